Context: an optimization exercise on an open-source flow, tuned for small area, a short achievable clock period and few clock cycles per item. The choices shown serve that exercise and are no tape-out recipe.
Where RTL was checked, it was by simulation tests only, not by an equivalence proof against the original.
Order is by start time. A run may have started before the one above it ended, and the first run may already hold edits.
Not every run is shown, and edits may drop behaviour that the tests do not exercise.
No functional check of the RTL was part of run 2.
No activity file was given, so power comes from the tool's default toggle rates.

`flow/run.sh`:
```
#!/bin/bash
# synth_recipe.tcl (not shown) runs the flow's synth.tcl, then flattens the netlist and writes it again
# the make line also repeats each setting of config.mk as NAME=value (left out here)
make -C /OpenROAD-flow-scripts/flow DESIGN_CONFIG=/design/flow/config.mk WORK_HOME=/design/flow/orfs CLKGATE_MAP_FILE= SYNTH_SCRIPT=/design/flow/synth_recipe.tcl finish
```
`flow/config.mk`:
```
export PLATFORM = sky130hd
export DESIGN_NAME = sha1_cumulative_part_digest
export DESIGN_NICKNAME = sha1_cumulative_part_digest
export VERILOG_FILES = /design/flow/design.v
export SDC_FILE = /design/flow/constraint.sdc
export NUM_CORES = 4
export LEC_CHECK = 0
export CAP_MARGIN = 20
export CORE_MARGIN = 2
export CORE_UTILIZATION = 40
export PLACE_DENSITY = 0.6
export SLEW_MARGIN = 20
```
`flow/constraint.sdc`:
```
create_clock -name core_clock -period 10.0 [get_ports {i_clk}]
set_input_delay 2.0000 -clock core_clock [delete_from_list [all_inputs] [get_ports {i_clk}]]
set_output_delay 2.0000 -clock core_clock [all_outputs]
set_load 0.01 [all_outputs]
```
`flow/design.v`:
```
`default_nettype none
package scpd_pkg;
    localparam logic [26:0] PART_SIZE_RESET = 27'd32768;    
    localparam logic [26:0] PART_SIZE_MAX   = 27'd67108864;
    localparam logic [60:0] TOTAL_MAX       = {61{1'b1}};
    localparam logic [1:0] KIND_PART  = 2'd1;
    localparam logic [1:0] KIND_FINAL = 2'd2;
    localparam logic [1:0] KIND_EMPTY = 2'd3;
    localparam logic [31:0] IV_A = 32'h67452301;
    localparam logic [31:0] IV_B = 32'hEFCDAB89;
    localparam logic [31:0] IV_C = 32'h98BADCFE;
    localparam logic [31:0] IV_D = 32'h10325476;
    localparam logic [31:0] IV_E = 32'hC3D2E1F0;
    localparam logic [31:0] K0 = 32'h5A827999;
    localparam logic [31:0] K1 = 32'h6ED9EBA1;
    localparam logic [31:0] K2 = 32'h8F1BBCDC;
    localparam logic [31:0] K3 = 32'hCA62C1D6;
endpackage
`default_nettype wire
`default_nettype none
module sha1_cumulative_part_digest (
    input  wire logic        i_clk,
    input  wire logic        i_rst_n,
    input  wire logic        psel,
    input  wire logic        penable,
    input  wire logic        pwrite,
    input  wire logic [2:0]  paddr,
    input  wire logic [31:0] pwdata,
    output logic [31:0]      prdata,
    output logic             pready,
    input  wire logic        i_push,
    output logic             o_full,
    input  wire logic [63:0] i_data_word,
    input  wire logic [3:0]  i_bytes_valid,
    input  wire logic        i_last_of_file,
    output logic             o_empty,
    input  wire logic        i_pop,
    output logic [31:0]      o_hash_a,
    output logic [31:0]      o_hash_b,
    output logic [31:0]      o_hash_c,
    output logic [31:0]      o_hash_d,
    output logic [31:0]      o_hash_e,
    output logic [31:0]      o_part_number,
    output logic [60:0]      o_end_offset,
    output logic             o_is_final,
    output logic             o_status
);
    logic [26:0] r_psize;
    logic        r_a2;
    assign pready = 1'b1;
    assign prdata = r_a2 ? 32'd0 : {5'd0, r_psize};
    always_ff @(posedge i_clk) begin
        r_a2 <= paddr[2];    
        if (!i_rst_n) begin
            r_psize <= scpd_pkg::PART_SIZE_RESET;
        end else if (psel && penable && pwrite && !paddr[2]) begin
            r_psize <= pwdata[26:0];
        end
    end
    logic [6:0]  r_c;
    logic        r_run;
    logic [31:0] w [16];
    logic [31:0] r_a, r_b, r_cc, r_d;
    logic [31:0] r_ekw;              
    logic [31:0] h [5];
    logic        r_f;                
    logic        r_run_res, r_run_fin;
    logic [2:0]  r_wj;               
    logic        r_wfull;            
    logic        r_blk_res, r_blk_fin;
    logic        r_gact, r_gmark;    
    logic [60:0] r_total;
    logic [31:0] r_pcount;
    logic [26:0] r_bcnt;
    logic        r_pend, r_fdone;
    logic [1:0]  r_pkind;
    logic [31:0] r_opart;
    logic [60:0] r_oend;
    logic        r_ofinal, r_ostatus, r_ovalid, r_oshown;
    logic       tail, wr_opp, acc_ok, accept, wr_gen, wr, is_empty, complete, load;
    logic [2:0] s;
    logic [3:0] js;
    logic [2:0] q;
    logic [3:0] nb;
    assign tail   = r_run && (r_c >= 7'd66);
    assign s      = 3'd0 - r_c[3:1];          
    assign js     = {1'b0, r_wj} + {1'b0, s};
    assign q      = js[2:0];
    assign wr_opp = !r_wfull && r_c[0] && (r_run ? (tail && !js[3]) : 1'b1);
    assign acc_ok = wr_opp && !r_gact && !r_pend && !r_fdone;
    assign o_full = !acc_ok;
    assign accept = i_push && acc_ok;
    assign wr_gen = wr_opp && r_gact;
    assign wr     = accept || wr_gen;
    assign nb       = (!i_last_of_file || i_bytes_valid > 4'd8) ? 4'd8 : i_bytes_valid;
    assign is_empty = i_last_of_file && (nb == 4'd0) && (r_total == 61'd0);
    logic [60:0] tp8, tot_n;
    logic [31:0] pc_inc;
    logic [27:0] bc_inc;
    logic [26:0] bsz;
    logic        part_hit;
    assign tp8    = (&r_total[60:3]) ? scpd_pkg::TOTAL_MAX : r_total + 61'd8;
    assign tot_n  = (nb == 4'd8) ? tp8 : {r_total[60:3], r_total[2:0] | nb[2:0]};
    assign pc_inc = (&r_pcount) ? r_pcount : r_pcount + 32'd1;
    assign bc_inc = {1'b0, r_bcnt} + 28'd1;
    always_comb begin
        if (r_psize == 27'd0)                         bsz = 27'd1;
        else if (r_psize > scpd_pkg::PART_SIZE_MAX)   bsz = scpd_pkg::PART_SIZE_MAX;
        else                                          bsz = r_psize;
    end
    assign part_hit = (bc_inc >= {1'b0, bsz});
    logic [63:0] pin, gword, wdata;
    always_comb begin
        for (int k = 0; k < 8; k++) begin
            if (!i_last_of_file || 4'(k) < nb)  pin[63-8*k -: 8] = i_data_word[63-8*k -: 8];
            else if (4'(k) == nb)               pin[63-8*k -: 8] = 8'h80;
            else                                pin[63-8*k -: 8] = 8'h00;
        end
    end
    assign gword = r_gmark ? {8'h80, 56'd0} : ((r_wj == 3'd7) ? {r_total, 3'b000} : 64'd0);
    assign wdata = r_gact ? gword : pin;
    logic res7, fin7;
    assign res7 = r_gact ? !r_gmark : (!i_last_of_file && part_hit);
    assign fin7 = r_gact && !r_gmark;
    assign complete = r_wfull || ((r_wj == 3'd7) && wr);
    assign load     = !r_run && (r_c == 7'd81) && complete && (!r_oshown || i_pop);
    logic        c81, add, add4, sched;
    logic [31:0] fv, temp, w_new, kn;
    logic [31:0] lb [5];             
    logic [31:0] hb [5];             
    assign c81   = !r_run && (r_c == 7'd81);
    assign add   = r_run && (r_c == 7'd80);
    assign add4  = r_run && (r_c == 7'd79);
    assign sched = r_run && (r_c < 7'd64);
    assign lb[0] = r_f ? scpd_pkg::IV_A : h[0];
    assign lb[1] = r_f ? scpd_pkg::IV_B : h[1];
    assign lb[2] = r_f ? scpd_pkg::IV_C : h[2];
    assign lb[3] = r_f ? scpd_pkg::IV_D : h[3];
    assign lb[4] = r_f ? scpd_pkg::IV_E : h[4];
    assign hb[0] = (r_f && add)  ? scpd_pkg::IV_A : h[0];
    assign hb[1] = (r_f && add)  ? scpd_pkg::IV_B : h[1];
    assign hb[2] = (r_f && add)  ? scpd_pkg::IV_C : h[2];
    assign hb[3] = (r_f && add)  ? scpd_pkg::IV_D : h[3];
    assign hb[4] = (r_f && add4) ? scpd_pkg::IV_E : h[4];
    always_comb begin
        if (r_c < 7'd20)      fv = (r_b & r_cc) | (~r_b & r_d);
        else if (r_c < 7'd40) fv = r_b ^ r_cc ^ r_d;
        else if (r_c < 7'd60) fv = (r_b & r_cc) | (r_b & r_d) | (r_cc & r_d);
        else                  fv = r_b ^ r_cc ^ r_d;
        if (c81)              kn = scpd_pkg::K0;
        else if (r_c < 7'd19) kn = scpd_pkg::K0;
        else if (r_c < 7'd39) kn = scpd_pkg::K1;
        else if (r_c < 7'd59) kn = scpd_pkg::K2;
        else                  kn = scpd_pkg::K3;
    end
    assign temp  = {r_a[26:0], r_a[31:27]} + fv + r_ekw;
    assign w_new = {w[13][30:0] ^ w[8][30:0] ^ w[2][30:0] ^ w[0][30:0],
                    w[13][31] ^ w[8][31] ^ w[2][31] ^ w[0][31]};
    always_ff @(posedge i_clk) begin
        for (int i = 0; i < 16; i++) begin
            if (wr_opp && (q == 3'(i / 2))) begin
                w[i] <= (i % 2 == 0) ? wdata[63:32] : wdata[31:0];
            end else if (i == 15) begin
                w[15] <= sched ? w_new : w[0];
            end else begin
                w[i] <= w[i+1];
            end
        end
        if (c81) begin
            r_a  <= lb[0];
            r_b  <= lb[1];
            r_cc <= lb[2];
            r_d  <= lb[3];
        end else begin
            r_a  <= temp;
            r_b  <= r_a;
            r_cc <= {r_b[1:0], r_b[31:2]};
            r_d  <= r_cc;
        end
        r_ekw <= (c81 ? lb[4] : r_d) + kn + w[1];
        h[0] <= hb[0] + (add  ? r_a  : 32'd0);
        h[1] <= hb[1] + (add  ? r_b  : 32'd0);
        h[2] <= hb[2] + (add  ? r_cc : 32'd0);
        h[3] <= hb[3] + (add  ? r_d  : 32'd0);
        h[4] <= hb[4] + (add4 ? r_d  : 32'd0);
    end
    logic popping, xfer, clr;
    assign popping = i_pop && r_oshown;
    assign xfer    = r_pend && (!r_ovalid || popping);
    assign clr     = r_fdone && !r_pend && !r_gact;
    always_ff @(posedge i_clk) begin
        if (!i_rst_n) begin
            r_run     <= 1'b0;
            r_c       <= 7'd66;
            r_f       <= 1'b1;
            r_run_res <= 1'b0;
            r_run_fin <= 1'b0;
            r_wj      <= 3'd0;
            r_wfull   <= 1'b0;
            r_blk_res <= 1'b0;
            r_blk_fin <= 1'b0;
            r_gact    <= 1'b0;
            r_gmark   <= 1'b0;
            r_pend    <= 1'b0;
            r_fdone   <= 1'b0;
            r_pkind   <= 2'd0;
            r_ovalid  <= 1'b0;
            r_oshown  <= 1'b0;
        end else begin
            if (r_run) begin
                if (r_c == 7'd80) begin
                    r_run <= 1'b0;
                    r_c   <= 7'd81;
                    r_f   <= r_run_fin;
                end else begin
                    r_c <= r_c + 7'd1;
                end
            end else if (r_c == 7'd81) begin
                if (load) begin
                    r_run <= 1'b1;
                    r_c   <= 7'd0;
                end else begin
                    r_c <= 7'd66;
                end
            end else begin
                r_c <= r_c + 7'd1;
            end
            if (wr && !(accept && is_empty)) begin
                r_wj <= r_wj + 3'd1;
                if (r_wj == 3'd7) begin
                    r_blk_res <= res7;
                    r_blk_fin <= fin7;
                    if (!load) r_wfull <= 1'b1;
                end
            end
            if (load) begin
                r_wfull   <= 1'b0;
                r_run_res <= r_wfull ? r_blk_res : res7;
                r_run_fin <= r_wfull ? r_blk_fin : fin7;
            end
            if (wr_gen) begin
                r_gmark <= 1'b0;
                if (!r_gmark && r_wj == 3'd7) r_gact <= 1'b0;
            end
            if (accept) begin
                if (i_last_of_file) begin
                    r_pend  <= 1'b1;
                    r_pkind <= is_empty ? scpd_pkg::KIND_EMPTY : scpd_pkg::KIND_FINAL;
                    if (!is_empty) begin
                        r_fdone <= 1'b1;
                        r_gact  <= 1'b1;
                        r_gmark <= (nb == 4'd8);
                    end
                end else if (r_wj == 3'd7 && part_hit) begin
                    r_pend  <= 1'b1;
                    r_pkind <= scpd_pkg::KIND_PART;
                end
            end
            if (xfer) r_pend <= 1'b0;
            if (clr) r_fdone <= 1'b0;
            if (popping) begin
                r_ovalid <= 1'b0;
                r_oshown <= 1'b0;
            end
            if (add && r_run_res) r_oshown <= 1'b1;
            if (xfer) begin
                r_ovalid <= 1'b1;
                r_oshown <= (r_pkind == scpd_pkg::KIND_EMPTY);
            end
        end
    end
    always_ff @(posedge i_clk) begin
        if (!i_rst_n || clr) begin
            r_total  <= 61'd0;
            r_pcount <= 32'd0;
            r_bcnt   <= 27'd0;
        end else if (accept) begin
            r_total <= tot_n;
            if (i_last_of_file) begin
                if (!is_empty) r_pcount <= pc_inc;
            end else if (r_wj == 3'd7) begin
                if (part_hit) begin
                    r_pcount <= pc_inc;
                    r_bcnt   <= 27'd0;
                end else begin
                    r_bcnt <= bc_inc[26:0];
                end
            end
        end
    end
    always_ff @(posedge i_clk) begin
        if (xfer) begin
            r_opart   <= r_pcount;
            r_oend    <= r_total;
            r_ofinal  <= (r_pkind != scpd_pkg::KIND_PART);
            r_ostatus <= (r_pkind == scpd_pkg::KIND_EMPTY);
        end
    end
    assign o_empty       = !r_oshown;
    assign o_hash_a      = r_ostatus ? 32'd0 : h[0];
    assign o_hash_b      = r_ostatus ? 32'd0 : h[1];
    assign o_hash_c      = r_ostatus ? 32'd0 : h[2];
    assign o_hash_d      = r_ostatus ? 32'd0 : h[3];
    assign o_hash_e      = r_ostatus ? 32'd0 : h[4];
    assign o_part_number = r_opart;
    assign o_end_offset  = r_oend;
    assign o_is_final    = r_ofinal;
    assign o_status      = r_ostatus;
endmodule
`default_nettype wire
```
==> results of run 1 <==
[where the power goes]
part           leakage [nW]  total, W  internal, W  switching (W)
combinational          16.3   0.00937      0.00397        0.00540
sequential             9.34   0.00702      0.00600        0.00103
clock                  1.98   0.00450      0.00259        0.00192
[worst paths after layout]
| kind | cells after the start | slack, ps | endpoint |
|---|---|---|---|
| worst min register to register | 2 | 410 | w[5][2] |
| worst max register to register | 21 | 3380 | r_ekw[30] |
| worst min-delay path | 2 | 410 | w[5][2] |
| worst max-delay path | 21 | 3380 | r_ekw[30] |
[worst max-delay path: cells and delay by family (launching register included)]
family,cells,cell delay (ps)
buffers and inverters,4,570
DFF,1,650
muxes,1,230
and+or+nand+nor,8,2150
adders and majority gates,2,740
AOI/OAI and AO/OA,6,2110
[cells by family after synthesis]
kind of cell,count (synthesis)
other cells,2
compound gates,1613
simple gates,2372
mux,46
buf+inv,605
fa+ha+maj,359
flops,1100
xor+xnor,357
[sequential cells by signal (all words and copies together), names as in the netlist, 61 cells and up]
register  cells
h           160
r_oend       61
w           512
r_total      61
[layout make-up]
cell class	count	area, um^2
diodes	6	15.0
clock buffers	174	3580
clock inverters	43	453
fillers	13300	72500
inverters	267	1000
multi-input cells	4753	30000
flip-flops and latches	1100	23000
well taps	1794	2240
repair buffers	432	4220
[Yosys cell counts (9+ instances only)]
cell                       number  area [um^2]
sky130_fd_sc_hd__a21o_1        86          646
sky130_fd_sc_hd__a31oi_1       33          206
sky130_fd_sc_hd__or3_1         30          188
sky130_fd_sc_hd__and2_1       194         1210
sky130_fd_sc_hd__nor2b_1      236         1480
sky130_fd_sc_hd__and4_1        14          123
sky130_fd_sc_hd__o21bai_1      25          188
sky130_fd_sc_hd__o41ai_1       17          149
sky130_fd_sc_hd__dfxtp_1     1005        20100
sky130_fd_sc_hd__or2_2          9         56.3
sky130_fd_sc_hd__and3_1        67          419
sky130_fd_sc_hd__o211ai_1      55          413
sky130_fd_sc_hd__nand3_1      191          956
sky130_fd_sc_hd__inv_1        265          995
sky130_fd_sc_hd__clkbuf_1     317         1190
sky130_fd_sc_hd__a221oi_1      10         87.6
sky130_fd_sc_hd__nand2_1     1000         3750
sky130_fd_sc_hd__mux2i_1       28          280
sky130_fd_sc_hd__a21oi_1      293         1470
sky130_fd_sc_hd__edfxtp_1      95         2850
sky130_fd_sc_hd__o31ai_1       18          135
sky130_fd_sc_hd__nand3b_1      17          128
sky130_fd_sc_hd__o21a_1        22          165
sky130_fd_sc_hd__nor3_1        66          330
sky130_fd_sc_hd__a22oi_1       63          473
sky130_fd_sc_hd__a21boi_0      36          270
sky130_fd_sc_hd__a211oi_1      38          285
sky130_fd_sc_hd__nand2b_1     132          826
sky130_fd_sc_hd__mux2_2        18          203
sky130_fd_sc_hd__xnor2_1      268         2350
sky130_fd_sc_hd__fa_1          98         1960
sky130_fd_sc_hd__nor2_1       288         1080
sky130_fd_sc_hd__nand4_1       55          344
sky130_fd_sc_hd__a211o_1       11         96.3
sky130_fd_sc_hd__ha_1         261         3270
sky130_fd_sc_hd__o21ai_0      817         4090
sky130_fd_sc_hd__xor2_1        89          780
sky130_fd_sc_hd__o311ai_0      17          149
sky130_fd_sc_hd__nor4_1        36          225
[per-stage QoR]
stage,cells,power (W),util
floorplan,6458,0.0137,-
global placement,8344,0.0162,0.441
detailed placement,8346,0.0164,0.441
CTS,8563,0.0210,0.470
global route,8567,0.0225,0.470
finish,8569,0.0209,0.471
[metal layers]
| layer | global-route usage | share of wire | up-vias |
|---|---|---|---|
| li1 | - | - | 22600 |
| met1 | 0.306 | 0.44 | 22100 |
| met2 | 0.391 | 0.46 | 1251 |
| met3 | 0.0312 | 0.050 | 312 |
| met4 | 0.107 | 0.048 | 0 |
| met5 | 0 | 0 | - |
==> notes.md, run 1 <==
----------------------------------------------------
[Cells and area]
  Top library cells by usage in the layout, fill and taps aside ... sky130_fd_sc_hd__dfxtp_1, sky130_fd_sc_hd__nand2_1, sky130_fd_sc_hd__o21ai_0
  Final Net Count ... just over 7000
  Leading cell type in the layout, fill and taps excluded ... sky130_fd_sc_hd__dfxtp_1
  Area Growth Syn to Fin ... 17.1%
  Final standard cell area without fillers ... 64500 um^2
  Fraction of layout instances using a drive strength above 1 ... 0.0467

[Synthesis]
  Area of the mapped netlist ... between 50000 and 60000 um^2
  Syn. warnings ... 5
  Dominant synthesized flop cell ... sky130_fd_sc_hd__dfxtp_1
  Adder-cell share of the synthesized area ... 0.0950
  Fraction of registers with async set/reset ... 0
  Xor and xnor fraction of the mapped netlist area ... 0.0568
  Number of distinct standard cells referenced by the synthesized netlist ... 84
  Number of register bits inferred by synthesis ... 1100
  Gate Count Post-Synth ... ~6500
  Dominant combinational cell family by area after synthesis ... simple AND/OR/NAND/NOR gates
  Mux contribution to synthesized area ... 0.00877
  Synthesized-area fraction occupied by and/or/nand/nor cells ... 0.208
  Sequential cell area fraction in the yosys report ... 0.417
  Mean instance size in the synthesized netlist ... 8.53 um^2
  EDFF count, synth ... 95
  Synthesized-area fraction occupied by ao, oa, aoi and oai cells ... 0.172

[Timing]
  Hold Slack ... between 400 and 500 ps
  Setup TNS after final layout ... 0 ps
  Final clock skew ... 82.7 ps
  Final setup slack of the worst path ... 3380 ps
  Number of endpoints failing setup at the final stage ... 0
  Rel. slew slack ... 0.241
  Final cycle utilization of the critical path ... 0.662
  RSZ-0062 raised after global routing ... false
  Peak clock frequency supported by timing ... 0.151 GHz
  Max-slew violation count ... 0
  Number of hold violations in the final report ... 0
  Minimum period implied by the final worst setup slack ... about 6600 ps
  Transition time of the tightest slew-check pin ... between 1000 and 1500 ps

[Floorplan]
  Chip height ... between 300 and 400 um
  Die area ... 141000 um^2
  Core footprint ... 137000 um^2
  Effective utilization at floorplan ... 0.402
  Number of placed I/O pins ... ~400
  Die Width ... approximately 370 um
  Placement Rows ... between 100 and 150

[CTS]
  Clock tree from TritonCTS ... done
  Setup bufs post-CTS ... 0
  Clock buffer depth ... 3
  Buffer cell driving the clock tree root ... sky130_fd_sc_hd__clkbuf_16
  Count of H-tree levels built during CTS ... 3
  Number of resized instances in the post-cts repair step ... 0
  Clock network latency to the later pin of the worst-skew pair ... a little under 800 ps
  Clock tree sinks ... 1100
  Worst-path clk slew ... approximately 60 ps
  Hold-fix buffer count after cts ... 0
  TritonCTS buffer count ... 120

[Placement]
  HPWL after detailed placement ... approximately 120000 um
  Number of port buffers ... between 300 and 400
  Standard cell area after detailed placement ... 60400 um^2
  Gp weighted congestion ... 0.929
  Post-Place Worst Slack ... around 3400 ps

[Power and ir drop]
  Static leakage power ... 27.6 nW
  Largest vdd supply drop ... roughly 0.33 mV
  Power density over the cells ... between 300 and 400 nW/um^2

[Route]
  DR pass1 iterations ... 6
  Initial DRC Count ... 3659
  Wirelength, routed ... roughly 170000 um
  Total vias in the final route ... between 40000 and 50000
  DR vias/cell ... around 5.4
  Remaining DRCs ... 0
  Antenna-violating nets left ... 0
  Average wire per standard cell ... 19.9 um

[GRT]
  Sum of overflow across all layers after global routing ... 0
  Aggregate global-route resource usage ... 0.236
  Via count of the first global-routing pass ... ~44000
  First-pass GRT wire length ... roughly 260000 um
  Maximum number of pins on one net before global-route repair ... 200
  Initial antenna violation count ... 7

[Worst setup path]
  Critical Path Sink Type ... flip-flop
  Max stage delay cell, worst path ... sky130_fd_sc_hd__dfxtp_1
  Largest stage delay on the critical path ... ~650 ps
  Critical path launch point type ... flip-flop
  Endpoint arrival time on the critical path ... between 7000 and 8000 ps
  Dominant cell type by count on the critical path ... sky130_fd_sc_hd__inv_1
  Worst path cell trace ... nor2b_1, nand4_1, nand2b_4, o21ai_0, inv_1, nand2_1, inv_1, nand2_1, inv_1, fa_1, inv_1, ha_1, and2_1, or4b_2, a22oi_1, o22ai_1, o311ai_0, a21oi_1, a41oi_1, mux2i_1, nand3_1
  Critical path fanouts, max ... 32
  Critical Path Source ... r_c[6]
  Worst path required time ... around 11000 ps
  Startpoint of the worst register-to-register path ... r_c[6]
  CP Class ... reg2reg

[Run]
  Number of max-cap violations ... 0

[Outcome]
  Result of the run ... finished clean

[Min path]
  Startpoint of the worst hold path ... w[6][2]
  Worst min-delay path class ... reg2reg

----------------------------------------------------
Testbench counts, summed over its fixed seeds: cycles 64,414, bytes 47,624.
==> inputs of run 2 (changes only) <==
--- a/flow/design.v
+++ b/flow/design.v
@@ -57,11 +57,12 @@
             r_psize <= pwdata[26:0];
         end
     end
-    logic [6:0]  r_c;
+    logic [5:0]  r_c;
+    logic [1:0]  r_ph, r_phn;        
     logic        r_run;
     logic [31:0] w [16];
     logic [31:0] r_a, r_b, r_cc, r_d;
-    logic [31:0] r_ekw;              
+    logic [31:0] r_ekw, r_ekw1;      
     logic [31:0] h [5];
     logic        r_f;                
     logic        r_run_res, r_run_fin;
@@ -82,11 +83,11 @@
     logic [3:0] js;
     logic [2:0] q;
     logic [3:0] nb;
-    assign tail   = r_run && (r_c >= 7'd66);
-    assign s      = 3'd0 - r_c[3:1];          
+    assign tail   = r_run && (r_c >= 6'd34);
+    assign s      = 3'd1 - r_c[2:0];          
     assign js     = {1'b0, r_wj} + {1'b0, s};
     assign q      = js[2:0];
-    assign wr_opp = !r_wfull && r_c[0] && (r_run ? (tail && !js[3]) : 1'b1);
+    assign wr_opp = !r_wfull && (r_run ? (tail && !js[3]) : 1'b1);
     assign acc_ok = wr_opp && !r_gact && !r_pend && !r_fdone;
     assign o_full = !acc_ok;
     assign accept = i_push && acc_ok;
@@ -123,15 +124,15 @@
     assign res7 = r_gact ? !r_gmark : (!i_last_of_file && part_hit);
     assign fin7 = r_gact && !r_gmark;
     assign complete = r_wfull || ((r_wj == 3'd7) && wr);
-    assign load     = !r_run && (r_c == 7'd81) && complete && (!r_oshown || i_pop);
-    logic        c81, add, add4, sched;
-    logic [31:0] fv, temp, w_new, kn;
+    assign load     = !r_run && (r_c == 6'd41) && complete && (!r_oshown || i_pop);
+    logic        c41, add, add4, sched;
+    logic [31:0] kn, f1, f2, t1, t2, z2, wn0, wn1;
     logic [31:0] lb [5];             
     logic [31:0] hb [5];             
-    assign c81   = !r_run && (r_c == 7'd81);
-    assign add   = r_run && (r_c == 7'd80);
-    assign add4  = r_run && (r_c == 7'd79);
-    assign sched = r_run && (r_c < 7'd64);
+    assign c41   = !r_run && (r_c == 6'd41);
+    assign add   = r_run && (r_c == 6'd40);
+    assign add4  = r_run && (r_c == 6'd39);
+    assign sched = r_run && (r_c < 6'd32);
     assign lb[0] = r_f ? scpd_pkg::IV_A : h[0];
     assign lb[1] = r_f ? scpd_pkg::IV_B : h[1];
     assign lb[2] = r_f ? scpd_pkg::IV_C : h[2];
@@ -142,47 +143,66 @@
     assign hb[2] = (r_f && add)  ? scpd_pkg::IV_C : h[2];
     assign hb[3] = (r_f && add)  ? scpd_pkg::IV_D : h[3];
     assign hb[4] = (r_f && add4) ? scpd_pkg::IV_E : h[4];
-    always_comb begin
-        if (r_c < 7'd20)      fv = (r_b & r_cc) | (~r_b & r_d);
-        else if (r_c < 7'd40) fv = r_b ^ r_cc ^ r_d;
-        else if (r_c < 7'd60) fv = (r_b & r_cc) | (r_b & r_d) | (r_cc & r_d);
-        else                  fv = r_b ^ r_cc ^ r_d;
-        if (c81)              kn = scpd_pkg::K0;
-        else if (r_c < 7'd19) kn = scpd_pkg::K0;
-        else if (r_c < 7'd39) kn = scpd_pkg::K1;
-        else if (r_c < 7'd59) kn = scpd_pkg::K2;
-        else                  kn = scpd_pkg::K3;
-    end
-    assign temp  = {r_a[26:0], r_a[31:27]} + fv + r_ekw;
-    assign w_new = {w[13][30:0] ^ w[8][30:0] ^ w[2][30:0] ^ w[0][30:0],
-                    w[13][31] ^ w[8][31] ^ w[2][31] ^ w[0][31]};
+    function automatic logic [31:0] kof(input logic [1:0] ph);
+        logic [31:0] k;
+        unique case (ph)
+            2'd0:    k = scpd_pkg::K0;
+            2'd1:    k = scpd_pkg::K1;
+            2'd2:    k = scpd_pkg::K2;
+            default: k = scpd_pkg::K3;
+        endcase
+        kof = k;
+    endfunction
+    function automatic logic [31:0] fof(input logic [1:0] ph, input logic [31:0] x,
+                                        input logic [31:0] y, input logic [31:0] z);
+        logic [31:0] f;
+        unique case (ph)
+            2'd0:    f = (x & y) | (~x & z);
+            2'd2:    f = (x & y) | (x & z) | (y & z);
+            default: f = x ^ y ^ z;
+        endcase
+        fof = f;
+    endfunction
+    assign kn   = c41 ? scpd_pkg::K0 : kof(r_phn);
+    assign f1   = fof(r_ph, r_b, r_cc, r_d);
+    assign f2   = fof(r_ph, r_a, {r_b[1:0], r_b[31:2]}, r_cc);
+    assign t1   = {r_a[26:0], r_a[31:27]} + f1 + r_ekw;
+    assign z2   = f2 + r_ekw1;
+    assign t2   = {t1[26:0], t1[31:27]} + z2;
+    assign wn0  = {w[13][30:0] ^ w[8][30:0] ^ w[2][30:0] ^ w[0][30:0],
+                   w[13][31] ^ w[8][31] ^ w[2][31] ^ w[0][31]};
+    assign wn1  = {w[14][30:0] ^ w[9][30:0] ^ w[3][30:0] ^ w[1][30:0],
+                   w[14][31] ^ w[9][31] ^ w[3][31] ^ w[1][31]};
     always_ff @(posedge i_clk) begin
         for (int i = 0; i < 16; i++) begin
             if (wr_opp && (q == 3'(i / 2))) begin
                 w[i] <= (i % 2 == 0) ? wdata[63:32] : wdata[31:0];
+            end else if (i == 14) begin
+                w[14] <= sched ? wn0 : w[0];
             end else if (i == 15) begin
-                w[15] <= sched ? w_new : w[0];
+                w[15] <= sched ? wn1 : w[1];
             end else begin
-                w[i] <= w[i+1];
+                w[i] <= w[i+2];
             end
         end
-        if (c81) begin
+        if (c41) begin
             r_a  <= lb[0];
             r_b  <= lb[1];
             r_cc <= lb[2];
             r_d  <= lb[3];
         end else begin
-            r_a  <= temp;
-            r_b  <= r_a;
-            r_cc <= {r_b[1:0], r_b[31:2]};
-            r_d  <= r_cc;
+            r_a  <= t2;
+            r_b  <= t1;
+            r_cc <= {r_a[1:0], r_a[31:2]};
+            r_d  <= {r_b[1:0], r_b[31:2]};
         end
-        r_ekw <= (c81 ? lb[4] : r_d) + kn + w[1];
+        r_ekw  <= (c41 ? lb[4] : r_cc) + kn + w[2];
+        r_ekw1 <= (c41 ? lb[3] : {r_b[1:0], r_b[31:2]}) + kn + w[3];
         h[0] <= hb[0] + (add  ? r_a  : 32'd0);
         h[1] <= hb[1] + (add  ? r_b  : 32'd0);
         h[2] <= hb[2] + (add  ? r_cc : 32'd0);
         h[3] <= hb[3] + (add  ? r_d  : 32'd0);
-        h[4] <= hb[4] + (add4 ? r_d  : 32'd0);
+        h[4] <= hb[4] + (add4 ? r_cc : 32'd0);
     end
     logic popping, xfer, clr;
     assign popping = i_pop && r_oshown;
@@ -191,7 +211,9 @@
     always_ff @(posedge i_clk) begin
         if (!i_rst_n) begin
             r_run     <= 1'b0;
-            r_c       <= 7'd66;
+            r_c       <= 6'd34;
+            r_ph      <= 2'd0;
+            r_phn     <= 2'd0;
             r_f       <= 1'b1;
             r_run_res <= 1'b0;
             r_run_fin <= 1'b0;
@@ -208,22 +230,29 @@
             r_oshown  <= 1'b0;
         end else begin
             if (r_run) begin
-                if (r_c == 7'd80) begin
+                if (r_c == 6'd40) begin
                     r_run <= 1'b0;
-                    r_c   <= 7'd81;
+                    r_c   <= 6'd41;
                     r_f   <= r_run_fin;
                 end else begin
-                    r_c <= r_c + 7'd1;
+                    r_c <= r_c + 6'd1;
                 end
-            end else if (r_c == 7'd81) begin
+            end else if (r_c == 6'd41) begin
                 if (load) begin
                     r_run <= 1'b1;
-                    r_c   <= 7'd0;
+                    r_c   <= 6'd0;
                 end else begin
-                    r_c <= 7'd66;
+                    r_c <= 6'd34;
                 end
             end else begin
-                r_c <= r_c + 7'd1;
+                r_c <= r_c + 6'd1;
+            end
+            if (load) begin
+                r_ph  <= 2'd0;
+                r_phn <= 2'd0;
+            end else if (r_run) begin
+                r_ph <= r_phn;
+                if (r_c == 6'd8 || r_c == 6'd18 || r_c == 6'd28) r_phn <= r_phn + 2'd1;
             end
             if (wr && !(accept && is_empty)) begin
                 r_wj <= r_wj + 3'd1;
--- a/flow/config.mk
+++ b/flow/config.mk
@@ -5,8 +5,10 @@
 export SDC_FILE = /design/flow/constraint.sdc
 export NUM_CORES = 4
 export LEC_CHECK = 0
+export ABC_AREA = 1
 export CAP_MARGIN = 20
 export CORE_MARGIN = 2
 export CORE_UTILIZATION = 40
 export PLACE_DENSITY = 0.6
+export SETUP_SLACK_MARGIN = 5
 export SLEW_MARGIN = 20
==> run 2 against run 1 <==
Net effect: highest routed layer is now met5; critical path depth is 6 higher; global-route usage is 8.1 points higher; synthesized cell count is 36% higher; sequential share of layout area is 5.4 points lower; register-to-register slack better by 1100 ps; non-clock buffer count is 106 higher; worst hold slack better by 1.3 ps; sequential cell count is 35 higher; first-iteration DRC count is 59% higher.
==> notes.md, run 2 <==
----------------------------------------------------
[Worst setup path]
  Worst path required time ... about 11000 ps
  Buffering stage count on the worst path with inverters included ... 5
  Critical path fanouts, max ... 4
  Delay-heaviest family, CP ... adder cells
  Largest stage delay on the critical path ... 560 ps
  Critical path launch point type ... flip-flop
  Critical Path Sink Type ... flip-flop
  Endpoint arrival time on the critical path ... approximately 6200 ps
  Max stage delay cell, worst path ... sky130_fd_sc_hd__fa_1
  CP Class ... reg2reg

[Floorplan]
  Number of placed I/O pins ... 401
  Die Width ... just over 400 um
  Core footprint ... roughly 160000 um^2
  Placement Rows ... 148
  Effective utilization at floorplan ... 0.403
  Die area ... roughly 170000 um^2
  Chip height ... about 400 um

[Route]
  Antenna-violating nets left ... 0
  Initial DRC Count ... around 5800
  Total vias in the final route ... around 62000
  Wirelength, routed ... between 200000 and 300000 um
  DR pass1 iterations ... 8
  DR vias/cell ... between 5 and 6
  Average wire per standard cell ... 24.1 um
  Remaining DRCs ... 0

[Synthesis]
  Number of distinct standard cells referenced by the synthesized netlist ... between 60 and 70
  Syn. warnings ... 5
  Most repeated cell in the gate-level netlist after synthesis ... sky130_fd_sc_hd__nand2_1
  Dominant synthesized flop cell ... sky130_fd_sc_hd__dfxtp_1
  Top cells by area, synth ... sky130_fd_sc_hd__dfxtp_1, sky130_fd_sc_hd__nand2_1, sky130_fd_sc_hd__inv_1
  Leading cell types by count after synthesis ... sky130_fd_sc_hd__nand2_1, sky130_fd_sc_hd__inv_1, sky130_fd_sc_hd__dfxtp_1
  Mean instance size in the synthesized netlist ... about 7.5 um^2
  Post-synth top area share ... 0.318
  Number of register bits inferred by synthesis ... approximately 1100
  Cell taking the most area after synthesis ... sky130_fd_sc_hd__dfxtp_1
  Fraction of registers with async set/reset ... 0
  Gate Count Post-Synth ... a little under 9000
  Sequential cell area fraction in the yosys report ... 0.361
  Area of the mapped netlist ... approximately 65000 um^2
  EDFF count, synth ... 95

[Cells and area]
  Top flop regs ... w x512, h x160
  Top library cells by usage in the layout, fill and taps aside ... sky130_fd_sc_hd__nand2_1, sky130_fd_sc_hd__inv_1, sky130_fd_sc_hd__dfxtp_1
  Final Net Count ... roughly 9800
  Count of fill cells added during filler insertion ... about 16000
  Area Growth Syn to Fin ... 20.3%
  Leading cell type in the layout, fill and taps excluded ... sky130_fd_sc_hd__nand2_1
  Register with the most flip-flops ... w
  Final std cells w/o fill ... roughly 11000
  Fraction of layout instances using a drive strength above 1 ... 0.0855
  Multi-input logic area ... about 38000 um^2
  Max reg flops ... approximately 510
  Area occupied by registers ... between 20000 and 25000 um^2

[GRT]
  Sum of overflow across all layers after global routing ... 0
  First-pass GRT wire length ... roughly 390000 um
  Initial antenna violation count ... 14
  Aggregate global-route resource usage ... 0.317
  Via count of the first global-routing pass ... roughly 58000
  Maximum number of pins on one net before global-route repair ... between 100 and 150

[Min path]
  Worst min-delay path class ... reg2reg

[CTS]
  TritonCTS buffer count ... about 130
  Buffer cell driving the clock tree root ... sky130_fd_sc_hd__clkbuf_16
  Clock network latency to the later pin of the worst-skew pair ... a little under 800 ps
  Clock tree from TritonCTS ... done
  Count of H-tree levels built during CTS ... 4
  Clock buffer depth ... 3
  Worst-path clk slew ... roughly 60 ps
  Clock tree sinks ... 1135
  Hold-fix buffer count after cts ... 0

[Placement]
  Post-Place Worst Slack ... around 2900 ps
  HPWL after detailed placement ... 212000 um
  Number of port buffers ... 387
  Gp weighted congestion ... just over 1
  Number of placed instances, taps included ... ~11000

[Timing]
  Max-slew violation count ... 0
  Final clock skew ... roughly 45 ps
  Final cycle utilization of the critical path ... 0.553
  Setup TNS after final layout ... 0 ps
  Minimum period implied by the final worst setup slack ... ~5500 ps
  Number of endpoints failing setup at the final stage ... 0
  RSZ-0062 raised after global routing ... true
  Rel. slew slack ... 0.261
  Transition time of the tightest slew-check pin ... ~1100 ps
  Final setup slack of the worst path ... about 4500 ps
  Number of hold violations in the final report ... 0
  Peak clock frequency supported by timing ... about 0.18 GHz

[Outcome]
  Result of the run ... finished clean

[Run]
  Number of max-cap violations ... 0

----------------------------------------------------
==> run 2: cell count changes in the layout (fill, tap and decap cells not counted), sizes merged, moves of 65 or more <==
cell and change:
inv +857, nand2b -131, ha +68, nand2 +863, o21ai +93, and2 -189, o22ai +103, and3 -65
nor2b -236, fa +92, xor2 +186, buf +98, a21oi +220, nor2 +596
==> run 2: path summary, 6_finish.rpt <==
kind | from | end | slack (ps) | depth (start not counted)
worst max-delay path | r_cc[1] | r_a[11] | 4470 | 27
worst min-delay path | w[10][19] | w[8][19] | 410 | 2
worst max register to register | r_cc[1] | r_a[11] | 4470 | 27
worst min register to register | w[10][19] | w[8][19] | 410 | 2
==> run 2: what timing repair did <==
item,CTS,global route
setup endpoints to repair,107,135
setup buffers,71,25
resized for setup,428,125
cloned,6,6
pin swaps,108,71
==> run 2: logic make-up after synthesis <==
family          count (synthesis)  share of synthesized area
fa+ha+maj                     519                      0.121
compound gates               1874                      0.160
other cells                     2                   0.000115
xor+xnor                      537                     0.0718
simple gates                 3233                      0.200
buf+inv                      1454                     0.0856
flops                        1135                      0.361
==> run 2: layout make-up <==
type / count / area share
inverters: 1144 / 0.0564
diodes: 2 / 0.0000635
clock inverters: 39 / 0.00723
well taps: 2175 / 0.0345
flip-flops and latches: 1135 / 0.303
clock buffers: 202 / 0.0499
repair buffers: 538 / 0.0678
repair inverters: 2 / 0.000143
multi-input cells: 6172 / 0.481
==> run 2: stage by stage <==
step	util	area, um^2	hold slack (ps)
final	0.485	78800	407
after global routing	0.484	78800	438
after CTS	0.480	78000	405
after detailed placement	0.438	71300	414
after global placement	0.438	71300	406
after floorplan	-	65600	403
==> run 2: layer usage <==
metal | wire length, um | part of all wire | GRT usage | up-vias
met3 | 19200 | 0.070 | 0.0530 | 625
li1 | - | - | - | 29200
met4 | 18900 | 0.069 | 0.181 | 16
met5 | 98 | 0.00036 | 0 | -
met1 | 111000 | 0.40 | 0.394 | 29400
met2 | 126000 | 0.46 | 0.521 | 2492
==> run 2: worst reg2reg max path, cell delays in order (launching register included) <==
cell,delay (ps)
sky130_fd_sc_hd__dfxtp_4,370
sky130_fd_sc_hd__inv_6,40
sky130_fd_sc_hd__fa_1,560
sky130_fd_sc_hd__o22ai_2,100
sky130_fd_sc_hd__nor2_2,130
sky130_fd_sc_hd__fa_1,420
sky130_fd_sc_hd__inv_2,80
sky130_fd_sc_hd__ha_4,140
sky130_fd_sc_hd__inv_2,40
sky130_fd_sc_hd__fa_2,380
sky130_fd_sc_hd__nand3b_1,200
sky130_fd_sc_hd__nand2_4,150
sky130_fd_sc_hd__nand3_4,90
sky130_fd_sc_hd__o2111ai_4,130
sky130_fd_sc_hd__nand3_2,140
sky130_fd_sc_hd__nand2_4,120
sky130_fd_sc_hd__xor2_4,260
sky130_fd_sc_hd__fa_1,490
sky130_fd_sc_hd__fa_2,450
sky130_fd_sc_hd__o21ai_4,180
sky130_fd_sc_hd__a21oi_4,110
sky130_fd_sc_hd__o21ai_4,220
sky130_fd_sc_hd__inv_2,80
sky130_fd_sc_hd__o21ai_4,170
sky130_fd_sc_hd__buf_6,130
sky130_fd_sc_hd__a21oi_2,40
sky130_fd_sc_hd__o21ai_1,80
sky130_fd_sc_hd__o21ai_1,70
Power of run 2 is left out: the tool's default activity adds up to more than one toggle a clock period on the data nets, which glitch-free logic cannot reach.
==> inputs of run 3 (changes only) <==
--- a/flow/design.v
+++ b/flow/design.v
@@ -18,6 +18,26 @@
 endpackage
 `default_nettype wire
 `default_nettype none
+module scpd_inc #(
+    parameter int unsigned W = 8
+) (
+    input  wire logic [W-1:0] a,
+    output logic [W-1:0]      y,
+    output logic              co
+);
+    logic [W:0] c;
+    always_comb begin
+        c[0] = 1'b1;
+        for (int i = 0; i < W; i++) begin
+            if (i % 4 == 0 && i + 4 <= W) c[i+4] = c[i] & (&a[i +: 4]);
+            if (i % 4 != 3 || i + 1 > W - (W % 4)) c[i+1] = c[i] & a[i];
+        end
+        y  = a ^ c[W-1:0];
+        co = c[W];
+    end
+endmodule
+`default_nettype wire
+`default_nettype none
 module sha1_cumulative_part_digest (
     input  wire logic        i_clk,
     input  wire logic        i_rst_n,
@@ -100,10 +120,17 @@
     logic [27:0] bc_inc;
     logic [26:0] bsz;
     logic        part_hit;
-    assign tp8    = (&r_total[60:3]) ? scpd_pkg::TOTAL_MAX : r_total + 61'd8;
+    logic [57:0] tw_i;
+    logic [31:0] pc_i;
+    logic [26:0] bc_i;
+    logic        tw_co, pc_co, bc_co;
+    scpd_inc #(.W(58)) u_inc_total (.a(r_total[60:3]), .y(tw_i), .co(tw_co));
+    scpd_inc #(.W(32)) u_inc_parts (.a(r_pcount), .y(pc_i), .co(pc_co));
+    scpd_inc #(.W(27)) u_inc_blocks (.a(r_bcnt), .y(bc_i), .co(bc_co));
+    assign tp8    = tw_co ? scpd_pkg::TOTAL_MAX : {tw_i, r_total[2:0]};
     assign tot_n  = (nb == 4'd8) ? tp8 : {r_total[60:3], r_total[2:0] | nb[2:0]};
-    assign pc_inc = (&r_pcount) ? r_pcount : r_pcount + 32'd1;
-    assign bc_inc = {1'b0, r_bcnt} + 28'd1;
+    assign pc_inc = pc_co ? r_pcount : pc_i;
+    assign bc_inc = {bc_co, bc_i};
     always_comb begin
         if (r_psize == 27'd0)                         bsz = 27'd1;
         else if (r_psize > scpd_pkg::PART_SIZE_MAX)   bsz = scpd_pkg::PART_SIZE_MAX;
@@ -125,24 +152,25 @@
     assign fin7 = r_gact && !r_gmark;
     assign complete = r_wfull || ((r_wj == 3'd7) && wr);
     assign load     = !r_run && (r_c == 6'd41) && complete && (!r_oshown || i_pop);
-    logic        c41, add, add4, sched;
+    logic        c41, sched, hp_sh, hq_sh;
+    logic [31:0] xp, xq, ivp, ivq, sp, sq;
     logic [31:0] kn, f1, f2, t1, t2, z2, wn0, wn1;
     logic [31:0] lb [5];             
-    logic [31:0] hb [5];             
     assign c41   = !r_run && (r_c == 6'd41);
-    assign add   = r_run && (r_c == 6'd40);
-    assign add4  = r_run && (r_c == 6'd39);
     assign sched = r_run && (r_c < 6'd32);
     assign lb[0] = r_f ? scpd_pkg::IV_A : h[0];
     assign lb[1] = r_f ? scpd_pkg::IV_B : h[1];
     assign lb[2] = r_f ? scpd_pkg::IV_C : h[2];
     assign lb[3] = r_f ? scpd_pkg::IV_D : h[3];
     assign lb[4] = r_f ? scpd_pkg::IV_E : h[4];
-    assign hb[0] = (r_f && add)  ? scpd_pkg::IV_A : h[0];
-    assign hb[1] = (r_f && add)  ? scpd_pkg::IV_B : h[1];
-    assign hb[2] = (r_f && add)  ? scpd_pkg::IV_C : h[2];
-    assign hb[3] = (r_f && add)  ? scpd_pkg::IV_D : h[3];
-    assign hb[4] = (r_f && add4) ? scpd_pkg::IV_E : h[4];
+    assign hp_sh = r_run && (r_c >= 6'd38) && (r_c <= 6'd40);
+    assign hq_sh = r_run && (r_c >= 6'd39) && (r_c <= 6'd40);
+    assign xp    = (r_c == 6'd40) ? r_a : {r_a[1:0], r_a[31:2]};
+    assign xq    = (r_c == 6'd40) ? r_b : {r_b[1:0], r_b[31:2]};
+    assign ivp   = (r_c == 6'd38) ? scpd_pkg::IV_E : ((r_c == 6'd39) ? scpd_pkg::IV_C : scpd_pkg::IV_A);
+    assign ivq   = (r_c == 6'd39) ? scpd_pkg::IV_D : scpd_pkg::IV_B;
+    assign sp    = (r_f ? ivp : h[4]) + xp;
+    assign sq    = (r_f ? ivq : h[3]) + xq;
     function automatic logic [31:0] kof(input logic [1:0] ph);
         logic [31:0] k;
         unique case (ph)
@@ -198,11 +226,15 @@
         end
         r_ekw  <= (c41 ? lb[4] : r_cc) + kn + w[2];
         r_ekw1 <= (c41 ? lb[3] : {r_b[1:0], r_b[31:2]}) + kn + w[3];
-        h[0] <= hb[0] + (add  ? r_a  : 32'd0);
-        h[1] <= hb[1] + (add  ? r_b  : 32'd0);
-        h[2] <= hb[2] + (add  ? r_cc : 32'd0);
-        h[3] <= hb[3] + (add  ? r_d  : 32'd0);
-        h[4] <= hb[4] + (add4 ? r_cc : 32'd0);
+        if (hp_sh) begin
+            h[0] <= sp;
+            h[2] <= h[0];
+            h[4] <= h[2];
+        end
+        if (hq_sh) begin
+            h[1] <= sq;
+            h[3] <= h[1];
+        end
     end
     logic popping, xfer, clr;
     assign popping = i_pop && r_oshown;
@@ -291,7 +323,7 @@
                 r_ovalid <= 1'b0;
                 r_oshown <= 1'b0;
             end
-            if (add && r_run_res) r_oshown <= 1'b1;
+            if (r_run && r_c == 6'd40 && r_run_res) r_oshown <= 1'b1;
             if (xfer) begin
                 r_ovalid <= 1'b1;
                 r_oshown <= (r_pkind == scpd_pkg::KIND_EMPTY);
==> run 3 against run 2 <==
Net effect: setup slack got worse by 130 ps; cell area decreased by 4.5%; non-clock buffer count increased by 37; largest cell class unchanged; sequential cell count unchanged; sequential share of layout area increased by 3.5 points; area after synthesis decreased by 6.4%; worst hold slack improved by 1.3 ps; still clean on timing, DRC and antenna; first-iteration DRC count increased by 3.3%; clock skew decreased by 10 ps; critical path depth increased by 5.
==> notes.md, run 3 <==
----------------------------------------------------
[Outcome]
  Result of the run ... finished clean

[Synthesis]
  Post-synth top area share ... 0.287
  Dominant synthesized flop cell ... sky130_fd_sc_hd__dfxtp_1
  Area of the mapped netlist ... 61300 um^2
  Most repeated cell in the gate-level netlist after synthesis ... sky130_fd_sc_hd__nand2_1
  Gate Count Post-Synth ... 7415
  Top cells by area, synth ... sky130_fd_sc_hd__dfxtp_1, sky130_fd_sc_hd__edfxtp_1, sky130_fd_sc_hd__nand2_1
  EDFF count, synth ... approximately 260
  Syn. warnings ... 7
  Sequential cell area fraction in the yosys report ... 0.412
  Fraction of registers with async set/reset ... 0
  Mean instance size in the synthesized netlist ... a little over 8 um^2
  Leading cell types by count after synthesis ... sky130_fd_sc_hd__nand2_1, sky130_fd_sc_hd__o21ai_0, sky130_fd_sc_hd__inv_1
  Number of distinct standard cells referenced by the synthesized netlist ... 60
  Number of register bits inferred by synthesis ... about 1100
  Cell taking the most area after synthesis ... sky130_fd_sc_hd__dfxtp_1

[Timing]
  Rel. slew slack ... 0.141
  Transition time of the tightest slew-check pin ... approximately 1300 ps
  Minimum period implied by the final worst setup slack ... about 5700 ps
  Peak clock frequency supported by timing ... about 0.18 GHz
  Max-slew violation count ... 0
  Number of hold violations in the final report ... 0
  Setup TNS after final layout ... 0 ps
  Final clock skew ... approximately 35 ps
  Final cycle utilization of the critical path ... 0.566
  Number of endpoints failing setup at the final stage ... 0
  RSZ-0062 raised after global routing ... true

[GRT]
  Maximum number of pins on one net before global-route repair ... 98
  Initial antenna violation count ... 22
  Aggregate global-route resource usage ... 0.299
  Sum of overflow across all layers after global routing ... 0
  Via count of the first global-routing pass ... 51600
  First-pass GRT wire length ... around 350000 um

[Route]
  Antenna-violating nets left ... 0
  Wirelength, routed ... roughly 240000 um
  Initial DRC Count ... between 6000 and 7000
  Remaining DRCs ... 0
  Average wire per standard cell ... around 24 um
  DR vias/cell ... ~5.5
  Total vias in the final route ... 54600
  DR pass1 iterations ... 6

[CTS]
  Buffer cell driving the clock tree root ... sky130_fd_sc_hd__clkbuf_16
  Worst-path clk slew ... around 60 ps
  TritonCTS buffer count ... ~130
  Clock network latency to the later pin of the worst-skew pair ... approximately 800 ps
  Clock tree from TritonCTS ... done
  Count of H-tree levels built during CTS ... 4
  Clock buffer depth ... 3
  Hold-fix buffer count after cts ... 0
  Clock tree sinks ... between 1000 and 1500

[Worst setup path]
  Critical Path Sink Type ... flip-flop
  Critical path launch point type ... flip-flop
  Worst path required time ... approximately 11000 ps
  Largest stage delay on the critical path ... between 500 and 600 ps
  CP Class ... reg2reg
  Endpoint arrival time on the critical path ... about 6300 ps
  Critical path fanouts, max ... 7
  Register-to-register setup slack ... around 4300 ps
  Max stage delay cell, worst path ... sky130_fd_sc_hd__fa_1

[Cells and area]
  Area Growth Syn to Fin ... 22.6%
  Top flop regs ... w x512, h x160
  Top library cells by usage in the layout, fill and taps aside ... sky130_fd_sc_hd__nand2_1, sky130_fd_sc_hd__o21ai_0, sky130_fd_sc_hd__inv_1
  Final Net Count ... between 8000 and 9000
  Max reg flops ... approximately 510
  Fraction of layout instances using a drive strength above 1 ... 0.124
  Leading cell type in the layout, fill and taps excluded ... sky130_fd_sc_hd__nand2_1
  Count of fill cells added during filler insertion ... about 15000
  Register with the most flip-flops ... w

[Floorplan]
  Number of placed I/O pins ... roughly 400
  Die area ... about 160000 um^2
  Core footprint ... around 150000 um^2
  Die Width ... between 300 and 400 um
  Placement Rows ... 143
  Effective utilization at floorplan ... 0.403
  Chip height ... around 400 um

[Placement]
  Gp weighted congestion ... ~1.0
  Number of port buffers ... roughly 390
  HPWL after detailed placement ... approximately 180000 um

[Min path]
  Worst min-delay path class ... reg2reg

[Run]
  Number of max-cap violations ... 0

----------------------------------------------------
run 3: cell types whose count changed after synthesis, sizes merged, moves of 124 or more:
cell / change
nand2: -522
inv: -219
o21ai: +124
edfxtp: +160
nor2: -370
dfxtp: -160
xor2: -167
run 3: worst max-delay path: cells and delay by family (launching register included):
family	cells	cell delay [ps]
adder cells (fa/ha/maj)	4	1650
AND/OR/NAND/NOR	12	1270
buffers and inverters	7	1160
AO/OA/AOI/OAI	9	1070
flip-flops	1	350
run 3: layer usage:
layer | track usage | routed length [um] | vias to the layer above
met3 | 0.0622 | 21500 | 421
met1 | 0.423 | 106000 | 26300
li1 | - | - | 25500
met5 | 0 | 30 | -
met2 | 0.440 | 102000 | 2393
met4 | 0.131 | 11400 | 4
run 3: final timing paths:
check | start | endpoint | cells past startpoint
worst min-delay path | w[15][25] | w[13][25] | 2
worst max register to register | r_ph[1] | r_a[19] | 32
worst min register to register | w[15][25] | w[13][25] | 2
worst max-delay path | r_ph[1] | r_a[19] | 32
run 3: repair_timing:
action | CTS | global route
pin swaps | 58 | 98
setup buffers | 83 | 39
gates resized for setup | 412 | 248
gates cloned | 5 | 2
endpoints found under the setup margin | 209 | 114
run 3: area by class of cell:
class / instances / area (um^2) / area share
Inverter: 926 / 3520 / 0.0468
Multi-Input combinational cell: 5047 / 33500 / 0.445
Timing Repair Buffer: 575 / 5760 / 0.0765
Clock inverter: 52 / 674 / 0.00897
Sequential cell: 1135 / 25400 / 0.337
Clock buffer: 189 / 3840 / 0.0511
Tap cell: 2030 / 2540 / 0.0338
Antenna cell: 11 / 27.5 / 0.000366
run 3: stage by stage:
step           hold WS (ps)  utilization  setup WS [ps]  instance area, um^2  std cells
6_report                409        0.494           4340                75200       9965
4_1_cts                 414        0.486           4500                73900       9911
2_1_floorplan           406            -           5020                61400       7419
5_1_grt                 428        0.494           4230                75200       9963
3_5_place_dp            413        0.440           2830                66900       9582
3_3_place_gp            407        0.439           2840                66800       9580
run 3: cell families after synthesis:
family	after synthesis	share of synthesized area
AO/OA/AOI/OAI	1905	0.179
XOR/XNOR	354	0.0506
adder cells (fa/ha/maj)	507	0.126
buffers and inverters	1237	0.0797
flip-flops	1135	0.412
other	2	0.000122
AND/OR/NAND/NOR	2275	0.152
Testbench counts for the RTL of run 3, summed over its fixed seeds: cycles 32,966, bytes 47,624.
Power of run 3 is left out for the same reason.
==> inputs of run 4 (changes only) <==
--- a/flow/design.v
+++ b/flow/design.v
@@ -78,7 +78,8 @@
         end
     end
     logic [5:0]  r_c;
-    logic [1:0]  r_ph, r_phn;        
+    logic [1:0]  r_phn;              
+    logic        r_fch, r_fmaj;      
     logic        r_run;
     logic [31:0] w [16];
     logic [31:0] r_a, r_b, r_cc, r_d;
@@ -101,13 +102,11 @@
     logic       tail, wr_opp, acc_ok, accept, wr_gen, wr, is_empty, complete, load;
     logic [2:0] s;
     logic [3:0] js;
-    logic [2:0] q;
     logic [3:0] nb;
     assign tail   = r_run && (r_c >= 6'd34);
     assign s      = 3'd1 - r_c[2:0];          
     assign js     = {1'b0, r_wj} + {1'b0, s};
-    assign q      = js[2:0];
-    assign wr_opp = !r_wfull && (r_run ? (tail && !js[3]) : 1'b1);
+    assign wr_opp = !r_wfull && (js[2:0] == 3'd7) && (!r_run || tail);
     assign acc_ok = wr_opp && !r_gact && !r_pend && !r_fdone;
     assign o_full = !acc_ok;
     assign accept = i_push && acc_ok;
@@ -181,19 +180,17 @@
         endcase
         kof = k;
     endfunction
-    function automatic logic [31:0] fof(input logic [1:0] ph, input logic [31:0] x,
+    function automatic logic [31:0] fof(input logic ch, input logic maj, input logic [31:0] x,
                                         input logic [31:0] y, input logic [31:0] z);
         logic [31:0] f;
-        unique case (ph)
-            2'd0:    f = (x & y) | (~x & z);
-            2'd2:    f = (x & y) | (x & z) | (y & z);
-            default: f = x ^ y ^ z;
-        endcase
+        if (ch)       f = (x & y) | (~x & z);
+        else if (maj) f = (x & y) | (x & z) | (y & z);
+        else          f = x ^ y ^ z;
         fof = f;
     endfunction
     assign kn   = c41 ? scpd_pkg::K0 : kof(r_phn);
-    assign f1   = fof(r_ph, r_b, r_cc, r_d);
-    assign f2   = fof(r_ph, r_a, {r_b[1:0], r_b[31:2]}, r_cc);
+    assign f1   = fof(r_fch, r_fmaj, r_b, r_cc, r_d);
+    assign f2   = fof(r_fch, r_fmaj, r_a, {r_b[1:0], r_b[31:2]}, r_cc);
     assign t1   = {r_a[26:0], r_a[31:27]} + f1 + r_ekw;
     assign z2   = f2 + r_ekw1;
     assign t2   = {t1[26:0], t1[31:27]} + z2;
@@ -202,16 +199,13 @@
     assign wn1  = {w[14][30:0] ^ w[9][30:0] ^ w[3][30:0] ^ w[1][30:0],
                    w[14][31] ^ w[9][31] ^ w[3][31] ^ w[1][31]};
     always_ff @(posedge i_clk) begin
-        for (int i = 0; i < 16; i++) begin
-            if (wr_opp && (q == 3'(i / 2))) begin
-                w[i] <= (i % 2 == 0) ? wdata[63:32] : wdata[31:0];
-            end else if (i == 14) begin
-                w[14] <= sched ? wn0 : w[0];
-            end else if (i == 15) begin
-                w[15] <= sched ? wn1 : w[1];
-            end else begin
-                w[i] <= w[i+2];
-            end
+        for (int i = 0; i < 14; i++) w[i] <= w[i+2];
+        if (wr_opp) begin
+            w[14] <= wdata[63:32];
+            w[15] <= wdata[31:0];
+        end else begin
+            w[14] <= sched ? wn0 : w[0];
+            w[15] <= sched ? wn1 : w[1];
         end
         if (c41) begin
             r_a  <= lb[0];
@@ -244,8 +238,9 @@
         if (!i_rst_n) begin
             r_run     <= 1'b0;
             r_c       <= 6'd34;
-            r_ph      <= 2'd0;
             r_phn     <= 2'd0;
+            r_fch     <= 1'b1;
+            r_fmaj    <= 1'b0;
             r_f       <= 1'b1;
             r_run_res <= 1'b0;
             r_run_fin <= 1'b0;
@@ -280,10 +275,12 @@
                 r_c <= r_c + 6'd1;
             end
             if (load) begin
-                r_ph  <= 2'd0;
-                r_phn <= 2'd0;
+                r_phn  <= 2'd0;
+                r_fch  <= 1'b1;
+                r_fmaj <= 1'b0;
             end else if (r_run) begin
-                r_ph <= r_phn;
+                r_fch  <= (r_phn == 2'd0);
+                r_fmaj <= (r_phn == 2'd2);
                 if (r_c == 6'd8 || r_c == 6'd18 || r_c == 6'd28) r_phn <= r_phn + 2'd1;
             end
             if (wr && !(accept && is_empty)) begin
--- a/flow/config.mk
+++ b/flow/config.mk
@@ -9,6 +9,7 @@
 export CAP_MARGIN = 20
 export CORE_MARGIN = 2
 export CORE_UTILIZATION = 40
+export CTS_BUF_LIST = sky130_fd_sc_hd__clkbuf_4 sky130_fd_sc_hd__clkbuf_8
 export PLACE_DENSITY = 0.6
 export SETUP_SLACK_MARGIN = 5
 export SLEW_MARGIN = 20
==> run 4 against run 3 <==
Net effect: non-clock buffer count fell by 36; setup slack improved by 320 ps; worst hold slack got worse by 120 ps; sequential share of layout area rose by 2.6 points; still clean; critical path depth fell by 5; clock skew rose by 41 ps; synthesized cell count fell by 14%; via count fell by 13%; critical path type unchanged; cell area fell by 7.0%; fmax rose by 6.0%.
==> notes.md, run 4 <==
----------------------------------------------------
[Worst setup path]
  Critical Path Sink Type ... flip-flop
  Critical path fanouts, max ... 5
  Endpoint arrival time on the critical path ... around 6200 ps
  Register-to-register setup slack ... 4660 ps
  Critical path launch point type ... flip-flop
  Logic depth of the worst register-to-register path ... 27
  Reg-to-reg critical path endpoint ... r_a[25]
  Startpoint of the worst register-to-register path ... r_b[30]
  Worst path required time ... 10880 ps
  CP Class ... reg2reg

[CTS]
  Count of H-tree levels built during CTS ... 4
  Clock buffer depth ... 3
  Clock tree sinks ... ~1100
  Worst-path clk slew ... 70 ps
  Clock tree from TritonCTS ... done
  TritonCTS buffer count ... approximately 190
  Clock network latency to the later pin of the worst-skew pair ... around 950 ps
  Hold-fix buffer count after cts ... 0
  Buffer cell driving the clock tree root ... sky130_fd_sc_hd__clkbuf_8

[Timing]
  Number of endpoints failing setup at the final stage ... 0
  Max-slew violation count ... 0
  Final cycle utilization of the critical path ... 0.534
  Rel. slew slack ... 0.178
  RSZ-0062 raised after global routing ... true
  Number of hold violations in the final report ... 0
  Minimum period implied by the final worst setup slack ... 5340 ps
  Transition time of the tightest slew-check pin ... 1220 ps
  Peak clock frequency supported by timing ... between 0.15 and 0.2 GHz
  Setup TNS after final layout ... 0 ps
  Final clock skew ... roughly 76 ps

[Route]
  Met3 wirelength from detailed routing ... 14500 um
  Antenna-violating nets left ... 0
  Wirelength, routed ... between 200000 and 250000 um
  Remaining DRCs ... 0
  DR vias/cell ... 5.33
  DR pass1 iterations ... 6
  Total vias in the final route ... around 48000
  Initial DRC Count ... 4183
  Average wire per standard cell ... 23.8 um
  M1 WL ... about 92000 um
  Met2 WL post-DR ... a little over 90000 um
  Uppermost metal layer occupied by signal nets ... met5

[Cells and area]
  Register with the most flip-flops ... w
  Top flop regs ... w x512, h x160
  Leading cell type in the layout, fill and taps excluded ... sky130_fd_sc_hd__nand2_1
  Max reg flops ... roughly 510
  Top library cells by usage in the layout, fill and taps aside ... sky130_fd_sc_hd__nand2_1, sky130_fd_sc_hd__dfxtp_1, sky130_fd_sc_hd__inv_1
  Fraction of layout instances using a drive strength above 1 ... 0.139
  Final Net Count ... ~7500
  Area Growth Syn to Fin ... 25.0%
  Count of fill cells added during filler insertion ... approximately 13000

[Synthesis]
  Sequential cell area fraction in the yosys report ... 0.452
  Top cells by area, synth ... sky130_fd_sc_hd__dfxtp_1, sky130_fd_sc_hd__edfxtp_1, sky130_fd_sc_hd__ha_1
  Fraction of registers with async set/reset ... 0
  Dominant synthesized flop cell ... sky130_fd_sc_hd__dfxtp_1
  EDFF count, synth ... approximately 260
  Leading cell types by count after synthesis ... sky130_fd_sc_hd__nand2_1, sky130_fd_sc_hd__dfxtp_1, sky130_fd_sc_hd__inv_1
  Post-synth top area share ... 0.315
  Cell taking the most area after synthesis ... sky130_fd_sc_hd__dfxtp_1
  Mean instance size in the synthesized netlist ... between 8 and 9 um^2
  Number of distinct standard cells referenced by the synthesized netlist ... 59
  Syn. warnings ... 7
  Area of the mapped netlist ... around 56000 um^2
  Gate Count Post-Synth ... around 6400
  Most repeated cell in the gate-level netlist after synthesis ... sky130_fd_sc_hd__nand2_1
  Number of register bits inferred by synthesis ... approximately 1100

[Min path]
  Worst min-delay path class ... reg2reg
  Startpoint of the worst hold path ... w[5][31]
  Instance count along the most critical hold path ... 0
  Endpoint of the worst hold path ... w[3][31]

[Floorplan]
  Die Width ... between 300 and 400 um
  Die area ... around 140000 um^2
  Number of placed I/O pins ... 401
  Core footprint ... about 140000 um^2
  Chip height ... roughly 380 um
  Effective utilization at floorplan ... 0.402
  Placement Rows ... approximately 140

[Outcome]
  Result of the run ... finished clean

[Placement]
  Gp weighted congestion ... around 1.0
  Number of port buffers ... roughly 390
  HPWL after detailed placement ... between 150000 and 200000 um

[GRT]
  First-pass GRT wire length ... roughly 310000 um
  Via count of the first global-routing pass ... 46200
  Aggregate global-route resource usage ... 0.291
  Maximum number of pins on one net before global-route repair ... 93
  Initial antenna violation count ... 6
  Sum of overflow across all layers after global routing ... 0

[Run]
  Number of max-cap violations ... 0

----------------------------------------------------
## run 4: cell count changes after synthesis, moves of 67 or more
| cell | previous run | this run |
|---|---|---|
| sky130_fd_sc_hd__nand2_1 | 1336 | 1037 |
| sky130_fd_sc_hd__xor2_1 | 108 | 190 |
| sky130_fd_sc_hd__o21ai_0 | 958 | 511 |
| sky130_fd_sc_hd__a31oi_1 | 13 | 80 |
| sky130_fd_sc_hd__xnor2_1 | 246 | 173 |
| sky130_fd_sc_hd__inv_1 | 916 | 847 |
| sky130_fd_sc_hd__a21oi_1 | 516 | 442 |
## run 4: final cells by class
class,count,area (um^2),share of cell area
repair buffers,539,5430,0.0776
multi-input cells,4195,29200,0.417
clock buffers,281,3550,0.0507
diodes,6,15.0,0.000215
flip-flops and latches,1135,25400,0.363
well taps,1876,2350,0.0336
clock inverters,70,797,0.0114
inverters,858,3250,0.0464
## run 4: worst max path at each step
| stage | start | depth (start not counted) | slack [ps] | end |
|---|---|---|---|---|
| after global routing | r_b[7] | 29 | 4460 | r_a[23] |
| after CTS | r_d[8] | 32 | 4690 | r_a[23] |
| final | r_b[30] | 27 | 4660 | r_a[25] |
| after global placement | r_fmaj | 31 | 2770 | r_a[23] |
| after detailed placement | r_fmaj | 31 | 2710 | r_a[23] |
| after floorplan | r_b[1] | 28 | 4960 | r_a[23] |
## run 4: logic make-up after synthesis
kind of cell	Yosys count	synth area share
AOI/OAI and AO/OA	1310	0.132
xor gates and xnor gates	363	0.0568
adders and majority gates	504	0.138
buffers and inverters	1069	0.0733
DFF	1135	0.452
other	2	0.000134
and+or+nand+nor	2011	0.148
## run 4: through the flow
step | cells | setup WS, ps | hold slack (ps) | util | instance area, um^2
CTS | 8906 | 4690 | 276 | 0.493 | 68600
detailed placement | 8500 | 2710 | 312 | 0.444 | 61800
finish | 8960 | 4660 | 287 | 0.502 | 69900
floorplan | 6398 | 4960 | 310 | - | 56000
global placement | 8500 | 2770 | 310 | 0.444 | 61800
global route | 8958 | 4460 | 293 | 0.502 | 69900
## run 4: worst max-delay path: stages (launching register included)
cell and delay, ps:
sky130_fd_sc_hd__dfxtp_2 370, sky130_fd_sc_hd__inv_1 120, sky130_fd_sc_hd__fa_1 480, sky130_fd_sc_hd__a21oi_1 150
sky130_fd_sc_hd__nand2_1 110, sky130_fd_sc_hd__o21ai_4 130, sky130_fd_sc_hd__fa_1 520, sky130_fd_sc_hd__ha_4 310
sky130_fd_sc_hd__inv_2 70, sky130_fd_sc_hd__nor3_4 220, sky130_fd_sc_hd__inv_1 120, sky130_fd_sc_hd__nor2_4 150
sky130_fd_sc_hd__a21oi_2 90, sky130_fd_sc_hd__nand2_4 110, sky130_fd_sc_hd__or2_4 130, sky130_fd_sc_hd__nand2_2 60
sky130_fd_sc_hd__fa_1 550, sky130_fd_sc_hd__inv_2 50, sky130_fd_sc_hd__ha_4 340, sky130_fd_sc_hd__buf_6 110
sky130_fd_sc_hd__nand3_2 90, sky130_fd_sc_hd__nand2_4 120, sky130_fd_sc_hd__buf_6 110, sky130_fd_sc_hd__a31oi_4 120
sky130_fd_sc_hd__o211ai_1 340, sky130_fd_sc_hd__xor2_1 180, sky130_fd_sc_hd__nand2_1 60, sky130_fd_sc_hd__nand2_1 70
## run 4: repair_timing
item,CTS,global route
pin swaps,81,124
resized for setup,468,254
cloned,5,4
setup endpoints to repair,224,129
setup buffers,50,44
## run 4: metal layers
metal,GRT usage,up-vias
met3,0.0562,494
li1,-,22200
met1,0.384,23100
met2,0.449,1906
met4,0.157,4
met5,0,-
Testbench counts for the RTL of run 4, summed over its fixed seeds: cycles 32,966, bytes 47,624.
Power of run 4 is left out for the same reason.
==> inputs of run 5 (changes only) <==
--- a/flow/design.v
+++ b/flow/design.v
@@ -91,14 +91,16 @@
     logic        r_wfull;            
     logic        r_blk_res, r_blk_fin;
     logic        r_gact, r_gmark;    
-    logic [60:0] r_total;
-    logic [31:0] r_pcount;
-    logic [26:0] r_bcnt;
-    logic        r_pend, r_fdone;
-    logic [1:0]  r_pkind;
-    logic [31:0] r_opart;
-    logic [60:0] r_oend;
-    logic        r_ofinal, r_ostatus, r_ovalid, r_oshown;
+    logic [60:0] r_total;            
+    logic [31:0] r_pcount;           
+    logic [1:0]  r_ckind;            
+    logic        r_held, r_oshown;   
+    logic [26:0] r_bcnt;             
+    logic [3:0]  r_dn;               
+    logic        r_dx;               
+    logic        r_dr;               
+    logic [1:0]  r_dk;               
+    logic [3:0]  r_dnb;              
     logic       tail, wr_opp, acc_ok, accept, wr_gen, wr, is_empty, complete, load;
     logic [2:0] s;
     logic [3:0] js;
@@ -107,29 +109,44 @@
     assign s      = 3'd1 - r_c[2:0];          
     assign js     = {1'b0, r_wj} + {1'b0, s};
     assign wr_opp = !r_wfull && (js[2:0] == 3'd7) && (!r_run || tail);
-    assign acc_ok = wr_opp && !r_gact && !r_pend && !r_fdone;
+    assign acc_ok = wr_opp && !r_gact && !r_dr;
     assign o_full = !acc_ok;
     assign accept = i_push && acc_ok;
     assign wr_gen = wr_opp && r_gact;
     assign wr     = accept || wr_gen;
     assign nb       = (!i_last_of_file || i_bytes_valid > 4'd8) ? 4'd8 : i_bytes_valid;
-    assign is_empty = i_last_of_file && (nb == 4'd0) && (r_total == 61'd0);
-    logic [60:0] tp8, tot_n;
-    logic [31:0] pc_inc;
+    logic        d_empty, newf, dfin, lzero, pinc;
+    logic [3:0]  m;
+    logic [2:0]  pb;
+    logic [4:0]  lo;
+    logic [60:0] live_total;
+    logic [31:0] live_pcount;
     logic [27:0] bc_inc;
     logic [26:0] bsz;
     logic        part_hit;
-    logic [57:0] tw_i;
+    logic [53:0] tw_i;
     logic [31:0] pc_i;
     logic [26:0] bc_i;
     logic        tw_co, pc_co, bc_co;
-    scpd_inc #(.W(58)) u_inc_total (.a(r_total[60:3]), .y(tw_i), .co(tw_co));
+    assign d_empty = (r_dn == 4'd0) && !r_dr;
+    assign newf    = r_dx && !(r_gact && d_empty);
+    assign dfin    = r_dr && (r_dk == scpd_pkg::KIND_FINAL);
+    assign m       = r_dn + {3'd0, dfin && r_dnb[3]};
+    assign pb      = (dfin && !r_dnb[3]) ? r_dnb[2:0] : 3'd0;
+    assign lo      = {1'b0, r_total[6:3]} + {1'b0, m};
+    scpd_inc #(.W(54)) u_inc_total (.a(r_total[60:7]), .y(tw_i), .co(tw_co));
     scpd_inc #(.W(32)) u_inc_parts (.a(r_pcount), .y(pc_i), .co(pc_co));
     scpd_inc #(.W(27)) u_inc_blocks (.a(r_bcnt), .y(bc_i), .co(bc_co));
-    assign tp8    = tw_co ? scpd_pkg::TOTAL_MAX : {tw_i, r_total[2:0]};
-    assign tot_n  = (nb == 4'd8) ? tp8 : {r_total[60:3], r_total[2:0] | nb[2:0]};
-    assign pc_inc = pc_co ? r_pcount : pc_i;
-    assign bc_inc = {bc_co, bc_i};
+    always_comb begin
+        if (newf)              live_total = {54'd0, m, pb};
+        else if (lo[4] && tw_co) live_total = scpd_pkg::TOTAL_MAX;
+        else                   live_total = {lo[4] ? tw_i : r_total[60:7], lo[3:0], r_total[2:0] | pb};
+    end
+    assign pinc        = r_dr && (r_dk != scpd_pkg::KIND_EMPTY);
+    assign live_pcount = newf ? {31'd0, pinc} : ((pinc && !pc_co) ? pc_i : r_pcount);
+    assign lzero       = (r_dn == 4'd0) && (newf || (r_total == 61'd0));
+    assign is_empty    = i_last_of_file && (nb == 4'd0) && lzero;
+    assign bc_inc      = {bc_co, bc_i};
     always_comb begin
         if (r_psize == 27'd0)                         bsz = 27'd1;
         else if (r_psize > scpd_pkg::PART_SIZE_MAX)   bsz = scpd_pkg::PART_SIZE_MAX;
@@ -144,7 +161,7 @@
             else                                pin[63-8*k -: 8] = 8'h00;
         end
     end
-    assign gword = r_gmark ? {8'h80, 56'd0} : ((r_wj == 3'd7) ? {r_total, 3'b000} : 64'd0);
+    assign gword = r_gmark ? {8'h80, 56'd0} : ((r_wj == 3'd7) ? {live_total, 3'b000} : 64'd0);
     assign wdata = r_gact ? gword : pin;
     logic res7, fin7;
     assign res7 = r_gact ? !r_gmark : (!i_last_of_file && part_hit);
@@ -230,10 +247,9 @@
             h[3] <= h[1];
         end
     end
-    logic popping, xfer, clr;
+    logic popping, commit;
     assign popping = i_pop && r_oshown;
-    assign xfer    = r_pend && (!r_ovalid || popping);
-    assign clr     = r_fdone && !r_pend && !r_gact;
+    assign commit  = !r_held || popping;
     always_ff @(posedge i_clk) begin
         if (!i_rst_n) begin
             r_run     <= 1'b0;
@@ -250,11 +266,17 @@
             r_blk_fin <= 1'b0;
             r_gact    <= 1'b0;
             r_gmark   <= 1'b0;
-            r_pend    <= 1'b0;
-            r_fdone   <= 1'b0;
-            r_pkind   <= 2'd0;
-            r_ovalid  <= 1'b0;
+            r_held    <= 1'b0;
             r_oshown  <= 1'b0;
+            r_ckind   <= 2'd0;
+            r_total   <= 61'd0;
+            r_pcount  <= 32'd0;
+            r_bcnt    <= 27'd0;
+            r_dn      <= 4'd0;
+            r_dx      <= 1'b0;
+            r_dr      <= 1'b0;
+            r_dk      <= 2'd0;
+            r_dnb     <= 4'd0;
         end else begin
             if (r_run) begin
                 if (r_c == 6'd40) begin
@@ -300,69 +322,57 @@
                 r_gmark <= 1'b0;
                 if (!r_gmark && r_wj == 3'd7) r_gact <= 1'b0;
             end
+            if (commit) begin
+                r_dn <= 4'd0;
+                r_dx <= r_dr ? (r_dk != scpd_pkg::KIND_PART) : (r_dx && d_empty);
+                r_dr <= 1'b0;
+            end
             if (accept) begin
                 if (i_last_of_file) begin
-                    r_pend  <= 1'b1;
-                    r_pkind <= is_empty ? scpd_pkg::KIND_EMPTY : scpd_pkg::KIND_FINAL;
+                    r_dr   <= 1'b1;
+                    r_dk   <= is_empty ? scpd_pkg::KIND_EMPTY : scpd_pkg::KIND_FINAL;
+                    r_dnb  <= nb;
+                    r_bcnt <= 27'd0;
                     if (!is_empty) begin
-                        r_fdone <= 1'b1;
                         r_gact  <= 1'b1;
                         r_gmark <= (nb == 4'd8);
                     end
-                end else if (r_wj == 3'd7 && part_hit) begin
-                    r_pend  <= 1'b1;
-                    r_pkind <= scpd_pkg::KIND_PART;
+                end else begin
+                    r_dn <= (commit ? 4'd0 : r_dn) + 4'd1;
+                    if (r_wj == 3'd7) begin
+                        if (part_hit) begin
+                            r_dr   <= 1'b1;
+                            r_dk   <= scpd_pkg::KIND_PART;
+                            r_bcnt <= 27'd0;
+                        end else begin
+                            r_bcnt <= bc_inc[26:0];
+                        end
+                    end
                 end
             end
-            if (xfer) r_pend <= 1'b0;
-            if (clr) r_fdone <= 1'b0;
             if (popping) begin
-                r_ovalid <= 1'b0;
+                r_held   <= 1'b0;
                 r_oshown <= 1'b0;
             end
-            if (r_run && r_c == 6'd40 && r_run_res) r_oshown <= 1'b1;
-            if (xfer) begin
-                r_ovalid <= 1'b1;
-                r_oshown <= (r_pkind == scpd_pkg::KIND_EMPTY);
-            end
-        end
-    end
-    always_ff @(posedge i_clk) begin
-        if (!i_rst_n || clr) begin
-            r_total  <= 61'd0;
-            r_pcount <= 32'd0;
-            r_bcnt   <= 27'd0;
-        end else if (accept) begin
-            r_total <= tot_n;
-            if (i_last_of_file) begin
-                if (!is_empty) r_pcount <= pc_inc;
-            end else if (r_wj == 3'd7) begin
-                if (part_hit) begin
-                    r_pcount <= pc_inc;
-                    r_bcnt   <= 27'd0;
-                end else begin
-                    r_bcnt <= bc_inc[26:0];
-                end
+            if (commit) begin
+                r_total  <= live_total;
+                r_pcount <= live_pcount;
+                r_ckind  <= r_dk;
+                r_held   <= r_dr;
+                if (r_dr && r_dk == scpd_pkg::KIND_EMPTY) r_oshown <= 1'b1;
             end
-        end
-    end
-    always_ff @(posedge i_clk) begin
-        if (xfer) begin
-            r_opart   <= r_pcount;
-            r_oend    <= r_total;
-            r_ofinal  <= (r_pkind != scpd_pkg::KIND_PART);
-            r_ostatus <= (r_pkind == scpd_pkg::KIND_EMPTY);
+            if (r_run && r_c == 6'd40 && r_run_res) r_oshown <= 1'b1;
         end
     end
     assign o_empty       = !r_oshown;
-    assign o_hash_a      = r_ostatus ? 32'd0 : h[0];
-    assign o_hash_b      = r_ostatus ? 32'd0 : h[1];
-    assign o_hash_c      = r_ostatus ? 32'd0 : h[2];
-    assign o_hash_d      = r_ostatus ? 32'd0 : h[3];
-    assign o_hash_e      = r_ostatus ? 32'd0 : h[4];
-    assign o_part_number = r_opart;
-    assign o_end_offset  = r_oend;
-    assign o_is_final    = r_ofinal;
-    assign o_status      = r_ostatus;
+    assign o_status      = (r_ckind == scpd_pkg::KIND_EMPTY);
+    assign o_is_final    = (r_ckind != scpd_pkg::KIND_PART);
+    assign o_hash_a      = o_status ? 32'd0 : h[0];
+    assign o_hash_b      = o_status ? 32'd0 : h[1];
+    assign o_hash_c      = o_status ? 32'd0 : h[2];
+    assign o_hash_d      = o_status ? 32'd0 : h[3];
+    assign o_hash_e      = o_status ? 32'd0 : h[4];
+    assign o_part_number = r_pcount;
+    assign o_end_offset  = r_total;
 endmodule
 `default_nettype wire
==> run 5 against run 4 <==
Net effect: critical path depth is the same; sequential share of layout area decreased by 2.1 points; via count up 0.14%; sequential cell count decreased by 85.
==> notes.md, run 5 <==
----------------------------------------------------
[Route]
  Average wire per standard cell ... about 26 um
  Remaining DRCs ... 0
  Antenna-violating nets left ... 0
  Wirelength, routed ... 226000 um
  DR pass1 iterations ... 6
  Initial DRC Count ... roughly 5000
  Total vias in the final route ... 47800
  DR vias/cell ... between 5 and 6

[Timing]
  Final clock skew ... between 60 and 70 ps
  Setup TNS after final layout ... 0 ps
  Final cycle utilization of the critical path ... 0.565
  Peak clock frequency supported by timing ... roughly 0.18 GHz
  Hold Slack ... 297 ps
  Number of endpoints failing setup at the final stage ... 0
  Max-slew violation count ... 0
  Number of hold violations in the final report ... 0
  Transition time of the tightest slew-check pin ... between 1000 and 1500 ps
  Minimum period implied by the final worst setup slack ... between 5000 and 6000 ps
  RSZ-0062 raised after global routing ... true
  Rel. slew slack ... 0.188

[Synthesis]
  Cell taking the most area after synthesis ... sky130_fd_sc_hd__dfxtp_1
  Sequential cell area fraction in the yosys report ... 0.419
  Area of the mapped netlist ... between 50000 and 60000 um^2
  Most repeated cell in the gate-level netlist after synthesis ... sky130_fd_sc_hd__dfxtp_1
  Number of distinct standard cells referenced by the synthesized netlist ... 59
  Post-synth top area share ... 0.330
  Number of register bits inferred by synthesis ... ~1100
  Syn. warnings ... 7
  EDFF count, synth ... 160
  Gate Count Post-Synth ... roughly 6400
  Dominant synthesized flop cell ... sky130_fd_sc_hd__dfxtp_1
  Top cells by area, synth ... sky130_fd_sc_hd__dfxtp_1, sky130_fd_sc_hd__edfxtp_1, sky130_fd_sc_hd__ha_1
  Leading cell types by count after synthesis ... sky130_fd_sc_hd__dfxtp_1, sky130_fd_sc_hd__nand2_1, sky130_fd_sc_hd__inv_1
  Mean instance size in the synthesized netlist ... roughly 8.5 um^2
  Fraction of registers with async set/reset ... 0

[Cells and area]
  Share of the core filled with cells ... 0.498
  Final Net Count ... between 7000 and 8000
  Register with the most flip-flops ... w
  Top library cells by usage in the layout, fill and taps aside ... sky130_fd_sc_hd__dfxtp_1, sky130_fd_sc_hd__nand2_1, sky130_fd_sc_hd__inv_1
  Final standard cell area without fillers ... approximately 67000 um^2
  Max reg flops ... 512
  Leading cell type in the layout, fill and taps excluded ... sky130_fd_sc_hd__dfxtp_1
  Area Growth Syn to Fin ... 23.2%
  Top flop regs ... w x512, h x160, r_total x61
  Fraction of layout instances using a drive strength above 1 ... 0.119

[GRT]
  Aggregate global-route resource usage ... 0.319
  First-pass GRT wire length ... 316000 um
  Initial antenna violation count ... 14
  Via count of the first global-routing pass ... between 40000 and 50000
  Sum of overflow across all layers after global routing ... 0
  Maximum number of pins on one net before global-route repair ... 131

[Floorplan]
  Placement Rows ... 134
  Effective utilization at floorplan ... 0.404
  Core footprint ... 134000 um^2
  Chip height ... roughly 370 um
  Die area ... approximately 140000 um^2
  Die Width ... roughly 370 um
  Number of placed I/O pins ... around 400

[Placement]
  Gp weighted congestion ... 1.05
  Number of port buffers ... slightly below 400
  Standard cell area after detailed placement ... between 50000 and 60000 um^2
  HPWL after detailed placement ... 176000 um

[Worst setup path]
  CP Class ... reg2reg
  Crit path depth ... 27
  Critical path launch point type ... flip-flop
  Worst path required time ... 10780 ps
  Critical Path Sink Type ... flip-flop
  Max stage delay cell, worst path ... sky130_fd_sc_hd__fa_1
  Delay-heaviest family, CP ... adder cells
  Endpoint arrival time on the critical path ... around 6400 ps
  Largest stage delay on the critical path ... around 540 ps
  Critical path fanouts, max ... 4
  Buffering stage count on the worst path with inverters included ... 4
  Logic depth of the worst register-to-register path ... 27

[CTS]
  Clock network latency to the later pin of the worst-skew pair ... around 940 ps
  Buffer cell driving the clock tree root ... sky130_fd_sc_hd__clkbuf_8
  Worst-path clk slew ... roughly 70 ps
  TritonCTS buffer count ... ~180
  Clock buffer depth ... 3
  Clock tree from TritonCTS ... done
  Clock tree sinks ... about 1100
  Count of H-tree levels built during CTS ... 4

[Run]
  Number of max-cap violations ... 0

[Min path]
  Worst min-delay path class ... reg2reg
  Instance count along the most critical hold path ... 0

[Outcome]
  Result of the run ... finished clean

----------------------------------------------------
run 5: changes by cell type in the layout (fill, tap and decap cells not counted), sizes merged, moves of 13 or more:
cell    before  now
o21ai      518  605
a21oi      442  554
inv        867  822
o221ai      43   80
nor2       572  551
edfxtp     255  160
a31oi       80   28
xnor2      173  191
nand3      218  297
nand4       76   58
clkbuf     285  272
nand2     1037  853
run 5: logic make-up (layout without fill, tap and decap cells):
family,Yosys count,after routing,share of synthesized area
compound gates,1499,1499,0.156
xor+xnor,370,370,0.0600
fa+ha+maj,510,510,0.144
buf+inv,1045,1680,0.0739
flops,1050,1050,0.419
other cells,2,11,0.000139
simple gates,1881,1881,0.147
run 5: through the flow:
step,instances,setup slack (ps)
after detailed placement,8347,3070
after CTS,8745,4510
after global routing,8766,4220
after global placement,8346,3090
final,8769,4350
after floorplan,6361,5000
run 5: routing by layer:
metal | GRT usage | share of wire | wire length, um
met5 | 0 | 0.00019 | 44
met4 | 0.154 | 0.053 | 12000
met3 | 0.0919 | 0.10 | 23500
met2 | 0.454 | 0.41 | 92600
met1 | 0.442 | 0.43 | 98000
run 5: timing repair:
item                       in CTS  in global routing
pin swaps                      70                 45
resized for setup             334                129
hold buffers                    0                  0
setup endpoints to repair     174                115
setup buffers                  55                 17
gates cloned                    6                  2
run 5: path summary, 6_finish.rpt:
path	start	end	slack [ps]
setup reg to reg	r_b[18]	r_a[27]	4350
hold / removal	w[5][20]	w[3][20]	300
setup / recovery	r_b[18]	r_a[27]	4350
hold reg to reg	w[5][20]	w[3][20]	300
run 5: layout make-up:
type	instances	area, um^2
fill	12900	67100
sequential	1050	22700
multi-input combinational	4266	29000
clock inverter	68	682
inverter	812	3110
antenna	5	12.5
timing repair inverter	1	6.26
tap	1768	2210
clock buffer	269	3420
timing repair buffer	530	5330
Testbench counts for the RTL of run 5, summed over its fixed seeds: cycles 32,966, bytes 47,624.
Power of run 5 is left out for the same reason.
==> inputs of run 6 (changes only) <==
--- a/flow/design.v
+++ b/flow/design.v
@@ -197,6 +197,20 @@
         endcase
         kof = k;
     endfunction
+    function automatic logic [31:0] ks_add(input logic [31:0] x, input logic [31:0] y);
+        logic [31:0] g, p, gg, pp;
+        g  = x & y;
+        p  = x ^ y;
+        gg = g;
+        pp = p;
+        for (int d = 1; d < 32; d = d * 2) begin
+            for (int i = 31; i >= d; i--) begin
+                gg[i] = gg[i] | (pp[i] & gg[i-d]);
+                pp[i] = pp[i] & pp[i-d];
+            end
+        end
+        ks_add = p ^ {gg[30:0], 1'b0};
+    endfunction
     function automatic logic [31:0] fof(input logic ch, input logic maj, input logic [31:0] x,
                                         input logic [31:0] y, input logic [31:0] z);
         logic [31:0] f;
@@ -210,7 +224,7 @@
     assign f2   = fof(r_fch, r_fmaj, r_a, {r_b[1:0], r_b[31:2]}, r_cc);
     assign t1   = {r_a[26:0], r_a[31:27]} + f1 + r_ekw;
     assign z2   = f2 + r_ekw1;
-    assign t2   = {t1[26:0], t1[31:27]} + z2;
+    assign t2   = ks_add({t1[26:0], t1[31:27]}, z2);
     assign wn0  = {w[13][30:0] ^ w[8][30:0] ^ w[2][30:0] ^ w[0][30:0],
                    w[13][31] ^ w[8][31] ^ w[2][31] ^ w[0][31]};
     assign wn1  = {w[14][30:0] ^ w[9][30:0] ^ w[3][30:0] ^ w[1][30:0],
@@ -298,11 +312,11 @@
             end
             if (load) begin
                 r_phn  <= 2'd0;
-                r_fch  <= 1'b1;
-                r_fmaj <= 1'b0;
+                r_fch   <= 1'b1;
+                r_fmaj  <= 1'b0;
             end else if (r_run) begin
-                r_fch  <= (r_phn == 2'd0);
-                r_fmaj <= (r_phn == 2'd2);
+                r_fch   <= (r_phn == 2'd0);
+                r_fmaj  <= (r_phn == 2'd2);
                 if (r_c == 6'd8 || r_c == 6'd18 || r_c == 6'd28) r_phn <= r_phn + 2'd1;
             end
             if (wr && !(accept && is_empty)) begin
==> run 6 against run 5 <==
Net effect: worst hold slack worse by 5.1 ps; synthesized cell count down 2.8%; via count down 1.6%; fmax up 13%; register-to-register slack better by 650 ps; utilization about the same; cell area down 0.48%; area after synthesis down 1.1%; setup slack better by 650 ps; die area down 1.1%; sequential share of layout area up 0.17 points; routed wire length down 8.7%; critical path type unchanged.
==> notes.md, run 6 <==
----------------------------------------------------
[GRT]
  First-pass GRT wire length ... 296000 um
  Sum of overflow across all layers after global routing ... 0
  Aggregate global-route resource usage ... 0.293
  Via count of the first global-routing pass ... between 40000 and 50000
  Maximum number of pins on one net before global-route repair ... approximately 130
  Met3 Use GR ... 0.0565
  Met2 global-route usage ... 0.454
  GRT busiest layer ... met2
  Initial antenna violation count ... 9
  GR Layer Usage met1 ... 0.401

[Synthesis]
  Sequential cell area fraction in the yosys report ... 0.424
  Number of distinct standard cells referenced by the synthesized netlist ... 68
  Gate Count Post-Synth ... 6179
  Dominant synthesized flop cell ... sky130_fd_sc_hd__dfxtp_1
  Fraction of registers with async set/reset ... 0
  Post-synth top area share ... 0.334
  Top cells by area, synth ... sky130_fd_sc_hd__dfxtp_1, sky130_fd_sc_hd__edfxtp_1, sky130_fd_sc_hd__ha_1
  Number of register bits inferred by synthesis ... 1050
  Syn. warnings ... 7
  Leading cell types by count after synthesis ... sky130_fd_sc_hd__dfxtp_1, sky130_fd_sc_hd__nand2_1, sky130_fd_sc_hd__inv_1
  Most repeated cell in the gate-level netlist after synthesis ... sky130_fd_sc_hd__dfxtp_1
  Cell taking the most area after synthesis ... sky130_fd_sc_hd__dfxtp_1
  EDFF count, synth ... 160
  Mean instance size in the synthesized netlist ... approximately 8.6 um^2
  Area of the mapped netlist ... between 50000 and 60000 um^2

[CTS]
  Clock tree from TritonCTS ... done
  Clock network latency to the later pin of the worst-skew pair ... around 960 ps
  Count of H-tree levels built during CTS ... 4
  Clock buffer depth ... 3
  Worst-path clk slew ... ~70 ps
  Buffer cell driving the clock tree root ... sky130_fd_sc_hd__clkbuf_8
  Clock tree sinks ... ~1100
  TritonCTS buffer count ... between 150 and 200

[Min path]
  Instance count along the most critical hold path ... 0
  Startpoint of the worst hold path ... w[15][27]
  Endpoint of the worst hold path ... w[13][27]
  Worst min-delay path class ... reg2reg

[Floorplan]
  Core footprint ... 133000 um^2
  Die Width ... between 300 and 400 um
  Effective utilization at floorplan ... 0.402
  Chip height ... approximately 370 um
  Die area ... between 100000 and 150000 um^2
  Number of placed I/O pins ... 401
  Placement Rows ... about 130

[Route]
  Antenna-violating nets left ... 0
  Total vias in the final route ... 47000
  Remaining DRCs ... 0
  Initial DRC Count ... roughly 4200
  Wirelength, routed ... 207000 um
  DR vias/cell ... between 5 and 6
  Average wire per standard cell ... about 24 um
  DR pass1 iterations ... 6

[Placement]
  HPWL after detailed placement ... ~160000 um
  Gp weighted congestion ... 1.02
  Number of port buffers ... a little under 400
  Post-Place Worst Slack ... between 3000 and 4000 ps

[Timing]
  Transition time of the tightest slew-check pin ... roughly 1100 ps
  Number of hold violations in the final report ... 0
  Max-slew violation count ... 0
  Number of endpoints failing setup at the final stage ... 0
  RSZ-0062 raised after global routing ... true
  Setup TNS after final layout ... 0 ps
  Rel. slew slack ... 0.275
  Final cycle utilization of the critical path ... 0.500
  Minimum period implied by the final worst setup slack ... 5000 ps
  Hold Slack ... about 290 ps
  Peak clock frequency supported by timing ... roughly 0.20 GHz
  Final setup slack of the worst path ... 5000 ps
  Final clock skew ... between 80 and 90 ps

[Worst setup path]
  Endpoint arrival time on the critical path ... 5770 ps
  Worst path cell trace ... fa_1, nand2_1, a21oi_2, fa_1, ha_4, a21oi_1, nand2_2, a21oi_2, nand2_4, nand2_2, nand2_2, buf_4, xor2_2, ha_2, a21oi_1, o21ai_1, a221oi_2, o21ai_4, buf_4, a21oi_2, nor2_1
  Critical path launch point type ... flip-flop
  Register-to-register setup slack ... about 5000 ps
  Startpoint of the worst register-to-register path ... r_cc[9]
  Worst path required time ... ~11000 ps
  Reg-to-reg critical path endpoint ... r_a[24]
  Critical Path Source ... r_cc[9]
  Max stage delay cell, worst path ... sky130_fd_sc_hd__fa_1
  CP Class ... reg2reg
  Largest stage delay on the critical path ... approximately 520 ps
  Critical Path Sink Type ... flip-flop
  Logic depth of the worst register-to-register path ... 21
  Critical path fanouts, max ... 5

[Cells and area]
  Top flop regs ... w x512, h x160, r_total x61
  Final Net Count ... 7282
  Register with the most flip-flops ... w
  Area Growth Syn to Fin ... 24.0%
  Top library cells by usage in the layout, fill and taps aside ... sky130_fd_sc_hd__dfxtp_1, sky130_fd_sc_hd__nand2_1, sky130_fd_sc_hd__inv_1
  Max reg flops ... around 510
  Fraction of layout instances using a drive strength above 1 ... 0.130
  Leading cell type in the layout, fill and taps excluded ... sky130_fd_sc_hd__dfxtp_1

[Run]
  Number of max-cap violations ... 0

[Outcome]
  Result of the run ... finished clean

----------------------------------------------------
run 6: worst max path at each step:
stage / depth (start not counted) / to
global route: 22 / r_a[24]
floorplan: 33 / r_a[22]
finish: 21 / r_a[24]
global placement: 26 / r_a[24]
detailed placement: 26 / r_a[24]
CTS: 22 / r_a[24]
run 6: cell type report:
cell class / instances / area (um^2)
clock inverters: 63 / 892
flip-flops and latches: 1050 / 22700
repair buffers: 519 / 5310
fillers: 12600 / 66800
well taps: 1768 / 2210
repair inverters: 1 / 8.76
multi-input cells: 4174 / 28800
diodes: 3 / 7.51
clock buffers: 268 / 3390
inverters: 739 / 2820
run 6: worst max-delay path: cells and delay by family (launching register included):
kind / cells / cell delay (ps)
and+or+nand+nor: 6 / 460
DFF: 1 / 380
xor gates and xnor gates: 1 / 260
buffers and inverters: 2 / 300
AOI/OAI and AO/OA: 8 / 1710
adders and majority gates: 4 / 1710
run 6: kinds of logic after synthesis:
| family | count (synthesis) | share of synthesized area |
|---|---|---|
| fa+ha+maj | 509 | 0.141 |
| simple gates | 1658 | 0.133 |
| xor+xnor | 396 | 0.0649 |
| buf+inv | 959 | 0.0687 |
| other cells | 2 | 0.000141 |
| flops | 1050 | 0.424 |
| mux | 1 | 0.000211 |
| compound gates | 1604 | 0.168 |
run 6: through the flow:
stage	cell area, um^2	utilization	cells
finish	66200	0.498	8585
global route	66200	0.498	8585
floorplan	53400	-	6183
detailed placement	59000	0.444	8161
CTS	64600	0.486	8518
global placement	59000	0.444	8161
run 6: per-layer routing:
| metal | up-vias | share of wire |
|---|---|---|
| met5 | - | 0.00012 |
| met4 | 4 | 0.045 |
| met3 | 375 | 0.081 |
| met2 | 2074 | 0.44 |
| met1 | 22700 | 0.43 |
| li1 | 21800 | - |
run 6: timing repair:
item,CTS,global route
gates resized for setup,236,268
pin swaps,28,82
setup buffers,18,61
hold buffers,0,0
setup endpoints to repair,201,112
gates cloned,8,3
hold endpoints to repair,0,0
Testbench counts for the RTL of run 6, summed over its fixed seeds: cycles 32,966, bytes 47,624.
Power of run 6 is left out for the same reason.
==> inputs of run 7 (changes only) <==
--- a/flow/config.mk
+++ b/flow/config.mk
@@ -8,8 +8,9 @@
 export ABC_AREA = 1
 export CAP_MARGIN = 20
 export CORE_MARGIN = 2
-export CORE_UTILIZATION = 40
+export CORE_UTILIZATION = 55
 export CTS_BUF_LIST = sky130_fd_sc_hd__clkbuf_4 sky130_fd_sc_hd__clkbuf_8
-export PLACE_DENSITY = 0.6
+export CTS_CLUSTER_SIZE = 20
+export PLACE_DENSITY = 0.7
 export SETUP_SLACK_MARGIN = 5
 export SLEW_MARGIN = 20
==> run 7 against run 6 <==
Net effect: still clean; fmax down 2.3%; count of clock-buffer cells in the layout down 8; cell area decreased by 2.3%; first-iteration DRC count rose by 23%; sequential cell count is the same; setup slack lost 120 ps; register-to-register slack worse by 120 ps; area after synthesis did not move; via count up 1.0%; worst hold slack got worse by 2.0 ps; routed wire length down 5.5%; critical endpoint unchanged.
==> notes.md, run 7 <==
----------------------------------------------------
[Cells and area]
  Top flop regs ... w x512, h x160, r_total x61
  Register with the most flip-flops ... w
  Final Net Count ... approximately 7300
  Fraction of layout instances using a drive strength above 1 ... 0.118
  Leading cell type in the layout, fill and taps excluded ... sky130_fd_sc_hd__dfxtp_1
  Max reg flops ... 512
  Top library cells by usage in the layout, fill and taps aside ... sky130_fd_sc_hd__dfxtp_1, sky130_fd_sc_hd__nand2_1, sky130_fd_sc_hd__inv_1
  Area Growth Syn to Fin ... 21.1%

[Worst setup path]
  Logic depth of the worst register-to-register path ... 19
  Register-to-register setup slack ... between 4000 and 5000 ps
  Max stage delay cell, worst path ... sky130_fd_sc_hd__xnor2_1
  Critical Path Sink Type ... flip-flop
  CP Class ... reg2reg
  Worst path required time ... 10730 ps
  Reg-to-reg critical path endpoint ... r_a[24]
  Critical path fanouts, max ... 5
  Critical path launch point type ... flip-flop
  Worst path cell trace ... fa_1, nor2_1, o22ai_2, fa_1, ha_4, nand2_1, nand3b_1, nand2_2, nand2_2, nand2_4, a31oi_1, xnor2_1, ha_1, a21oi_1, o21ai_0, a221oi_1, o21ai_4, a21oi_2, nor2_1
  Startpoint of the worst register-to-register path ... r_cc[5]
  Endpoint arrival time on the critical path ... just under 6000 ps
  Largest stage delay on the critical path ... between 500 and 600 ps

[Synthesis]
  Top cells by area, synth ... sky130_fd_sc_hd__dfxtp_1, sky130_fd_sc_hd__edfxtp_1, sky130_fd_sc_hd__ha_1
  Leading cell types by count after synthesis ... sky130_fd_sc_hd__dfxtp_1, sky130_fd_sc_hd__nand2_1, sky130_fd_sc_hd__inv_1
  Gate Count Post-Synth ... ~6200
  Most repeated cell in the gate-level netlist after synthesis ... sky130_fd_sc_hd__dfxtp_1
  Area of the mapped netlist ... 53400 um^2
  EDFF count, synth ... 160
  Number of distinct standard cells referenced by the synthesized netlist ... a little under 70
  Mean instance size in the synthesized netlist ... a little under 9 um^2
  Dominant synthesized flop cell ... sky130_fd_sc_hd__dfxtp_1
  Cell taking the most area after synthesis ... sky130_fd_sc_hd__dfxtp_1
  Number of register bits inferred by synthesis ... roughly 1100
  Post-synth top area share ... 0.334
  Sequential cell area fraction in the yosys report ... 0.424
  Syn. warnings ... 7
  Fraction of registers with async set/reset ... 0

[Run]
  Number of max-cap violations ... 0

[Min path]
  Worst min-delay path class ... reg2reg
  Startpoint of the worst hold path ... w[4][11]
  Endpoint of the worst hold path ... w[2][11]
  Instance count along the most critical hold path ... 0

[Timing]
  Setup TNS after final layout ... 0 ps
  Minimum period implied by the final worst setup slack ... 5110 ps
  Number of endpoints failing setup at the final stage ... 0
  Rel. slew slack ... 0.151
  Peak clock frequency supported by timing ... about 0.2 GHz
  Max-slew violation count ... 0
  Final clock skew ... around 52 ps
  Transition time of the tightest slew-check pin ... ~1300 ps
  RSZ-0062 raised after global routing ... true
  Number of hold violations in the final report ... 0
  Final cycle utilization of the critical path ... 0.511

[Route]
  DR pass1 iterations ... 6
  Wirelength, routed ... between 150000 and 200000 um
  Average wire per standard cell ... between 20 and 25 um
  Total vias in the final route ... 47500
  Antenna-violating nets left ... 0
  Remaining DRCs ... 0
  DR vias/cell ... between 5 and 6
  Initial DRC Count ... roughly 5200

[GRT]
  First-pass GRT wire length ... about 280000 um
  Via count of the first global-routing pass ... around 44000
  Aggregate global-route resource usage ... 0.382
  Maximum number of pins on one net before global-route repair ... between 100 and 150
  Sum of overflow across all layers after global routing ... 0
  Initial antenna violation count ... 4

[CTS]
  Clock buffer depth ... 3
  Clock tree from TritonCTS ... done
  Hold-fix buffer count after cts ... 0
  TritonCTS buffer count ... 170
  Clock network latency to the later pin of the worst-skew pair ... 890 ps
  Buffer cell driving the clock tree root ... sky130_fd_sc_hd__clkbuf_8
  Count of H-tree levels built during CTS ... 4
  Clock tree sinks ... roughly 1100
  Worst-path clk slew ... roughly 60 ps

[Floorplan]
  Die area ... approximately 100000 um^2
  Chip height ... between 300 and 400 um
  Number of placed I/O pins ... 401
  Effective utilization at floorplan ... 0.554
  Placement Rows ... between 100 and 150
  Die Width ... roughly 320 um
  Core footprint ... 96400 um^2

[Outcome]
  Result of the run ... finished clean

[Placement]
  Number of port buffers ... around 390
  Gp weighted congestion ... 1.03
  HPWL after detailed placement ... between 100000 and 150000 um

----------------------------------------------------
## run 7: cell counts after synthesis
No cell type changed its count.
## run 7: routing by layer
| layer | global-route usage | part of all wire | vias up |
|---|---|---|---|
| met3 | 0.0844 | 0.098 | 578 |
| li1 | - | - | 21800 |
| met1 | 0.510 | 0.40 | 22600 |
| met2 | 0.563 | 0.42 | 2590 |
| met4 | 0.243 | 0.075 | 2 |
| met5 | 0 | 0.000061 | - |
## run 7: area by class of cell
cell class / instances / area [um^2]
repair buffers: 515 / 5200
well taps: 1276 / 1600
clock buffers: 260 / 3270
diodes: 2 / 5.00
inverters: 739 / 2820
fillers: 7988 / 31800
flip-flops and latches: 1050 / 22700
multi-input cells: 4174 / 28400
clock inverters: 55 / 628
## run 7: worst max-delay path, delay by kind of cell, from the launching register on
family / cells / cell delay, ps
compound gates: 7 / 1600
xor+xnor: 1 / 570
fa+ha+maj: 4 / 1760
flops: 1 / 380
simple gates: 7 / 680
## run 7: worst max-delay path by stage
stage          startpoint       to  slack (ps)  cells past startpoint
2_1_floorplan       r_fch  r_a[22]        5350                     33
3_3_place_gp        r_fch  r_a[24]        3330                     30
3_5_place_dp        r_fch  r_a[24]        3330                     30
4_1_cts           r_b[30]  r_a[24]        4950                     23
5_1_grt            r_b[9]  r_a[20]        4710                     33
6_report          r_cc[5]  r_a[24]        4890                     19
## run 7: per-stage QoR
| step | instances | util | hold slack, ps | setup slack (ps) | cell area (um^2) |
|---|---|---|---|---|---|
| 6_report | 8071 | 0.671 | 290 | 4890 | 64700 |
| 5_1_grt | 8071 | 0.671 | 316 | 4710 | 64700 |
| 4_1_cts | 8029 | 0.660 | 300 | 4950 | 63600 |
| 3_5_place_dp | 7670 | 0.606 | 312 | 3330 | 58400 |
| 3_3_place_gp | 7670 | 0.606 | 309 | 3330 | 58400 |
| 2_1_floorplan | 6183 | - | 310 | 5350 | 53400 |
## run 7: kinds of logic (layout without fill, tap and decap cells)
kind of cell / Yosys count / count (layout) / share of synthesized area
flip-flops: 1050 / 1050 / 0.424
adder cells (fa/ha/maj): 509 / 509 / 0.141
XOR/XNOR: 396 / 396 / 0.0649
multiplexers: 1 / 1 / 0.000211
AO/OA/AOI/OAI: 1604 / 1604 / 0.168
other: 2 / 8 / 0.000141
buffers and inverters: 959 / 1569 / 0.0687
AND/OR/NAND/NOR: 1658 / 1658 / 0.133
## run 7: what timing repair did
action | 4_1_cts | 5_1_grt
pin swaps | 39 | 73
gates cloned | 5 | 1
setup endpoints to repair | 181 | 133
resized for setup | 199 | 199
setup buffers | 39 | 39
Power of run 7 is left out for the same reason.
==> inputs of run 8 (changes only) <==
--- a/flow/design.v
+++ b/flow/design.v
@@ -185,8 +185,8 @@
     assign xq    = (r_c == 6'd40) ? r_b : {r_b[1:0], r_b[31:2]};
     assign ivp   = (r_c == 6'd38) ? scpd_pkg::IV_E : ((r_c == 6'd39) ? scpd_pkg::IV_C : scpd_pkg::IV_A);
     assign ivq   = (r_c == 6'd39) ? scpd_pkg::IV_D : scpd_pkg::IV_B;
-    assign sp    = (r_f ? ivp : h[4]) + xp;
-    assign sq    = (r_f ? ivq : h[3]) + xq;
+    assign sp    = bk_add(r_f ? ivp : h[4], xp);
+    assign sq    = bk_add(r_f ? ivq : h[3], xq);
     function automatic logic [31:0] kof(input logic [1:0] ph);
         logic [31:0] k;
         unique case (ph)
@@ -211,13 +211,37 @@
         end
         ks_add = p ^ {gg[30:0], 1'b0};
     endfunction
+    function automatic logic [31:0] bk_add(input logic [31:0] x, input logic [31:0] y);
+        logic [31:0] g, p, gg, pp;
+        g  = x & y;
+        p  = x ^ y;
+        gg = g;
+        pp = p;
+        for (int d = 1; d < 32; d = d * 2) begin
+            for (int i = 2 * d - 1; i < 32; i = i + 2 * d) begin
+                gg[i] = gg[i] | (pp[i] & gg[i-d]);
+                pp[i] = pp[i] & pp[i-d];
+            end
+        end
+        for (int d = 8; d >= 1; d = d / 2) begin
+            for (int i = 3 * d - 1; i < 32; i = i + 2 * d) begin
+                gg[i] = gg[i] | (pp[i] & gg[i-d]);
+                pp[i] = pp[i] & pp[i-d];
+            end
+        end
+        bk_add = p ^ {gg[30:0], 1'b0};
+    endfunction
+    function automatic logic [31:0] bk_add3(input logic [31:0] x, input logic [31:0] y,
+                                            input logic [31:0] z);
+        bk_add3 = bk_add(x ^ y ^ z, {(x[30:0] & y[30:0]) | (x[30:0] & z[30:0]) | (y[30:0] & z[30:0]), 1'b0});
+    endfunction
     function automatic logic [31:0] fof(input logic ch, input logic maj, input logic [31:0] x,
                                         input logic [31:0] y, input logic [31:0] z);
-        logic [31:0] f;
-        if (ch)       f = (x & y) | (~x & z);
-        else if (maj) f = (x & y) | (x & z) | (y & z);
-        else          f = x ^ y ^ z;
-        fof = f;
+        logic [31:0] u, p, q;
+        u   = y ^ z;
+        q   = u & (x | {32{!(ch || maj)}});
+        p   = ch ? z : (maj ? (y & z) : x);
+        fof = p ^ q;
     endfunction
     assign kn   = c41 ? scpd_pkg::K0 : kof(r_phn);
     assign f1   = fof(r_fch, r_fmaj, r_b, r_cc, r_d);
@@ -249,8 +273,8 @@
             r_cc <= {r_a[1:0], r_a[31:2]};
             r_d  <= {r_b[1:0], r_b[31:2]};
         end
-        r_ekw  <= (c41 ? lb[4] : r_cc) + kn + w[2];
-        r_ekw1 <= (c41 ? lb[3] : {r_b[1:0], r_b[31:2]}) + kn + w[3];
+        r_ekw  <= bk_add3(c41 ? lb[4] : r_cc, kn, w[2]);
+        r_ekw1 <= bk_add3(c41 ? lb[3] : {r_b[1:0], r_b[31:2]}, kn, w[3]);
         if (hp_sh) begin
             h[0] <= sp;
             h[2] <= h[0];
--- a/flow/config.mk
+++ b/flow/config.mk
@@ -8,9 +8,8 @@
 export ABC_AREA = 1
 export CAP_MARGIN = 20
 export CORE_MARGIN = 2
-export CORE_UTILIZATION = 55
+export CORE_UTILIZATION = 40
 export CTS_BUF_LIST = sky130_fd_sc_hd__clkbuf_4 sky130_fd_sc_hd__clkbuf_8
-export CTS_CLUSTER_SIZE = 20
-export PLACE_DENSITY = 0.7
+export PLACE_DENSITY = 0.6
 export SETUP_SLACK_MARGIN = 5
 export SLEW_MARGIN = 20
==> run 8 against run 7 <==
Net effect: worst hold slack worse by 3.7 ps; non-clock buffer count is 78 higher; still clean; sequential cell count stayed put; highest routed layer unchanged; critical path type unchanged.
==> notes.md, run 8 <==
----------------------------------------------------
[CTS]
  Hold-fix buffer count after cts ... 0
  Clock network latency to the later pin of the worst-skew pair ... about 940 ps
  TritonCTS buffer count ... 180
  Clock buffer depth ... 3
  Count of H-tree levels built during CTS ... 4
  Clock tree sinks ... ~1100
  Worst-path clk slew ... 60 ps
  Clock tree from TritonCTS ... done
  Buffer cell driving the clock tree root ... sky130_fd_sc_hd__clkbuf_8

[Worst setup path]
  Worst path required time ... 10790 ps
  Max stage delay cell, worst path ... sky130_fd_sc_hd__fa_1
  Critical Path Sink Type ... flip-flop
  Largest stage delay on the critical path ... roughly 480 ps
  Buffering stage count on the worst path with inverters included ... 7
  Critical path launch point type ... flip-flop
  Dominant cell type by count on the critical path ... sky130_fd_sc_hd__nand2_4
  CP Class ... reg2reg
  Critical path fanouts, max ... 11
  Delay-heaviest family, CP ... simple AND/OR/NAND/NOR gates
  Endpoint arrival time on the critical path ... 5980 ps

[Timing]
  Final clock skew ... about 54 ps
  Number of hold violations in the final report ... 0
  Number of endpoints failing setup at the final stage ... 0
  Rel. slew slack ... 0.214
  Final cycle utilization of the critical path ... 0.518
  Minimum period implied by the final worst setup slack ... a little over 5000 ps
  Peak clock frequency supported by timing ... approximately 0.19 GHz
  Max-slew violation count ... 0
  Setup TNS after final layout ... 0 ps
  Transition time of the tightest slew-check pin ... 1170 ps
  RSZ-0062 raised after global routing ... true

[GRT]
  First-pass GRT wire length ... about 270000 um
  Aggregate global-route resource usage ... 0.272
  Sum of overflow across all layers after global routing ... 0
  Via count of the first global-routing pass ... approximately 42000
  Initial antenna violation count ... 3
  Maximum number of pins on one net before global-route repair ... 100

[Floorplan]
  Die area ... between 100000 and 150000 um^2
  Core footprint ... between 100000 and 150000 um^2
  Chip height ... around 360 um
  Die Width ... roughly 360 um
  Placement Rows ... about 130
  Number of placed I/O pins ... ~400
  Effective utilization at floorplan ... 0.402

[Route]
  DR vias/cell ... between 5 and 6
  Wirelength, routed ... about 190000 um
  DR pass1 iterations ... 6
  Average wire per standard cell ... approximately 22 um
  Remaining DRCs ... 0
  Total vias in the final route ... roughly 44000
  Initial DRC Count ... slightly below 4000
  Antenna-violating nets left ... 0

[Cells and area]
  Leading cell type in the layout, fill and taps excluded ... sky130_fd_sc_hd__dfxtp_1
  Max reg flops ... a little over 500
  Register with the most flip-flops ... w
  Final Net Count ... a little over 7000
  Area Growth Syn to Fin ... 27.0%
  Top flop regs ... w x512, h x160, r_total x61
  Fraction of layout instances using a drive strength above 1 ... 0.150
  Top library cells by usage in the layout, fill and taps aside ... sky130_fd_sc_hd__dfxtp_1, sky130_fd_sc_hd__nand2_1, sky130_fd_sc_hd__inv_1

[Synthesis]
  Number of register bits inferred by synthesis ... approximately 1100
  Syn. warnings ... 7
  Sequential cell area fraction in the yosys report ... 0.436
  Mean instance size in the synthesized netlist ... 8.91 um^2
  Gate Count Post-Synth ... 5829
  Most repeated cell in the gate-level netlist after synthesis ... sky130_fd_sc_hd__dfxtp_1
  Leading cell types by count after synthesis ... sky130_fd_sc_hd__dfxtp_1, sky130_fd_sc_hd__nand2_1, sky130_fd_sc_hd__inv_1
  Top cells by area, synth ... sky130_fd_sc_hd__dfxtp_1, sky130_fd_sc_hd__ha_1, sky130_fd_sc_hd__edfxtp_1
  Post-synth top area share ... 0.343
  Cell taking the most area after synthesis ... sky130_fd_sc_hd__dfxtp_1
  Number of distinct standard cells referenced by the synthesized netlist ... 68
  Dominant synthesized flop cell ... sky130_fd_sc_hd__dfxtp_1
  Area of the mapped netlist ... a little over 50000 um^2
  EDFF count, synth ... 160
  Fraction of registers with async set/reset ... 0

[Outcome]
  Result of the run ... finished clean

[Placement]
  HPWL after detailed placement ... between 100000 and 150000 um
  Gp weighted congestion ... around 0.96
  Number of port buffers ... just under 400

[Run]
  Number of max-cap violations ... 0

[Min path]
  Worst min-delay path class ... reg2reg

----------------------------------------------------
[run 8: kinds of logic (layout without fill, tap and decap cells)]
family,count (synthesis),in the layout,share of synthesized area
compound gates,1337,1337,0.144
xor+xnor,402,402,0.0678
fa+ha+maj,561,561,0.157
buf+inv,883,1569,0.0653
flops,1050,1050,0.436
other cells,2,13,0.000145
simple gates,1594,1595,0.130
[run 8: final timing paths]
check | start | endpoint | slack (ps) | cells past startpoint
worst max-delay path | r_fmaj | r_a[10] | 4820 | 29
worst min-delay path | w[10][8] | w[8][8] | 290 | 0
worst max register to register | r_fmaj | r_a[10] | 4820 | 29
worst min register to register | w[10][8] | w[8][8] | 290 | 0
[run 8: per-layer routing]
metal / vias up / global-route usage / wire, um
met5: - / 0 / 13
met4: 2 / 0.113 / 8020
met3: 341 / 0.0544 / 14600
met2: 1789 / 0.420 / 81600
met1: 21000 / 0.371 / 81600
li1: 20600 / - / -
[run 8: layout make-up]
type	instances	area, um^2
Fill cell	12100	63200
Multi-Input combinational cell	3901	28200
Sequential cell	1050	22700
Timing Repair Buffer	593	6330
Clock buffer	288	3630
Inverter	647	2500
Tap cell	1742	2180
Clock inverter	40	435
Antenna cell	7	17.5
Timing Repair inverter	1	8.76
[run 8: metrics by stage]
step	std cells	util	setup WS [ps]	hold WS (ps)	cell area, um^2
final	8269	0.511	4820	286	65900
after global routing	8267	0.511	4610	296	65900
after CTS	8199	0.498	4730	295	64300
after detailed placement	7764	0.445	2930	312	57400
after global placement	7764	0.445	2940	310	57400
after floorplan	5833	-	5010	310	52000
[run 8: worst reg2reg max path: cells and delay by family (launching register included)]
kind            cells  cell delay (ps)
fa+ha+maj           4             1250
simple gates       12             1300
flops               1              380
compound gates      4              640
xor+xnor            2              580
buf+inv             7              950
[run 8: what timing repair did]
action,CTS,global route
pin swaps,90,107
setup buffers,89,57
resized for setup,380,256
endpoints found under the setup margin,204,106
cloned,18,6
Testbench counts for the RTL of run 8, summed over its fixed seeds: cycles 32,966, bytes 47,624.
Power of run 8 is left out for the same reason.
==> inputs of run 9 (changes only) <==
==> flow/flow/run.sh (new file) <==
#!/bin/bash
# Layout: the standard flow (standard.sh) with two changes to the cells it
# picks: the port buffers are buf_1, the smallest buffer, and clock tree synthesis
# adds no dummy loads. make's output goes to flow_standard.log; each ORFS step
# keeps its own log under orfs/logs.
set -uo pipefail
export BUFFER_PORTS_ARGS="-buffer_cell sky130_fd_sc_hd__buf_1"
export CTS_ARGS="-sink_clustering_enable -repair_clock_nets -dont_use_dummy_load -buf_list {sky130_fd_sc_hd__clkbuf_4 sky130_fd_sc_hd__clkbuf_8}"
bash standard.sh > flow_standard.log 2>&1
==> flow/standard.sh (new file) <==
#!/bin/bash
# synth_recipe.tcl (not shown) runs the flow's synth.tcl, then flattens the netlist and writes it again
# the make line also repeats each setting of config.mk as NAME=value (left out here)
make -C /OpenROAD-flow-scripts/flow DESIGN_CONFIG=/design/flow/config.mk WORK_HOME=/design/flow/orfs CLKGATE_MAP_FILE= SYNTH_SCRIPT=/design/flow/synth_recipe.tcl "${@:-finish}"
removed: flow/run.sh
==> run 9 against run 8 <==
Net effect: largest cell class unchanged; count of clock-buffer cells in the layout decreased by 109; non-clock buffer count decreased by 28; clock skew increased by 29 ps; sequential share of layout area increased by 2.8 points; sequential cell count unchanged; routed wire length decreased by 2.4%; register-to-register slack got worse by 180 ps; critical path type unchanged; critical path depth increased by 7; via count decreased by 0.42%; area after synthesis unchanged; die area unchanged.
==> notes.md, run 9 <==
----------------------------------------------------
[Floorplan]
  Number of placed I/O pins ... between 400 and 500
  Die Width ... roughly 360 um
  Die area ... between 100000 and 150000 um^2
  Effective utilization at floorplan ... 0.402
  Chip height ... ~360 um
  Placement Rows ... around 130
  Core footprint ... roughly 130000 um^2

[GRT]
  Via count of the first global-routing pass ... between 40000 and 50000
  Sum of overflow across all layers after global routing ... 0
  Aggregate global-route resource usage ... 0.264
  First-pass GRT wire length ... about 260000 um
  Initial antenna violation count ... 11
  Maximum number of pins on one net before global-route repair ... around 110

[Timing]
  Final cycle utilization of the critical path ... 0.536
  Number of endpoints failing setup at the final stage ... 0
  Rel. slew slack ... 0.238
  Transition time of the tightest slew-check pin ... 1130 ps
  RSZ-0062 raised after global routing ... true
  Minimum period implied by the final worst setup slack ... 5360 ps
  Max-slew violation count ... 0
  Peak clock frequency supported by timing ... 0.186 GHz
  Number of hold violations in the final report ... 0
  Setup TNS after final layout ... 0 ps
  Final clock skew ... 83.6 ps

[Synthesis]
  Sequential cell area fraction in the yosys report ... 0.436
  Dominant synthesized flop cell ... sky130_fd_sc_hd__dfxtp_1
  Cell taking the most area after synthesis ... sky130_fd_sc_hd__dfxtp_1
  Top cells by area, synth ... sky130_fd_sc_hd__dfxtp_1, sky130_fd_sc_hd__ha_1, sky130_fd_sc_hd__edfxtp_1
  EDFF count, synth ... between 150 and 200
  Number of distinct standard cells referenced by the synthesized netlist ... 68
  Mean instance size in the synthesized netlist ... around 9 um^2
  Gate Count Post-Synth ... just under 6000
  Syn. warnings ... 7
  Most repeated cell in the gate-level netlist after synthesis ... sky130_fd_sc_hd__dfxtp_1
  Leading cell types by count after synthesis ... sky130_fd_sc_hd__dfxtp_1, sky130_fd_sc_hd__nand2_1, sky130_fd_sc_hd__inv_1
  Area of the mapped netlist ... between 50000 and 60000 um^2
  Number of register bits inferred by synthesis ... approximately 1100
  Post-synth top area share ... 0.343
  Fraction of registers with async set/reset ... 0

[Outcome]
  Result of the run ... finished clean

[Min path]
  Worst min-delay path class ... reg2reg

[Worst setup path]
  Max stage delay cell, worst path ... sky130_fd_sc_hd__fa_1
  Critical path launch point type ... flip-flop
  Largest stage delay on the critical path ... 410 ps
  Critical path fanouts, max ... 12
  CP Class ... reg2reg
  Critical Path Sink Type ... flip-flop
  Endpoint arrival time on the critical path ... between 6000 and 7000 ps
  Worst path required time ... 10740 ps

[CTS]
  TritonCTS buffer count ... roughly 180
  Clock tree sinks ... 1050
  Buffer cell driving the clock tree root ... sky130_fd_sc_hd__clkbuf_8
  Count of H-tree levels built during CTS ... 4
  Clock buffer depth ... 3
  Hold-fix buffer count after cts ... 0
  Clock network latency to the later pin of the worst-skew pair ... roughly 910 ps
  Worst-path clk slew ... ~50 ps
  Clock tree from TritonCTS ... done

[Route]
  Total vias in the final route ... roughly 44000
  DR pass1 iterations ... 6
  Initial DRC Count ... between 4000 and 5000
  Wirelength, routed ... 181000 um
  Remaining DRCs ... 0
  Average wire per standard cell ... approximately 22 um
  Antenna-violating nets left ... 0
  DR vias/cell ... ~5.4

[Cells and area]
  Max reg flops ... just over 500
  Leading cell type in the layout, fill and taps excluded ... sky130_fd_sc_hd__dfxtp_1
  Fraction of layout instances using a drive strength above 1 ... 0.112
  Area Growth Syn to Fin ... 17.5%
  Final Net Count ... ~7000
  Register with the most flip-flops ... w
  Count of fill cells added during filler insertion ... about 13000
  Top flop regs ... w x512, h x160, r_total x61
  Top library cells by usage in the layout, fill and taps aside ... sky130_fd_sc_hd__dfxtp_1, sky130_fd_sc_hd__nand2_1, sky130_fd_sc_hd__inv_1

[Placement]
  Number of port buffers ... about 390
  Gp weighted congestion ... 1.02
  HPWL after detailed placement ... about 130000 um

[Run]
  Number of max-cap violations ... 0

----------------------------------------------------
run 9: cell type report:
| type | instances | area [um^2] | area share |
|---|---|---|---|
| Multi-Input combinational cell | 3903 | 27600 | 0.452 |
| Sequential cell | 1050 | 22700 | 0.371 |
| Timing Repair Buffer | 565 | 3610 | 0.0592 |
| Inverter | 647 | 2490 | 0.0408 |
| Clock buffer | 179 | 2460 | 0.0404 |
| Tap cell | 1742 | 2180 | 0.0357 |
| Timing Repair inverter | 1 | 11.3 | 0.000185 |
| Antenna cell | 3 | 7.51 | 0.000123 |
run 9: final timing paths:
kind,slack [ps],from,depth (start not counted),endpoint
setup / recovery,4640,r_fmaj,36,r_a[24]
hold / removal,270,w[5][12],0,w[3][12]
setup reg to reg,4640,r_fmaj,36,r_a[24]
hold reg to reg,270,w[5][12],0,w[3][12]
run 9: what timing repair did:
action / in CTS / in global routing
pin swaps: 69 / 89
gates cloned: 14 / 9
endpoints found under the setup margin: 212 / 48
resized for setup: 290 / 208
setup buffers: 72 / 52
run 9: cells by family (layout without fill, tap and decap cells):
group / Yosys count / in the layout / share of synthesized area
and+or+nand+nor: 1594 / 1597 / 0.130
buffers and inverters: 883 / 1392 / 0.0653
xor gates and xnor gates: 402 / 402 / 0.0678
DFF: 1050 / 1050 / 0.436
AOI/OAI and AO/OA: 1337 / 1337 / 0.144
other: 2 / 9 / 0.000145
adders and majority gates: 561 / 561 / 0.157
run 9: per-stage QoR:
stage	setup slack [ps]	std cells	hold WS [ps]	instance area (um^2)	util
final	4640	8090	274	61000	0.473
after detailed placement	2620	7761	312	55000	0.426
after CTS	4710	8026	274	59600	0.462
after global routing	4480	8089	276	61000	0.473
after floorplan	5010	5833	310	52000	-
after global placement	2700	7761	310	55000	0.426
run 9: worst max-delay path, delay by kind of cell, from the launching register on:
family	cells	cell delay (ps)
AOI/OAI and AO/OA	3	610
DFF	1	360
xor gates and xnor gates	2	280
buffers and inverters	6	620
and+or+nand+nor	20	1820
adders and majority gates	5	1550
run 9: routing by layer:
layer,track usage,wire [um],up-vias
li1,-,-,20500
met1,0.367,79600,21000
met4,0.0856,6250,2
met2,0.415,80800,1818
met5,0,20,-
met3,0.0457,14800,332
Power of run 9 is left out for the same reason.
==> inputs of run 10 (changes only) <==
--- a/flow/design.v
+++ b/flow/design.v
@@ -66,11 +66,9 @@
     output logic             o_status
 );
     logic [26:0] r_psize;
-    logic        r_a2;
     assign pready = 1'b1;
-    assign prdata = r_a2 ? 32'd0 : {5'd0, r_psize};
+    assign prdata = paddr[2] ? 32'd0 : {5'd0, r_psize};
     always_ff @(posedge i_clk) begin
-        r_a2 <= paddr[2];    
         if (!i_rst_n) begin
             r_psize <= scpd_pkg::PART_SIZE_RESET;
         end else if (psel && penable && pwrite && !paddr[2]) begin
@@ -237,11 +235,11 @@
     endfunction
     function automatic logic [31:0] fof(input logic ch, input logic maj, input logic [31:0] x,
                                         input logic [31:0] y, input logic [31:0] z);
-        logic [31:0] u, p, q;
-        u   = y ^ z;
-        q   = u & (x | {32{!(ch || maj)}});
-        p   = ch ? z : (maj ? (y & z) : x);
-        fof = p ^ q;
+        logic [31:0] f;
+        if (ch)       f = (x & y) | (~x & z);
+        else if (maj) f = (x & y) | (x & z) | (y & z);
+        else          f = x ^ y ^ z;
+        fof = f;
     endfunction
     assign kn   = c41 ? scpd_pkg::K0 : kof(r_phn);
     assign f1   = fof(r_fch, r_fmaj, r_b, r_cc, r_d);
==> run 10 against run 9 <==
Net effect: setup slack better by 80 ps; non-clock buffer count increased by 20; sequential share of layout area is essentially flat; global-route usage shrank 0.16 points; still clean; critical endpoint unchanged.
==> notes.md, run 10 <==
----------------------------------------------------
[Cells and area]
  Final Net Count ... slightly above 7000
  Top library cells by usage in the layout, fill and taps aside ... sky130_fd_sc_hd__dfxtp_1, sky130_fd_sc_hd__nand2_1, sky130_fd_sc_hd__inv_1
  Fraction of layout instances using a drive strength above 1 ... 0.119
  Count of fill cells added during filler insertion ... roughly 13000
  Max reg flops ... around 510
  Leading cell type in the layout, fill and taps excluded ... sky130_fd_sc_hd__dfxtp_1
  Area Growth Syn to Fin ... 17.6%
  Register with the most flip-flops ... w
  Top flop regs ... w x512, h x160, r_total x61

[Timing]
  Hold Slack ... 267 ps
  Final clock skew ... around 97 ps
  Transition time of the tightest slew-check pin ... about 1200 ps
  Number of hold violations in the final report ... 0
  Number of endpoints failing setup at the final stage ... 0
  Rel. slew slack ... 0.168
  RSZ-0062 raised after global routing ... true
  Setup TNS after final layout ... 0 ps
  Final cycle utilization of the critical path ... 0.528
  Minimum period implied by the final worst setup slack ... approximately 5300 ps
  Max-slew violation count ... 0
  Peak clock frequency supported by timing ... between 0.15 and 0.2 GHz

[Route]
  DR vias/cell ... 5.37
  Antenna-violating nets left ... 0
  Remaining DRCs ... 0
  Average wire per standard cell ... 22.1 um
  Wirelength, routed ... between 150000 and 200000 um
  DR pass1 iterations ... 7
  Initial DRC Count ... approximately 3600
  Total vias in the final route ... approximately 44000

[Worst setup path]
  CP Class ... reg2reg
  Crit path depth ... 32
  Largest stage delay on the critical path ... 530 ps
  Register-to-register setup slack ... around 4700 ps
  Endpoint arrival time on the critical path ... 5980 ps
  Dominant cell type by count on the critical path ... sky130_fd_sc_hd__nand2_4
  Critical path fanouts, max ... 4
  Startpoint of the worst register-to-register path ... r_b[1]
  Delay-heaviest family, CP ... adder cells
  Critical Path Source ... r_b[1]
  Logic depth of the worst register-to-register path ... 32
  Max stage delay cell, worst path ... sky130_fd_sc_hd__fa_1
  Buffering stage count on the worst path with inverters included ... 6
  Worst path required time ... 10700 ps
  Critical Path Sink Type ... flip-flop
  Critical path launch point type ... flip-flop

[GRT]
  Sum of overflow across all layers after global routing ... 0
  Aggregate global-route resource usage ... 0.262
  First-pass GRT wire length ... 260000 um
  Maximum number of pins on one net before global-route repair ... around 100
  Via count of the first global-routing pass ... ~41000
  Initial antenna violation count ... 13

[CTS]
  Clock tree from TritonCTS ... done
  Count of H-tree levels built during CTS ... 4
  TritonCTS buffer count ... ~180
  Worst-path clk slew ... approximately 60 ps
  Buffer cell driving the clock tree root ... sky130_fd_sc_hd__clkbuf_8
  Clock tree sinks ... roughly 1000
  Clock network latency to the later pin of the worst-skew pair ... 890 ps
  Hold-fix buffer count after cts ... 0
  Clock buffer depth ... 3

[Synthesis]
  Leading cell types by count after synthesis ... sky130_fd_sc_hd__dfxtp_1, sky130_fd_sc_hd__nand2_1, sky130_fd_sc_hd__inv_1
  Mux contribution to synthesized area ... 0
  Cell taking the most area after synthesis ... sky130_fd_sc_hd__dfxtp_1
  Fraction of registers with async set/reset ... 0
  Number of distinct standard cells referenced by the synthesized netlist ... between 60 and 70
  Post-synth top area share ... 0.343
  Gate Count Post-Synth ... between 5000 and 6000
  Area of the mapped netlist ... slightly above 50000 um^2
  Sequential cell area fraction in the yosys report ... 0.435
  Synthesized-area fraction occupied by and/or/nand/nor cells ... 0.134
  Syn. warnings ... 7
  Mean instance size in the synthesized netlist ... 8.92 um^2
  EDFF count, synth ... 160
  Adder-cell share of the synthesized area ... 0.167
  Most repeated cell in the gate-level netlist after synthesis ... sky130_fd_sc_hd__dfxtp_1
  Synthesized-area fraction occupied by ao, oa, aoi and oai cells ... 0.141
  Dominant synthesized flop cell ... sky130_fd_sc_hd__dfxtp_1
  Number of register bits inferred by synthesis ... between 1000 and 1500
  Top cells by area, synth ... sky130_fd_sc_hd__dfxtp_1, sky130_fd_sc_hd__edfxtp_1, sky130_fd_sc_hd__ha_1
  Dominant combinational cell family by area after synthesis ... adder cells
  Xor and xnor fraction of the mapped netlist area ... 0.0570

[Outcome]
  Result of the run ... finished clean

[Floorplan]
  Die area ... between 100000 and 150000 um^2
  Chip height ... approximately 360 um
  Core footprint ... approximately 130000 um^2
  Placement Rows ... 132
  Die Width ... approximately 360 um
  Effective utilization at floorplan ... 0.402
  Number of placed I/O pins ... ~400

[Min path]
  Instance count along the most critical hold path ... 0
  Worst min-delay path class ... reg2reg
  Startpoint of the worst hold path ... w[12][28]

[Placement]
  Gp weighted congestion ... 0.960
  Number of port buffers ... slightly below 400
  HPWL after detailed placement ... roughly 130000 um

[Run]
  Number of max-cap violations ... 0

----------------------------------------------------
==> run 10: cell count changes in the layout (fill, tap and decap cells not counted), moves of 20 or more <==
cell,previous run,this run
sky130_fd_sc_hd__a21oi_1,386,476
sky130_fd_sc_hd__ha_1,384,318
sky130_fd_sc_hd__o21ai_0,536,476
sky130_fd_sc_hd__nand2_1,746,805
sky130_fd_sc_hd__fa_1,147,202
sky130_fd_sc_hd__xor2_1,264,211
sky130_fd_sc_hd__nand3_1,221,182
sky130_fd_sc_hd__o211ai_1,91,62
sky130_fd_sc_hd__buf_4,120,145
sky130_fd_sc_hd__dfxtp_1,881,857
sky130_fd_sc_hd__inv_1,613,635
sky130_fd_sc_hd__dfxtp_2,2,22
==> run 10: stage by stage <==
step	worst slack, ps	instances	area (um^2)	utilization
after CTS	4770	8040	59700	0.462
final	4720	8109	61100	0.473
after global placement	2980	7775	55100	0.427
after floorplan	5000	5828	52000	-
after detailed placement	2970	7776	55100	0.427
after global routing	4550	8107	61100	0.473
==> run 10: final timing paths <==
check         endpoint
max            r_a[24]
min          w[10][28]
max reg2reg    r_a[24]
min reg2reg  w[10][28]
==> run 10: metal layers <==
layer  wire (um)  share of wire  track usage
met2       80900           0.45        0.414
met5         137        0.00077            0
met4        5930          0.033       0.0869
met1       77500           0.43        0.356
met3       14500          0.081       0.0558
==> run 10: cell families (layout without fill, tap and decap cells) <==
| kind of cell | after synthesis | in the layout |
|---|---|---|
| buffers and inverters | 896 | 1432 |
| xor gates and xnor gates | 338 | 338 |
| other | 2 | 9 |
| adders and majority gates | 562 | 562 |
| DFF | 1049 | 1049 |
| AOI/OAI and AO/OA | 1323 | 1323 |
| and+or+nand+nor | 1654 | 1654 |
==> run 10: what timing repair did <==
| item | in CTS | in global routing |
|---|---|---|
| gates resized for setup | 327 | 218 |
| setup buffers | 79 | 62 |
| pin swaps | 67 | 84 |
| setup endpoints to repair | 225 | 58 |
| gates cloned | 7 | 4 |
==> run 10: cell type report <==
cell class                      instances  area [um^2]  area share
Clock buffer                          178         2450      0.0401
Antenna cell                            3         7.51    0.000123
Multi-Input combinational cell       3883        27700       0.453
Inverter                              669         2570      0.0421
Sequential cell                      1049        22700       0.371
Tap cell                             1742         2180      0.0357
Timing Repair Buffer                  585         3520      0.0577
Testbench counts for the RTL of run 10, summed over its fixed seeds: cycles 32,966, bytes 47,624.
Power of run 10 is left out for the same reason.
==> inputs of run 11 (changes only) <==
==> flow/flow/run.sh (replaced) <==
#!/bin/bash
# Layout: the standard flow (standard.sh) with three changes to how cells are
# picked: synthesis leaves adders to ABC instead of mapping them onto the
# library's full- and half-adder cells (ADDER_MAP_FILE empty; registers are
# untouched), the port buffers are buf_1, the smallest buffer, and clock tree
# synthesis adds no dummy loads. make's output goes to flow_standard.log; each
# ORFS step keeps its own log under orfs/logs.
set -uo pipefail
export ADDER_MAP_FILE=
export BUFFER_PORTS_ARGS="-buffer_cell sky130_fd_sc_hd__buf_1"
export CTS_ARGS="-sink_clustering_enable -repair_clock_nets -dont_use_dummy_load -buf_list {sky130_fd_sc_hd__clkbuf_4 sky130_fd_sc_hd__clkbuf_8}"
bash standard.sh > flow_standard.log 2>&1
==> run 11 against run 10 <==
Net effect: still clean on timing, DRC and antenna; fmax grew 9.1%; utilization shrank 2.5 points; worst hold slack gained 8.4 ps; die area grew 7.9%; critical path depth shrank 29; sequential share of layout area shrank 0.82 points; synthesized cell count grew 39%; area after synthesis grew 8.0%; largest cell class unchanged.
==> notes.md, run 11 <==
----------------------------------------------------
[Outcome]
  Result of the run ... finished clean

[Timing]
  Hold Slack ... ~280 ps
  Rel. slew slack ... 0.223
  Transition time of the tightest slew-check pin ... about 1200 ps
  Final clock skew ... 104 ps
  Final setup slack of the worst path ... about 5200 ps
  RSZ-0062 raised after global routing ... true
  Minimum period implied by the final worst setup slack ... between 4000 and 5000 ps
  Setup TNS after final layout ... 0 ps
  Number of hold violations in the final report ... 0
  Number of endpoints failing setup at the final stage ... 0
  Peak clock frequency supported by timing ... 0.207 GHz
  Final cycle utilization of the critical path ... 0.484
  Max-slew violation count ... 0

[Synthesis]
  Gate Count Post-Synth ... just over 8000
  Fraction of registers with async set/reset ... 0
  Leading cell types by count after synthesis ... sky130_fd_sc_hd__nand2_1, sky130_fd_sc_hd__inv_1, sky130_fd_sc_hd__dfxtp_1
  Mean instance size in the synthesized netlist ... 6.94 um^2
  Post-synth top area share ... 0.317
  Number of register bits inferred by synthesis ... 1049
  Top cells by area, synth ... sky130_fd_sc_hd__dfxtp_1, sky130_fd_sc_hd__nand2_1, sky130_fd_sc_hd__edfxtp_1
  Area of the mapped netlist ... ~56000 um^2
  Syn. warnings ... 7
  Number of distinct standard cells referenced by the synthesized netlist ... roughly 80
  EDFF count, synth ... 160
  Cell taking the most area after synthesis ... sky130_fd_sc_hd__dfxtp_1
  Most repeated cell in the gate-level netlist after synthesis ... sky130_fd_sc_hd__nand2_1
  Sequential cell area fraction in the yosys report ... 0.403
  Dominant synthesized flop cell ... sky130_fd_sc_hd__dfxtp_1

[CTS]
  Clock tree from TritonCTS ... done
  Worst-path clk slew ... roughly 60 ps
  Buffer cell driving the clock tree root ... sky130_fd_sc_hd__clkbuf_8
  Clock buffer depth ... 3
  TritonCTS buffer count ... roughly 180
  Clock network latency to the later pin of the worst-skew pair ... 920 ps
  Hold-fix buffer count after cts ... 0
  Clock tree sinks ... between 1000 and 1500
  Count of H-tree levels built during CTS ... 4

[Worst setup path]
  Startpoint of the worst register-to-register path ... r_c[2]
  Endpoint arrival time on the critical path ... 2840 ps
  CP Class ... in2out
  Worst path required time ... around 8000 ps
  Critical Path Source ... paddr[2]
  Register-to-register setup slack ... about 5200 ps
  Critical path launch point type ... input pin
  Critical path fanouts, max ... 28
  Logic depth of the worst register-to-register path ... 29
  Reg-to-reg critical path endpoint ... r_ekw1[31]
  Critical Path Sink Type ... output pin

[GRT]
  First-pass GRT wire length ... approximately 310000 um
  Aggregate global-route resource usage ... 0.296
  Sum of overflow across all layers after global routing ... 0
  Maximum number of pins on one net before global-route repair ... between 100 and 150
  Via count of the first global-routing pass ... 49600
  Initial antenna violation count ... 15

[Floorplan]
  Chip height ... ~380 um
  Placement Rows ... around 140
  Core footprint ... 139000 um^2
  Die area ... 143000 um^2
  Effective utilization at floorplan ... 0.403
  Number of placed I/O pins ... 401
  Die Width ... ~380 um

[Run]
  Number of max-cap violations ... 0

[Cells and area]
  Leading cell type in the layout, fill and taps excluded ... sky130_fd_sc_hd__nand2_1
  Register with the most flip-flops ... w
  Count of fill cells added during filler insertion ... approximately 15000
  Top library cells by usage in the layout, fill and taps aside ... sky130_fd_sc_hd__nand2_1, sky130_fd_sc_hd__inv_1, sky130_fd_sc_hd__dfxtp_1
  Final standard cell area without fillers ... 62400 um^2
  Fraction of layout instances using a drive strength above 1 ... 0.0675
  Max reg flops ... around 510
  Top flop regs ... w x512, h x160, r_total x61
  Area Growth Syn to Fin ... 11.2%
  Final Net Count ... approximately 8600

[Placement]
  Number of port buffers ... approximately 390
  Standard cell area after detailed placement ... just under 60000 um^2
  Post-Place Worst Slack ... ~3800 ps
  HPWL after detailed placement ... around 170000 um
  Gp weighted congestion ... roughly 1

[Route]
  Remaining DRCs ... 0
  DR pass1 iterations ... 7
  Antenna-violating nets left ... 0
  DR vias/cell ... 5.23
  Initial DRC Count ... 4597
  Wirelength, routed ... approximately 220000 um
  Average wire per standard cell ... between 20 and 25 um
  Total vias in the final route ... 54200

[Min path]
  Worst min-delay path class ... reg2reg
  Endpoint of the worst hold path ... w[5][29]
  Startpoint of the worst hold path ... w[7][29]
  Instance count along the most critical hold path ... 0

----------------------------------------------------
## run 11: worst max path at each step
stage,to,cells after the start
finish,prdata[1],3
floorplan,prdata[10],3
detailed placement,r_a[26],31
global placement,r_a[26],30
CTS,r_a[31],30
global route,r_a[31],30
## run 11: cells by family (layout without fill, tap and decap cells)
| logic type | Yosys count | in the layout | share of synthesized area |
|---|---|---|---|
| compound gates | 1360 | 1360 | 0.137 |
| buf+inv | 1324 | 1719 | 0.0936 |
| other cells | 2 | 9 | 0.000134 |
| fa+ha+maj | 5 | 5 | 0.000892 |
| xor+xnor | 518 | 518 | 0.0810 |
| flops | 1049 | 1049 | 0.403 |
| simple gates | 3825 | 3829 | 0.285 |
## run 11: repair_timing
item | in CTS | in global routing
gates cloned | 3 | 3
setup endpoints to repair | 139 | 42
resized for setup | 46 | 83
pin swaps | 4 | 8
setup buffers | 14 | 14
## run 11: layer usage
| metal | vias up | part of all wire | track usage |
|---|---|---|---|
| met5 | - | 0.00047 | 0 |
| met4 | 16 | 0.042 | 0.119 |
| met3 | 383 | 0.076 | 0.0521 |
| met2 | 1904 | 0.45 | 0.478 |
| met1 | 25300 | 0.43 | 0.391 |
| li1 | 26600 | - | - |
## run 11: through the flow
stage / instances / utilization
floorplan: 8087 / -
global placement: 10100 / 0.424
detailed placement: 10100 / 0.424
CTS: 10300 / 0.444
global route: 10400 / 0.447
finish: 10400 / 0.447
## run 11: final cells by class
| type | instances | area, um^2 | share of cell area |
|---|---|---|---|
| multi-input cells | 5718 | 28600 | 0.458 |
| flip-flops and latches | 1049 | 22600 | 0.363 |
| inverters | 1077 | 4120 | 0.0661 |
| clock buffers | 181 | 2490 | 0.0399 |
| well taps | 1876 | 2350 | 0.0376 |
| repair buffers | 461 | 2180 | 0.0349 |
| diodes | 3 | 7.51 | 0.000120 |
## run 11: critical path, cell delays in order
cell	delay (ps)
sky130_fd_sc_hd__clkdlybuf4s15_2	420
sky130_fd_sc_hd__nor2_1	230
sky130_fd_sc_hd__buf_1	180
Power of run 11 is left out for the same reason.
==> inputs of run 12 (changes only) <==
==> flow/flow/run.sh (replaced) <==
#!/bin/bash
# Layout: the standard flow (standard.sh) with three changes to how cells are
# picked: synthesis leaves adders to ABC instead of mapping them onto the
# library's full- and half-adder cells (ADDER_MAP_FILE empty; registers are
# untouched), the port buffers are buf_1, the smallest buffer, and clock tree
# synthesis adds no dummy loads and uses clkbuf_4 only. make's output goes to flow_standard.log; each
# ORFS step keeps its own log under orfs/logs.
set -uo pipefail
export ADDER_MAP_FILE=
export BUFFER_PORTS_ARGS="-buffer_cell sky130_fd_sc_hd__buf_1"
export CTS_ARGS="-sink_clustering_enable -repair_clock_nets -dont_use_dummy_load -buf_list {sky130_fd_sc_hd__clkbuf_4}"
bash standard.sh > flow_standard.log 2>&1
==> run 12 against run 11 <==
Net effect: still clean; register-to-register slack about the same; utilization decreased by 0.20 points; die area unchanged; global-route usage increased by 0.18 points; sequential share of layout area increased by 0.15 points; largest cell class unchanged; highest routed layer unchanged.
==> notes.md, run 12 <==
----------------------------------------------------
[Timing]
  Transition time of the tightest slew-check pin ... between 1000 and 1500 ps
  Peak clock frequency supported by timing ... between 0.2 and 0.25 GHz
  Minimum period implied by the final worst setup slack ... about 4900 ps
  Final setup slack of the worst path ... 5110 ps
  RSZ-0062 raised after global routing ... true
  Final cycle utilization of the critical path ... 0.489
  Max-slew violation count ... 0
  Rel. slew slack ... 0.254
  Final clock skew ... 139 ps
  Setup TNS after final layout ... 0 ps
  Number of endpoints failing setup at the final stage ... 0
  Number of hold violations in the final report ... 0

[Floorplan]
  Placement Rows ... around 140
  Core footprint ... 139000 um^2
  Effective utilization at floorplan ... 0.403
  Number of placed I/O pins ... between 400 and 500
  Die Width ... around 380 um
  Chip height ... approximately 380 um
  Die area ... between 100000 and 150000 um^2

[Route]
  DR vias/cell ... between 5 and 6
  DR pass1 iterations ... 8
  Average wire per standard cell ... about 21 um
  Wirelength, routed ... about 220000 um
  Remaining DRCs ... 0
  Antenna-violating nets left ... 0
  Initial DRC Count ... ~4600
  Total vias in the final route ... 55000

[Synthesis]
  Number of distinct standard cells referenced by the synthesized netlist ... between 70 and 80
  Number of register bits inferred by synthesis ... around 1000
  Cell taking the most area after synthesis ... sky130_fd_sc_hd__dfxtp_1
  Fraction of registers with async set/reset ... 0
  Gate Count Post-Synth ... about 8100
  Dominant synthesized flop cell ... sky130_fd_sc_hd__dfxtp_1
  Area of the mapped netlist ... 56100 um^2
  Most repeated cell in the gate-level netlist after synthesis ... sky130_fd_sc_hd__nand2_1
  Sequential cell area fraction in the yosys report ... 0.403
  Mean instance size in the synthesized netlist ... 6.94 um^2
  Syn. warnings ... 7
  Top cells by area, synth ... sky130_fd_sc_hd__dfxtp_1, sky130_fd_sc_hd__nand2_1, sky130_fd_sc_hd__edfxtp_1
  Post-synth top area share ... 0.317
  Leading cell types by count after synthesis ... sky130_fd_sc_hd__nand2_1, sky130_fd_sc_hd__inv_1, sky130_fd_sc_hd__dfxtp_1
  EDFF count, synth ... 160

[CTS]
  Count of H-tree levels built during CTS ... 5
  Hold-fix buffer count after cts ... 0
  Clock network latency to the later pin of the worst-skew pair ... approximately 1300 ps
  Clock tree sinks ... 1049
  Buffer cell driving the clock tree root ... sky130_fd_sc_hd__clkbuf_4
  Clock buffer depth ... 4
  Clock tree from TritonCTS ... done
  TritonCTS buffer count ... about 300
  Worst-path clk slew ... 70 ps

[Cells and area]
  Final std cells w/o fill ... roughly 10000
  Top library cells by usage in the layout, fill and taps aside ... sky130_fd_sc_hd__nand2_1, sky130_fd_sc_hd__inv_1, sky130_fd_sc_hd__dfxtp_1
  Top flop regs ... w x512, h x160, r_total x61
  Register with the most flip-flops ... w
  Final Net Count ... 8714
  Fraction of layout instances using a drive strength above 1 ... 0.0791
  Multi-input logic area ... 28500 um^2
  Max reg flops ... just over 500
  Leading cell type in the layout, fill and taps excluded ... sky130_fd_sc_hd__nand2_1
  Count of fill cells added during filler insertion ... 14600
  Area occupied by registers ... ~23000 um^2
  Area Growth Syn to Fin ... 10.7%

[Worst setup path]
  Worst path cell trace ... nand2_1, bufinv_16, buf_16, nor2_1, buf_1
  Critical Path Sink Type ... output pin
  Logic depth of the worst register-to-register path ... 27
  Critical Path Source ... r_ckind[0]
  Max stage delay cell, worst path ... sky130_fd_sc_hd__nor2_1
  Critical path fanouts, max ... 84
  Endpoint arrival time on the critical path ... about 2900 ps
  Endpoint of the worst setup timing path ... o_hash_c[30]
  Register-to-register setup slack ... 5200 ps
  Startpoint of the worst register-to-register path ... r_f
  Worst path required time ... around 8000 ps
  CP Class ... reg2out
  Largest stage delay on the critical path ... around 430 ps
  Reg-to-reg critical path endpoint ... h[0][31]
  Critical path launch point type ... flip-flop

[GRT]
  First-pass GRT wire length ... 316000 um
  Aggregate global-route resource usage ... 0.298
  Via count of the first global-routing pass ... approximately 51000
  Maximum number of pins on one net before global-route repair ... between 100 and 150
  Sum of overflow across all layers after global routing ... 0
  Initial antenna violation count ... 15

[Placement]
  Number of port buffers ... about 390
  Gp weighted congestion ... approximately 1.0
  Number of placed instances, taps included ... 10100
  HPWL after detailed placement ... 169000 um
  Post-Place Worst Slack ... just under 4000 ps

[Run]
  Number of max-cap violations ... 0

[Min path]
  Instance count along the most critical hold path ... 0
  Worst min-delay path class ... reg2reg

[Outcome]
  Result of the run ... finished clean

----------------------------------------------------
run 12: changes by cell type in the layout (fill, tap and decap cells not counted), moves of 7 or more:
| cell | change |
|---|---|
| sky130_fd_sc_hd__clkbuf_4 | +303 |
| sky130_fd_sc_hd__clkbuf_8 | -181 |
| sky130_fd_sc_hd__dfxtp_1 | +8 |
| sky130_fd_sc_hd__diode_2 | +8 |
| sky130_fd_sc_hd__dfxtp_2 | -7 |
run 12: worst min-delay path by stage:
stage / startpoint / endpoint
final: w[12][26] / w[10][26]
after global routing: w[12][16] / w[10][16]
after CTS: w[11][28] / w[9][28]
after detailed placement: w[12][3] / w[10][3]
after global placement: w[6][25] / w[4][25]
after floorplan: w[12][0] / w[10][0]
run 12: stage by stage:
stage	utilization	hold slack (ps)	cell area, um^2
2_1_floorplan	-	310	56100
6_report	0.445	251	62100
4_1_cts	0.443	251	61700
3_3_place_gp	0.424	310	59100
5_1_grt	0.445	264	62100
3_5_place_dp	0.424	312	59100
run 12: layout make-up:
| class | count | area share |
|---|---|---|
| repair buffers | 456 | 0.0343 |
| clock buffers | 303 | 0.0366 |
| well taps | 1876 | 0.0378 |
| inverters | 1077 | 0.0664 |
| diodes | 11 | 0.000443 |
| flip-flops and latches | 1049 | 0.364 |
| multi-input cells | 5716 | 0.460 |
run 12: cell families (layout without fill, tap and decap cells):
family	count (synthesis)	count (layout)	share of synthesized area
xor+xnor	518	518	0.0810
other cells	2	17	0.000134
fa+ha+maj	5	5	0.000892
buf+inv	1324	1836	0.0936
flops	1049	1049	0.403
simple gates	3825	3827	0.285
compound gates	1360	1360	0.137
run 12: worst max-delay path, delay by kind of cell, from the launching register on:
kind / cells / cell delay, ps
flip-flops: 1 / 310
buffers and inverters: 3 / 710
AND/OR/NAND/NOR: 2 / 630
run 12: repair_timing:
item	in CTS	in global routing
cloned	3	1
gates resized for setup	47	69
setup endpoints to repair	171	44
pin swaps	3	7
setup buffers	9	14
run 12: routing by layer:
metal,up-vias,global-route usage,part of all wire,routed length (um)
met1,25700,0.386,0.43,94800
met5,-,0,0.00047,104
li1,26900,-,-,-
met2,2061,0.478,0.45,98300
met4,16,0.122,0.041,8910
met3,379,0.0660,0.077,17000
Power of run 12 is left out for the same reason.
==> inputs of run 13 (changes only) <==
--- a/flow/design.v
+++ b/flow/design.v
@@ -79,6 +79,7 @@
     logic [1:0]  r_phn;              
     logic        r_fch, r_fmaj;      
     logic        r_run;
+    logic        r_c40, r_c41;       
     logic [31:0] w [16];
     logic [31:0] r_a, r_b, r_cc, r_d;
     logic [31:0] r_ekw, r_ekw1;      
@@ -170,7 +171,7 @@
     logic [31:0] xp, xq, ivp, ivq, sp, sq;
     logic [31:0] kn, f1, f2, t1, t2, z2, wn0, wn1;
     logic [31:0] lb [5];             
-    assign c41   = !r_run && (r_c == 6'd41);
+    assign c41   = r_c41;
     assign sched = r_run && (r_c < 6'd32);
     assign lb[0] = r_f ? scpd_pkg::IV_A : h[0];
     assign lb[1] = r_f ? scpd_pkg::IV_B : h[1];
@@ -179,8 +180,8 @@
     assign lb[4] = r_f ? scpd_pkg::IV_E : h[4];
     assign hp_sh = r_run && (r_c >= 6'd38) && (r_c <= 6'd40);
     assign hq_sh = r_run && (r_c >= 6'd39) && (r_c <= 6'd40);
-    assign xp    = (r_c == 6'd40) ? r_a : {r_a[1:0], r_a[31:2]};
-    assign xq    = (r_c == 6'd40) ? r_b : {r_b[1:0], r_b[31:2]};
+    assign xp    = r_c40 ? r_a : {r_a[1:0], r_a[31:2]};
+    assign xq    = r_c40 ? r_b : {r_b[1:0], r_b[31:2]};
     assign ivp   = (r_c == 6'd38) ? scpd_pkg::IV_E : ((r_c == 6'd39) ? scpd_pkg::IV_C : scpd_pkg::IV_A);
     assign ivq   = (r_c == 6'd39) ? scpd_pkg::IV_D : scpd_pkg::IV_B;
     assign sp    = bk_add(r_f ? ivp : h[4], xp);
@@ -229,10 +230,6 @@
         end
         bk_add = p ^ {gg[30:0], 1'b0};
     endfunction
-    function automatic logic [31:0] bk_add3(input logic [31:0] x, input logic [31:0] y,
-                                            input logic [31:0] z);
-        bk_add3 = bk_add(x ^ y ^ z, {(x[30:0] & y[30:0]) | (x[30:0] & z[30:0]) | (y[30:0] & z[30:0]), 1'b0});
-    endfunction
     function automatic logic [31:0] fof(input logic ch, input logic maj, input logic [31:0] x,
                                         input logic [31:0] y, input logic [31:0] z);
         logic [31:0] f;
@@ -271,8 +268,8 @@
             r_cc <= {r_a[1:0], r_a[31:2]};
             r_d  <= {r_b[1:0], r_b[31:2]};
         end
-        r_ekw  <= bk_add3(c41 ? lb[4] : r_cc, kn, w[2]);
-        r_ekw1 <= bk_add3(c41 ? lb[3] : {r_b[1:0], r_b[31:2]}, kn, w[3]);
+        r_ekw  <= (c41 ? lb[4] : r_cc) + kn + w[2];
+        r_ekw1 <= (c41 ? lb[3] : {r_b[1:0], r_b[31:2]}) + kn + w[3];
         if (hp_sh) begin
             h[0] <= sp;
             h[2] <= h[0];
@@ -290,6 +287,8 @@
         if (!i_rst_n) begin
             r_run     <= 1'b0;
             r_c       <= 6'd34;
+            r_c40     <= 1'b0;
+            r_c41     <= 1'b0;
             r_phn     <= 2'd0;
             r_fch     <= 1'b1;
             r_fmaj    <= 1'b0;
@@ -314,6 +313,8 @@
             r_dk      <= 2'd0;
             r_dnb     <= 4'd0;
         end else begin
+            r_c40 <= (r_c == 6'd39);
+            r_c41 <= (r_c == 6'd40);
             if (r_run) begin
                 if (r_c == 6'd40) begin
                     r_run <= 1'b0;
==> flow/flow/run.sh (replaced) <==
#!/bin/bash
# Layout: the standard flow (standard.sh) with three changes to how cells are
# picked: synthesis leaves adders to ABC instead of mapping them onto the
# library's full- and half-adder cells (ADDER_MAP_FILE empty; registers are
# untouched), the port buffers are buf_1, the smallest buffer, and clock tree
# synthesis adds no dummy loads. make's output goes to flow_standard.log; each
# ORFS step keeps its own log under orfs/logs.
set -uo pipefail
export ADDER_MAP_FILE=
export BUFFER_PORTS_ARGS="-buffer_cell sky130_fd_sc_hd__buf_1"
export CTS_ARGS="-sink_clustering_enable -repair_clock_nets -dont_use_dummy_load -buf_list {sky130_fd_sc_hd__clkbuf_4 sky130_fd_sc_hd__clkbuf_8}"
bash standard.sh > flow_standard.log 2>&1
==> run 13 against run 12 <==
Net effect: sequential share of layout area fell by 0.53 points; via count is essentially flat; highest routed layer unchanged; register-to-register slack lost 30 ps; fmax rose by 0.66%; clock skew shrank 63 ps; first-iteration DRC count decreased by 1.3%; utilization increased by 0.13 points; synthesized cell count up 3.1%; critical path type is now in2out; still clean; final cell count is 1.2% higher.
==> notes.md, run 13 <==
----------------------------------------------------
[Outcome]
  Result of the run ... finished clean

[Min path]
  Instance count along the most critical hold path ... 0
  Worst min-delay path class ... reg2reg

[Timing]
  Final cycle utilization of the critical path ... 0.485
  Setup TNS after final layout ... 0 ps
  Max-slew violation count ... 0
  RSZ-0062 raised after global routing ... true
  Peak clock frequency supported by timing ... 0.206 GHz
  Transition time of the tightest slew-check pin ... about 1200 ps
  Minimum period implied by the final worst setup slack ... roughly 4900 ps
  Rel. slew slack ... 0.159
  Hold Slack ... between 200 and 300 ps
  Number of hold violations in the final report ... 0
  Number of endpoints failing setup at the final stage ... 0
  Final clock skew ... 75.5 ps
  Final setup slack of the worst path ... 5150 ps

[Route]
  DR vias/cell ... between 5 and 6
  Met2 WL post-DR ... approximately 96000 um
  Total vias in the final route ... between 50000 and 60000
  DR pass1 iterations ... 9
  Uppermost metal layer occupied by signal nets ... met5
  M1 WL ... 91100 um
  Wirelength, routed ... between 200000 and 250000 um
  Remaining DRCs ... 0
  Met3 wirelength from detailed routing ... 16400 um
  Average wire per standard cell ... roughly 20 um
  Antenna-violating nets left ... 0
  Initial DRC Count ... about 4500

[Placement]
  Gp weighted congestion ... around 1
  Post-Place Worst Slack ... ~3800 ps
  HPWL after detailed placement ... 168000 um
  Number of placed instances, taps included ... around 10000
  Number of port buffers ... around 390

[CTS]
  Clock tree from TritonCTS ... done
  Worst-path clk slew ... approximately 60 ps
  Buffer cell driving the clock tree root ... sky130_fd_sc_hd__clkbuf_8
  Clock buffer depth ... 3
  TritonCTS buffer count ... roughly 190
  Count of H-tree levels built during CTS ... 4
  Clock tree sinks ... approximately 1100
  Clock network latency to the later pin of the worst-skew pair ... ~900 ps

[Synthesis]
  Fraction of registers with async set/reset ... 0
  Dominant synthesized flop cell ... sky130_fd_sc_hd__dfxtp_1
  Mean instance size in the synthesized netlist ... approximately 6.8 um^2
  EDFF count, synth ... 160
  Sequential cell area fraction in the yosys report ... 0.399
  Cell taking the most area after synthesis ... sky130_fd_sc_hd__dfxtp_1
  Gate Count Post-Synth ... roughly 8300
  Most repeated cell in the gate-level netlist after synthesis ... sky130_fd_sc_hd__nand2_1
  Syn. warnings ... 7
  Area of the mapped netlist ... between 50000 and 60000 um^2
  Top cells by area, synth ... sky130_fd_sc_hd__dfxtp_1, sky130_fd_sc_hd__nand2_1, sky130_fd_sc_hd__edfxtp_1
  Number of distinct standard cells referenced by the synthesized netlist ... 72
  Leading cell types by count after synthesis ... sky130_fd_sc_hd__nand2_1, sky130_fd_sc_hd__inv_1, sky130_fd_sc_hd__dfxtp_1
  Post-synth top area share ... 0.314
  Number of register bits inferred by synthesis ... approximately 1100

[Floorplan]
  Die area ... around 140000 um^2
  Placement Rows ... 138
  Core footprint ... about 140000 um^2
  Chip height ... 381 um
  Effective utilization at floorplan ... 0.402
  Number of placed I/O pins ... 401
  Die Width ... roughly 380 um

[Run]
  Number of max-cap violations ... 0

[GRT]
  Initial antenna violation count ... 19
  Via count of the first global-routing pass ... about 50000
  Aggregate global-route resource usage ... 0.285
  Sum of overflow across all layers after global routing ... 0
  Maximum number of pins on one net before global-route repair ... roughly 130
  First-pass GRT wire length ... between 300000 and 400000 um

[Worst setup path]
  CP Class ... in2out
  Logic depth of the worst register-to-register path ... 26
  Register-to-register setup slack ... 5170 ps
  Worst path required time ... 8000 ps
  Endpoint arrival time on the critical path ... around 2900 ps
  Critical path fanouts, max ... 28
  Critical path launch point type ... input pin
  Critical Path Sink Type ... output pin
  Reg-to-reg critical path endpoint ... r_a[20]
  Critical Path Source ... paddr[2]
  Startpoint of the worst register-to-register path ... r_a[1]
  Endpoint of the worst setup timing path ... prdata[12]

[Cells and area]
  Leading cell type in the layout, fill and taps excluded ... sky130_fd_sc_hd__nand2_1
  Register with the most flip-flops ... w
  Top flop regs ... w x512, h x160, r_total x61
  Max reg flops ... a little over 500
  Top library cells by usage in the layout, fill and taps aside ... sky130_fd_sc_hd__nand2_1, sky130_fd_sc_hd__inv_1, sky130_fd_sc_hd__dfxtp_1
  Fraction of layout instances using a drive strength above 1 ... 0.0606
  Area Growth Syn to Fin ... 11.2%
  Final Net Count ... ~9000
  Final std cells w/o fill ... between 10000 and 15000

----------------------------------------------------
[run 13: worst max-delay path, cell delays in order]
cell and delay [ps]:
sky130_fd_sc_hd__clkdlybuf4s15_2 430, sky130_fd_sc_hd__nor2_1 230, sky130_fd_sc_hd__buf_1 180
[run 13: final cells by class]
type / instances / area (um^2)
multi-input combinational: 5913 / 29200
antenna: 6 / 15.0
fill: 14800 / 78100
sequential: 1051 / 22700
tap: 1890 / 2360
clock buffer: 185 / 2550
timing repair buffer: 444 / 2020
inverter: 1125 / 4290
[run 13: what timing repair did]
action,4_1_cts,5_1_grt
hold buffers,0,0
resized for setup,31,87
setup endpoints to repair,184,130
setup buffers,0,10
pin swaps,0,2
[run 13: how the worst min path moves through the flow]
| stage | from | endpoint | slack [ps] |
|---|---|---|---|
| final | w[4][24] | w[2][24] | 290 |
| after global placement | w[5][11] | w[3][11] | 310 |
| after detailed placement | w[12][0] | w[10][0] | 310 |
| after global routing | w[11][7] | w[9][7] | 290 |
| after floorplan | w[12][0] | w[10][0] | 310 |
| after CTS | w[11][7] | w[9][7] | 290 |
[run 13: stage by stage]
stage                     utilization  cell area (um^2)
after floorplan                     -             56800
after global placement          0.425             60000
after detailed placement        0.425             60000
after CTS                       0.444             62600
after global routing            0.447             63100
final                           0.447             63100
[run 13: logic make-up (layout without fill, tap and decap cells)]
family	after synthesis	after routing	share of synthesized area
AOI/OAI and AO/OA	1352	1352	0.133
adders and majority gates	7	7	0.00123
and+or+nand+nor	4038	4038	0.295
DFF	1051	1051	0.399
buffers and inverters	1373	1754	0.0933
xor gates and xnor gates	510	510	0.0787
other	2	12	0.000132
[run 13: layer usage]
metal | vias up | global-route usage
li1 | 27200 | -
met1 | 25400 | 0.370
met2 | 1940 | 0.464
met3 | 389 | 0.0508
met4 | 18 | 0.124
met5 | - | 0
Testbench counts for the RTL of run 13, summed over its fixed seeds: cycles 32,966, bytes 47,624.
Power of run 13 is left out for the same reason.
==> inputs of run 14 (changes only) <==
--- a/flow/design.v
+++ b/flow/design.v
@@ -66,9 +66,11 @@
     output logic             o_status
 );
     logic [26:0] r_psize;
+    logic        r_a2;
     assign pready = 1'b1;
-    assign prdata = paddr[2] ? 32'd0 : {5'd0, r_psize};
+    assign prdata = r_a2 ? 32'd0 : {5'd0, r_psize};
     always_ff @(posedge i_clk) begin
+        r_a2 <= paddr[2];    
         if (!i_rst_n) begin
             r_psize <= scpd_pkg::PART_SIZE_RESET;
         end else if (psel && penable && pwrite && !paddr[2]) begin
@@ -92,31 +94,28 @@
     logic        r_gact, r_gmark;    
     logic [60:0] r_total;            
     logic [31:0] r_pcount;           
-    logic [1:0]  r_ckind;            
+    logic        r_cfin, r_cstat;    
     logic        r_held, r_oshown;   
     logic [26:0] r_bcnt;             
     logic [3:0]  r_dn;               
+    logic [2:0]  r_dpb;              
+    logic        r_dinc;             
     logic        r_dx;               
     logic        r_dr;               
     logic [1:0]  r_dk;               
-    logic [3:0]  r_dnb;              
-    logic       tail, wr_opp, acc_ok, accept, wr_gen, wr, is_empty, complete, load;
-    logic [2:0] s;
-    logic [3:0] js;
+    logic [2:0]  r_jc;               
+    logic        r_ok;               
+    logic       wr_opp, acc_ok, accept, wr_gen, wr, adv, is_empty, complete, load;
     logic [3:0] nb;
-    assign tail   = r_run && (r_c >= 6'd34);
-    assign s      = 3'd1 - r_c[2:0];          
-    assign js     = {1'b0, r_wj} + {1'b0, s};
-    assign wr_opp = !r_wfull && (js[2:0] == 3'd7) && (!r_run || tail);
+    assign wr_opp = !r_wfull && (r_jc == 3'd7) && r_ok;
     assign acc_ok = wr_opp && !r_gact && !r_dr;
     assign o_full = !acc_ok;
     assign accept = i_push && acc_ok;
     assign wr_gen = wr_opp && r_gact;
     assign wr     = accept || wr_gen;
+    assign adv    = wr && !(accept && is_empty);    
     assign nb       = (!i_last_of_file || i_bytes_valid > 4'd8) ? 4'd8 : i_bytes_valid;
-    logic        d_empty, newf, dfin, lzero, pinc;
-    logic [3:0]  m;
-    logic [2:0]  pb;
+    logic        d_empty, newf, lzero;
     logic [4:0]  lo;
     logic [60:0] live_total;
     logic [31:0] live_pcount;
@@ -129,20 +128,16 @@
     logic        tw_co, pc_co, bc_co;
     assign d_empty = (r_dn == 4'd0) && !r_dr;
     assign newf    = r_dx && !(r_gact && d_empty);
-    assign dfin    = r_dr && (r_dk == scpd_pkg::KIND_FINAL);
-    assign m       = r_dn + {3'd0, dfin && r_dnb[3]};
-    assign pb      = (dfin && !r_dnb[3]) ? r_dnb[2:0] : 3'd0;
-    assign lo      = {1'b0, r_total[6:3]} + {1'b0, m};
+    assign lo      = {1'b0, r_total[6:3]} + {1'b0, r_dn};
     scpd_inc #(.W(54)) u_inc_total (.a(r_total[60:7]), .y(tw_i), .co(tw_co));
     scpd_inc #(.W(32)) u_inc_parts (.a(r_pcount), .y(pc_i), .co(pc_co));
     scpd_inc #(.W(27)) u_inc_blocks (.a(r_bcnt), .y(bc_i), .co(bc_co));
     always_comb begin
-        if (newf)              live_total = {54'd0, m, pb};
+        if (newf)              live_total = {54'd0, r_dn, r_dpb};
         else if (lo[4] && tw_co) live_total = scpd_pkg::TOTAL_MAX;
-        else                   live_total = {lo[4] ? tw_i : r_total[60:7], lo[3:0], r_total[2:0] | pb};
+        else                   live_total = {lo[4] ? tw_i : r_total[60:7], lo[3:0], r_total[2:0] | r_dpb};
     end
-    assign pinc        = r_dr && (r_dk != scpd_pkg::KIND_EMPTY);
-    assign live_pcount = newf ? {31'd0, pinc} : ((pinc && !pc_co) ? pc_i : r_pcount);
+    assign live_pcount = newf ? {31'd0, r_dinc} : ((r_dinc && !pc_co) ? pc_i : r_pcount);
     assign lzero       = (r_dn == 4'd0) && (newf || (r_total == 61'd0));
     assign is_empty    = i_last_of_file && (nb == 4'd0) && lzero;
     assign bc_inc      = {bc_co, bc_i};
@@ -184,8 +179,8 @@
     assign xq    = r_c40 ? r_b : {r_b[1:0], r_b[31:2]};
     assign ivp   = (r_c == 6'd38) ? scpd_pkg::IV_E : ((r_c == 6'd39) ? scpd_pkg::IV_C : scpd_pkg::IV_A);
     assign ivq   = (r_c == 6'd39) ? scpd_pkg::IV_D : scpd_pkg::IV_B;
-    assign sp    = bk_add(r_f ? ivp : h[4], xp);
-    assign sq    = bk_add(r_f ? ivq : h[3], xq);
+    assign sp    = (r_f ? ivp : h[4]) + xp;
+    assign sq    = (r_f ? ivq : h[3]) + xq;
     function automatic logic [31:0] kof(input logic [1:0] ph);
         logic [31:0] k;
         unique case (ph)
@@ -210,26 +205,6 @@
         end
         ks_add = p ^ {gg[30:0], 1'b0};
     endfunction
-    function automatic logic [31:0] bk_add(input logic [31:0] x, input logic [31:0] y);
-        logic [31:0] g, p, gg, pp;
-        g  = x & y;
-        p  = x ^ y;
-        gg = g;
-        pp = p;
-        for (int d = 1; d < 32; d = d * 2) begin
-            for (int i = 2 * d - 1; i < 32; i = i + 2 * d) begin
-                gg[i] = gg[i] | (pp[i] & gg[i-d]);
-                pp[i] = pp[i] & pp[i-d];
-            end
-        end
-        for (int d = 8; d >= 1; d = d / 2) begin
-            for (int i = 3 * d - 1; i < 32; i = i + 2 * d) begin
-                gg[i] = gg[i] | (pp[i] & gg[i-d]);
-                pp[i] = pp[i] & pp[i-d];
-            end
-        end
-        bk_add = p ^ {gg[30:0], 1'b0};
-    endfunction
     function automatic logic [31:0] fof(input logic ch, input logic maj, input logic [31:0] x,
                                         input logic [31:0] y, input logic [31:0] z);
         logic [31:0] f;
@@ -280,13 +255,35 @@
             h[3] <= h[1];
         end
     end
-    logic popping, commit;
+    logic       popping, commit, run_n;
+    logic [5:0] c_n;
+    logic [2:0] wj_n;
     assign popping = i_pop && r_oshown;
-    assign commit  = !r_held || popping;
+    assign commit  = !r_held;
+    always_comb begin
+        c_n   = r_c + 6'd1;
+        run_n = r_run;
+        if (r_run) begin
+            if (r_c == 6'd40) begin
+                run_n = 1'b0;
+                c_n   = 6'd41;
+            end
+        end else if (r_c == 6'd41) begin
+            if (load) begin
+                run_n = 1'b1;
+                c_n   = 6'd0;
+            end else begin
+                c_n = 6'd34;
+            end
+        end
+        wj_n = r_wj + {2'd0, adv};
+    end
     always_ff @(posedge i_clk) begin
         if (!i_rst_n) begin
             r_run     <= 1'b0;
             r_c       <= 6'd34;
+            r_jc      <= 3'd7;
+            r_ok      <= 1'b1;
             r_c40     <= 1'b0;
             r_c41     <= 1'b0;
             r_phn     <= 2'd0;
@@ -303,7 +300,8 @@
             r_gmark   <= 1'b0;
             r_held    <= 1'b0;
             r_oshown  <= 1'b0;
-            r_ckind   <= 2'd0;
+            r_cfin    <= 1'b0;
+            r_cstat   <= 1'b0;
             r_total   <= 61'd0;
             r_pcount  <= 32'd0;
             r_bcnt    <= 27'd0;
@@ -311,28 +309,16 @@
             r_dx      <= 1'b0;
             r_dr      <= 1'b0;
             r_dk      <= 2'd0;
-            r_dnb     <= 4'd0;
+            r_dpb     <= 3'd0;
+            r_dinc    <= 1'b0;
         end else begin
             r_c40 <= (r_c == 6'd39);
             r_c41 <= (r_c == 6'd40);
-            if (r_run) begin
-                if (r_c == 6'd40) begin
-                    r_run <= 1'b0;
-                    r_c   <= 6'd41;
-                    r_f   <= r_run_fin;
-                end else begin
-                    r_c <= r_c + 6'd1;
-                end
-            end else if (r_c == 6'd41) begin
-                if (load) begin
-                    r_run <= 1'b1;
-                    r_c   <= 6'd0;
-                end else begin
-                    r_c <= 6'd34;
-                end
-            end else begin
-                r_c <= r_c + 6'd1;
-            end
+            r_c   <= c_n;
+            r_run <= run_n;
+            r_jc  <= wj_n + 3'd1 - c_n[2:0];
+            r_ok  <= !run_n || (c_n >= 6'd34);
+            if (r_run && r_c == 6'd40) r_f <= r_run_fin;
             if (load) begin
                 r_phn  <= 2'd0;
                 r_fch   <= 1'b1;
@@ -342,8 +328,8 @@
                 r_fmaj  <= (r_phn == 2'd2);
                 if (r_c == 6'd8 || r_c == 6'd18 || r_c == 6'd28) r_phn <= r_phn + 2'd1;
             end
-            if (wr && !(accept && is_empty)) begin
-                r_wj <= r_wj + 3'd1;
+            r_wj <= wj_n;
+            if (adv) begin
                 if (r_wj == 3'd7) begin
                     r_blk_res <= res7;
                     r_blk_fin <= fin7;
@@ -360,15 +346,19 @@
                 if (!r_gmark && r_wj == 3'd7) r_gact <= 1'b0;
             end
             if (commit) begin
-                r_dn <= 4'd0;
-                r_dx <= r_dr ? (r_dk != scpd_pkg::KIND_PART) : (r_dx && d_empty);
-                r_dr <= 1'b0;
+                r_dn   <= 4'd0;
+                r_dpb  <= 3'd0;
+                r_dinc <= 1'b0;
+                r_dx   <= r_dr ? (r_dk != scpd_pkg::KIND_PART) : (r_dx && d_empty);
+                r_dr   <= 1'b0;
             end
             if (accept) begin
                 if (i_last_of_file) begin
                     r_dr   <= 1'b1;
                     r_dk   <= is_empty ? scpd_pkg::KIND_EMPTY : scpd_pkg::KIND_FINAL;
-                    r_dnb  <= nb;
+                    r_dn   <= (commit ? 4'd0 : r_dn) + {3'd0, nb[3]};
+                    r_dpb  <= nb[3] ? 3'd0 : nb[2:0];
+                    r_dinc <= !is_empty;
                     r_bcnt <= 27'd0;
                     if (!is_empty) begin
                         r_gact  <= 1'b1;
@@ -380,6 +370,7 @@
                         if (part_hit) begin
                             r_dr   <= 1'b1;
                             r_dk   <= scpd_pkg::KIND_PART;
+                            r_dinc <= 1'b1;
                             r_bcnt <= 27'd0;
                         end else begin
                             r_bcnt <= bc_inc[26:0];
@@ -394,7 +385,8 @@
             if (commit) begin
                 r_total  <= live_total;
                 r_pcount <= live_pcount;
-                r_ckind  <= r_dk;
+                r_cfin   <= (r_dk != scpd_pkg::KIND_PART);
+                r_cstat  <= (r_dk == scpd_pkg::KIND_EMPTY);
                 r_held   <= r_dr;
                 if (r_dr && r_dk == scpd_pkg::KIND_EMPTY) r_oshown <= 1'b1;
             end
@@ -402,8 +394,8 @@
         end
     end
     assign o_empty       = !r_oshown;
-    assign o_status      = (r_ckind == scpd_pkg::KIND_EMPTY);
-    assign o_is_final    = (r_ckind != scpd_pkg::KIND_PART);
+    assign o_status      = r_cstat;
+    assign o_is_final    = r_cfin;
     assign o_hash_a      = o_status ? 32'd0 : h[0];
     assign o_hash_b      = o_status ? 32'd0 : h[1];
     assign o_hash_c      = o_status ? 32'd0 : h[2];
==> flow/flow/run.sh (replaced) <==
#!/bin/bash
# Layout: the standard flow (standard.sh) with three changes to how cells are
# picked: synthesis leaves adders to ABC instead of mapping them onto the
# library's full- and half-adder cells (ADDER_MAP_FILE empty; registers are
# untouched), the port buffers are buf_1, the smallest buffer, and clock tree
# synthesis adds no dummy loads and uses clkbuf_4 only. make's output goes to flow_standard.log; each
# ORFS step keeps its own log under orfs/logs.
set -uo pipefail
export ADDER_MAP_FILE=
export BUFFER_PORTS_ARGS="-buffer_cell sky130_fd_sc_hd__buf_1"
export CTS_ARGS="-sink_clustering_enable -repair_clock_nets -dont_use_dummy_load -buf_list {sky130_fd_sc_hd__clkbuf_4}"
bash standard.sh > flow_standard.log 2>&1
==> run 14 against run 13 <==
Net effect: critical path depth up 23; clock skew increased by 30 ps; sequential share of layout area about the same; still clean; critical path type is now reg2reg; count of clock-buffer cells in the layout up 122; setup slack improved by 36 ps; cell area rose by 0.56%.
==> notes.md, run 14 <==
----------------------------------------------------
[Outcome]
  Result of the run ... finished clean

[Cells and area]
  Final Net Count ... about 9000
  Area Growth Syn to Fin ... 10.7%
  Top flop regs ... w x512, h x160, r_total x61
  Max reg flops ... about 510
  Fraction of layout instances using a drive strength above 1 ... 0.0863
  Top library cells by usage in the layout, fill and taps aside ... sky130_fd_sc_hd__nand2_1, sky130_fd_sc_hd__inv_1, sky130_fd_sc_hd__dfxtp_1
  Register with the most flip-flops ... w
  Leading cell type in the layout, fill and taps excluded ... sky130_fd_sc_hd__nand2_1

[Synthesis]
  Gate Count Post-Synth ... about 8300
  Area of the mapped netlist ... between 50000 and 60000 um^2
  Syn. warnings ... 7
  Xor and xnor fraction of the mapped netlist area ... 0.0782
  Number of distinct standard cells referenced by the synthesized netlist ... slightly above 70
  Dominant combinational cell family by area after synthesis ... simple AND/OR/NAND/NOR gates
  Synthesized-area fraction occupied by and/or/nand/nor cells ... 0.290
  Sequential cell area fraction in the yosys report ... 0.397
  Synthesized-area fraction occupied by ao, oa, aoi and oai cells ... 0.140
  Most repeated cell in the gate-level netlist after synthesis ... sky130_fd_sc_hd__nand2_1
  EDFF count, synth ... 160
  Number of register bits inferred by synthesis ... ~1100
  Adder-cell share of the synthesized area ... 0.00105
  Dominant synthesized flop cell ... sky130_fd_sc_hd__dfxtp_1
  Fraction of registers with async set/reset ... 0
  Leading cell types by count after synthesis ... sky130_fd_sc_hd__nand2_1, sky130_fd_sc_hd__inv_1, sky130_fd_sc_hd__dfxtp_1
  Post-synth top area share ... 0.313
  Top cells by area, synth ... sky130_fd_sc_hd__dfxtp_1, sky130_fd_sc_hd__nand2_1, sky130_fd_sc_hd__edfxtp_1
  Mean instance size in the synthesized netlist ... between 6 and 7 um^2
  Cell taking the most area after synthesis ... sky130_fd_sc_hd__dfxtp_1
  Mux contribution to synthesized area ... 0

[Floorplan]
  Placement Rows ... ~140
  Core footprint ... around 140000 um^2
  Die Width ... roughly 380 um
  Die area ... roughly 150000 um^2
  Effective utilization at floorplan ... 0.404
  Number of placed I/O pins ... around 400
  Chip height ... between 300 and 400 um

[CTS]
  TritonCTS buffer count ... approximately 310
  Count of H-tree levels built during CTS ... 5
  Clock buffer depth ... 4
  Worst-path clk slew ... 70 ps
  Clock tree sinks ... approximately 1100
  Buffer cell driving the clock tree root ... sky130_fd_sc_hd__clkbuf_4
  Clock tree from TritonCTS ... done
  Clock network latency to the later pin of the worst-skew pair ... ~1300 ps

[Route]
  Uppermost metal layer occupied by signal nets ... met5
  M1 WL ... about 100000 um
  Remaining DRCs ... 0
  Total vias in the final route ... between 50000 and 60000
  Initial DRC Count ... 4774
  Met2 WL post-DR ... ~100000 um
  Antenna-violating nets left ... 0
  Met3 wirelength from detailed routing ... between 15000 and 20000 um
  Average wire per standard cell ... between 20 and 25 um
  DR pass1 iterations ... 6
  DR vias/cell ... 5.27
  Wirelength, routed ... 232000 um

[Timing]
  RSZ-0062 raised after global routing ... true
  Setup TNS after final layout ... 0 ps
  Transition time of the tightest slew-check pin ... roughly 1200 ps
  Number of hold violations in the final report ... 0
  Peak clock frequency supported by timing ... around 0.21 GHz
  Rel. slew slack ... 0.228
  Number of endpoints failing setup at the final stage ... 0
  Minimum period implied by the final worst setup slack ... 4820 ps
  Final clock skew ... 105 ps
  Max-slew violation count ... 0
  Final cycle utilization of the critical path ... 0.482

[Placement]
  Gp weighted congestion ... about 0.98
  HPWL after detailed placement ... between 150000 and 200000 um
  Number of port buffers ... ~390

[GRT]
  Initial antenna violation count ... 15
  Maximum number of pins on one net before global-route repair ... between 100 and 150
  Sum of overflow across all layers after global routing ... 0
  First-pass GRT wire length ... roughly 330000 um
  Via count of the first global-routing pass ... between 50000 and 60000
  Aggregate global-route resource usage ... 0.308

[Run]
  Number of max-cap violations ... 0

[Worst setup path]
  Critical path launch point type ... flip-flop
  Endpoint arrival time on the critical path ... between 5000 and 6000 ps
  CP Class ... reg2reg
  Critical path fanouts, max ... just under 70
  Critical Path Sink Type ... flip-flop
  Worst path required time ... 10980 ps

[Min path]
  Worst min-delay path class ... reg2reg

----------------------------------------------------
run 14: cell types whose count changed after synthesis, moves of 28 or more:
cell,before,now
sky130_fd_sc_hd__or2_2,77,49
sky130_fd_sc_hd__nor2_1,815,859
sky130_fd_sc_hd__o21ai_1,64,120
sky130_fd_sc_hd__inv_2,67,137
sky130_fd_sc_hd__nand3_1,497,456
sky130_fd_sc_hd__inv_1,1048,977
sky130_fd_sc_hd__nand2_1,2366,2300
sky130_fd_sc_hd__o211ai_1,65,123
sky130_fd_sc_hd__o21ai_0,567,472
run 14: layout make-up:
class	count	area, um^2
clock buffers	307	2300
fillers	15000	78500
repair buffers	447	2070
multi-input cells	5918	29600
flip-flops and latches	1056	22800
diodes	7	17.5
inverters	1134	4290
well taps	1890	2360
run 14: cells by family (layout without fill, tap and decap cells):
group                      Yosys count  count (layout)
buffers and inverters             1376            1888
DFF                               1056            1056
and+or+nand+nor                   3991            3991
adders and majority gates            6               6
AOI/OAI and AO/OA                 1403            1403
xor gates and xnor gates           512             512
other                                2              13
run 14: metal layers:
metal | global-route usage | vias to the layer above
li1 | - | 27700
met5 | 0 | -
met3 | 0.0577 | 411
met1 | 0.404 | 26300
met2 | 0.490 | 2215
met4 | 0.136 | 12
run 14: worst paths after layout:
check        slack (ps)      start  cells past startpoint        end
max                5180        r_f                     26   h[0][28]
min reg2reg         240  w[12][23]                      0  w[10][23]
max reg2reg        5180        r_f                     26   h[0][28]
min                 240  w[12][23]                      0  w[10][23]
run 14: what timing repair did:
item                                    4_1_cts  5_1_grt
hold buffers                                  0        0
endpoints found under the setup margin      146       42
gates cloned                                  0        1
gates resized for setup                      38       90
setup buffers                                 5       11
run 14: critical path, cell delays in order, from the launching register on:
cell and delay (ps):
sky130_fd_sc_hd__dfxtp_4 360, sky130_fd_sc_hd__inv_2 180, sky130_fd_sc_hd__buf_12 340, sky130_fd_sc_hd__nor2_2 80, sky130_fd_sc_hd__buf_4 240, sky130_fd_sc_hd__inv_2 360, sky130_fd_sc_hd__nand2_1 150, sky130_fd_sc_hd__nor2_1 180
sky130_fd_sc_hd__inv_1 60, sky130_fd_sc_hd__nand2_1 110, sky130_fd_sc_hd__nor2_1 50, sky130_fd_sc_hd__nand2_1 60, sky130_fd_sc_hd__nand2_1 80, sky130_fd_sc_hd__nand2_1 70, sky130_fd_sc_hd__nand2_1 90, sky130_fd_sc_hd__nand2_1 110
sky130_fd_sc_hd__nand2_1 120, sky130_fd_sc_hd__nand2_1 90, sky130_fd_sc_hd__nand2_1 240, sky130_fd_sc_hd__a31oi_1 440, sky130_fd_sc_hd__o21ai_1 180, sky130_fd_sc_hd__a31oi_1 380, sky130_fd_sc_hd__o21ai_1 200, sky130_fd_sc_hd__nand2_1 120
sky130_fd_sc_hd__nand2_1 50, sky130_fd_sc_hd__nand2_1 60, sky130_fd_sc_hd__nand2_1 70
run 14: through the flow:
step | hold WS, ps | worst slack (ps) | cells | instance area, um^2 | util
final | 238 | 5180 | 10800 | 63500 | 0.447
after global routing | 248 | 4980 | 10800 | 63400 | 0.447
after CTS | 219 | 4950 | 10700 | 63000 | 0.444
after detailed placement | 312 | 4120 | 10400 | 60500 | 0.426
after global placement | 310 | 4110 | 10400 | 60400 | 0.426
after floorplan | 310 | 5400 | 8350 | 57300 | -
Testbench counts for the RTL of run 14, summed over its fixed seeds: cycles 32,966, bytes 47,624.
Power of run 14 is left out for the same reason.
==> inputs of run 15 (changes only) <==
--- a/flow/design.v
+++ b/flow/design.v
@@ -179,8 +179,8 @@
     assign xq    = r_c40 ? r_b : {r_b[1:0], r_b[31:2]};
     assign ivp   = (r_c == 6'd38) ? scpd_pkg::IV_E : ((r_c == 6'd39) ? scpd_pkg::IV_C : scpd_pkg::IV_A);
     assign ivq   = (r_c == 6'd39) ? scpd_pkg::IV_D : scpd_pkg::IV_B;
-    assign sp    = (r_f ? ivp : h[4]) + xp;
-    assign sq    = (r_f ? ivq : h[3]) + xq;
+    assign sp    = bk_add(r_f ? ivp : h[4], xp);
+    assign sq    = bk_add(r_f ? ivq : h[3], xq);
     function automatic logic [31:0] kof(input logic [1:0] ph);
         logic [31:0] k;
         unique case (ph)
@@ -205,6 +205,30 @@
         end
         ks_add = p ^ {gg[30:0], 1'b0};
     endfunction
+    function automatic logic [31:0] bk_add(input logic [31:0] x, input logic [31:0] y);
+        logic [31:0] g, p, gg, pp;
+        g  = x & y;
+        p  = x ^ y;
+        gg = g;
+        pp = p;
+        for (int d = 1; d < 32; d = d * 2) begin
+            for (int i = 2 * d - 1; i < 32; i = i + 2 * d) begin
+                gg[i] = gg[i] | (pp[i] & gg[i-d]);
+                pp[i] = pp[i] & pp[i-d];
+            end
+        end
+        for (int d = 8; d >= 1; d = d / 2) begin
+            for (int i = 3 * d - 1; i < 32; i = i + 2 * d) begin
+                gg[i] = gg[i] | (pp[i] & gg[i-d]);
+                pp[i] = pp[i] & pp[i-d];
+            end
+        end
+        bk_add = p ^ {gg[30:0], 1'b0};
+    endfunction
+    function automatic logic [31:0] bk_add3(input logic [31:0] x, input logic [31:0] y,
+                                            input logic [31:0] z);
+        bk_add3 = bk_add(x ^ y ^ z, {(x[30:0] & y[30:0]) | (x[30:0] & z[30:0]) | (y[30:0] & z[30:0]), 1'b0});
+    endfunction
     function automatic logic [31:0] fof(input logic ch, input logic maj, input logic [31:0] x,
                                         input logic [31:0] y, input logic [31:0] z);
         logic [31:0] f;
@@ -243,8 +267,8 @@
             r_cc <= {r_a[1:0], r_a[31:2]};
             r_d  <= {r_b[1:0], r_b[31:2]};
         end
-        r_ekw  <= (c41 ? lb[4] : r_cc) + kn + w[2];
-        r_ekw1 <= (c41 ? lb[3] : {r_b[1:0], r_b[31:2]}) + kn + w[3];
+        r_ekw  <= bk_add3(c41 ? lb[4] : r_cc, kn, w[2]);
+        r_ekw1 <= bk_add3(c41 ? lb[3] : {r_b[1:0], r_b[31:2]}, kn, w[3]);
         if (hp_sh) begin
             h[0] <= sp;
             h[2] <= h[0];
==> run 15 against run 14 <==
Net effect: register-to-register slack gained 130 ps; die area is 2.2% lower; global-route usage down 1.3 points; still clean; sequential cell count unchanged; sequential share of layout area increased by 0.83 points; critical path type is now reg2out; clock skew up 58 ps; via count fell by 3.5%; fmax rose by 0.72%.
==> notes.md, run 15 <==
----------------------------------------------------
[Cells and area]
  Final standard cell area without fillers ... 62000 um^2
  Count of fill cells added during filler insertion ... roughly 15000
  Area Growth Syn to Fin ... 10.7%
  Max reg flops ... just over 500
  Final Net Count ... 8698
  Register with the most flip-flops ... w
  Top library cells by usage in the layout, fill and taps aside ... sky130_fd_sc_hd__nand2_1, sky130_fd_sc_hd__inv_1, sky130_fd_sc_hd__dfxtp_1
  Fraction of layout instances using a drive strength above 1 ... 0.0714
  Top flop regs ... w x512, h x160, r_total x61
  Leading cell type in the layout, fill and taps excluded ... sky130_fd_sc_hd__nand2_1

[Route]
  Average wire per standard cell ... a little over 20 um
  Initial DRC Count ... about 4700
  DR vias/cell ... 5.22
  Antenna-violating nets left ... 0
  Remaining DRCs ... 0
  Total vias in the final route ... roughly 55000
  Wirelength, routed ... 216000 um
  DR pass1 iterations ... 7

[Worst setup path]
  Max stage delay cell, worst path ... sky130_fd_sc_hd__dfxtp_1
  Critical path launch point type ... flip-flop
  Reg-to-reg critical path endpoint ... r_a[18]
  Worst path required time ... approximately 8000 ps
  Register-to-register setup slack ... around 5300 ps
  CP Class ... reg2out
  Worst path cell trace ... inv_1, nand3_2, buf_12, nor2_4, buf_12, nand2_1, buf_1
  Critical Path Sink Type ... output pin
  Dominant cell type by count on the critical path ... sky130_fd_sc_hd__buf_12
  Endpoint arrival time on the critical path ... ~2800 ps
  Largest stage delay on the critical path ... 320 ps
  Logic depth of the worst register-to-register path ... 31
  Startpoint of the worst register-to-register path ... r_b[1]
  Critical path fanouts, max ... 68

[CTS]
  Buffer cell driving the clock tree root ... sky130_fd_sc_hd__clkbuf_4
  TritonCTS buffer count ... about 300
  Clock tree from TritonCTS ... done
  Worst-path clk slew ... 60 ps
  Clock network latency to the later pin of the worst-skew pair ... about 1300 ps
  Clock tree sinks ... 1056
  Count of H-tree levels built during CTS ... 5
  Clock buffer depth ... 4
  Hold-fix buffer count after cts ... 0

[Timing]
  Transition time of the tightest slew-check pin ... between 1000 and 1500 ps
  Rel. slew slack ... 0.224
  Final setup slack of the worst path ... around 5200 ps
  Max-slew violation count ... 0
  Setup TNS after final layout ... 0 ps
  Number of endpoints failing setup at the final stage ... 0
  Hold Slack ... 253 ps
  Peak clock frequency supported by timing ... 0.209 GHz
  Minimum period implied by the final worst setup slack ... 4780 ps
  Number of hold violations in the final report ... 0
  Final cycle utilization of the critical path ... 0.478
  Final clock skew ... 164 ps
  RSZ-0062 raised after global routing ... false

[Min path]
  Startpoint of the worst hold path ... w[5][19]
  Endpoint of the worst hold path ... w[3][19]
  Instance count along the most critical hold path ... 0
  Worst min-delay path class ... reg2reg

[Floorplan]
  Die area ... 143000 um^2
  Chip height ... 378 um
  Effective utilization at floorplan ... 0.403
  Die Width ... approximately 380 um
  Number of placed I/O pins ... 401
  Placement Rows ... ~140
  Core footprint ... 139000 um^2

[Synthesis]
  Fraction of registers with async set/reset ... 0
  Area of the mapped netlist ... 56000 um^2
  Gate Count Post-Synth ... between 8000 and 9000
  EDFF count, synth ... 160
  Cell taking the most area after synthesis ... sky130_fd_sc_hd__dfxtp_1
  Dominant synthesized flop cell ... sky130_fd_sc_hd__dfxtp_1
  Sequential cell area fraction in the yosys report ... 0.406
  Mean instance size in the synthesized netlist ... approximately 6.9 um^2
  Post-synth top area share ... 0.320
  Top cells by area, synth ... sky130_fd_sc_hd__dfxtp_1, sky130_fd_sc_hd__nand2_1, sky130_fd_sc_hd__edfxtp_1
  Number of distinct standard cells referenced by the synthesized netlist ... 71
  Syn. warnings ... 7
  Number of register bits inferred by synthesis ... 1056
  Leading cell types by count after synthesis ... sky130_fd_sc_hd__nand2_1, sky130_fd_sc_hd__inv_1, sky130_fd_sc_hd__dfxtp_1
  Most repeated cell in the gate-level netlist after synthesis ... sky130_fd_sc_hd__nand2_1

[Placement]
  Gp weighted congestion ... between 1 and 1.5
  Number of port buffers ... between 300 and 400
  HPWL after detailed placement ... roughly 170000 um
  Post-Place Worst Slack ... around 4400 ps
  Standard cell area after detailed placement ... 59200 um^2

[GRT]
  Sum of overflow across all layers after global routing ... 0
  Initial antenna violation count ... 12
  Maximum number of pins on one net before global-route repair ... roughly 110
  First-pass GRT wire length ... around 310000 um
  Via count of the first global-routing pass ... 50700
  Aggregate global-route resource usage ... 0.294

[Run]
  Number of max-cap violations ... 0

[Outcome]
  Result of the run ... finished clean

----------------------------------------------------
run 15: changes by cell type in the layout (fill, tap and decap cells not counted), sizes merged, moves of 20 or more:
cell / before / now
nor2: 900 / 768
nand4: 90 / 67
inv: 1114 / 1094
nand2: 2329 / 2303
a21oi: 400 / 358
run 15: worst max path at each step:
stage                     endpoint  cells past startpoint     from  slack [ps]
after CTS                  r_a[15]                     28    r_fch        4980
after detailed placement   r_a[15]                     28    r_fch        4360
after floorplan            h[1][0]                      6   r_c[3]        5390
after global placement     r_a[15]                     28    r_fch        4370
after global routing        o_full                      7  r_wfull        5010
final                       o_full                      7  r_wfull        5220
run 15: final cells by class:
type                    instances  area [um^2]  area share
diodes                         11         27.5    0.000444
flip-flops and latches       1056        22800       0.368
well taps                    1876         2350      0.0378
clock buffers                 301         2260      0.0364
repair buffers                453         2110      0.0340
inverters                    1103         4180      0.0674
multi-input cells            5671        28300       0.456
repair inverters                1         8.76    0.000141
run 15: worst max-delay path, delay by kind of cell (launching register included):
kind | cells | cell delay [ps]
buffers and inverters | 4 | 740
and+or+nand+nor | 3 | 360
DFF | 1 | 320
run 15: metrics by stage:
step / util / std cells
CTS: 0.442 / 10500
floorplan: - / 8073
finish: 0.446 / 10500
global route: 0.446 / 10500
global placement: 0.425 / 10100
detailed placement: 0.425 / 10100
run 15: cell families after synthesis:
group | synth area share
DFF | 0.406
other | 0.000134
and+or+nand+nor | 0.285
buffers and inverters | 0.0940
xor gates and xnor gates | 0.0800
adders and majority gates | 0.00127
AOI/OAI and AO/OA | 0.134
run 15: per-layer routing:
metal  GRT usage  part of all wire  wire length, um
met4       0.132             0.045             9790
met5           0           0.00019               41
met3      0.0606             0.082            17700
met1       0.399              0.44            95800
met2       0.449              0.43            92800
run 15: what timing repair did:
item	CTS	global route
setup buffers	8	10
pin swaps	3	3
endpoints found under the setup margin	128	71
resized for setup	22	90
gates cloned	0	1
Testbench counts for the RTL of run 15, summed over its fixed seeds: cycles 32,966, bytes 47,624.
Power of run 15 is left out for the same reason.
==> inputs of run 16 (changes only) <==
==> flow/flow/run.sh (replaced) <==
#!/bin/bash
# Layout: the standard flow (standard.sh) with changes to how cells are
# picked and how hard timing is repaired: synthesis leaves adders to ABC instead
# of mapping them onto the library's full- and half-adder cells (ADDER_MAP_FILE
# empty; registers are untouched), the port buffers are buf_1, the smallest
# buffer, clock tree synthesis uses clkbuf_4 and adds no dummy loads, and the
# setup repair aims at 6 ns of slack. make's output goes to flow_standard.log;
# each ORFS step keeps its own log under orfs/logs.
set -uo pipefail
export ADDER_MAP_FILE=
export BUFFER_PORTS_ARGS="-buffer_cell sky130_fd_sc_hd__buf_1"
export CTS_ARGS="-sink_clustering_enable -repair_clock_nets -dont_use_dummy_load -buf_list {sky130_fd_sc_hd__clkbuf_4}"
bash standard.sh SETUP_SLACK_MARGIN=6 finish > flow_standard.log 2>&1
--- a/flow/config.mk
+++ b/flow/config.mk
@@ -9,7 +9,5 @@
 export CAP_MARGIN = 20
 export CORE_MARGIN = 2
 export CORE_UTILIZATION = 40
-export CTS_BUF_LIST = sky130_fd_sc_hd__clkbuf_4 sky130_fd_sc_hd__clkbuf_8
 export PLACE_DENSITY = 0.6
-export SETUP_SLACK_MARGIN = 5
 export SLEW_MARGIN = 20
==> run 16 against run 15 <==
Net effect: critical path depth fell by 3; still clean on timing, DRC and antenna; clock skew fell by 31 ps; critical path type unchanged; cell area rose by 11%; sequential cell count did not move; register-to-register slack improved by 770 ps.
==> notes.md, run 16 <==
----------------------------------------------------
[Worst setup path]
  Max stage delay cell, worst path ... sky130_fd_sc_hd__dfxtp_4
  Buffering stage count on the worst path with inverters included ... 3
  Delay-heaviest family, CP ... buffers and inverters
  CP Class ... reg2out
  Critical Path Sink Type ... output pin
  Endpoint arrival time on the critical path ... about 2300 ps
  Largest stage delay on the critical path ... roughly 400 ps
  Worst path cell trace ... buf_12, buf_16, nor2_4, buf_2
  Critical path fanouts, max ... 21
  Critical path launch point type ... flip-flop
  Worst path required time ... ~8000 ps

[Floorplan]
  Die area ... approximately 140000 um^2
  Chip height ... approximately 380 um
  Die Width ... ~380 um
  Core footprint ... roughly 140000 um^2
  Effective utilization at floorplan ... 0.403
  Placement Rows ... 137
  Number of placed I/O pins ... about 400

[GRT]
  GR Layer Usage met1 ... 0.408
  GRT busiest layer ... met2
  Initial antenna violation count ... 15
  Maximum number of pins on one net before global-route repair ... 113
  Met2 global-route usage ... 0.468
  Met3 Use GR ... 0.0560
  Aggregate global-route resource usage ... 0.304
  First-pass GRT wire length ... 322000 um
  Sum of overflow across all layers after global routing ... 0
  Via count of the first global-routing pass ... 51700

[Timing]
  Final clock skew ... ~130 ps
  RSZ-0062 raised after global routing ... true
  Peak clock frequency supported by timing ... 0.230 GHz
  Transition time of the tightest slew-check pin ... roughly 1100 ps
  Max-slew violation count ... 0
  Number of hold violations in the final report ... 0
  Rel. slew slack ... 0.266
  Number of endpoints failing setup at the final stage ... 0
  Minimum period implied by the final worst setup slack ... between 4000 and 5000 ps
  Final cycle utilization of the critical path ... 0.434
  Setup TNS after final layout ... 0 ps

[CTS]
  Count of H-tree levels built during CTS ... 5
  Clock buffer depth ... 4
  TritonCTS buffer count ... 302
  Hold-fix buffer count after cts ... 0
  Clock tree from TritonCTS ... done
  Worst-path clk slew ... 70 ps
  Buffer cell driving the clock tree root ... sky130_fd_sc_hd__clkbuf_4
  Clock tree sinks ... about 1100
  Clock network latency to the later pin of the worst-skew pair ... between 1000 and 1500 ps

[Synthesis]
  Most repeated cell in the gate-level netlist after synthesis ... sky130_fd_sc_hd__nand2_1
  Top cells by area, synth ... sky130_fd_sc_hd__dfxtp_1, sky130_fd_sc_hd__nand2_1, sky130_fd_sc_hd__edfxtp_1
  Gate Count Post-Synth ... between 8000 and 9000
  Sequential cell area fraction in the yosys report ... 0.406
  Syn. warnings ... 7
  Fraction of registers with async set/reset ... 0
  Number of distinct standard cells referenced by the synthesized netlist ... 71
  EDFF count, synth ... 160
  Leading cell types by count after synthesis ... sky130_fd_sc_hd__nand2_1, sky130_fd_sc_hd__inv_1, sky130_fd_sc_hd__dfxtp_1
  Number of register bits inferred by synthesis ... 1056
  Area of the mapped netlist ... around 56000 um^2
  Post-synth top area share ... 0.320
  Cell taking the most area after synthesis ... sky130_fd_sc_hd__dfxtp_1
  Mean instance size in the synthesized netlist ... between 6 and 7 um^2
  Dominant synthesized flop cell ... sky130_fd_sc_hd__dfxtp_1

[Cells and area]
  Multi-input logic area ... between 30000 and 40000 um^2
  Leading cell type in the layout, fill and taps excluded ... sky130_fd_sc_hd__nand2_1
  Area Growth Syn to Fin ... 22.5%
  Register with the most flip-flops ... w
  Count of fill cells added during filler insertion ... roughly 14000
  Top library cells by usage in the layout, fill and taps aside ... sky130_fd_sc_hd__nand2_1, sky130_fd_sc_hd__inv_1, sky130_fd_sc_hd__dfxtp_1
  Fraction of layout instances using a drive strength above 1 ... 0.202
  Final Net Count ... ~9000
  Top flop regs ... w x512, h x160, r_total x61
  Max reg flops ... 512
  Area occupied by registers ... between 20000 and 25000 um^2

[Route]
  Wirelength, routed ... around 230000 um
  Average wire per standard cell ... roughly 21 um
  Initial DRC Count ... 5199
  Antenna-violating nets left ... 0
  DR pass1 iterations ... 6
  Remaining DRCs ... 0
  Total vias in the final route ... 56600
  DR vias/cell ... between 5 and 6

[Run]
  Number of max-cap violations ... 0

[Outcome]
  Result of the run ... finished clean

[Placement]
  Number of port buffers ... 387
  Gp weighted congestion ... a little over 1
  HPWL after detailed placement ... roughly 170000 um

[Min path]
  Worst min-delay path class ... reg2reg

----------------------------------------------------
## run 16: cell count changes in the layout (fill, tap and decap cells not counted), sizes merged
cell	previous run	this run
inv	1094	1077
bufbuf	0	2
clkbuf	302	342
clkinv	7	10
clkinvlp	3	22
diode	11	16
buf	452	618
bufinv	0	1
## run 16: layout make-up
class / count / share of cell area
repair inverters: 7 / 0.00170
diodes: 16 / 0.000583
well taps: 1876 / 0.0342
inverters: 1103 / 0.0628
clock buffers: 302 / 0.0330
flip-flops and latches: 1056 / 0.336
repair buffers: 660 / 0.0677
multi-input cells: 5671 / 0.464
## run 16: final timing paths
check                               from     endpoint  slack [ps]  cells past startpoint
worst min register to register  w[4][30]     w[2][30]         270                      0
worst max-delay path             r_cstat  o_hash_e[1]        5660                      4
worst min-delay path            w[4][30]     w[2][30]         270                      0
worst max register to register    r_c[0]     h[0][31]        6080                     28
## run 16: cells by family (layout without fill, tap and decap cells)
kind of cell | after synthesis | after routing | share of synthesized area
XOR/XNOR | 512 | 512 | 0.0800
flip-flops | 1056 | 1056 | 0.406
buffers and inverters | 1346 | 2072 | 0.0940
AO/OA/AOI/OAI | 1311 | 1311 | 0.134
adder cells (fa/ha/maj) | 7 | 7 | 0.00127
other | 2 | 22 | 0.000134
AND/OR/NAND/NOR | 3835 | 3835 | 0.285
## run 16: through the flow
step            util  cells  area, um^2  setup WS [ps]  hold WS [ps]
2_1_floorplan      -   8073       56100           6080           310
3_3_place_gp   0.425  10100       59200           4380           310
3_5_place_dp   0.425  10100       59200           4350           312
4_1_cts        0.460  10500       64000           5540           272
5_1_grt        0.493  10700       68600           5560           272
6_report       0.493  10700       68600           5660           275
## run 16: per-layer routing
| metal | share of wire | wire length (um) |
|---|---|---|
| met1 | 0.42 | 97400 |
| met2 | 0.43 | 99600 |
| met3 | 0.085 | 19500 |
| met4 | 0.055 | 12500 |
| met5 | 0.00097 | 223 |
## run 16: worst reg2reg max path: cells and delay by family, from the launching register on
kind            cells  cell delay (ps)
simple gates       18             1700
compound gates      5              950
xor+xnor            1              180
buf+inv             4              570
flops               1              360
## run 16: what timing repair did
| action | in CTS | in global routing |
|---|---|---|
| resized for setup | 606 | 920 |
| pin swaps | 51 | 180 |
| setup buffers | 63 | 149 |
| setup endpoints to repair | 386 | 330 |
| gates cloned | 8 | 13 |
Power of run 16 is left out for the same reason.
==> inputs of run 17 (changes only) <==
--- a/flow/design.v
+++ b/flow/design.v
@@ -161,8 +161,9 @@
     assign res7 = r_gact ? !r_gmark : (!i_last_of_file && part_hit);
     assign fin7 = r_gact && !r_gmark;
     assign complete = r_wfull || ((r_wj == 3'd7) && wr);
-    assign load     = !r_run && (r_c == 6'd41) && complete && (!r_oshown || i_pop);
-    logic        c41, sched, hp_sh, hq_sh;
+    assign load     = !r_run && (r_c == 6'd41) && complete && (!r_oshown || i_pop)
+                      && !(r_dr && r_dk == scpd_pkg::KIND_EMPTY);
+    logic        c41, sched, hp_sh, hq_sh, hclr;
     logic [31:0] xp, xq, ivp, ivq, sp, sq;
     logic [31:0] kn, f1, f2, t1, t2, z2, wn0, wn1;
     logic [31:0] lb [5];             
@@ -269,14 +270,18 @@
         end
         r_ekw  <= bk_add3(c41 ? lb[4] : r_cc, kn, w[2]);
         r_ekw1 <= bk_add3(c41 ? lb[3] : {r_b[1:0], r_b[31:2]}, kn, w[3]);
-        if (hp_sh) begin
-            h[0] <= sp;
-            h[2] <= h[0];
-            h[4] <= h[2];
-        end
-        if (hq_sh) begin
-            h[1] <= sq;
-            h[3] <= h[1];
+        if (hclr) begin
+            for (int k = 0; k < 5; k++) h[k] <= 32'd0;
+        end else begin
+            if (hp_sh) begin
+                h[0] <= sp;
+                h[2] <= h[0];
+                h[4] <= h[2];
+            end
+            if (hq_sh) begin
+                h[1] <= sq;
+                h[3] <= h[1];
+            end
         end
     end
     logic       popping, commit, run_n;
@@ -284,6 +289,7 @@
     logic [2:0] wj_n;
     assign popping = i_pop && r_oshown;
     assign commit  = !r_held;
+    assign hclr    = commit && r_dr && (r_dk == scpd_pkg::KIND_EMPTY);    
     always_comb begin
         c_n   = r_c + 6'd1;
         run_n = r_run;
@@ -420,11 +426,11 @@
     assign o_empty       = !r_oshown;
     assign o_status      = r_cstat;
     assign o_is_final    = r_cfin;
-    assign o_hash_a      = o_status ? 32'd0 : h[0];
-    assign o_hash_b      = o_status ? 32'd0 : h[1];
-    assign o_hash_c      = o_status ? 32'd0 : h[2];
-    assign o_hash_d      = o_status ? 32'd0 : h[3];
-    assign o_hash_e      = o_status ? 32'd0 : h[4];
+    assign o_hash_a      = h[0];
+    assign o_hash_b      = h[1];
+    assign o_hash_c      = h[2];
+    assign o_hash_d      = h[3];
+    assign o_hash_e      = h[4];
     assign o_part_number = r_pcount;
     assign o_end_offset  = r_total;
 endmodule
==> run 17 against run 16 <==
Net effect: die area shrank 1.1%; cell area grew 1.7%; still clean on timing, DRC and antenna; critical path type unchanged; non-clock buffer count grew 86; setup slack lost 5.9 ps; highest routed layer unchanged; utilization grew 1.5 points; global-route usage grew 2.1 points; via count grew 3.6%; sequential share of layout area shrank 2.8 points; area after synthesis shrank 1.2%.
==> notes.md, run 17 <==
----------------------------------------------------
[Floorplan]
  Die Width ... 376 um
  Core footprint ... around 140000 um^2
  Die area ... 141000 um^2
  Effective utilization at floorplan ... 0.403
  Chip height ... around 380 um
  Number of placed I/O pins ... 401
  Placement Rows ... ~140

[Cells and area]
  Fraction of layout instances using a drive strength above 1 ... 0.226
  Top flop regs ... w x512, h x160, r_total x61
  Final Net Count ... between 9000 and 10000
  Register with the most flip-flops ... w
  Max reg flops ... just over 500
  Share of the core filled with cells ... 0.508
  Top library cells by usage in the layout, fill and taps aside ... sky130_fd_sc_hd__nand2_1, sky130_fd_sc_hd__dfxtp_1, sky130_fd_sc_hd__inv_1
  Area Growth Syn to Fin ... 26.1%
  Count of fill cells added during filler insertion ... 13800
  Leading cell type in the layout, fill and taps excluded ... sky130_fd_sc_hd__nand2_1

[Worst setup path]
  Critical path launch point type ... flip-flop
  Worst path required time ... 8000 ps
  CP Class ... reg2out
  Endpoint arrival time on the critical path ... 2350 ps
  Critical path fanouts, max ... 2
  Logic depth of the worst register-to-register path ... 34
  Critical Path Sink Type ... output pin

[GRT]
  Aggregate global-route resource usage ... 0.325
  Initial antenna violation count ... 16
  Maximum number of pins on one net before global-route repair ... 101
  First-pass GRT wire length ... 341000 um
  Via count of the first global-routing pass ... 53200
  Sum of overflow across all layers after global routing ... 0

[Synthesis]
  Dominant synthesized flop cell ... sky130_fd_sc_hd__dfxtp_1
  Gate Count Post-Synth ... between 8000 and 9000
  Area of the mapped netlist ... approximately 55000 um^2
  Syn. warnings ... 7
  Most repeated cell in the gate-level netlist after synthesis ... sky130_fd_sc_hd__nand2_1
  Post-synth top area share ... 0.382
  Number of register bits inferred by synthesis ... between 1000 and 1500
  Fraction of registers with async set/reset ... 0
  Top cells by area, synth ... sky130_fd_sc_hd__dfxtp_1, sky130_fd_sc_hd__nand2_1, sky130_fd_sc_hd__inv_1
  Mean instance size in the synthesized netlist ... 6.73 um^2
  Number of distinct standard cells referenced by the synthesized netlist ... 74
  EDFF count, synth ... 0
  Leading cell types by count after synthesis ... sky130_fd_sc_hd__nand2_1, sky130_fd_sc_hd__dfxtp_1, sky130_fd_sc_hd__inv_1
  Sequential cell area fraction in the yosys report ... 0.382
  Cell taking the most area after synthesis ... sky130_fd_sc_hd__dfxtp_1

[Min path]
  Worst min-delay path class ... reg2reg
  Instance count along the most critical hold path ... 0

[CTS]
  Buffer cell driving the clock tree root ... sky130_fd_sc_hd__clkbuf_4
  TritonCTS buffer count ... ~310
  Hold-fix buffer count after cts ... 0
  Clock tree sinks ... between 1000 and 1500
  Clock tree from TritonCTS ... done
  Clock buffer depth ... 4
  Count of H-tree levels built during CTS ... 5
  Clock network latency to the later pin of the worst-skew pair ... around 1300 ps
  Worst-path clk slew ... ~60 ps

[Route]
  Initial DRC Count ... roughly 5400
  Total vias in the final route ... between 50000 and 60000
  Remaining DRCs ... 0
  Wirelength, routed ... 244000 um
  Average wire per standard cell ... 22.6 um
  DR vias/cell ... between 5 and 6
  DR pass1 iterations ... 6
  Antenna-violating nets left ... 0

[Timing]
  Hold Slack ... between 200 and 250 ps
  Final clock skew ... 189 ps
  Max-slew violation count ... 0
  Transition time of the tightest slew-check pin ... around 1100 ps
  Setup TNS after final layout ... 0 ps
  Final cycle utilization of the critical path ... 0.435
  Number of endpoints failing setup at the final stage ... 0
  Minimum period implied by the final worst setup slack ... around 4300 ps
  Peak clock frequency supported by timing ... approximately 0.23 GHz
  RSZ-0062 raised after global routing ... true
  Number of hold violations in the final report ... 0
  Rel. slew slack ... 0.257

[Placement]
  Gp weighted congestion ... approximately 1.0
  Number of port buffers ... between 300 and 400
  HPWL after detailed placement ... between 150000 and 200000 um

[Outcome]
  Result of the run ... finished clean

[Run]
  Number of max-cap violations ... 0

----------------------------------------------------
run 17: metrics by stage:
| step | std cells | worst slack (ps) | instance area [um^2] |
|---|---|---|---|
| after floorplan | 8238 | 6110 | 55400 |
| after global placement | 10200 | 4230 | 58400 |
| after detailed placement | 10200 | 4170 | 58400 |
| after CTS | 10600 | 5560 | 63800 |
| after global routing | 10800 | 5540 | 69800 |
| final | 10800 | 5650 | 69800 |
run 17: cell type report:
cell class	count	area (um^2)	share of cell area
clock buffers	306	2300	0.0329
multi-input cells	5902	34500	0.494
well taps	1794	2240	0.0321
inverters	1002	3970	0.0569
repair inverters	7	125	0.00179
diodes	14	35.0	0.000502
repair buffers	746	5210	0.0747
flip-flops and latches	1056	21500	0.307
run 17: worst paths after layout:
kind	startpoint	to	slack, ps
worst max-delay path	r_wfull	o_full	5650
worst min-delay path	w[7][29]	w[5][29]	230
worst max register to register	r_fmaj	r_a[19]	5970
worst min register to register	w[7][29]	w[5][29]	230
run 17: critical path, stage by stage (launching register included):
cell and delay (ps):
sky130_fd_sc_hd__dfxtp_4 340, sky130_fd_sc_hd__inv_2 50, sky130_fd_sc_hd__and3_4 160, sky130_fd_sc_hd__and3_4 210, sky130_fd_sc_hd__inv_4 40, sky130_fd_sc_hd__nor2_4 70
sky130_fd_sc_hd__buf_6 120, sky130_fd_sc_hd__nand2_4 40, sky130_fd_sc_hd__buf_6 120
run 17: logic make-up (layout without fill, tap and decap cells):
family                     after synthesis  in the layout  synth area share
xor gates and xnor gates               517            517            0.0818
buffers and inverters                 1280           2061            0.0900
AOI/OAI and AO/OA                     1589           1589             0.161
and+or+nand+nor                       3786           3786             0.285
adders and majority gates                4              4          0.000723
DFF                                   1056           1056             0.382
other                                    2             20          0.000136
run 17: timing repair:
item                       CTS  global route
gates resized for setup    701          1124
setup buffers               98           199
cloned                       8             8
setup endpoints to repair  324           213
pin swaps                   69           305
run 17: metal layers:
metal / part of all wire / vias to the layer above / global-route usage / routed length, um
met4: 0.054 / 8 / 0.152 / 13300
met1: 0.42 / 27500 / 0.419 / 102000
met2: 0.44 / 2495 / 0.512 / 107000
li1: - / 28100 / - / -
met3: 0.090 / 583 / 0.0779 / 22100
met5: 0.00043 / - / 0 / 106
Testbench counts for the RTL of run 17, summed over its fixed seeds: cycles 32,966, bytes 47,624.
Power of run 17 is left out for the same reason.
==> inputs of run 18 (changes only) <==
--- a/flow/design.v
+++ b/flow/design.v
@@ -81,7 +81,7 @@
     logic [1:0]  r_phn;              
     logic        r_fch, r_fmaj;      
     logic        r_run;
-    logic        r_c40, r_c41;       
+    logic        r_c38, r_c39, r_c40, r_c41;   
     logic [31:0] w [16];
     logic [31:0] r_a, r_b, r_cc, r_d;
     logic [31:0] r_ekw, r_ekw1;      
@@ -103,11 +103,10 @@
     logic        r_dx;               
     logic        r_dr;               
     logic [1:0]  r_dk;               
-    logic [2:0]  r_jc;               
-    logic        r_ok;               
+    logic        r_wopp;
     logic       wr_opp, acc_ok, accept, wr_gen, wr, adv, is_empty, complete, load;
     logic [3:0] nb;
-    assign wr_opp = !r_wfull && (r_jc == 3'd7) && r_ok;
+    assign wr_opp = r_wopp;
     assign acc_ok = wr_opp && !r_gact && !r_dr;
     assign o_full = !acc_ok;
     assign accept = i_push && acc_ok;
@@ -174,12 +173,12 @@
     assign lb[2] = r_f ? scpd_pkg::IV_C : h[2];
     assign lb[3] = r_f ? scpd_pkg::IV_D : h[3];
     assign lb[4] = r_f ? scpd_pkg::IV_E : h[4];
-    assign hp_sh = r_run && (r_c >= 6'd38) && (r_c <= 6'd40);
-    assign hq_sh = r_run && (r_c >= 6'd39) && (r_c <= 6'd40);
+    assign hp_sh = r_run && (r_c38 || r_c39 || r_c40);
+    assign hq_sh = r_run && (r_c39 || r_c40);
     assign xp    = r_c40 ? r_a : {r_a[1:0], r_a[31:2]};
     assign xq    = r_c40 ? r_b : {r_b[1:0], r_b[31:2]};
-    assign ivp   = (r_c == 6'd38) ? scpd_pkg::IV_E : ((r_c == 6'd39) ? scpd_pkg::IV_C : scpd_pkg::IV_A);
-    assign ivq   = (r_c == 6'd39) ? scpd_pkg::IV_D : scpd_pkg::IV_B;
+    assign ivp   = r_c40 ? scpd_pkg::IV_A : (r_c39 ? scpd_pkg::IV_C : scpd_pkg::IV_E);
+    assign ivq   = r_c40 ? scpd_pkg::IV_B : scpd_pkg::IV_D;
     assign sp    = bk_add(r_f ? ivp : h[4], xp);
     assign sq    = bk_add(r_f ? ivq : h[3], xq);
     function automatic logic [31:0] kof(input logic [1:0] ph);
@@ -238,7 +237,7 @@
         else          f = x ^ y ^ z;
         fof = f;
     endfunction
-    assign kn   = c41 ? scpd_pkg::K0 : kof(r_phn);
+    assign kn   = kof(r_phn);         
     assign f1   = fof(r_fch, r_fmaj, r_b, r_cc, r_d);
     assign f2   = fof(r_fch, r_fmaj, r_a, {r_b[1:0], r_b[31:2]}, r_cc);
     assign t1   = {r_a[26:0], r_a[31:27]} + f1 + r_ekw;
@@ -284,7 +283,7 @@
             end
         end
     end
-    logic       popping, commit, run_n;
+    logic       popping, commit, run_n, wfull_n;
     logic [5:0] c_n;
     logic [2:0] wj_n;
     assign popping = i_pop && r_oshown;
@@ -307,14 +306,18 @@
             end
         end
         wj_n = r_wj + {2'd0, adv};
+        wfull_n = r_wfull;
+        if (adv && r_wj == 3'd7 && !load) wfull_n = 1'b1;
+        if (load) wfull_n = 1'b0;
     end
     always_ff @(posedge i_clk) begin
         if (!i_rst_n) begin
             r_run     <= 1'b0;
             r_c       <= 6'd34;
-            r_jc      <= 3'd7;
-            r_ok      <= 1'b1;
+            r_c38     <= 1'b0;
+            r_c39     <= 1'b0;
             r_c40     <= 1'b0;
+            r_wopp    <= 1'b1;
             r_c41     <= 1'b0;
             r_phn     <= 2'd0;
             r_fch     <= 1'b1;
@@ -342,32 +345,32 @@
             r_dpb     <= 3'd0;
             r_dinc    <= 1'b0;
         end else begin
+            r_c38 <= (r_c == 6'd37);
+            r_c39 <= (r_c == 6'd38);
             r_c40 <= (r_c == 6'd39);
             r_c41 <= (r_c == 6'd40);
             r_c   <= c_n;
             r_run <= run_n;
-            r_jc  <= wj_n + 3'd1 - c_n[2:0];
-            r_ok  <= !run_n || (c_n >= 6'd34);
+            r_wopp <= !wfull_n && ((wj_n + 3'd1 - c_n[2:0]) == 3'd7) && (!run_n || (c_n >= 6'd34));
+            r_wfull <= wfull_n;
             if (r_run && r_c == 6'd40) r_f <= r_run_fin;
             if (load) begin
-                r_phn  <= 2'd0;
                 r_fch   <= 1'b1;
                 r_fmaj  <= 1'b0;
             end else if (r_run) begin
                 r_fch   <= (r_phn == 2'd0);
                 r_fmaj  <= (r_phn == 2'd2);
-                if (r_c == 6'd8 || r_c == 6'd18 || r_c == 6'd28) r_phn <= r_phn + 2'd1;
             end
+            if (r_c == 6'd40) r_phn <= 2'd0;
+            else if (r_run && (r_c == 6'd8 || r_c == 6'd18 || r_c == 6'd28)) r_phn <= r_phn + 2'd1;
             r_wj <= wj_n;
             if (adv) begin
                 if (r_wj == 3'd7) begin
                     r_blk_res <= res7;
                     r_blk_fin <= fin7;
-                    if (!load) r_wfull <= 1'b1;
                 end
             end
             if (load) begin
-                r_wfull   <= 1'b0;
                 r_run_res <= r_wfull ? r_blk_res : res7;
                 r_run_fin <= r_wfull ? r_blk_fin : fin7;
             end
==> run 18 against run 17 <==
Net effect: die area about the same; setup slack better by 330 ps; area after synthesis about the same; largest cell class unchanged.
==> notes.md, run 18 <==
----------------------------------------------------
[CTS]
  Clock tree from TritonCTS ... done
  Clock network latency to the later pin of the worst-skew pair ... 1250 ps
  TritonCTS buffer count ... just over 300
  Clock tree sinks ... roughly 1100
  Clock buffer depth ... 4
  Count of H-tree levels built during CTS ... 5
  Worst-path clk slew ... roughly 60 ps
  Buffer cell driving the clock tree root ... sky130_fd_sc_hd__clkbuf_4

[Cells and area]
  Leading cell type in the layout, fill and taps excluded ... sky130_fd_sc_hd__nand2_1
  Final standard cell area without fillers ... between 60000 and 70000 um^2
  Final Net Count ... approximately 9000
  Register with the most flip-flops ... w
  Multi-input logic area ... 33000 um^2
  Fraction of layout instances using a drive strength above 1 ... 0.189
  Max reg flops ... 512
  Top library cells by usage in the layout, fill and taps aside ... sky130_fd_sc_hd__nand2_1, sky130_fd_sc_hd__inv_1, sky130_fd_sc_hd__dfxtp_1
  Share of the core filled with cells ... 0.494
  Count of fill cells added during filler insertion ... around 14000
  Top flop regs ... w x512, h x160, r_total x61
  Area occupied by registers ... 21300 um^2
  Area Growth Syn to Fin ... 22.5%
  Final std cells w/o fill ... 10900

[Timing]
  Transition time of the tightest slew-check pin ... 1120 ps
  Setup TNS after final layout ... 0 ps
  Number of hold violations in the final report ... 0
  Number of endpoints failing setup at the final stage ... 0
  Max-slew violation count ... 0
  Final clock skew ... approximately 130 ps
  RSZ-0062 raised after global routing ... true
  Peak clock frequency supported by timing ... 0.249 GHz
  Rel. slew slack ... 0.251
  Final cycle utilization of the critical path ... 0.402
  Minimum period implied by the final worst setup slack ... approximately 4000 ps

[Worst setup path]
  Critical path fanouts, max ... 4
  Dominant cell type by count on the critical path ... sky130_fd_sc_hd__nand2_1
  Critical path launch point type ... flip-flop
  Register-to-register setup slack ... around 6000 ps
  CP Class ... reg2reg
  Buffering stage count on the worst path with inverters included ... 2
  Delay-heaviest family, CP ... simple AND/OR/NAND/NOR gates
  Max stage delay cell, worst path ... sky130_fd_sc_hd__dfxtp_1
  Endpoint arrival time on the critical path ... 5070 ps
  Largest stage delay on the critical path ... 340 ps
  Critical Path Sink Type ... flip-flop
  Worst path required time ... about 11000 ps

[Floorplan]
  Number of placed I/O pins ... roughly 400
  Placement Rows ... about 140
  Chip height ... ~380 um
  Die area ... between 100000 and 150000 um^2
  Die Width ... roughly 380 um
  Effective utilization at floorplan ... 0.403
  Core footprint ... roughly 140000 um^2

[Placement]
  HPWL after detailed placement ... ~170000 um
  Number of port buffers ... a little under 400
  Standard cell area after detailed placement ... slightly below 60000 um^2
  Gp weighted congestion ... a little under 1
  Number of placed instances, taps included ... between 10000 and 15000

[Route]
  Initial DRC Count ... around 5300
  Antenna-violating nets left ... 0
  Wirelength, routed ... 235000 um
  Total vias in the final route ... approximately 58000
  DR vias/cell ... between 5 and 6
  Average wire per standard cell ... between 20 and 25 um
  Remaining DRCs ... 0
  DR pass1 iterations ... 8

[Synthesis]
  Syn. warnings ... 7
  Fraction of registers with async set/reset ... 0
  Gate Count Post-Synth ... between 8000 and 9000
  Sequential cell area fraction in the yosys report ... 0.381
  EDFF count, synth ... 0
  Dominant synthesized flop cell ... sky130_fd_sc_hd__dfxtp_1
  Cell taking the most area after synthesis ... sky130_fd_sc_hd__dfxtp_1
  Area of the mapped netlist ... roughly 55000 um^2
  Leading cell types by count after synthesis ... sky130_fd_sc_hd__nand2_1, sky130_fd_sc_hd__inv_1, sky130_fd_sc_hd__dfxtp_1
  Number of register bits inferred by synthesis ... 1055
  Most repeated cell in the gate-level netlist after synthesis ... sky130_fd_sc_hd__nand2_1
  Number of distinct standard cells referenced by the synthesized netlist ... 65
  Mean instance size in the synthesized netlist ... roughly 6.6 um^2
  Post-synth top area share ... 0.381
  Top cells by area, synth ... sky130_fd_sc_hd__dfxtp_1, sky130_fd_sc_hd__nand2_1, sky130_fd_sc_hd__inv_1

[Run]
  Number of max-cap violations ... 0

[GRT]
  Maximum number of pins on one net before global-route repair ... 121
  Aggregate global-route resource usage ... 0.317
  Via count of the first global-routing pass ... 53900
  Initial antenna violation count ... 13
  First-pass GRT wire length ... ~340000 um
  Sum of overflow across all layers after global routing ... 0

[Outcome]
  Result of the run ... finished clean

[Min path]
  Worst min-delay path class ... reg2reg

----------------------------------------------------
## run 18: changes by cell type in the layout (fill, tap and decap cells not counted), sizes merged, moves of 17 or more
cell	delta
nand4	-17
nand2	+101
a21oi	+52
nor2	+44
buf	-70
o21ai	-48
inv	+84
## run 18: path summary, 6_finish.rpt
check                               from       to  depth (start not counted)
worst max-delay path              r_b[0]  r_a[19]                         33
worst min-delay path            w[11][7]  w[9][7]                          0
worst min register to register  w[11][7]  w[9][7]                          0
worst max register to register    r_b[0]  r_a[19]                         33
## run 18: layer usage
metal | track usage | vias up | share of wire
met2 | 0.503 | 2437 | 0.44
li1 | - | 28100 | -
met1 | 0.402 | 27300 | 0.41
met3 | 0.0717 | 539 | 0.089
met5 | 0 | - | 0.00032
met4 | 0.166 | 10 | 0.057
## run 18: worst register-to-register path, delay by kind of cell, from the launching register on
family                 cells  cell delay [ps]
flip-flops                 1              340
XOR/XNOR                   1              140
AO/OA/AOI/OAI              1              210
AND/OR/NAND/NOR           29             2790
buffers and inverters      2              390
## run 18: cell families after synthesis
kind of cell	synth area share
AOI/OAI and AO/OA	0.155
xor gates and xnor gates	0.0795
adders and majority gates	0.000903
DFF	0.381
other	0.000136
and+or+nand+nor	0.289
buffers and inverters	0.0943
## run 18: area by class of cell
class	instances	share of cell area
clock buffer	306	0.0338
timing repair buffer	684	0.0698
inverter	1078	0.0616
antenna	8	0.000295
sequential	1055	0.314
timing repair inverter	5	0.000627
multi-input combinational	5959	0.486
tap	1794	0.0331
## run 18: stage by stage
| stage | worst slack (ps) | hold slack (ps) |
|---|---|---|
| CTS | 5900 | 246 |
| detailed placement | 3970 | 312 |
| finish | 5980 | 260 |
| floorplan | 6270 | 310 |
| global placement | 3970 | 310 |
| global route | 5780 | 262 |
## run 18: timing repair
action / CTS / global route
endpoints found under the hold margin: 0 / 0
hold buffers: 0 / 0
gates cloned: 12 / 8
setup buffers: 89 / 143
setup endpoints to repair: 232 / 190
resized for setup: 673 / 776
pin swaps: 70 / 215
Testbench counts for the RTL of run 18, summed over its fixed seeds: cycles 32,966, bytes 47,624.
Power of run 18 is left out for the same reason.
==> inputs of run 19 (changes only) <==
--- a/flow/config.mk
+++ b/flow/config.mk
@@ -8,6 +8,6 @@
 export ABC_AREA = 1
 export CAP_MARGIN = 20
 export CORE_MARGIN = 2
-export CORE_UTILIZATION = 40
-export PLACE_DENSITY = 0.6
+export CORE_UTILIZATION = 55
+export PLACE_DENSITY = 0.72
 export SLEW_MARGIN = 20
==> run 19 against run 18 <==
Net effect: still clean on timing, DRC and antenna; fmax shrank 5.6%; final cell count down 4.9%; sequential cell count unchanged; area after synthesis unchanged; clock skew shrank 12 ps; cell area decreased by 0.83%; critical path depth is 5 lower; worst hold slack worse by 5.2 ps.
==> notes.md, run 19 <==
----------------------------------------------------
[Floorplan]
  Effective utilization at floorplan ... 0.554
  Die Width ... roughly 320 um
  Die area ... approximately 100000 um^2
  Placement Rows ... between 100 and 150
  Core footprint ... ~100000 um^2
  Chip height ... 321 um
  Number of placed I/O pins ... around 400

[Worst setup path]
  Critical path launch point type ... flip-flop
  Critical path fanouts, max ... 7
  Endpoint arrival time on the critical path ... ~5300 ps
  Dominant cell type by count on the critical path ... sky130_fd_sc_hd__nand2_2
  Critical Path Sink Type ... flip-flop
  Worst path required time ... 11070 ps
  Max stage delay cell, worst path ... sky130_fd_sc_hd__dfxtp_4
  CP Class ... reg2reg
  Largest stage delay on the critical path ... 500 ps

[Synthesis]
  Top cells by area, synth ... sky130_fd_sc_hd__dfxtp_1, sky130_fd_sc_hd__nand2_1, sky130_fd_sc_hd__inv_1
  Syn. warnings ... 7
  Sequential cell area fraction in the yosys report ... 0.381
  Area of the mapped netlist ... 55400 um^2
  Mean instance size in the synthesized netlist ... about 6.6 um^2
  Gate Count Post-Synth ... between 8000 and 9000
  Post-synth top area share ... 0.381
  Number of distinct standard cells referenced by the synthesized netlist ... 65
  Number of register bits inferred by synthesis ... 1055
  Dominant synthesized flop cell ... sky130_fd_sc_hd__dfxtp_1
  Most repeated cell in the gate-level netlist after synthesis ... sky130_fd_sc_hd__nand2_1
  EDFF count, synth ... 0
  Cell taking the most area after synthesis ... sky130_fd_sc_hd__dfxtp_1
  Fraction of registers with async set/reset ... 0
  Leading cell types by count after synthesis ... sky130_fd_sc_hd__nand2_1, sky130_fd_sc_hd__inv_1, sky130_fd_sc_hd__dfxtp_1

[Timing]
  Final cycle utilization of the critical path ... 0.425
  Setup TNS after final layout ... 0 ps
  Minimum period implied by the final worst setup slack ... 4250 ps
  Final clock skew ... 123 ps
  Max-slew violation count ... 0
  Rel. slew slack ... 0.173
  Hold Slack ... between 200 and 300 ps
  Number of hold violations in the final report ... 0
  RSZ-0062 raised after global routing ... true
  Transition time of the tightest slew-check pin ... approximately 1200 ps
  Number of endpoints failing setup at the final stage ... 0
  Peak clock frequency supported by timing ... approximately 0.24 GHz

[CTS]
  Clock buffer depth ... 4
  Count of H-tree levels built during CTS ... 5
  Buffer cell driving the clock tree root ... sky130_fd_sc_hd__clkbuf_4
  Clock network latency to the later pin of the worst-skew pair ... roughly 1200 ps
  TritonCTS buffer count ... just under 300
  Clock tree sinks ... about 1100
  Hold-fix buffer count after cts ... 0
  Clock tree from TritonCTS ... done
  Worst-path clk slew ... roughly 60 ps

[Route]
  Initial DRC Count ... ~5600
  Antenna-violating nets left ... 0
  DR vias/cell ... ~5.7
  Remaining DRCs ... 0
  Total vias in the final route ... 59300
  Wirelength, routed ... ~220000 um
  DR pass1 iterations ... 7
  Average wire per standard cell ... roughly 22 um

[Cells and area]
  Leading cell type in the layout, fill and taps excluded ... sky130_fd_sc_hd__nand2_1
  Fraction of layout instances using a drive strength above 1 ... 0.191
  Top flop regs ... w x512, h x160, r_total x61
  Area Growth Syn to Fin ... 21.5%
  Top library cells by usage in the layout, fill and taps aside ... sky130_fd_sc_hd__nand2_1, sky130_fd_sc_hd__inv_1, sky130_fd_sc_hd__dfxtp_1
  Max reg flops ... slightly above 500
  Final Net Count ... just over 9000
  Register with the most flip-flops ... w

[Placement]
  HPWL after detailed placement ... ~160000 um
  Gp weighted congestion ... ~1.0
  Number of port buffers ... between 300 and 400

[GRT]
  Sum of overflow across all layers after global routing ... 0
  Maximum number of pins on one net before global-route repair ... between 100 and 150
  Via count of the first global-routing pass ... 53600
  First-pass GRT wire length ... about 320000 um
  Initial antenna violation count ... 6
  Aggregate global-route resource usage ... 0.408

[Min path]
  Worst min-delay path class ... reg2reg

[Run]
  Number of max-cap violations ... 0

[Outcome]
  Result of the run ... finished clean

----------------------------------------------------
## run 19: cell count changes in the layout (fill, tap and decap cells not counted), sizes merged, moves of 2 or more
cell	previous run	this run
bufbuf	8	2
clkinv	14	12
clkbuf	315	305
buf	667	641
## run 19: layout make-up
cell class              instances  area (um^2)
flip-flops and latches       1055        21400
multi-input cells            5960        33700
fillers                      9033        32700
diodes                          9         22.5
clock buffers                 292         2190
repair inverters                4         36.3
well taps                    1298         1620
repair buffers                656         4200
inverters                    1078         4190
## run 19: metal layers
metal | vias to the layer above | wire [um] | track usage
li1 | 28000 | - | -
met1 | 27500 | 86100 | 0.508
met2 | 3031 | 97700 | 0.629
met3 | 717 | 24700 | 0.0983
met4 | 2 | 16500 | 0.267
met5 | - | 13 | 0
## run 19: logic make-up (layout without fill, tap and decap cells)
logic type,after synthesis,after routing,share of synthesized area
simple gates,3886,3887,0.289
compound gates,1559,1559,0.155
buf+inv,1350,2030,0.0943
flops,1055,1055,0.381
xor+xnor,503,503,0.0795
fa+ha+maj,5,5,0.000903
other cells,2,15,0.000136
## run 19: worst max-delay path: cells and delay by family (launching register included)
family,cells,cell delay [ps]
flops,1,500
xor+xnor,1,160
compound gates,4,740
buf+inv,4,590
simple gates,19,2180
## run 19: worst paths after layout
| kind | cells past startpoint | end | slack (ps) | start |
|---|---|---|---|---|
| min reg2reg | 0 | w[2][11] | 250 | w[4][11] |
| max reg2reg | 28 | r_a[27] | 5750 | r_fmaj |
| min | 0 | w[2][11] | 250 | w[4][11] |
| max | 28 | r_a[27] | 5750 | r_fmaj |
## run 19: through the flow
stage | cells | worst slack, ps | utilization | cell area [um^2]
global placement | 9823 | 3840 | 0.577 | 57700
CTS | 10200 | 5930 | 0.624 | 62400
floorplan | 8364 | 6270 | - | 55400
detailed placement | 9823 | 3720 | 0.577 | 57700
finish | 10400 | 5750 | 0.673 | 67300
global route | 10300 | 5640 | 0.673 | 67300
## run 19: what timing repair did
item                       in CTS  in global routing
setup buffers                  64                145
gates resized for setup       562                974
setup endpoints to repair     205                135
hold endpoints to repair        0                  0
pin swaps                      49                277
gates cloned                    5                 14
Power of run 19 is left out for the same reason.
==> inputs of run 20 (changes only) <==
==> flow/flow/run.sh (replaced) <==
#!/bin/bash
# Layout: the standard flow (standard.sh) with changes to how cells are
# picked and how hard timing is repaired: synthesis leaves adders to ABC instead
# of mapping them onto the library's full- and half-adder cells (ADDER_MAP_FILE
# empty; registers are untouched), the port buffers are buf_1, the smallest
# buffer, clock tree synthesis uses clkbuf_4 and adds no dummy loads, and the
# setup repair aims at 5 ns of slack. make's output goes to flow_standard.log;
# each ORFS step keeps its own log under orfs/logs.
set -uo pipefail
export ADDER_MAP_FILE=
export BUFFER_PORTS_ARGS="-buffer_cell sky130_fd_sc_hd__buf_1"
export CTS_ARGS="-sink_clustering_enable -repair_clock_nets -dont_use_dummy_load -buf_list {sky130_fd_sc_hd__clkbuf_4}"
bash standard.sh SETUP_SLACK_MARGIN=5 finish > flow_standard.log 2>&1
--- a/flow/config.mk
+++ b/flow/config.mk
@@ -8,6 +8,6 @@
 export ABC_AREA = 1
 export CAP_MARGIN = 20
 export CORE_MARGIN = 2
-export CORE_UTILIZATION = 55
-export PLACE_DENSITY = 0.72
+export CORE_UTILIZATION = 40
+export PLACE_DENSITY = 0.6
 export SLEW_MARGIN = 20
==> run 20 against run 19 <==
Net effect: still clean; critical path depth is 1 lower; first-iteration DRC count is 11% lower; register-to-register slack worse by 560 ps; global-route usage is 10 points lower; utilization is 23 points lower; non-clock buffer count is 210 lower; sequential share of layout area is 2.8 points higher; critical endpoint is now r_a[9]; largest cell class unchanged.
==> notes.md, run 20 <==
----------------------------------------------------
[Outcome]
  Result of the run ... finished clean

[GRT]
  Sum of overflow across all layers after global routing ... 0
  Via count of the first global-routing pass ... ~53000
  First-pass GRT wire length ... between 300000 and 400000 um
  Maximum number of pins on one net before global-route repair ... approximately 120
  Aggregate global-route resource usage ... 0.305
  Initial antenna violation count ... 9

[Timing]
  Final clock skew ... ~130 ps
  Minimum period implied by the final worst setup slack ... 4810 ps
  Setup TNS after final layout ... 0 ps
  Peak clock frequency supported by timing ... a little over 0.2 GHz
  Number of hold violations in the final report ... 0
  Transition time of the tightest slew-check pin ... 1220 ps
  Number of endpoints failing setup at the final stage ... 0
  Max-slew violation count ... 0
  RSZ-0062 raised after global routing ... true
  Rel. slew slack ... 0.178
  Final cycle utilization of the critical path ... 0.481

[Worst setup path]
  CP Class ... reg2reg
  Critical path launch point type ... flip-flop
  Endpoint arrival time on the critical path ... ~6000 ps
  Reg-to-reg critical path endpoint ... r_a[9]
  Critical path fanouts, max ... 8
  Startpoint of the worst register-to-register path ... r_b[12]
  Dominant cell type by count on the critical path ... sky130_fd_sc_hd__nand2_1
  Worst path required time ... around 11000 ps
  Logic depth of the worst register-to-register path ... 27
  Register-to-register setup slack ... around 5200 ps
  Critical Path Sink Type ... flip-flop
  Max stage delay cell, worst path ... sky130_fd_sc_hd__o21ai_0
  Largest stage delay on the critical path ... roughly 720 ps

[Route]
  Total vias in the final route ... roughly 56000
  Antenna-violating nets left ... 0
  DR vias/cell ... between 5 and 6
  Remaining DRCs ... 0
  Initial DRC Count ... between 4000 and 5000
  Wirelength, routed ... between 200000 and 250000 um
  DR pass1 iterations ... 8
  Average wire per standard cell ... about 21 um

[Min path]
  Endpoint of the worst hold path ... w[9][7]
  Instance count along the most critical hold path ... 0
  Startpoint of the worst hold path ... w[11][7]
  Worst min-delay path class ... reg2reg

[Synthesis]
  Cell taking the most area after synthesis ... sky130_fd_sc_hd__dfxtp_1
  Gate Count Post-Synth ... 8360
  Mean instance size in the synthesized netlist ... between 6 and 7 um^2
  Post-synth top area share ... 0.381
  Number of distinct standard cells referenced by the synthesized netlist ... 65
  Top cells by area, synth ... sky130_fd_sc_hd__dfxtp_1, sky130_fd_sc_hd__nand2_1, sky130_fd_sc_hd__inv_1
  Leading cell types by count after synthesis ... sky130_fd_sc_hd__nand2_1, sky130_fd_sc_hd__inv_1, sky130_fd_sc_hd__dfxtp_1
  Fraction of registers with async set/reset ... 0
  Area of the mapped netlist ... 55400 um^2
  Syn. warnings ... 7
  Number of register bits inferred by synthesis ... 1055
  Sequential cell area fraction in the yosys report ... 0.381
  Dominant synthesized flop cell ... sky130_fd_sc_hd__dfxtp_1
  Most repeated cell in the gate-level netlist after synthesis ... sky130_fd_sc_hd__nand2_1
  EDFF count, synth ... 0

[Cells and area]
  Register with the most flip-flops ... w
  Top flop regs ... w x512, h x160, r_total x61
  Final Net Count ... 8957
  Top library cells by usage in the layout, fill and taps aside ... sky130_fd_sc_hd__nand2_1, sky130_fd_sc_hd__inv_1, sky130_fd_sc_hd__dfxtp_1
  Area Growth Syn to Fin ... 10.7%
  Max reg flops ... between 500 and 600
  Fraction of layout instances using a drive strength above 1 ... 0.0712
  Leading cell type in the layout, fill and taps excluded ... sky130_fd_sc_hd__nand2_1

[CTS]
  Clock network latency to the later pin of the worst-skew pair ... roughly 1200 ps
  TritonCTS buffer count ... around 310
  Clock tree from TritonCTS ... done
  Buffer cell driving the clock tree root ... sky130_fd_sc_hd__clkbuf_4
  Clock tree sinks ... approximately 1100
  Hold-fix buffer count after cts ... 0
  Worst-path clk slew ... ~60 ps
  Count of H-tree levels built during CTS ... 5
  Clock buffer depth ... 4

[Floorplan]
  Die area ... 141000 um^2
  Placement Rows ... approximately 140
  Number of placed I/O pins ... approximately 400
  Effective utilization at floorplan ... 0.403
  Chip height ... between 300 and 400 um
  Core footprint ... between 100000 and 150000 um^2
  Die Width ... about 380 um

[Placement]
  Number of port buffers ... between 300 and 400
  HPWL after detailed placement ... around 170000 um
  Gp weighted congestion ... just under 1

[Run]
  Number of max-cap violations ... 0

----------------------------------------------------
[run 20: cell count changes in the layout (fill, tap and decap cells not counted), moves of 55 or more]
cell	previous run	this run
sky130_fd_sc_hd__nand2_2	311	27
sky130_fd_sc_hd__nor2_4	92	14
sky130_fd_sc_hd__nand3_1	328	411
sky130_fd_sc_hd__nand2_1	1993	2398
sky130_fd_sc_hd__inv_1	992	1052
sky130_fd_sc_hd__buf_4	206	45
sky130_fd_sc_hd__a21oi_1	479	534
sky130_fd_sc_hd__nand2_4	114	2
sky130_fd_sc_hd__nor2_1	578	690
sky130_fd_sc_hd__dfxtp_1	953	1030
[run 20: layer usage]
| metal | share of wire | GRT usage | up-vias |
|---|---|---|---|
| li1 | - | - | 27600 |
| met4 | 0.046 | 0.139 | 6 |
| met3 | 0.083 | 0.0657 | 440 |
| met5 | 0.00019 | 0 | - |
| met1 | 0.43 | 0.395 | 26000 |
| met2 | 0.44 | 0.486 | 2131 |
[run 20: critical path, delay by kind of cell, from the launching register on]
family / cells / cell delay [ps]
compound gates: 5 / 1460
simple gates: 20 / 2410
flops: 1 / 490
buf+inv: 2 / 310
[run 20: cell type report]
cell class	instances	area (um^2)
diodes	9	22.5
clock buffers	306	2300
fillers	14600	76200
inverters	1078	4070
multi-input cells	5959	29500
flip-flops and latches	1055	21200
well taps	1794	2240
repair buffers	446	2020
[run 20: how the worst max path moves through the flow]
stage | from | end | slack [ps] | cells past startpoint
after detailed placement | r_fmaj | r_a[26] | 3970 | 29
after global routing | r_b[15] | r_a[21] | 4920 | 31
after floorplan | i_last_of_file | r_wopp | 6270 | 18
after CTS | r_fch | r_a[26] | 4990 | 28
after global placement | r_fmaj | r_a[26] | 3970 | 29
final | r_b[12] | r_a[9] | 5190 | 27
[run 20: timing repair]
| action | 4_1_cts | 5_1_grt |
|---|---|---|
| pin swaps | 0 | 1 |
| setup endpoints to repair | 40 | 49 |
| resized for setup | 34 | 120 |
| setup buffers | 4 | 5 |
[run 20: metrics by stage]
step / hold slack [ps] / worst slack (ps) / cells / utilization / instance area (um^2)
finish: 262 / 5190 / 10600 / 0.446 / 61300
global placement: 310 / 3970 / 10300 / 0.425 / 58400
detailed placement: 312 / 3970 / 10300 / 0.425 / 58400
global route: 262 / 4920 / 10600 / 0.446 / 61300
floorplan: 310 / 6270 / 8364 / - / 55400
CTS: 246 / 4990 / 10600 / 0.443 / 60800
[run 20: logic make-up after synthesis]
logic type / count (synthesis) / synth area share
AOI/OAI and AO/OA: 1559 / 0.155
DFF: 1055 / 0.381
buffers and inverters: 1350 / 0.0943
adders and majority gates: 5 / 0.000903
and+or+nand+nor: 3886 / 0.289
xor gates and xnor gates: 503 / 0.0795
other: 2 / 0.000136
Power of run 20 is left out for the same reason.
==> inputs of run 21 (changes only) <==
==> flow/flow/run.sh (replaced) <==
#!/bin/bash
# Layout: the standard flow (standard.sh) with changes to how cells are
# picked and how hard timing is repaired: synthesis leaves adders to ABC instead
# of mapping them onto the library's full- and half-adder cells (ADDER_MAP_FILE
# empty; registers are untouched), the port buffers are buf_1, the smallest
# buffer, clock tree synthesis uses clkbuf_4 and adds no dummy loads, and the
# setup repair aims at 5.5 ns of slack. make's output goes to flow_standard.log;
# each ORFS step keeps its own log under orfs/logs.
set -uo pipefail
export ADDER_MAP_FILE=
export BUFFER_PORTS_ARGS="-buffer_cell sky130_fd_sc_hd__buf_1"
export CTS_ARGS="-sink_clustering_enable -repair_clock_nets -dont_use_dummy_load -buf_list {sky130_fd_sc_hd__clkbuf_4}"
bash standard.sh SETUP_SLACK_MARGIN=5.5 finish > flow_standard.log 2>&1
==> run 21 against run 20 <==
Net effect: global-route usage up 0.31 points; register-to-register slack better by 470 ps; first-iteration DRC count up 2.5%; final cell count up 0.41%; area after synthesis unchanged; setup slack better by 470 ps; sequential share of layout area down 0.73 points; critical endpoint is now r_a[27].
==> notes.md, run 21 <==
----------------------------------------------------
[Timing]
  Rel. slew slack ... 0.145
  RSZ-0062 raised after global routing ... true
  Setup TNS after final layout ... 0 ps
  Transition time of the tightest slew-check pin ... between 1000 and 1500 ps
  Final cycle utilization of the critical path ... 0.435
  Number of hold violations in the final report ... 0
  Minimum period implied by the final worst setup slack ... between 4000 and 5000 ps
  Peak clock frequency supported by timing ... between 0.2 and 0.25 GHz
  Final clock skew ... around 140 ps
  Number of endpoints failing setup at the final stage ... 0
  Max-slew violation count ... 0

[Synthesis]
  EDFF count, synth ... 0
  Sequential cell area fraction in the yosys report ... 0.381
  Most repeated cell in the gate-level netlist after synthesis ... sky130_fd_sc_hd__nand2_1
  Number of distinct standard cells referenced by the synthesized netlist ... 65
  Area of the mapped netlist ... ~55000 um^2
  Fraction of registers with async set/reset ... 0
  Syn. warnings ... 7
  Gate Count Post-Synth ... ~8400
  Leading cell types by count after synthesis ... sky130_fd_sc_hd__nand2_1, sky130_fd_sc_hd__inv_1, sky130_fd_sc_hd__dfxtp_1
  Mean instance size in the synthesized netlist ... about 6.6 um^2
  Number of register bits inferred by synthesis ... approximately 1100
  Dominant synthesized flop cell ... sky130_fd_sc_hd__dfxtp_1
  Post-synth top area share ... 0.381
  Cell taking the most area after synthesis ... sky130_fd_sc_hd__dfxtp_1
  Top cells by area, synth ... sky130_fd_sc_hd__dfxtp_1, sky130_fd_sc_hd__nand2_1, sky130_fd_sc_hd__inv_1

[Cells and area]
  Leading cell type in the layout, fill and taps excluded ... sky130_fd_sc_hd__nand2_1
  Area Growth Syn to Fin ... 13.4%
  Top library cells by usage in the layout, fill and taps aside ... sky130_fd_sc_hd__nand2_1, sky130_fd_sc_hd__inv_1, sky130_fd_sc_hd__dfxtp_1
  Final Net Count ... 8995
  Max reg flops ... slightly above 500
  Fraction of layout instances using a drive strength above 1 ... 0.100
  Register with the most flip-flops ... w
  Share of the core filled with cells ... 0.457
  Top flop regs ... w x512, h x160, r_total x61

[Worst setup path]
  Startpoint of the worst register-to-register path ... r_b[0]
  Dominant cell type by count on the critical path ... sky130_fd_sc_hd__nand2_1
  CP Class ... reg2reg
  Worst path required time ... 11140 ps
  Critical path launch point type ... flip-flop
  Critical path fanouts, max ... 7
  Critical Path Sink Type ... flip-flop
  Critical Path Source ... r_b[0]
  Logic depth of the worst register-to-register path ... 29
  Endpoint arrival time on the critical path ... ~5500 ps
  Largest stage delay on the critical path ... around 320 ps
  Endpoint of the worst setup timing path ... r_a[27]
  Register-to-register setup slack ... roughly 5700 ps
  Reg-to-reg critical path endpoint ... r_a[27]
  Max stage delay cell, worst path ... sky130_fd_sc_hd__dfxtp_1

[Outcome]
  Result of the run ... finished clean

[Route]
  Antenna-violating nets left ... 0
  Average wire per standard cell ... about 21 um
  Wirelength, routed ... roughly 230000 um
  Remaining DRCs ... 0
  DR vias/cell ... 5.31
  Total vias in the final route ... about 57000
  Initial DRC Count ... roughly 5100
  DR pass1 iterations ... 9

[Floorplan]
  Core footprint ... 137000 um^2
  Die Width ... between 300 and 400 um
  Die area ... ~140000 um^2
  Effective utilization at floorplan ... 0.403
  Chip height ... around 380 um
  Number of placed I/O pins ... approximately 400
  Placement Rows ... around 140

[CTS]
  Clock network latency to the later pin of the worst-skew pair ... approximately 1300 ps
  Clock buffer depth ... 4
  Hold-fix buffer count after cts ... 0
  Clock tree sinks ... around 1100
  Buffer cell driving the clock tree root ... sky130_fd_sc_hd__clkbuf_4
  Count of H-tree levels built during CTS ... 5
  Worst-path clk slew ... 60 ps
  Clock tree from TritonCTS ... done
  TritonCTS buffer count ... between 300 and 400

[Min path]
  Worst min-delay path class ... reg2reg

[GRT]
  Via count of the first global-routing pass ... between 50000 and 60000
  First-pass GRT wire length ... around 330000 um
  Maximum number of pins on one net before global-route repair ... between 100 and 150
  Aggregate global-route resource usage ... 0.308
  Sum of overflow across all layers after global routing ... 0
  Initial antenna violation count ... 10

[Placement]
  HPWL after detailed placement ... around 170000 um
  Number of port buffers ... just under 400
  Gp weighted congestion ... between 0.9 and 1

[Run]
  Number of max-cap violations ... 0

----------------------------------------------------
-- run 21: cell types whose count changed in the layout (fill, tap and decap cells not counted), sizes merged --
cell      change
inv           -1
diode         +6
clkinv        -3
clkinvlp      +4
bufbuf        +1
buf          +32
clkbuf        +5
-- run 21: kinds of logic (layout without fill, tap and decap cells) --
family	after synthesis	after routing	synth area share
AO/OA/AOI/OAI	1559	1559	0.155
XOR/XNOR	503	503	0.0795
adder cells (fa/ha/maj)	5	5	0.000903
buffers and inverters	1350	1868	0.0943
flip-flops	1055	1055	0.381
other	2	21	0.000136
AND/OR/NAND/NOR	3886	3886	0.289
-- run 21: how the worst min path moves through the flow --
stage | endpoint | cells after the start | start | slack, ps
2_1_floorplan | w[10][0] | 0 | w[12][0] | 310
3_3_place_gp | w[4][5] | 0 | w[6][5] | 310
3_5_place_dp | w[10][15] | 0 | w[12][15] | 310
4_1_cts | w[9][2] | 0 | w[11][2] | 250
5_1_grt | w[4][24] | 0 | w[6][24] | 260
6_report | w[9][2] | 0 | w[11][2] | 260
-- run 21: metrics by stage --
stage	instance area [um^2]	worst slack, ps	hold WS (ps)	std cells
floorplan	55400	6270	310	8364
global placement	58400	3970	310	10300
detailed placement	58400	3970	312	10300
CTS	61400	5460	246	10600
global route	62800	5460	263	10700
finish	62800	5650	259	10700
-- run 21: final cells by class --
| class | count | area (um^2) |
|---|---|---|
| Antenna cell | 15 | 37.5 |
| Clock buffer | 306 | 2300 |
| Fill cell | 14500 | 74700 |
| Inverter | 1078 | 4110 |
| Multi-Input combinational cell | 5959 | 30400 |
| Sequential cell | 1055 | 21200 |
| Tap cell | 1794 | 2240 |
| Timing Repair Buffer | 484 | 2550 |
-- run 21: worst max-delay path: cells and delay by family (launching register included) --
family	cells	cell delay, ps
buf+inv	2	500
xor+xnor	2	450
compound gates	2	500
flops	1	320
simple gates	23	2460
-- run 21: routing by layer --
metal / vias to the layer above / wire length (um) / track usage
li1: 27700 / - / -
met1: 26400 / 96400 / 0.399
met2: 2208 / 101000 / 0.490
met3: 478 / 18700 / 0.0648
met4: 6 / 11100 / 0.145
met5: - / 40 / 0
-- run 21: repair_timing --
| action | CTS | global route |
|---|---|---|
| setup buffers | 13 | 27 |
| cloned | 1 | 6 |
| pin swaps | 2 | 14 |
| resized for setup | 150 | 329 |
| endpoints found under the setup margin | 104 | 79 |
Power of run 21 is left out for the same reason.
==> inputs of run 22 (changes only) <==
==> flow/flow/run.sh (replaced) <==
#!/bin/bash
# Layout: the standard flow (standard.sh) with changes to how cells are
# picked and how hard timing is repaired: synthesis leaves adders to ABC instead
# of mapping them onto the library's full- and half-adder cells (ADDER_MAP_FILE
# empty; registers are untouched), the port buffers are buf_1, the smallest
# buffer, clock tree synthesis uses clkbuf_8 and clkbuf_16 and adds no dummy loads, and the
# setup repair aims at 7 ns of slack. make's output goes to flow_standard.log;
# each ORFS step keeps its own log under orfs/logs.
set -uo pipefail
export ADDER_MAP_FILE=
export BUFFER_PORTS_ARGS="-buffer_cell sky130_fd_sc_hd__buf_1"
export CTS_ARGS="-sink_clustering_enable -repair_clock_nets -dont_use_dummy_load -buf_list {sky130_fd_sc_hd__clkbuf_8 sky130_fd_sc_hd__clkbuf_16}"
bash standard.sh SETUP_SLACK_MARGIN=7 finish > flow_standard.log 2>&1
==> run 22 against run 21 <==
Net effect: register-to-register slack better by 370 ps; largest cell class unchanged; setup slack better by 370 ps; synthesized cell count is the same; area after synthesis unchanged.
==> notes.md, run 22 <==
----------------------------------------------------
[Floorplan]
  Effective utilization at floorplan ... 0.403
  Chip height ... approximately 380 um
  Placement Rows ... around 140
  Die area ... around 140000 um^2
  Core footprint ... about 140000 um^2
  Number of placed I/O pins ... 401
  Die Width ... around 380 um

[Worst setup path]
  Largest stage delay on the critical path ... 340 ps
  Critical path fanouts, max ... 5
  Dominant cell type by count on the critical path ... sky130_fd_sc_hd__nand2_2
  Reg-to-reg critical path endpoint ... r_a[26]
  Register-to-register setup slack ... between 6000 and 7000 ps
  Endpoint arrival time on the critical path ... about 4600 ps
  CP Class ... reg2reg
  Logic depth of the worst register-to-register path ... 32
  Critical path launch point type ... flip-flop
  Buffering stage count on the worst path with inverters included ... 4
  Max stage delay cell, worst path ... sky130_fd_sc_hd__dfxtp_2
  Startpoint of the worst register-to-register path ... r_b[1]
  Critical Path Sink Type ... flip-flop
  Worst path required time ... 10630 ps
  Delay-heaviest family, CP ... simple AND/OR/NAND/NOR gates

[Timing]
  Max-slew violation count ... 0
  Peak clock frequency supported by timing ... around 0.25 GHz
  Minimum period implied by the final worst setup slack ... 3980 ps
  Number of endpoints failing setup at the final stage ... 0
  Transition time of the tightest slew-check pin ... between 1000 and 1500 ps
  RSZ-0062 raised after global routing ... true
  Number of hold violations in the final report ... 0
  Setup TNS after final layout ... 0 ps
  Rel. slew slack ... 0.107
  Final cycle utilization of the critical path ... 0.398
  Final clock skew ... between 90 and 100 ps

[GRT]
  Maximum number of pins on one net before global-route repair ... 113
  Initial antenna violation count ... 10
  Via count of the first global-routing pass ... roughly 57000
  Aggregate global-route resource usage ... 0.342
  First-pass GRT wire length ... 361000 um
  Sum of overflow across all layers after global routing ... 0

[Cells and area]
  Area occupied by registers ... ~22000 um^2
  Leading cell type in the layout, fill and taps excluded ... sky130_fd_sc_hd__nand2_1
  Register with the most flip-flops ... w
  Max reg flops ... 512
  Top flop regs ... w x512, h x160, r_total x61
  Count of fill cells added during filler insertion ... approximately 12000
  Area Growth Syn to Fin ... 46.8%
  Top library cells by usage in the layout, fill and taps aside ... sky130_fd_sc_hd__nand2_1, sky130_fd_sc_hd__inv_1, sky130_fd_sc_hd__dfxtp_1
  Final Net Count ... between 9000 and 10000
  Multi-input logic area ... between 30000 and 40000 um^2
  Fraction of layout instances using a drive strength above 1 ... 0.346

[Synthesis]
  Gate Count Post-Synth ... roughly 8400
  Number of distinct standard cells referenced by the synthesized netlist ... 65
  EDFF count, synth ... 0
  Top cells by area, synth ... sky130_fd_sc_hd__dfxtp_1, sky130_fd_sc_hd__nand2_1, sky130_fd_sc_hd__inv_1
  Mean instance size in the synthesized netlist ... between 6 and 7 um^2
  Cell taking the most area after synthesis ... sky130_fd_sc_hd__dfxtp_1
  Leading cell types by count after synthesis ... sky130_fd_sc_hd__nand2_1, sky130_fd_sc_hd__inv_1, sky130_fd_sc_hd__dfxtp_1
  Most repeated cell in the gate-level netlist after synthesis ... sky130_fd_sc_hd__nand2_1
  Number of register bits inferred by synthesis ... 1055
  Fraction of registers with async set/reset ... 0
  Sequential cell area fraction in the yosys report ... 0.381
  Dominant synthesized flop cell ... sky130_fd_sc_hd__dfxtp_1
  Syn. warnings ... 7
  Post-synth top area share ... 0.381
  Area of the mapped netlist ... about 55000 um^2

[Route]
  Initial DRC Count ... roughly 6400
  Average wire per standard cell ... ~23 um
  Remaining DRCs ... 0
  Wirelength, routed ... about 260000 um
  DR vias/cell ... 5.47
  Antenna-violating nets left ... 0
  DR pass1 iterations ... 6
  Total vias in the final route ... 61900

[CTS]
  Clock buffer depth ... 3
  Clock tree from TritonCTS ... done
  Clock tree sinks ... ~1100
  TritonCTS buffer count ... roughly 110
  Count of H-tree levels built during CTS ... 3
  Clock network latency to the later pin of the worst-skew pair ... 760 ps
  Buffer cell driving the clock tree root ... sky130_fd_sc_hd__clkbuf_16
  Hold-fix buffer count after cts ... 0
  Worst-path clk slew ... approximately 60 ps

[Min path]
  Worst min-delay path class ... reg2reg
  Endpoint of the worst hold path ... w[2][5]
  Instance count along the most critical hold path ... 0
  Startpoint of the worst hold path ... w[4][5]

[Placement]
  Gp weighted congestion ... roughly 1.0
  Number of port buffers ... just under 400
  HPWL after detailed placement ... 171000 um

[Outcome]
  Result of the run ... finished clean

[Run]
  Number of max-cap violations ... 0

----------------------------------------------------
-- run 22: cell counts after synthesis --
No cell type changed its count.
-- run 22: cell families (layout without fill, tap and decap cells) --
kind of cell,Yosys count,in the layout,share of synthesized area
flops,1055,1055,0.381
compound gates,1559,1561,0.155
xor+xnor,503,503,0.0795
simple gates,3886,3887,0.289
other cells,2,12,0.000136
buf+inv,1350,2502,0.0943
fa+ha+maj,5,5,0.000903
-- run 22: metrics by stage --
step | setup slack, ps | cells | hold WS [ps] | utilization | instance area (um^2)
3_3_place_gp | 4440 | 10300 | 310 | 0.428 | 58900
5_1_grt | 5900 | 11300 | 267 | 0.591 | 81300
2_1_floorplan | 6450 | 8364 | 310 | - | 56100
3_5_place_dp | 4390 | 10300 | 312 | 0.428 | 58900
4_1_cts | 6120 | 11100 | 255 | 0.551 | 75800
6_report | 6020 | 11300 | 268 | 0.591 | 81300
-- run 22: per-layer routing --
| layer | vias up | GRT usage | wire length [um] |
|---|---|---|---|
| met2 | 2948 | 0.552 | 116000 |
| li1 | 29000 | - | - |
| met4 | 6 | 0.187 | 17700 |
| met5 | - | 0 | 36 |
| met1 | 29200 | 0.425 | 102000 |
| met3 | 753 | 0.0712 | 23900 |
-- run 22: layout make-up --
type / count / area share
inverters: 1078 / 0.0527
clock buffers: 114 / 0.0351
diodes: 6 / 0.000185
repair inverters: 12 / 0.00189
flip-flops and latches: 1055 / 0.270
repair buffers: 1298 / 0.154
well taps: 1794 / 0.0276
multi-input cells: 5962 / 0.458
-- run 22: worst max-delay path by stage --
stage          depth (start not counted)      startpoint       to  slack [ps]
2_1_floorplan                         18  i_last_of_file   r_wopp        6450
3_3_place_gp                          26           r_fch  r_a[24]        4440
3_5_place_dp                          27           r_fch  r_a[24]        4390
4_1_cts                               29          r_fmaj  r_a[30]        6120
5_1_grt                               31          r_fmaj  r_a[20]        5900
6_report                              32          r_b[1]  r_a[26]        6020
-- run 22: timing repair --
action | in CTS | in global routing
pin swaps | 375 | 397
cloned | 37 | 7
resized for setup | 2610 | 916
setup buffers | 597 | 239
endpoints found under the setup margin | 742 | 661
Power of run 22 is left out for the same reason.
==> inputs of run 23 (changes only) <==
==> flow/flow/run.sh (replaced) <==
#!/bin/bash
# Layout: the standard flow (standard.sh) with changes to how cells are
# picked and how hard timing is repaired: synthesis leaves adders to ABC instead
# of mapping them onto the library's full- and half-adder cells (ADDER_MAP_FILE
# empty; registers are untouched), the port buffers are buf_1, the smallest
# buffer, clock tree synthesis uses clkbuf_8 and clkbuf_16 and adds no dummy loads, and the
# setup repair aims at 6 ns of slack. make's output goes to flow_standard.log;
# each ORFS step keeps its own log under orfs/logs.
set -uo pipefail
export ADDER_MAP_FILE=
export BUFFER_PORTS_ARGS="-buffer_cell sky130_fd_sc_hd__buf_1"
export CTS_ARGS="-sink_clustering_enable -repair_clock_nets -dont_use_dummy_load -buf_list {sky130_fd_sc_hd__clkbuf_8 sky130_fd_sc_hd__clkbuf_16}"
bash standard.sh SETUP_SLACK_MARGIN=6 finish > flow_standard.log 2>&1
==> run 23 against run 22 <==
Net effect: fmax down 1.6%; first-iteration DRC count decreased by 16%; area after synthesis unchanged; largest cell class unchanged; critical path type unchanged; register-to-register slack worse by 60 ps; worst hold slack better by 12 ps; sequential share of layout area rose by 3.8 points; synthesized cell count unchanged; still clean; non-clock buffer count fell by 607.
==> notes.md, run 23 <==
----------------------------------------------------
[Timing]
  Number of hold violations in the final report ... 0
  Minimum period implied by the final worst setup slack ... 4040 ps
  Peak clock frequency supported by timing ... 0.247 GHz
  RSZ-0062 raised after global routing ... true
  Number of endpoints failing setup at the final stage ... 0
  Final clock skew ... around 75 ps
  Transition time of the tightest slew-check pin ... 1290 ps
  Rel. slew slack ... 0.132
  Final cycle utilization of the critical path ... 0.404
  Max-slew violation count ... 0
  Setup TNS after final layout ... 0 ps

[Synthesis]
  Most repeated cell in the gate-level netlist after synthesis ... sky130_fd_sc_hd__nand2_1
  Leading cell types by count after synthesis ... sky130_fd_sc_hd__nand2_1, sky130_fd_sc_hd__inv_1, sky130_fd_sc_hd__dfxtp_1
  Sequential cell area fraction in the yosys report ... 0.381
  Gate Count Post-Synth ... 8360
  Number of register bits inferred by synthesis ... about 1100
  Number of distinct standard cells referenced by the synthesized netlist ... 65
  Top cells by area, synth ... sky130_fd_sc_hd__dfxtp_1, sky130_fd_sc_hd__nand2_1, sky130_fd_sc_hd__inv_1
  EDFF count, synth ... 0
  Cell taking the most area after synthesis ... sky130_fd_sc_hd__dfxtp_1
  Post-synth top area share ... 0.381
  Syn. warnings ... 7
  Dominant synthesized flop cell ... sky130_fd_sc_hd__dfxtp_1
  Mean instance size in the synthesized netlist ... 6.63 um^2
  Fraction of registers with async set/reset ... 0
  Area of the mapped netlist ... 55400 um^2

[Worst setup path]
  Critical path launch point type ... flip-flop
  Reg-to-reg critical path endpoint ... r_a[29]
  Critical path fanouts, max ... 4
  Critical Path Sink Type ... flip-flop
  CP Class ... reg2reg
  Largest stage delay on the critical path ... roughly 330 ps
  Endpoint arrival time on the critical path ... roughly 4600 ps
  Logic depth of the worst register-to-register path ... 30
  Dominant cell type by count on the critical path ... sky130_fd_sc_hd__nand2_1
  Worst path required time ... roughly 11000 ps
  Register-to-register setup slack ... 5960 ps
  Startpoint of the worst register-to-register path ... r_b[1]
  Max stage delay cell, worst path ... sky130_fd_sc_hd__dfxtp_2

[Route]
  Wirelength, routed ... 236000 um
  Remaining DRCs ... 0
  DR vias/cell ... 5.38
  Average wire per standard cell ... around 22 um
  DR pass1 iterations ... 7
  Total vias in the final route ... 57500
  Initial DRC Count ... 5355
  Antenna-violating nets left ... 0

[CTS]
  TritonCTS buffer count ... between 100 and 150
  Clock tree sinks ... roughly 1100
  Clock tree from TritonCTS ... done
  Clock network latency to the later pin of the worst-skew pair ... about 750 ps
  Worst-path clk slew ... 60 ps
  Count of H-tree levels built during CTS ... 3
  Buffer cell driving the clock tree root ... sky130_fd_sc_hd__clkbuf_16
  Clock buffer depth ... 3

[Cells and area]
  Area Growth Syn to Fin ... 25.1%
  Final Net Count ... 9014
  Top flop regs ... w x512, h x160, r_total x61
  Top library cells by usage in the layout, fill and taps aside ... sky130_fd_sc_hd__nand2_1, sky130_fd_sc_hd__inv_1, sky130_fd_sc_hd__dfxtp_1
  Max reg flops ... about 510
  Register with the most flip-flops ... w
  Leading cell type in the layout, fill and taps excluded ... sky130_fd_sc_hd__nand2_1
  Fraction of layout instances using a drive strength above 1 ... 0.184

[Outcome]
  Result of the run ... finished clean

[Floorplan]
  Chip height ... between 300 and 400 um
  Effective utilization at floorplan ... 0.403
  Number of placed I/O pins ... roughly 400
  Placement Rows ... about 140
  Die Width ... ~380 um
  Die area ... roughly 140000 um^2
  Core footprint ... 137000 um^2

[GRT]
  Maximum number of pins on one net before global-route repair ... roughly 120
  Aggregate global-route resource usage ... 0.316
  First-pass GRT wire length ... approximately 330000 um
  Sum of overflow across all layers after global routing ... 0
  Via count of the first global-routing pass ... around 52000
  Initial antenna violation count ... 8

[Min path]
  Worst min-delay path class ... reg2reg
  Endpoint of the worst hold path ... w[8][22]
  Instance count along the most critical hold path ... 0
  Startpoint of the worst hold path ... w[10][22]

[Placement]
  Gp weighted congestion ... approximately 0.99
  HPWL after detailed placement ... between 150000 and 200000 um
  Number of port buffers ... between 300 and 400

[Run]
  Number of max-cap violations ... 0

----------------------------------------------------
-- run 23: cell counts after synthesis --
No cell type changed its count.
-- run 23: worst max-delay path: cells and delay by family, from the launching register on --
family | cells | cell delay, ps
simple gates | 22 | 2330
buf+inv | 5 | 800
compound gates | 2 | 270
flops | 1 | 330
xor+xnor | 1 | 160
-- run 23: stage by stage --
step / util / worst slack [ps] / cells / cell area (um^2) / hold WS, ps
after floorplan: - / 6270 / 8364 / 55400 / 310
after global placement: 0.425 / 3970 / 10300 / 58400 / 310
after detailed placement: 0.425 / 3970 / 10300 / 58400 / 312
after CTS: 0.468 / 5900 / 10500 / 64400 / 276
after global routing: 0.504 / 5700 / 10700 / 69300 / 282
final: 0.504 / 5960 / 10700 / 69300 / 281
-- run 23: layout make-up --
type	count	area (um^2)
fill	13700	68200
tap	1794	2240
inverter	1078	4190
clock buffer	113	2830
timing repair inverter	5	53.8
sequential	1055	21300
antenna	6	15.0
multi-input combinational	5959	34000
timing repair buffer	691	4580
-- run 23: kinds of logic after synthesis --
family / count (synthesis) / share of synthesized area
AOI/OAI and AO/OA: 1559 / 0.155
xor gates and xnor gates: 503 / 0.0795
adders and majority gates: 5 / 0.000903
buffers and inverters: 1350 / 0.0943
DFF: 1055 / 0.381
other: 2 / 0.000136
and+or+nand+nor: 3886 / 0.289
-- run 23: metal layers --
layer  vias to the layer above  wire length (um)  global-route usage
met5                         -                72                   0
met4                        10             12800               0.142
met3                       519             20800              0.0638
met2                      2313            105000               0.509
met1                     27000             97000               0.406
li1                      27700                 -                   -
-- run 23: worst max path at each step --
stage | from | to | slack (ps) | cells past startpoint
after floorplan | i_last_of_file | r_wopp | 6270 | 18
after CTS | r_fmaj | r_a[24] | 5900 | 30
after global placement | r_fmaj | r_a[26] | 3970 | 29
after detailed placement | r_fmaj | r_a[26] | 3970 | 29
after global routing | r_b[1] | r_a[29] | 5700 | 30
final | r_b[1] | r_a[29] | 5960 | 30
-- run 23: what timing repair did --
item                                    in CTS  in global routing
gates resized for setup                    621                989
pin swaps                                   59                320
setup buffers                               77                162
endpoints found under the setup margin     172                181
hold buffers                                 0                  0
gates cloned                                13                  7
Power of run 23 is left out for the same reason.
==> inputs of run 24 (changes only) <==
==> flow/flow/run.sh (replaced) <==
#!/bin/bash
# Layout: the standard flow (standard.sh) with changes to how cells are
# picked and how hard timing is repaired: synthesis leaves adders to ABC instead
# of mapping them onto the library's full- and half-adder cells (ADDER_MAP_FILE
# empty; registers are untouched), the port buffers are buf_1, the smallest
# buffer, clock tree synthesis uses clkbuf_4 and adds no dummy loads, and the
# setup repair aims at 6 ns of slack. make's output goes to flow_standard.log;
# each ORFS step keeps its own log under orfs/logs.
set -uo pipefail
export ADDER_MAP_FILE=
export BUFFER_PORTS_ARGS="-buffer_cell sky130_fd_sc_hd__buf_1"
export CTS_ARGS="-sink_clustering_enable -repair_clock_nets -dont_use_dummy_load -buf_list {sky130_fd_sc_hd__clkbuf_4}"
bash standard.sh SETUP_SLACK_MARGIN=6 finish > flow_standard.log 2>&1
--- a/flow/config.mk
+++ b/flow/config.mk
@@ -11,3 +11,4 @@
 export CORE_UTILIZATION = 40
 export PLACE_DENSITY = 0.6
 export SLEW_MARGIN = 20
+export TNS_END_PERCENT = 5
==> run 24 against run 23 <==
Net effect: final cell count grew 1.0%; routed wire length down 1.6%; still clean on timing, DRC and antenna; sequential cell count unchanged; fmax decreased by 2.4%; count of clock-buffer cells in the layout grew 193; die area unchanged; via count increased by 0.24%; largest cell class unchanged; clock skew rose by 59 ps; utilization shrank 2.7 points; cell area decreased by 5.4%.
==> notes.md, run 24 <==
----------------------------------------------------
[GRT]
  Maximum number of pins on one net before global-route repair ... about 120
  Aggregate global-route resource usage ... 0.316
  Sum of overflow across all layers after global routing ... 0
  Initial antenna violation count ... 13
  First-pass GRT wire length ... about 330000 um
  Via count of the first global-routing pass ... roughly 54000

[CTS]
  Hold-fix buffer count after cts ... 0
  Clock tree sinks ... roughly 1100
  Clock network latency to the later pin of the worst-skew pair ... ~1200 ps
  Count of H-tree levels built during CTS ... 5
  Buffer cell driving the clock tree root ... sky130_fd_sc_hd__clkbuf_4
  Worst-path clk slew ... ~60 ps
  Clock buffer depth ... 4
  Clock tree from TritonCTS ... done
  TritonCTS buffer count ... between 300 and 400

[Synthesis]
  Most repeated cell in the gate-level netlist after synthesis ... sky130_fd_sc_hd__nand2_1
  Syn. warnings ... 7
  Dominant combinational cell family by area after synthesis ... simple AND/OR/NAND/NOR gates
  Number of distinct standard cells referenced by the synthesized netlist ... 65
  Mean instance size in the synthesized netlist ... around 6.6 um^2
  Synthesized-area fraction occupied by ao, oa, aoi and oai cells ... 0.155
  EDFF count, synth ... 0
  Adder-cell share of the synthesized area ... 0.000903
  Post-synth top area share ... 0.381
  Area of the mapped netlist ... approximately 55000 um^2
  Synthesized-area fraction occupied by and/or/nand/nor cells ... 0.289
  Cell taking the most area after synthesis ... sky130_fd_sc_hd__dfxtp_1
  Number of register bits inferred by synthesis ... roughly 1100
  Leading cell types by count after synthesis ... sky130_fd_sc_hd__nand2_1, sky130_fd_sc_hd__inv_1, sky130_fd_sc_hd__dfxtp_1
  Fraction of registers with async set/reset ... 0
  Sequential cell area fraction in the yosys report ... 0.381
  Gate Count Post-Synth ... around 8400
  Dominant synthesized flop cell ... sky130_fd_sc_hd__dfxtp_1
  Mux contribution to synthesized area ... 0
  Top cells by area, synth ... sky130_fd_sc_hd__dfxtp_1, sky130_fd_sc_hd__nand2_1, sky130_fd_sc_hd__inv_1
  Xor and xnor fraction of the mapped netlist area ... 0.0795

[Worst setup path]
  Worst path required time ... between 10000 and 15000 ps
  Endpoint arrival time on the critical path ... between 5000 and 6000 ps
  Critical path fanouts, max ... 8
  CP Class ... in2reg
  Critical Path Sink Type ... flip-flop
  Critical path launch point type ... input pin

[Timing]
  Peak clock frequency supported by timing ... approximately 0.24 GHz
  Number of hold violations in the final report ... 0
  Hold Slack ... between 200 and 300 ps
  Transition time of the tightest slew-check pin ... 1200 ps
  Setup TNS after final layout ... 0 ps
  Rel. slew slack ... 0.193
  Number of endpoints failing setup at the final stage ... 0
  RSZ-0062 raised after global routing ... true
  Final cycle utilization of the critical path ... 0.415
  Max-slew violation count ... 0
  Minimum period implied by the final worst setup slack ... 4150 ps
  Final clock skew ... 134 ps

[Floorplan]
  Placement Rows ... between 100 and 150
  Core footprint ... ~140000 um^2
  Die Width ... roughly 380 um
  Effective utilization at floorplan ... 0.403
  Chip height ... between 300 and 400 um
  Die area ... around 140000 um^2
  Number of placed I/O pins ... ~400

[Cells and area]
  Leading cell type in the layout, fill and taps excluded ... sky130_fd_sc_hd__nand2_1
  Top flop regs ... w x512, h x160, r_total x61
  Area Growth Syn to Fin ... 18.4%
  Fraction of layout instances using a drive strength above 1 ... 0.147
  Final Net Count ... 9119
  Count of fill cells added during filler insertion ... about 14000
  Register with the most flip-flops ... w
  Final std cells w/o fill ... between 10000 and 15000
  Max reg flops ... 512
  Top library cells by usage in the layout, fill and taps aside ... sky130_fd_sc_hd__nand2_1, sky130_fd_sc_hd__inv_1, sky130_fd_sc_hd__dfxtp_1

[Route]
  Total vias in the final route ... 57700
  Average wire per standard cell ... roughly 21 um
  Wirelength, routed ... between 200000 and 250000 um
  DR vias/cell ... 5.33
  Remaining DRCs ... 0
  Antenna-violating nets left ... 0
  Initial DRC Count ... around 5000
  DR pass1 iterations ... 6

[Placement]
  Gp weighted congestion ... 0.987
  HPWL after detailed placement ... approximately 170000 um
  Number of port buffers ... between 300 and 400
  Number of placed instances, taps included ... 10300

[Run]
  Number of max-cap violations ... 0

[Outcome]
  Result of the run ... finished clean

[Min path]
  Worst min-delay path class ... reg2reg

----------------------------------------------------
==> run 24: cell counts after synthesis <==
Identical to the previous run, type by type.
==> run 24: worst paths after layout <==
| kind | start | to | slack (ps) | cells past startpoint |
|---|---|---|---|---|
| hold reg to reg | w[11][7] | w[9][7] | 260 | 0 |
| setup reg to reg | r_fmaj | r_a[19] | 5920 | 34 |
| setup / recovery | i_last_of_file | r_wopp | 5850 | 19 |
| hold / removal | w[11][7] | w[9][7] | 260 | 0 |
==> run 24: stage by stage <==
step | instance area [um^2] | setup WS (ps) | util
2_1_floorplan | 55400 | 6270 | -
4_1_cts | 63700 | 5890 | 0.463
6_report | 65600 | 5850 | 0.477
3_5_place_dp | 58400 | 3970 | 0.425
3_3_place_gp | 58400 | 3970 | 0.425
5_1_grt | 65600 | 5710 | 0.477
==> run 24: cell type report <==
type | instances | area (um^2) | share of cell area
Clock buffer | 306 | 2300 | 0.0350
Timing Repair inverter | 4 | 30.0 | 0.000458
Inverter | 1078 | 4150 | 0.0633
Tap cell | 1794 | 2240 | 0.0342
Timing Repair Buffer | 604 | 3690 | 0.0564
Multi-Input combinational cell | 5959 | 31900 | 0.486
Antenna cell | 10 | 25.0 | 0.000382
Sequential cell | 1055 | 21300 | 0.324
==> run 24: cell families (layout without fill, tap and decap cells) <==
group,count (synthesis),count (layout)
XOR/XNOR,503,503
flip-flops,1055,1055
buffers and inverters,1350,1992
AO/OA/AOI/OAI,1559,1559
AND/OR/NAND/NOR,3886,3886
other,2,16
adder cells (fa/ha/maj),5,5
==> run 24: per-layer routing <==
metal  GRT usage  up-vias  part of all wire
li1            -    28000                 -
met1       0.400    26800              0.41
met2       0.501     2371              0.44
met3      0.0727      538             0.088
met4       0.162       10             0.056
met5           0        -           0.00032
==> run 24: what timing repair did <==
action / 4_1_cts / 5_1_grt
cloned: 9 / 5
setup buffers: 82 / 75
setup endpoints to repair: 232 / 231
hold endpoints to repair: 0 / 0
pin swaps: 63 / 96
gates resized for setup: 601 / 334
==> run 24: worst max-delay path, cell delays in order <==
cell and delay [ps]:
sky130_fd_sc_hd__buf_1 230, sky130_fd_sc_hd__inv_1 200, sky130_fd_sc_hd__nor2_1 330, sky130_fd_sc_hd__inv_1 250
sky130_fd_sc_hd__nor2_1 520, sky130_fd_sc_hd__inv_1 150, sky130_fd_sc_hd__nor2_1 270, sky130_fd_sc_hd__nand3_1 140
sky130_fd_sc_hd__nand2_1 180, sky130_fd_sc_hd__nand2_1 100, sky130_fd_sc_hd__nand2_1 130, sky130_fd_sc_hd__nor2_1 60
sky130_fd_sc_hd__inv_1 70, sky130_fd_sc_hd__nand2_1 50, sky130_fd_sc_hd__nand2_1 80, sky130_fd_sc_hd__xnor2_1 140
sky130_fd_sc_hd__nand2_1 70, sky130_fd_sc_hd__o211ai_1 120, sky130_fd_sc_hd__nand2_1 80
Power of run 24 is left out for the same reason.

==> static timing again, ports no longer ideal <==
No port has a modelled driver above. Below, the same layouts with a new extraction and two added sets of constraints.
Step 1 assumes that a clkbuf_16 drives the clock port and a buf_2 every other input.
Step 2 also shifts input and output timing later by t, the mid clock arrival at the registers, as if the neighbouring blocks saw the same clock.
Three values: ideal ports, drivers, drivers and shift; two values: the first two.
| run | t, ns | setup WS [ns] | hold slack, ns | worst setup path after step 2 |
|---|---|---|---|---|
| run 1 | 0.821 | 3.380 / 3.380 / 3.380 | 0.406 / 0.406 / 0.406 | register to register |
| run 2 | 0.849 | 4.474 / 4.474 / 4.474 | 0.407 / 0.407 / 0.407 | register to register |
| run 3 | 0.869 | 4.342 / 4.342 / 4.342 | 0.409 / 0.409 / 0.409 | register to register |
| run 4 | 0.994 | 4.660 / 4.660 / 4.660 | 0.287 / 0.287 / 0.287 | register to register |
| run 5 | 0.987 | 4.348 / 4.348 / 4.348 | 0.297 / 0.297 / 0.297 | register to register |
| run 6 | 0.997 | 5.001 / 4.951 / 4.755 | 0.292 / 0.292 / 0.292 | input to register |
| run 7 | 0.931 | 4.886 / 4.886 / 4.785 | 0.290 / 0.290 / 0.290 | input to register |
| run 8 | 0.990 | 4.817 / 4.817 / 4.191 | 0.286 / 0.286 / 0.286 | input to register |
| run 9 | 0.923 | 4.638 / 4.638 / 4.634 | 0.274 / 0.274 / 0.274 | input to register |
| run 10 | 0.917 | 4.718 / 4.718 / 4.718 | 0.267 / 0.267 / 0.267 | register to register |
| run 11 | 0.936 | 5.160 / 5.133 / 5.119 | 0.275 / 0.275 / 0.275 | input to register |
| run 12 | 1.321 | 5.113 / 5.031 / 5.135 | 0.251 / 0.251 / 0.251 | input to output |
| run 13 | 0.952 | 5.145 / 5.111 / 4.497 | 0.294 / 0.294 / 0.294 | input to register |
| run 14 | 1.307 | 5.181 / 5.144 / 4.229 | 0.238 / 0.238 / 0.238 | input to register |
| run 15 | 1.310 | 5.216 / 5.142 / 4.664 | 0.252 / 0.252 / 0.252 | input to register |
| run 16 | 1.291 | 5.658 / 5.582 / 4.974 | 0.275 / 0.275 / 0.275 | input to register |
| run 17 | 1.289 | 5.652 / 5.577 / 4.960 | 0.227 / 0.227 / 0.227 | input to register |
| run 18 | 1.257 | 5.984 / 5.913 / 4.885 | 0.260 / 0.260 / 0.260 | input to register |
| run 19 | 1.207 | 5.745 / 5.745 / 5.027 | 0.255 / 0.255 / 0.255 | input to register |
| run 20 | 1.248 | 5.187 / 5.187 / 4.633 | 0.262 / 0.262 / 0.262 | input to register |
| run 21 | 1.267 | 5.654 / 5.654 / 4.670 | 0.259 / 0.259 / 0.259 | input to register |
| run 22 | 0.800 | 6.019 / 6.019 / 5.733 | 0.268 / 0.268 / 0.268 | input to register |
| run 23 | 0.793 | 5.956 / 5.956 / 5.500 | 0.281 / 0.281 / 0.281 | input to register |
| run 24 | 1.261 | 5.855 / 5.871 / 4.627 | 0.256 / 0.256 / 0.256 | input to register |
After both steps every run listed still meets setup and hold. The setup slack of run 24, which loses most, moves by +0.016 ns with the drivers and by -1.228 ns with both steps.
